Source: an optimization exercise on an open RTL-to-GDS flow (aim: small area, a short achievable clock period and few clock cycles per item). Production flows keep margins and buffers that such runs may drop. At most, simulation tests tie the RTL to the original design; equivalence was not proved. Runs are listed by start time; runs that overlapped did not see each other's results, and the first one shown may already differ from the original design. The series may have gaps, and a smaller design here may also do less where the tests do not look. Only the layout flow was run in runs 3 to 10, 12, 13, 15 to 17 and 25 to 28; the RTL was not checked for function there. No activity file was given, so power comes from the tool's default toggle rates.

--- design.v ---
package klpc_pkg;
	localparam int GRID_SIZE = 32;
	localparam int COORD_W   = 5;
	localparam int COUNT_W   = 59;
	localparam int CNT_W     = COORD_W + 1;
	localparam logic [COORD_W-1:0] CoordMax = COORD_W'(GRID_SIZE - 1);
	typedef struct packed {
		logic               act;
		logic [COORD_W-1:0] col;
	} tok_t;
	typedef struct packed {
		logic [COORD_W-1:0] kx;
		logic [COORD_W-1:0] ky;
	} knight_t;
	typedef enum logic [1:0] {
		ST_IDLE,
		ST_RUN,
		ST_DONE
	} state_t;
endpackage
import klpc_pkg::*;
module klpc_cell (
	input  logic               clk,
	input  logic               arst_n,
	input  logic               clr,
	input  logic [COORD_W-1:0] row_idx,
	input  klpc_pkg::knight_t            knight,
	input  klpc_pkg::tok_t               tok_in,
	input  logic [COUNT_W-1:0] nb_cnt,
	output klpc_pkg::tok_t               tok_out,
	output logic [COUNT_W-1:0] cnt
);
	function automatic logic is_blocked(logic [COORD_W-1:0] x, logic [COORD_W-1:0] y,
	                                    logic [COORD_W-1:0] kx, logic [COORD_W-1:0] ky);
		logic [COORD_W-1:0] dx;
		logic [COORD_W-1:0] dy;
		logic               hit;
		dx = (x > kx) ? (x - kx) : (kx - x);
		dy = (y > ky) ? (y - ky) : (ky - y);
		hit = ((dx == COORD_W'(0)) && (dy == COORD_W'(0))) ||
		       ((dx == COORD_W'(1)) && (dy == COORD_W'(2))) ||
		       ((dx == COORD_W'(2)) && (dy == COORD_W'(1)));
		is_blocked = hit;
	endfunction
	klpc_pkg::tok_t               tok_q;
	logic [COUNT_W-1:0] cnt_q;
	logic [COUNT_W-1:0] cnt_nxt;
	logic               origin;
	assign origin = (tok_in.col == COORD_W'(0)) && (row_idx == COORD_W'(0));
	always_comb begin
		if (origin) begin
			cnt_nxt = COUNT_W'(1);
		end else if (is_blocked(tok_in.col, row_idx, knight.kx, knight.ky)) begin
			cnt_nxt = '0;
		end else begin
			cnt_nxt = cnt_q + nb_cnt;
		end
	end
	always_ff @(posedge clk or negedge arst_n) begin
		if (!arst_n) begin
			tok_q <= '0;
		end else if (clr) begin
			tok_q <= '0;
		end else begin
			tok_q <= tok_in;
		end
	end
	always_ff @(posedge clk) begin
		if (clr) begin
			cnt_q <= '0;
		end else if (tok_in.act) begin
			cnt_q <= cnt_nxt;
		end
	end
	assign tok_out = tok_q;
	assign cnt     = cnt_q;
endmodule
import klpc_pkg::*;
module klpc_ctrl (
	input  logic                              clk,
	input  logic                              arst_n,
	input  logic                              in_valid,
	output logic                              in_stall,
	input  logic [COORD_W-1:0]                target_x,
	input  logic [COORD_W-1:0]                target_y,
	input  logic [COORD_W-1:0]                knight_x,
	input  logic [COORD_W-1:0]                knight_y,
	input  logic [GRID_SIZE-1:0][COUNT_W-1:0] row_cnt,
	output logic                              clr,
	output klpc_pkg::knight_t                           knight,
	output klpc_pkg::tok_t                              tok0,
	output logic                              out_valid,
	input  logic                              out_stall,
	output logic [COUNT_W-1:0]                path_count
);
	function automatic logic [COORD_W-1:0] clamp_coord(logic [COORD_W-1:0] v);
		logic [COORD_W-1:0] r;
		r = (v > CoordMax) ? CoordMax : v;
		clamp_coord = r;
	endfunction
	klpc_pkg::state_t             state_q;
	klpc_pkg::state_t             state_nxt;
	logic [COORD_W-1:0] tx_q;
	logic [COORD_W-1:0] ty_q;
	klpc_pkg::knight_t            knight_q;
	logic [CNT_W-1:0]   col_q;
	logic [CNT_W-1:0]   cyc_q;
	logic [CNT_W-1:0]   last_cyc;
	logic               out_valid_q;
	logic [COUNT_W-1:0] path_count_q;
	logic               accept;
	logic               load;
	assign last_cyc = CNT_W'(tx_q) + CNT_W'(ty_q);
	always_comb begin
		state_nxt = state_q;
		in_stall  = 1'b1;
		accept    = 1'b0;
		load      = 1'b0;
		tok0      = '0;
		case (state_q)
			ST_IDLE: begin
				in_stall = 1'b0;
				if (in_valid) begin
					accept    = 1'b1;
					state_nxt = ST_RUN;
				end
			end
			ST_RUN: begin
				tok0.act = (col_q <= CNT_W'(tx_q));
				tok0.col = col_q[COORD_W-1:0];
				if (cyc_q == last_cyc) begin
					state_nxt = ST_DONE;
				end
			end
			ST_DONE: begin
				if (!out_valid_q || !out_stall) begin
					load      = 1'b1;
					state_nxt = ST_IDLE;
				end
			end
			default: begin
				state_nxt = ST_IDLE;
			end
		endcase
	end
	always_ff @(posedge clk or negedge arst_n) begin
		if (!arst_n) begin
			state_q     <= ST_IDLE;
			col_q       <= '0;
			cyc_q       <= '0;
			out_valid_q <= 1'b0;
		end else begin
			state_q <= state_nxt;
			if (accept) begin
				col_q <= '0;
				cyc_q <= '0;
			end else if (state_q == ST_RUN) begin
				if (tok0.act) begin
					col_q <= col_q + CNT_W'(1);
				end
				cyc_q <= cyc_q + CNT_W'(1);
			end
			if (load) begin
				out_valid_q <= 1'b1;
			end else if (!out_stall) begin
				out_valid_q <= 1'b0;
			end
		end
	end
	always_ff @(posedge clk) begin
		if (accept) begin
			tx_q        <= clamp_coord(target_x);
			ty_q        <= clamp_coord(target_y);
			knight_q.kx <= knight_x;
			knight_q.ky <= knight_y;
		end
		if (load) begin
			path_count_q <= row_cnt[ty_q];
		end
	end
	assign clr        = accept;
	assign knight     = knight_q;
	assign out_valid  = out_valid_q;
	assign path_count = path_count_q;
endmodule
import klpc_pkg::*;
module knight_blocked_lattice_path_count (
	input  logic               clk,
	input  logic               arst_n,
	input  logic               in_valid,
	output logic               in_stall,
	input  logic [COORD_W-1:0] target_x,
	input  logic [COORD_W-1:0] target_y,
	input  logic [COORD_W-1:0] knight_x,
	input  logic [COORD_W-1:0] knight_y,
	output logic               out_valid,
	input  logic               out_stall,
	output logic [COUNT_W-1:0] path_count
);
	logic [GRID_SIZE:0][COORD_W:0]               tok_chain;
	logic [GRID_SIZE-1:0][COUNT_W-1:0] row_cnt;
	logic                              clr;
	klpc_pkg::knight_t                           knight;
	klpc_ctrl u_ctrl (
		.clk        (clk),
		.arst_n     (arst_n),
		.in_valid   (in_valid),
		.in_stall   (in_stall),
		.target_x   (target_x),
		.target_y   (target_y),
		.knight_x   (knight_x),
		.knight_y   (knight_y),
		.row_cnt    (row_cnt),
		.clr        (clr),
		.knight     (knight),
		.tok0       (tok_chain[0]),
		.out_valid  (out_valid),
		.out_stall  (out_stall),
		.path_count (path_count)
	);
	for (genvar i = 0; i < GRID_SIZE; i++) begin : g_cell
		logic [COUNT_W-1:0] nb_cnt;
		if (i == 0) begin : g_first
			assign nb_cnt = '0;
		end else begin : g_rest
			assign nb_cnt = row_cnt[i-1];
		end
		klpc_cell u_cell (
			.clk     (clk),
			.arst_n  (arst_n),
			.clr     (clr),
			.row_idx (COORD_W'(i)),
			.knight  (knight),
			.tok_in  (tok_chain[i]),
			.nb_cnt  (nb_cnt),
			.tok_out (tok_chain[i+1]),
			.cnt     (row_cnt[i])
		);
	end
endmodule
--- run.sh ---
#!/bin/bash
# synth_recipe.tcl (not shown) runs the flow's synth.tcl, then flattens the netlist and writes it again
# the make line also repeats each setting of config.mk as NAME=value (left out here)
make -C /OpenROAD-flow-scripts/flow DESIGN_CONFIG=/design/flow/config.mk WORK_HOME=/design/flow/orfs CLKGATE_MAP_FILE= SYNTH_SCRIPT=/design/flow/synth_recipe.tcl finish
--- config.mk ---
export PLATFORM = sky130hd
export DESIGN_NAME = knight_blocked_lattice_path_count
export DESIGN_NICKNAME = knight_blocked_lattice_path_count
export VERILOG_FILES = /design/flow/design.v
export SDC_FILE = /design/flow/constraint.sdc
export NUM_CORES = 4
export LEC_CHECK = 0
export CAP_MARGIN = 20
export CORE_MARGIN = 2
export CORE_UTILIZATION = 40
export PLACE_DENSITY = 0.6
export SLEW_MARGIN = 20
--- constraint.sdc ---
create_clock -name core_clock -period 6.0 [get_ports {clk}]
set_input_delay 1.2000 -clock core_clock [delete_from_list [all_inputs] [get_ports {clk}]]
set_output_delay 1.2000 -clock core_clock [all_outputs]
set_load 0.01 [all_outputs]
==> results of run 1 <==
-- sequential cells by signal, summed over array words and instances, names as in the netlist --
register,count
g_cell.u_cell.cnt_q,1830
g_cell.u_cell.tok_q,186
u_ctrl.col_q,6
u_ctrl.cyc_q,6
u_ctrl.knight_q,10
u_ctrl.out_valid_q,1
u_ctrl.path_count_q,59
u_ctrl.state_q,2
u_ctrl.tx_q,5
u_ctrl.ty_q,5
-- where the power goes --
group,internal [mW],total [mW],leakage [nW],switching (mW)
Clock,10.5,18.0,4.72,7.41
Sequential,17.2,21.1,18.3,3.89
Combinational,14.5,36.9,71.0,22.4
-- layout make-up --
cell class              instances  area [um^2]
diodes                         72          180
clock buffers                 421         8540
clock inverters                94         1020
fillers                     46900       265000
inverters                     672         2530
multi-input cells           19200       142000
flip-flops and latches       2110        44100
well taps                    6247         7820
repair buffers                389         3560
-- worst paths after layout --
path	startpoint	slack, ns	endpoint
max reg2reg	g_cell[4].u_cell.cnt_q[0]	0.78	g_cell[5].u_cell.cnt_q[56]
min reg2reg	g_cell[24].u_cell.tok_q[4]	0.47	g_cell[25].u_cell.tok_q[4]
max	g_cell[4].u_cell.cnt_q[0]	0.78	g_cell[5].u_cell.cnt_q[56]
min	arst_n	0.13	g_cell[23].u_cell.tok_q[5]
max in group asynchronous	arst_n	4.55	g_cell[1].u_cell.tok_q[5]
min in group core_clock	g_cell[24].u_cell.tok_q[4]	0.47	g_cell[25].u_cell.tok_q[4]
-- critical path: stages (launching register included) --
cell       delay, ns
dfxtp_1         0.35
ha_1            0.26
fa_1            0.42
a21oi_1         0.17
o21ai_1         0.12
a2111oi_0       0.66
o31ai_1         0.25
a21oi_1         0.46
o41ai_1         0.26
o211ai_1        0.47
a21oi_1         0.26
a31oi_1         0.53
o21ai_1         0.20
a21o_1          0.26
a21oi_1         0.18
xor2_1          0.17
o21ai_1         0.08
-- cells in the mapped netlist (82+ instances only) --
cell | count | area share
nand2_1 | 1732 | 0.034
a22o_1 | 274 | 0.013
and3_1 | 205 | 0.0067
a21oi_1 | 2803 | 0.074
o21ai_0 | 1251 | 0.033
mux2_2 | 82 | 0.0049
nor3_1 | 255 | 0.0067
mux4_2 | 533 | 0.063
o31ai_1 | 127 | 0.0050
xor2_1 | 711 | 0.033
fa_1 | 95 | 0.010
dfrtp_1 | 201 | 0.026
nand4_1 | 332 | 0.011
nand2b_1 | 728 | 0.024
xnor2_1 | 1056 | 0.049
o21a_1 | 175 | 0.0069
and2_1 | 178 | 0.0059
inv_1 | 661 | 0.013
nand3_1 | 1063 | 0.028
a31oi_1 | 259 | 0.0085
dfxtp_1 | 1830 | 0.19
nor2b_1 | 453 | 0.015
ha_1 | 2064 | 0.14
buf_1 | 112 | 0.0022
o21bai_1 | 299 | 0.012
o21ai_1 | 196 | 0.0052
clkbuf_1 | 1005 | 0.020
a21o_1 | 1240 | 0.049
a211oi_1 | 153 | 0.0060
nor2_1 | 1499 | 0.030
mux2i_1 | 122 | 0.0064
o211ai_1 | 82 | 0.0032
a22oi_1 | 163 | 0.0064
-- logic make-up after synthesis --
family          count (synthesis)
compound gates               7775
simple gates                 6793
fa+ha+maj                    2159
flops                        2110
buf+inv                      1798
xor+xnor                     1767
mux                           737
-- metrics by stage --
stage               power (mW)  TNS (ns)  std cells  utilization  instance area [um^2]
CTS                       75.8         0      29200        0.441                209000
finish                    75.9         0      29200        0.442                210000
floorplan                 47.6  -2887.53      23100            -                194000
global route              80.7         0      29200        0.442                210000
detailed placement        57.4         0      28600        0.421                200000
global placement          57.1         0      28600        0.421                200000
-- routing by layer --
layer / vias to the layer above / global-route usage / share of wire
met5: - / 0 / 0.000048
met4: 6 / 0.116 / 0.048
met3: 1248 / 0.0210 / 0.044
met2: 4368 / 0.466 / 0.48
met1: 83900 / 0.329 / 0.43
li1: 84700 / - / -
==> impl_metrics.toml, run 1 <==
[run_status]
status = "no timing/DRC/antenna violations"

[worst_setup_path]
reg2reg_depth = 16
cp.arrival_ns = 6.07
crit_path_max_fanout = 5
required_ns = 6.85
worst_setup_path_end_kind = "flip-flop"
critPathKind = "flip-flop to flip-flop"
start_kind = "flip-flop"

[sta]
timing.hold.ws_ns = 0.130
skew_ns = 0.0732
rsz0062_at_grt = "no"
relSlewSlack = 0.224
max_freq_mhz = 192
final_max_slew_viol_count = 0
setup_violations = 0
finalCritPeriodShare = 0.870
timing.final.crit_period_ns = 5.22
worstMarginPinSlew_ns = 1.16
hold_violations = 0
setup_ws_ns = 0.782

[clock_network]
cts_resized = 0
cts_buffers = 287
path_clk_slew_ns = 0.06
ctsRootBufferMaster = "clkbuf_16"
worstSkewPairLatency_ns = 1.01
cts.sinks = 2110
postCtsSetupBuffers = 0
htree_levels = 5
clock_path_buffers = 4
cts_tree = "built"
holdBufCountCts = 0

[synth]
synth-warning-count = 2
synth_comb_area_leader = "compound AO/OA/AOI/OAI gates"
synthSimpleGateAreaFrac = 0.174
synth_xor_xnor_area_share = 0.0813
syn-num-nets = 25300
yosysUniqueCellTypes = 113
synth_compound_area_frac = 0.258
ys_seq_area_frac = 0.231
synth-seq-cells = 2110
ys.flop_type = "dfxtp_1"
synthesis.area_mm2 = 0.190
synth_adder_area_share = 0.146
synth_cells = 23100
synthArstFlopShare = 0.0953
synthMuxAreaShare = 0.0744
syn_avg_cell_area_um2 = 8.22
synth_edf_count = 79

[global_routing]
groute.usage.overall = 0.264
grt_pass1_wl_mm = 1000
grt_max_degree = 163
antenna_found_initial = 80
overflow = 0
grt_pass1_vias = 172000

[floorplan]
initial_utilization = 0.401
row_count = 253
die_h_um = 694
fp.dieW_um = 694
core_mm2 = 0.474
ios = 85
fp.dieArea_mm2 = 0.481

[final_layout]
nNetsFinal = 24900
areaGrowthSynthToFinish_pct = 10.1
final_cell_mix = "a21oi_1 (2706), ha_1 (2064), dfxtp_1 (1830)"
layout-drive-gt1-share = 0.0878
final_common_cell = "a21oi_1"

[detailed_routing]
vias_per_cell = 5.96
drc_errors = 0
vias = 174000
first_pass_iters = 8
ant_nets = 0
wl_per_cell_um = 22.7
wirelength_mm = 663
initialDrtViolationCount = 11500

[power]
leakage_nw = 93.9
power.density_mw_per_mm2 = 362
ir_worst_vdd_uv = 238

[run]
cap_violations = 0

[worst_hold_path]
min-delay-path-class = "input pin to asynchronous set/reset pin"

[placement]
io_buffers = 84
preCtsSetupSlack_ns = 0.860
place_hpwl_mm = 524
gp_congestion = 1.00
Testbench counts, summed over its fixed seeds: cycles 54,356, items 1,600.
==> run 2, diff against run 1 <==
==> design.v (replaced) <==
package klpc_pkg;
	localparam int GRID_SIZE = 32;
	localparam int COORD_W   = 5;
	localparam int COUNT_W   = 59;
	localparam int NDIG = 8;
	localparam int KD0  = 4;
	localparam int KD   = 8;
	localparam int TD_W = 17;
	localparam int NSLOT = 3;
endpackage
import klpc_pkg::*;
module klpc_cell #(
	parameter int Y  = 0,
	parameter int W  = 1,
	parameter int WN = 1
) (
	input  logic            clk,
	input  logic            t_first,
	input  logic [TD_W-1:0] t_dat,
	input  logic [WN-1:0]   nb,
	output logic [W-1:0]    cnt
);
	function automatic int dlo(input int d);
		dlo = (d == 0) ? 0 : KD0 + (d - 1) * KD;
	endfunction
	function automatic int ndig(input int w);
		ndig = (w <= KD0) ? 1 : 1 + (w - KD0 + KD - 1) / KD;
	endfunction
	localparam int ND = ndig(W);
	logic [4:0] b0m, ky, ty;
	logic [1:0] cls;
	assign {b0m, ky, cls, ty} = t_dat;
	logic copy, z, init, hit, blk;
	assign copy = ({1'b0, ty} < 6'(Y));
	assign z    = t_first | copy;
	assign init = (6'(Y) <= {1'b0, b0m});
	assign hit  = ((cls == 2'd0) && ({1'b0, ky} == 6'(Y))) ||
	              ((cls == 2'd1) && (({1'b0, ky} == 6'(Y + 2)) || ((Y >= 2) && ({1'b0, ky} == 6'(Y - 2))))) ||
	              ((cls == 2'd2) && (({1'b0, ky} == 6'(Y + 1)) || ((Y >= 1) && ({1'b0, ky} == 6'(Y - 1)))));
	assign blk  = !copy && hit;
	logic [((ND > 1) ? ND - 1 : 1):1] zq, bq, cy;
	for (genvar d = 0; d < ND; d++) begin : g_dig
		localparam int LO  = dlo(d);
		localparam int HI  = ((dlo(d + 1) < W) ? dlo(d + 1) : W) - 1;
		localparam int DW  = HI - LO + 1;
		localparam int NHI = (HI < WN - 1) ? HI : WN - 1;
		logic [DW-1:0] q, own, nbd;
		logic [DW:0]   sum;
		assign cnt[HI:LO] = q;
		if (WN > LO) begin : g_nb
			assign nbd = DW'(nb[NHI:LO]);
		end else begin : g_nonb
			assign nbd = '0;
		end
		if (d == 0) begin : g_d0
			if (DW > 1) begin : g_w
				assign own = {cnt[HI:1] & {(DW-1){!z}}, !copy && (t_first ? init : cnt[0])};
			end else begin : g_n
				assign own = !copy && (t_first ? init : cnt[0]);
			end
			assign sum = {1'b0, own} + {1'b0, nbd};
			always_ff @(posedge clk) begin
				q <= blk ? '0 : sum[DW-1:0];
			end
			if (ND > 1) begin : g_c
				logic c_q, z_q, b_q;
				always_ff @(posedge clk) begin
					c_q <= sum[DW];
					z_q <= z;
					b_q <= blk;
				end
				assign cy[1] = c_q;
				assign zq[1] = z_q;
				assign bq[1] = b_q;
			end
		end else begin : g_dn
			assign own = cnt[HI:LO] & {DW{!zq[d]}};
			assign sum = {1'b0, own} + {1'b0, nbd} + (DW+1)'(cy[d]);
			always_ff @(posedge clk) begin
				q <= bq[d] ? '0 : sum[DW-1:0];
			end
			if (d < ND - 1) begin : g_c
				logic c_q, z_q, b_q;
				always_ff @(posedge clk) begin
					c_q <= sum[DW];
					z_q <= zq[d];
					b_q <= bq[d];
				end
				assign cy[d+1] = c_q;
				assign zq[d+1] = z_q;
				assign bq[d+1] = b_q;
			end
		end
	end
endmodule
import klpc_pkg::*;
module klpc_ctrl (
	input  logic               clk,
	input  logic               arst_n,
	input  logic               in_valid,
	output logic               in_stall,
	input  logic [COORD_W-1:0] target_x,
	input  logic [COORD_W-1:0] target_y,
	input  logic [COORD_W-1:0] knight_x,
	input  logic [COORD_W-1:0] knight_y,
	output logic               out_valid,
	input  logic               out_stall,
	output logic [COUNT_W-1:0] path_count,
	output logic               o_first,
	output logic               o_last,
	output logic [TD_W-1:0]    o_dat,
	input  logic               p_first,
	input  logic               x_first,
	input  logic               x_last,
	input  logic [TD_W-1:0]    x_dat,
	input  logic [COUNT_W-1:0] res
);
	localparam int RING = 33;        
	localparam int SP   = NDIG + 1;  
	function automatic int dlo(input int d);
		dlo = (d == 0) ? 0 : KD0 + (d - 1) * KD;
	endfunction
	function automatic logic [1:0] inc3(input logic [1:0] v);
		inc3 = (v == 2'(NSLOT - 1)) ? 2'd0 : v + 2'd1;
	endfunction
	logic       a_v, p_v, b_v;
	logic       a_take, p_take, b_take;
	logic [4:0] a_tx, a_ty, a_kx, a_ky;
	logic [4:0] p_tx, p_ty, p_kx, p_ky;
	logic       sw;
	logic stall_q;
	assign in_stall = stall_q;
	assign a_take   = in_valid && !in_stall;
	assign p_take   = a_v && (!p_v || b_take);
	logic a_v_n, p_v_n;
	assign a_v_n = a_take || (a_v && !p_take);
	assign p_v_n = p_take || (p_v && !b_take);
	always_ff @(posedge clk or negedge arst_n) begin
		if (!arst_n) begin
			a_v     <= 1'b0;
			p_v     <= 1'b0;
			stall_q <= 1'b0;
		end else begin
			a_v     <= a_v_n;
			p_v     <= p_v_n;
			stall_q <= a_v_n && p_v_n;
		end
	end
	always_ff @(posedge clk) begin
		if (a_take) begin
			sw   <= target_x > target_y;
			a_tx <= target_x;
			a_ty <= target_y;
			a_kx <= knight_x;
			a_ky <= knight_y;
		end
		if (p_take) begin
			p_tx <= sw ? a_ty : a_tx;
			p_ty <= sw ? a_tx : a_ty;
			p_kx <= sw ? a_ky : a_kx;
			p_ky <= sw ? a_kx : a_ky;
		end
	end
	logic       px0;
	logic [4:0] b0m;
	logic       b0none;
	assign px0 = (p_tx == 5'd0);
	always_comb begin
		b0m    = 5'd31;
		b0none = 1'b1;
		case (p_kx)
			5'd0: begin
				if (p_ky != 5'd0) begin
					b0m = p_ky - 5'd1;  b0none = 1'b0;
				end
			end
			5'd1: begin
				if (p_ky >= 5'd3) begin
					b0m = p_ky - 5'd3;  b0none = 1'b0;
				end else begin
					b0m = p_ky + 5'd1;  b0none = 1'b0;
				end
			end
			5'd2: begin
				if (p_ky >= 5'd2) begin
					b0m = p_ky - 5'd2;  b0none = 1'b0;
				end else begin
					b0m = p_ky;         b0none = 1'b0;
				end
			end
			default: begin
			end
		endcase
	end
	logic       b_first, b_x0, b_lastcol;
	logic [1:0] b_x0cls, b_cls;
	logic [4:0] b_ky, b_ty, b_b0m;
	logic [5:0] b_dxc, b_dxc0;
	logic [4:0] b_rc, b_rc0;
	logic       issue;
	logic       ring, enter_q;
	logic [NSLOT-1:0] tmr_ok;
	always_comb begin
		if (b_x0) begin
			b_cls = b_x0cls;
		end else begin
			case (b_dxc)
				6'd0:        b_cls = 2'd0;
				6'd1, 6'h3f: b_cls = 2'd1;
				6'd2, 6'h3e: b_cls = 2'd2;
				default:     b_cls = 2'd3;
			endcase
		end
	end
	logic [NSLOT-1:0] islot;
	assign issue  = b_v && !ring && !enter_q && (!b_first || |(tmr_ok & islot));
	assign b_take = p_v && (!b_v || (issue && b_lastcol));
	always_ff @(posedge clk or negedge arst_n) begin
		if (!arst_n) begin
			b_v     <= 1'b0;
			b_first <= 1'b1;
		end else begin
			if (b_take) begin
				b_v     <= 1'b1;
				b_first <= 1'b1;
			end else if (issue) begin
				b_first <= 1'b0;
				if (b_lastcol) b_v <= 1'b0;
			end else if (enter_q) begin
				b_first <= 1'b1;
			end
		end
	end
	always_ff @(posedge clk) begin
		if (b_take) begin
			b_x0      <= px0;
			b_x0cls   <= b0none ? 2'd3 : 2'd0;
			b_ky      <= px0 ? 5'(b0m + 5'd1) : p_ky;
			b_ty      <= p_ty;
			b_b0m     <= px0 ? 5'd0 : b0m;
			b_dxc     <= 6'd1 - {1'b0, p_kx};
			b_dxc0    <= 6'd1 - {1'b0, p_kx};
			b_rc      <= px0 ? 5'd0 : p_tx - 5'd1;
			b_rc0     <= px0 ? 5'd0 : p_tx - 5'd1;
			b_lastcol <= px0 || (p_tx == 5'd1);
		end else if (issue) begin
			b_dxc     <= b_dxc + 6'd1;
			b_rc      <= b_rc - 5'd1;
			b_lastcol <= (b_rc == 5'd1);
		end else if (enter_q) begin
			b_dxc     <= b_dxc0;
			b_rc      <= b_rc0;
			b_lastcol <= (b_rc0 == 5'd0);
		end
	end
	localparam logic [1:0] S_FREE = 2'd0, S_RES = 2'd1, S_VAL = 2'd2;
	logic [NSLOT-1:0][1:0] sst;
	logic [NSLOT-1:0] sfree;
	logic [1:0]       wslot, cslot, rslot;
	logic             inq, qpass, seek, hc0, kill;
	logic [5:0]       hc, kc;
	logic [4:0]       kn;
	logic [5:0]       npend;
	logic             npz, npo;
	logic [5:0]       npend_p1, npend_m1;
	assign npend_p1 = npend + 6'd1;
	assign npend_m1 = npend - 6'd1;
	logic             pass_q;
	logic [NSLOT-1:0][3:0] tmr;
	logic xf, xl, in_q, cur_pass, recirc, pass_ev, cap0, hand, head, lastiss;
	for (genvar i = 0; i < NSLOT; i++) begin : g_free
		assign sfree[i] = (sst[i] == S_FREE);
	end
	assign xf       = x_first && !kill;
	assign xl       = x_last && !kill;
	assign in_q     = xf || inq;
	assign cur_pass = xf ? pass_q : qpass;
	assign recirc   = in_q && !cur_pass && (ring || enter_q) && !kill;
	assign pass_ev  = xf && pass_q;
	assign cap0     = xl && in_q && cur_pass;
	assign head     = seek || hc0;
	assign lastiss  = issue && b_lastcol;
	logic       ring_n, seek_n, hc0_n, kill_n;
	logic [5:0] hc_n, kc_n;
	logic [4:0] kn_n, j;
	logic [1:0] wslot_n;
	assign j = b_v ? (b_rc0 - b_rc) : 5'd0;
	always_comb begin
		wslot_n = pass_ev ? inc3(wslot) : wslot;
		kc_n    = (kc != 6'd0) ? kc - 6'd1 : kc;
		kn_n    = kill ? kn - 5'd1 : kn;
		kill_n  = (kc <= 6'd1) && ((kn >= 5'd2) || ((kn == 5'd1) && !kill));
		hc_n    = (hc != 6'd0) ? hc - 6'd1 : hc;
		hc0_n   = (hc <= 6'd1);
		seek_n  = seek;
		ring_n  = ring;
		if (enter_q) begin
			ring_n = 1'b1;
			hc_n   = 6'(RING - 1);
			hc0_n  = 1'b0;
			seek_n = 1'b0;
			kn_n   = j;
			kc_n   = 6'(RING - 1) - {1'b0, j};
			kill_n = 1'b0;
		end else if (ring) begin
			if (xf && head) begin
				if (pass_q) begin
					seek_n = 1'b1;
				end else begin
					seek_n = 1'b0;
					hc_n   = 6'(RING - 1);
					hc0_n  = 1'b0;
				end
			end
			if (npz || (npo && pass_ev)) ring_n = 1'b0;
		end
	end
	logic n_first, n_head, n_free;
	assign n_first = p_first && !kill_n;
	assign n_head  = !ring_n || seek_n || hc0_n;
	assign n_free  = pass_ev ? sfree[inc3(wslot)] : sfree[wslot];
	always_ff @(posedge clk or negedge arst_n) begin
		if (!arst_n) begin
			ring    <= 1'b0;
			inq     <= 1'b0;
			qpass   <= 1'b0;
			seek    <= 1'b0;
			hc      <= 6'd0;
			hc0     <= 1'b1;
			kc      <= 6'd0;
			kn      <= 5'd0;
			kill    <= 1'b0;
			npend   <= 6'd0;
			npz     <= 1'b1;
			npo     <= 1'b0;
			pass_q  <= 1'b0;
			enter_q <= 1'b0;
			islot   <= NSLOT'(1);
			tmr     <= '0;
			tmr_ok  <= '1;
		end else begin
			ring    <= ring_n;
			inq     <= in_q && !xl;
			if (xf) qpass <= pass_q;
			seek    <= seek_n;
			hc      <= hc_n;
			hc0     <= hc0_n;
			kc      <= kc_n;
			kn      <= kn_n;
			kill    <= kill_n;
			if (lastiss && !pass_ev) begin
				npend <= npend_p1;
				npz   <= 1'b0;
				npo   <= npz;
			end else if (!lastiss && pass_ev) begin
				npend <= npend_m1;
				npz   <= npo;
				npo   <= (npend == 6'd2);
			end
			pass_q  <= n_head && n_free;
			enter_q <= !ring_n && n_first && !(n_head && n_free);
			for (int i = 0; i < NSLOT; i++) begin
				if (lastiss && islot[i]) begin
					tmr[i]    <= 4'(SP);
					tmr_ok[i] <= 1'b0;
				end else if (tmr[i] != 4'd0) begin
					tmr[i]    <= tmr[i] - 4'd1;
					tmr_ok[i] <= (tmr[i] == 4'd1);
				end
			end
			if (lastiss) islot <= {islot[NSLOT-2:0], islot[NSLOT-1]};
		end
	end
	always_ff @(posedge clk or negedge arst_n) begin
		if (!arst_n) begin
			o_first <= 1'b0;
			o_last  <= 1'b0;
		end else if (recirc) begin
			o_first <= x_first;
			o_last  <= x_last;
		end else if (issue) begin
			o_first <= b_first;
			o_last  <= b_lastcol;
		end else begin
			o_first <= 1'b0;
			o_last  <= 1'b0;
		end
	end
	always_ff @(posedge clk) begin
		if (recirc) begin
			o_dat <= x_dat;
		end else begin
			o_dat <= {b_b0m, b_ky, b_cls, b_ty};
		end
	end
	logic [NDIG-1:1]               capv;
	logic [NDIG-1:1][1:0]          caps;
	logic [NSLOT-1:0][COUNT_W-1:0] slot;
	always_ff @(posedge clk or negedge arst_n) begin
		if (!arst_n) begin
			capv  <= '0;
			cslot <= 2'd0;
			wslot <= 2'd0;
			rslot <= 2'd0;
			sst   <= '0;
		end else begin
			capv[1] <= cap0;
			for (int d = 2; d < NDIG; d++) capv[d] <= capv[d-1];
			if (cap0) cslot <= inc3(cslot);
			wslot <= wslot_n;
			if (pass_ev) sst[wslot] <= S_RES;
			if (capv[NDIG-1]) sst[caps[NDIG-1]] <= S_VAL;
			if (hand) begin
				sst[rslot] <= S_FREE;
				rslot      <= inc3(rslot);
			end
		end
	end
	always_ff @(posedge clk) begin
		caps[1] <= cslot;
		for (int d = 2; d < NDIG; d++) caps[d] <= caps[d-1];
	end
	for (genvar d = 0; d < NDIG; d++) begin : g_cap
		localparam int LO = dlo(d);
		localparam int HI = ((dlo(d + 1) < COUNT_W) ? dlo(d + 1) : COUNT_W) - 1;
		logic       en;
		logic [1:0] ci;
		if (d == 0) begin : g_e0
			assign en = cap0;
			assign ci = cslot;
		end else begin : g_en
			assign en = capv[d];
			assign ci = caps[d];
		end
		for (genvar s = 0; s < NSLOT; s++) begin : g_s
			logic [HI-LO:0] q;
			always_ff @(posedge clk) begin
				if (en && (ci == 2'(s))) q <= res[HI:LO];
			end
			assign slot[s][HI:LO] = q;
		end
	end
	assign out_valid  = (sst[rslot] == S_VAL);
	assign path_count = slot[rslot];
	assign hand       = out_valid && !out_stall;
endmodule
import klpc_pkg::*;
module knight_blocked_lattice_path_count (
	input  logic               clk,
	input  logic               arst_n,
	input  logic               in_valid,
	output logic               in_stall,
	input  logic [COORD_W-1:0] target_x,
	input  logic [COORD_W-1:0] target_y,
	input  logic [COORD_W-1:0] knight_x,
	input  logic [COORD_W-1:0] knight_y,
	output logic               out_valid,
	input  logic               out_stall,
	output logic [COUNT_W-1:0] path_count
);
	function automatic int roww(input int y);
		case (y)
			0: roww = 1;   1: roww = 6;   2: roww = 10;  3: roww = 13;
			4: roww = 16;  5: roww = 19;  6: roww = 22;  7: roww = 24;
			8: roww = 26;  9: roww = 29;  10: roww = 31; 11: roww = 32;
			12: roww = 34; 13: roww = 36; 14: roww = 38; 15: roww = 39;
			16: roww = 41; 17: roww = 42; 18: roww = 44; 19: roww = 45;
			20: roww = 47; 21: roww = 48; 22: roww = 49; 23: roww = 50;
			24: roww = 52; 25: roww = 53; 26: roww = 54; 27: roww = 55;
			28: roww = 56; 29: roww = 57; 30: roww = 58; default: roww = 59;
		endcase
	endfunction
	function automatic int rowoff(input int y);
		case (y)
			0: rowoff = 0;  1: rowoff = 1;  2: rowoff = 7;  3: rowoff = 17;
			4: rowoff = 30;  5: rowoff = 46;  6: rowoff = 65;  7: rowoff = 87;
			8: rowoff = 111;  9: rowoff = 137;  10: rowoff = 166;  11: rowoff = 197;
			12: rowoff = 229;  13: rowoff = 263;  14: rowoff = 299;  15: rowoff = 337;
			16: rowoff = 376;  17: rowoff = 417;  18: rowoff = 459;  19: rowoff = 503;
			20: rowoff = 548;  21: rowoff = 595;  22: rowoff = 643;  23: rowoff = 692;
			24: rowoff = 742;  25: rowoff = 794;  26: rowoff = 847;  27: rowoff = 901;
			28: rowoff = 956;  29: rowoff = 1012;  30: rowoff = 1069;  31: rowoff = 1127;
			32: rowoff = 1186;
			default: rowoff = 0;
		endcase
	endfunction
	localparam int NB = rowoff(GRID_SIZE);
	logic [GRID_SIZE:0]           t_first, t_last;
	logic [GRID_SIZE:0][TD_W-1:0] t_dat;
	logic [GRID_SIZE:1]           tq_first, tq_last;
	logic [GRID_SIZE:1][TD_W-1:0] tq_dat;
	logic                         t0_first, t0_last;
	logic [TD_W-1:0]              t0_dat;
	logic [NB-1:0]                rows;
	klpc_ctrl u_ctrl (
		.clk        (clk),
		.arst_n     (arst_n),
		.in_valid   (in_valid),
		.in_stall   (in_stall),
		.target_x   (target_x),
		.target_y   (target_y),
		.knight_x   (knight_x),
		.knight_y   (knight_y),
		.out_valid  (out_valid),
		.out_stall  (out_stall),
		.path_count (path_count),
		.o_first    (t0_first),
		.o_last     (t0_last),
		.o_dat      (t0_dat),
		.p_first    (t_first[GRID_SIZE-1]),
		.x_first    (t_first[GRID_SIZE]),
		.x_last     (t_last[GRID_SIZE]),
		.x_dat      (t_dat[GRID_SIZE]),
		.res        (rows[NB-1 -: COUNT_W])
	);
	assign t_first = {tq_first, t0_first};
	assign t_last  = {tq_last, t0_last};
	assign t_dat   = {tq_dat, t0_dat};
	always_ff @(posedge clk or negedge arst_n) begin
		if (!arst_n) begin
			tq_first <= '0;
			tq_last  <= '0;
		end else begin
			tq_first <= t_first[GRID_SIZE-1:0];
			tq_last  <= t_last[GRID_SIZE-1:0];
		end
	end
	always_ff @(posedge clk) begin
		tq_dat <= t_dat[GRID_SIZE-1:0];
	end
	for (genvar i = 0; i < GRID_SIZE; i++) begin : g_cell
		localparam int W   = roww(i);
		localparam int OFF = rowoff(i);
		localparam int WN  = (i == 0) ? 1 : roww(i - 1);
		logic [WN-1:0] nb;
		if (i == 0) begin : g_first
			assign nb = '0;
		end else begin : g_rest
			assign nb = rows[rowoff(i - 1) +: WN];
		end
		klpc_cell #(.Y(i), .W(W), .WN(WN)) u_cell (
			.clk     (clk),
			.t_first (t_first[i]),
			.t_dat   (t_dat[i]),
			.nb      (nb),
			.cnt     (rows[OFF +: W])
		);
	end
endmodule
==> run 2 against run 1 <==
Clock skew is 0.030 ns lower; sequential share of layout area rose by 21 points; via count is 56% lower; sequential power is 27% higher; global-route usage decreased by 11 points; non-clock buffer count shrank 289; largest cell class unchanged.
==> impl_metrics.toml, run 2 <==
[sta]
hold_violations = 0
relSlewSlack = 0.319
final_max_slew_viol_count = 0
rsz0062_at_grt = "no"
max_freq_mhz = 221
setup_tns_ns = 0
skew_ns = 0.0436
worstMarginPinSlew_ns = 1.01
setup_violations = 0
finalCritPeriodShare = 0.755
timing.final.crit_period_ns = 4.53

[detailed_routing]
drc_errors = 0
maxUsedRoutingLayer = "met4"
wl_met1_mm = 103
wl_met2_mm = 120
wl_per_cell_um = 14.7
vias_per_cell = 4.86
ant_nets = 0
first_pass_iters = 5
vias = 77400
initialDrtViolationCount = 3255
wirelength_mm = 235
wl_met3_mm = 5.34

[final_layout]
nNetsFinal = 13200
reg_top3 = "g_cell.u_cell.g_dig.q (1186), tq_dat (544), u_ctrl.g_cap.g_s.q (177)"
final_common_cell = "dfxtp_1"
layout-drive-gt1-share = 0.0533
largest-register = "g_cell.u_cell.g_dig.q"
largest_reg_flops = 1186
final_cells = 15900
areaGrowthSynthToFinish_pct = 12.3
final_cell_mix = "dfxtp_1 (2202), nor2b_1 (1356), nor2_1 (1215)"
nFillCells = 27500

[global_routing]
overflow = 0
grt_pass1_wl_mm = 400
grt_max_degree = 131
grt_pass1_vias = 81100
antenna_found_initial = 4
groute.usage.overall = 0.158

[worst_setup_path]
crit_path_max_fanout = 65
critPathKind = "flip-flop to output port"
r2r_start = "u_ctrl.enter_q"
required_ns = 4.80
cp.arrival_ns = 3.33
start_kind = "flip-flop"
worst_setup_path_end_kind = "output port"
startpoint = "u_ctrl.rslot[0]"

[clock_network]
holdBufCountCts = 0
cts_resized = 0
ctsRootBufferMaster = "clkbuf_16"
htree_levels = 5
postCtsSetupBuffers = 0
cts.sinks = 2601
path_clk_slew_ns = 0.06
cts_buffers = 283
worstSkewPairLatency_ns = 0.86
clock_path_buffers = 4
cts_tree = "built"

[run]
cap_violations = 0

[synth]
synth_cells = 11600
synth_edf_count = 258
yosysUniqueCellTypes = 87
yosysTopAreaCellShare = 0.375
ys.flop_type = "dfxtp_1"
synth-seq-cells = 2601
synth_most_common_cell = "dfxtp_1"
ys_seq_area_frac = 0.471
synthesis.area_mm2 = 0.118
syn_avg_cell_area_um2 = 10.2
synthArstFlopShare = 0.0542
synth_area_leader_cell = "dfxtp_1"
synth-warning-count = 34
synth_area_leaders = "dfxtp_1 (37%), ha_1 (11%), nor2b_1 (7.2%)"
synthTopCellsByCount = "dfxtp_1 (2202), nor2b_1 (1358), nor2_1 (1215)"
syn-num-nets = 13000

[floorplan]
initial_utilization = 0.401
row_count = 199
fp.dieW_um = 546
fp.dieArea_mm2 = 0.298
core_mm2 = 0.293
die_h_um = 546
ios = 85

[run_status]
status = "no timing/DRC/antenna violations"

[placement]
io_buffers = 84
place_hpwl_mm = 179
gp_congestion = 0.817
placedCellCount = 15400

[worst_hold_path]
min-delay-path-class = "input pin to asynchronous set/reset pin"

[power]
leakage_nw = 57.7
power.density_mw_per_mm2 = 478
ir_worst_vdd_uv = 363
p_total_mw = 63.2
[run 2: stage by stage]
stage	utilization	worst slack, ns	cell area [um^2]	hold WS [ns]
after detailed placement	0.419	2.29	123000	0.312
after floorplan	-	3.11	118000	0.310
after CTS	0.450	1.38	132000	0.114
after global placement	0.419	2.37	123000	0.310
after global routing	0.451	1.12	132000	0.140
final	0.451	1.47	132000	0.189
[run 2: cell type report]
| cell class | instances | area [um^2] | area share |
|---|---|---|---|
| Inverter | 870 | 3270 | 0.0247 |
| Sequential cell | 2601 | 55400 | 0.419 |
| Timing Repair Buffer | 100 | 975 | 0.00738 |
| Antenna cell | 1 | 2.50 | 0.0000189 |
| Clock inverter | 105 | 1090 | 0.00828 |
| Clock buffer | 397 | 8130 | 0.0615 |
| Tap cell | 3919 | 4900 | 0.0371 |
| Multi-Input combinational cell | 7945 | 58400 | 0.442 |
[run 2: worst paths after layout]
kind                                    to  slack, ns  depth (start not counted)
min in group core_clock        tq_dat[340]       0.30                          0
max in group asynchronous      tq_last[29]       4.66                          2
hold reg to reg                tq_dat[340]       0.30                          0
setup reg to reg           u_ctrl.npend[5]       2.37                         12
setup / recovery            path_count[47]       1.47                          5
hold / removal              u_ctrl.capv[4]       0.19                          1
[run 2: layer usage]
layer | GRT usage | vias to the layer above
met1 | 0.189 | 36700
met5 | 0 | -
met4 | 0.0461 | 0
met2 | 0.296 | 739
li1 | - | 39600
met3 | 0.0172 | 396
[run 2: cell families after synthesis]
kind of cell,share of synthesized area
AND/OR/NAND/NOR,0.176
multiplexers,0.0206
XOR/XNOR,0.0369
flip-flops,0.471
buffers and inverters,0.0332
AO/OA/AOI/OAI,0.0988
adder cells (fa/ha/maj),0.163
[run 2: critical path, stage by stage, from the launching register on]
cell and delay, ns:
dfrtp_2 0.92, nor2b_4 0.29, buf_4 0.45, nand2_1 0.11, o21ai_0 0.10, clkdlybuf4s50_1 0.57
[run 2: report_power, final]
group | internal, mW | total (mW) | switching, mW
registers | 22.6 | 26.8 | 4.13
clock network | 10.2 | 17.3 | 7.05
logic | 9.50 | 19.2 | 9.66
Testbench counts for the RTL of run 2, summed over its fixed seeds: cycles 17,293, items 1,600.
==> run 3, diff against run 2 <==
--- a/design.v
+++ b/design.v
@@ -5,7 +5,7 @@
 	localparam int NDIG = 8;
 	localparam int KD0  = 4;
 	localparam int KD   = 8;
-	localparam int TD_W = 17;
+	localparam int TD_W = 12;
 	localparam int NSLOT = 3;
 endpackage
 import klpc_pkg::*;
@@ -16,6 +16,7 @@
 ) (
 	input  logic            clk,
 	input  logic            t_first,
+	input  logic            t_last,
 	input  logic [TD_W-1:0] t_dat,
 	input  logic [WN-1:0]   nb,
 	output logic [W-1:0]    cnt
@@ -27,13 +28,13 @@
 		ndig = (w <= KD0) ? 1 : 1 + (w - KD0 + KD - 1) / KD;
 	endfunction
 	localparam int ND = ndig(W);
-	logic [4:0] b0m, ky, ty;
+	logic [4:0] f, ky;
 	logic [1:0] cls;
-	assign {b0m, ky, cls, ty} = t_dat;
+	assign {f, ky, cls} = t_dat;
 	logic copy, z, init, hit, blk;
-	assign copy = ({1'b0, ty} < 6'(Y));
-	assign z    = t_first | copy;
-	assign init = (6'(Y) <= {1'b0, b0m});
+	assign copy = t_last && ({1'b0, f} < 6'(Y));
+	assign z    = t_first || copy;
+	assign init = t_last ? (Y == 0) : (6'(Y) <= {1'b0, f});
 	assign hit  = ((cls == 2'd0) && ({1'b0, ky} == 6'(Y))) ||
 	              ((cls == 2'd1) && (({1'b0, ky} == 6'(Y + 2)) || ((Y >= 2) && ({1'b0, ky} == 6'(Y - 2))))) ||
 	              ((cls == 2'd2) && (({1'b0, ky} == 6'(Y + 1)) || ((Y >= 1) && ({1'b0, ky} == 6'(Y - 1)))));
@@ -161,10 +162,8 @@
 			p_ky <= sw ? a_kx : a_ky;
 		end
 	end
-	logic       px0;
 	logic [4:0] b0m;
 	logic       b0none;
-	assign px0 = (p_tx == 5'd0);
 	always_comb begin
 		b0m    = 5'd31;
 		b0none = 1'b1;
@@ -192,16 +191,17 @@
 			end
 		endcase
 	end
-	logic       b_first, b_x0, b_lastcol;
+	logic       b_first, b_x0, b_lastcol, b_tok0;
 	logic [1:0] b_x0cls, b_cls;
-	logic [4:0] b_ky, b_ty, b_b0m;
+	logic [4:0] b_ky, b_x0ky, b_ty, b_ff, b_f;
 	logic [5:0] b_dxc, b_dxc0;
 	logic [4:0] b_rc, b_rc0;
 	logic       issue;
 	logic       ring, enter_q;
 	logic [NSLOT-1:0] tmr_ok;
+	assign b_tok0 = b_x0 && b_first;
 	always_comb begin
-		if (b_x0) begin
+		if (b_tok0) begin
 			b_cls = b_x0cls;
 		end else begin
 			case (b_dxc)
@@ -212,6 +212,7 @@
 			endcase
 		end
 	end
+	assign b_f = b_lastcol ? b_ty : b_ff;
 	logic [NSLOT-1:0] islot;
 	assign issue  = b_v && !ring && !enter_q && (!b_first || |(tmr_ok & islot));
 	assign b_take = p_v && (!b_v || (issue && b_lastcol));
@@ -231,20 +232,23 @@
 			end
 		end
 	end
+	logic px01;
+	assign px01 = (p_tx[4:1] == 4'd0);
 	always_ff @(posedge clk) begin
 		if (b_take) begin
-			b_x0      <= px0;
+			b_x0      <= px01;
 			b_x0cls   <= b0none ? 2'd3 : 2'd0;
-			b_ky      <= px0 ? 5'(b0m + 5'd1) : p_ky;
+			b_x0ky    <= 5'(b0m + 5'd1);
+			b_ky      <= p_ky;
 			b_ty      <= p_ty;
-			b_b0m     <= px0 ? 5'd0 : b0m;
+			b_ff      <= px01 ? 5'd0 : b0m;
 			b_dxc     <= 6'd1 - {1'b0, p_kx};
 			b_dxc0    <= 6'd1 - {1'b0, p_kx};
-			b_rc      <= px0 ? 5'd0 : p_tx - 5'd1;
-			b_rc0     <= px0 ? 5'd0 : p_tx - 5'd1;
-			b_lastcol <= px0 || (p_tx == 5'd1);
+			b_rc      <= px01 ? {4'd0, p_tx[0]} : p_tx - 5'd1;
+			b_rc0     <= px01 ? {4'd0, p_tx[0]} : p_tx - 5'd1;
+			b_lastcol <= (p_tx == 5'd0);
 		end else if (issue) begin
-			b_dxc     <= b_dxc + 6'd1;
+			if (!b_tok0) b_dxc <= b_dxc + 6'd1;
 			b_rc      <= b_rc - 5'd1;
 			b_lastcol <= (b_rc == 5'd1);
 		end else if (enter_q) begin
@@ -267,7 +271,7 @@
 	assign npend_m1 = npend - 6'd1;
 	logic             pass_q;
 	logic [NSLOT-1:0][3:0] tmr;
-	logic xf, xl, in_q, cur_pass, recirc, pass_ev, cap0, hand, head, lastiss;
+	logic xf, xl, in_q, cur_pass, recirc, pass_ev, cap0, head, lastiss, oload;
 	for (genvar i = 0; i < NSLOT; i++) begin : g_free
 		assign sfree[i] = (sst[i] == S_FREE);
 	end
@@ -390,7 +394,7 @@
 		if (recirc) begin
 			o_dat <= x_dat;
 		end else begin
-			o_dat <= {b_b0m, b_ky, b_cls, b_ty};
+			o_dat <= {b_f, b_tok0 ? b_x0ky : b_ky, b_cls};
 		end
 	end
 	logic [NDIG-1:1]               capv;
@@ -410,7 +414,7 @@
 			wslot <= wslot_n;
 			if (pass_ev) sst[wslot] <= S_RES;
 			if (capv[NDIG-1]) sst[caps[NDIG-1]] <= S_VAL;
-			if (hand) begin
+			if (oload) begin
 				sst[rslot] <= S_FREE;
 				rslot      <= inc3(rslot);
 			end
@@ -440,9 +444,21 @@
 			assign slot[s][HI:LO] = q;
 		end
 	end
-	assign out_valid  = (sst[rslot] == S_VAL);
-	assign path_count = slot[rslot];
-	assign hand       = out_valid && !out_stall;
+	logic               ov_q;
+	logic [COUNT_W-1:0] out_q;
+	assign oload = (sst[rslot] == S_VAL) && (!ov_q || !out_stall);
+	always_ff @(posedge clk or negedge arst_n) begin
+		if (!arst_n) begin
+			ov_q <= 1'b0;
+		end else begin
+			ov_q <= oload || (ov_q && out_stall);
+		end
+	end
+	always_ff @(posedge clk) begin
+		if (oload) out_q <= slot[rslot];
+	end
+	assign out_valid  = ov_q;
+	assign path_count = out_q;
 endmodule
 import klpc_pkg::*;
 module knight_blocked_lattice_path_count (
@@ -541,6 +557,7 @@
 		klpc_cell #(.Y(i), .W(W), .WN(WN)) u_cell (
 			.clk     (clk),
 			.t_first (t_first[i]),
+			.t_last  (t_last[i]),
 			.t_dat   (t_dat[i]),
 			.nb      (nb),
 			.cnt     (rows[OFF +: W])
--- a/config.mk
+++ b/config.mk
@@ -9,4 +9,5 @@
 export CORE_MARGIN = 2
 export CORE_UTILIZATION = 40
 export PLACE_DENSITY = 0.6
+export SETUP_SLACK_MARGIN = 3.0
 export SLEW_MARGIN = 20
==> run 3 against run 2 <==
Still clean; global-route usage shrank 0.48 points; synthesized cell count shrank 0.50%; wire length shrank 4.2%; critical path type is now flip-flop to flip-flop; critical endpoint is now u_ctrl.npend[5]; highest routed layer unchanged.
==> impl_metrics.toml, run 3 <==
[run_status]
status = "no timing/DRC/antenna violations"

[final_layout]
nNetsFinal = 13100
reg_top3 = "g_cell.u_cell.g_dig.q (1186), tq_dat (384), u_ctrl.g_cap.g_s.q (177)"
layout-drive-gt1-share = 0.0527
final_common_cell = "dfxtp_1"
largest-register = "g_cell.u_cell.g_dig.q"
nFillCells = 27200
largest_reg_flops = 1186
final_cell_mix = "dfxtp_1 (2037), nor2b_1 (1348), nor2_1 (1157)"
areaGrowthSynthToFinish_pct = 12.6
final_cells = 15800

[sta]
timing.final.crit_period_ns = 2.95
relSlewSlack = 0.262
rsz0062_at_grt = "yes"
setup_violations = 0
hold_violations = 0
setup_tns_ns = 0
skew_ns = 0.0407
finalCritPeriodShare = 0.492
max_freq_mhz = 339
final_max_slew_viol_count = 0
worstMarginPinSlew_ns = 1.10

[worst_setup_path]
startpoint = "u_ctrl.ring"
crit_family = "compound AO/OA/AOI/OAI gates"
required_ns = 6.71
worst_setup_path_end_kind = "flip-flop"
cp.arrival_ns = 3.67
cp_common_cell = "a21o_1"
rrSetupSlack_ns = 3.05
reg2reg_depth = 13
crit_buf_inv = 2
critPathKind = "flip-flop to flip-flop"
start_kind = "flip-flop"
r2r_end = "u_ctrl.npend[5]"
critical-path-slowest-cell = "dfrtp_1"
r2r_start = "u_ctrl.ring"
max_stage_delay_ns = 0.45
crit_chain = "or3b_1 -> a31oi_2 -> nand2_2 -> inv_4 -> ha_4 -> inv_2 -> ha_1 -> a21o_1 -> a21o_1 -> a21oi_1 -> nor3_1 -> a211o_1 -> xor2_1"
crit_path_max_fanout = 7

[floorplan]
die_h_um = 543
initial_utilization = 0.401
ios = 85
fp.dieW_um = 543
core_mm2 = 0.290
row_count = 198
fp.dieArea_mm2 = 0.295

[global_routing]
grt_pass1_vias = 79900
grt_pass1_wl_mm = 384
groute.usage.overall = 0.154
grt_max_degree = 132
overflow = 0
antenna_found_initial = 2

[placement]
place_hpwl_mm = 171
placedCellCount = 15400
gp_congestion = 0.809
io_buffers = 84

[synth]
synthTopCellsByCount = "dfxtp_1 (2037), nor2b_1 (1351), nor2_1 (1157)"
synth_most_common_cell = "dfxtp_1"
syn-num-nets = 12900
yosysTopAreaCellShare = 0.350
synthArstFlopShare = 0.0568
syn_avg_cell_area_um2 = 10.1
synth-seq-cells = 2501
ys.flop_type = "dfxtp_1"
synth_cells = 11500
synth_edf_count = 322
synthesis.area_mm2 = 0.116
yosysUniqueCellTypes = 85
ys_seq_area_frac = 0.464
synth-warning-count = 34
synth_area_leaders = "dfxtp_1 (35%), ha_1 (11%), edfxtp_1 (8.3%)"
synth_area_leader_cell = "dfxtp_1"

[detailed_routing]
wirelength_mm = 225
drc_errors = 0
vias_per_cell = 4.86
initialDrtViolationCount = 2969
vias = 77000
wl_per_cell_um = 14.2
ant_nets = 0
first_pass_iters = 7

[clock_network]
ctsRootBufferMaster = "clkbuf_16"
path_clk_slew_ns = 0.06
cts.sinks = 2501
holdBufCountCts = 0
cts_tree = "built"
htree_levels = 5
clock_path_buffers = 4
cts_buffers = 278
worstSkewPairLatency_ns = 0.85

[worst_hold_path]
min-delay-path-class = "input pin to asynchronous set/reset pin"

[run]
cap_violations = 0
-- run 3: cell types whose count changed after synthesis, sizes merged, moves of 19 or more --
| cell | before | now |
|---|---|---|
| o21ai | 398 | 431 |
| o22ai | 1 | 20 |
| dfxtp | 2202 | 2037 |
| edfxtp | 258 | 322 |
| nand2 | 411 | 463 |
| nor2 | 1216 | 1157 |
-- run 3: final cells by class --
class,count,area (um^2),area share
timing repair buffer,101,988,0.00754
inverter,885,3330,0.0254
tap,3900,4880,0.0372
clock inverter,97,1270,0.00967
clock buffer,391,8110,0.0619
antenna,2,5.00,0.0000382
multi-input combinational,7967,58500,0.446
sequential,2501,54000,0.412
-- run 3: what timing repair did --
action / in CTS / in global routing
endpoints found under the setup margin: 8 / 16
setup buffers: 2 / 0
hold endpoints to repair: 0 / 0
resized for setup: 11 / 11
-- run 3: worst max-delay path by stage --
stage | slack [ns] | depth (start not counted) | endpoint
global placement | 2.54 | 13 | u_ctrl.npend[5]
CTS | 2.92 | 13 | u_ctrl.npend[5]
detailed placement | 2.58 | 13 | u_ctrl.npend[5]
global route | 2.96 | 13 | u_ctrl.npend[5]
finish | 3.05 | 13 | u_ctrl.npend[5]
floorplan | 3.03 | 2 | u_ctrl.out_q[0]
-- run 3: logic make-up after synthesis --
logic type,after synthesis,synth area share
muxes,213,0.0198
xor gates and xnor gates,483,0.0363
AOI/OAI and AO/OA,1880,0.103
and+or+nand+nor,4040,0.178
buffers and inverters,1052,0.0343
adders and majority gates,1351,0.165
DFF,2501,0.464
-- run 3: per-stage QoR --
stage | setup WS [ns] | utilization | hold slack, ns | cell area [um^2]
global placement | 2.54 | 0.419 | 0.313 | 122000
global route | 2.96 | 0.451 | 0.142 | 131000
CTS | 2.92 | 0.451 | 0.127 | 131000
finish | 3.05 | 0.451 | 0.209 | 131000
detailed placement | 2.58 | 0.419 | 0.314 | 122000
floorplan | 3.03 | - | 0.310 | 116000
-- run 3: routing by layer --
layer | GRT usage | part of all wire | up-vias
met3 | 0.0206 | 0.026 | 424
met4 | 0.0498 | 0.030 | 0
met2 | 0.283 | 0.50 | 748
met5 | 0 | 0 | -
li1 | - | - | 39500
met1 | 0.183 | 0.44 | 36400
Power of run 3 is not shown: the default activity estimate is doubtful for this run.
==> run 4, diff against run 3 <==
--- a/config.mk
+++ b/config.mk
@@ -9,5 +9,5 @@
 export CORE_MARGIN = 2
 export CORE_UTILIZATION = 40
 export PLACE_DENSITY = 0.6
-export SETUP_SLACK_MARGIN = 3.0
+export SETUP_SLACK_MARGIN = 3.6
 export SLEW_MARGIN = 20
==> run 4 against run 3 <==
Still clean; register-to-register slack better by 0.23 ns; synthesized cell count stayed put; clock-buffer cell count is 10 higher; final cell count is 0.49% higher; hold slack worse by 0.0088 ns; critical path depth is 1 higher; design area is 2.3% higher; utilization is 1.0 points higher; via count is 0.52% higher; global-route usage hardly changed; non-clock buffer count is 67 higher; largest cell class unchanged.
==> impl_metrics.toml, run 4 <==
[run_status]
status = "no timing/DRC/antenna violations"

[synth]
synth_area_leaders = "dfxtp_1 (35%), ha_1 (11%), edfxtp_1 (8.3%)"
synth_cells = 11500
synthesis.area_mm2 = 0.116
ys_seq_area_frac = 0.464
yosysUniqueCellTypes = 85
synth_area_leader_cell = "dfxtp_1"
yosysTopAreaCellShare = 0.350
syn_avg_cell_area_um2 = 10.1
synth-seq-cells = 2501
syn-num-nets = 12900
synth_most_common_cell = "dfxtp_1"
synthArstFlopShare = 0.0568
ys.flop_type = "dfxtp_1"
synth_edf_count = 322
synth-warning-count = 34
synthTopCellsByCount = "dfxtp_1 (2037), nor2b_1 (1351), nor2_1 (1157)"

[clock_network]
clock_path_buffers = 4
htree_levels = 5
ctsRootBufferMaster = "clkbuf_16"
cts_tree = "built"
cts.sinks = 2501
cts_buffers = 277
path_clk_slew_ns = 0.06
worstSkewPairLatency_ns = 0.83

[global_routing]
grt_max_degree = 136
antenna_found_initial = 1
grt_pass1_wl_mm = 383
overflow = 0
groute.usage.overall = 0.153
grt_pass1_vias = 79200

[sta]
relSlewSlack = 0.336
setup_violations = 0
final_max_slew_viol_count = 0
timing.final.crit_period_ns = 2.73
rsz0062_at_grt = "yes"
hold_violations = 0
worstMarginPinSlew_ns = 0.988
finalCritPeriodShare = 0.454
setup_tns_ns = 0
skew_ns = 0.0415
max_freq_mhz = 367
setup_ws_ns = 3.27

[worst_setup_path]
start_kind = "flip-flop"
required_ns = 6.70
crit_buf_inv = 4
cp_common_cell = "ha_4"
crit_chain = "buf_12 -> or3b_4 -> a31oi_4 -> nand2_2 -> inv_4 -> ha_4 -> inv_8 -> buf_4 -> ha_4 -> a21o_1 -> a21oi_2 -> nor3_1 -> a211o_1 -> xor2_1"
worst_setup_path_end_kind = "flip-flop"
cp.arrival_ns = 3.42
critical-path-slowest-cell = "dfrtp_1"
rrSetupSlack_ns = 3.27
critPathKind = "flip-flop to flip-flop"
crit_path_max_fanout = 5
max_stage_delay_ns = 0.40
crit_family = "compound AO/OA/AOI/OAI gates"

[detailed_routing]
initialDrtViolationCount = 2924
vias_per_cell = 4.86
wirelength_mm = 229
vias = 77400
ant_nets = 0
wl_per_cell_um = 14.4
first_pass_iters = 5
drc_errors = 0

[final_layout]
nNetsFinal = 13200
final_common_cell = "dfxtp_1"
reg_top3 = "g_cell.u_cell.g_dig.q (1186), tq_dat (384), u_ctrl.g_cap.g_s.q (177)"
largest_reg_flops = 1186
areaGrowthSynthToFinish_pct = 15.2
largest-register = "g_cell.u_cell.g_dig.q"
final_cell_mix = "dfxtp_1 (1891), nor2b_1 (1243), nor2_1 (1150)"
layout-drive-gt1-share = 0.111

[placement]
preCtsSetupSlack_ns = 2.18
gp_congestion = 0.808
place_hpwl_mm = 169
io_buffers = 84

[floorplan]
row_count = 198
core_mm2 = 0.290
die_h_um = 543
fp.dieArea_mm2 = 0.295
ios = 85
initial_utilization = 0.401
fp.dieW_um = 543

[run]
cap_violations = 0

[worst_hold_path]
min-delay-path-class = "input pin to asynchronous set/reset pin"
## run 4: layout make-up
| type | count | area, um^2 |
|---|---|---|
| Antenna cell | 3 | 7.51 |
| Clock buffer | 401 | 8030 |
| Clock inverter | 89 | 1190 |
| Fill cell | 27000 | 156000 |
| Inverter | 885 | 3350 |
| Multi-Input combinational cell | 7970 | 60800 |
| Sequential cell | 2501 | 54400 |
| Tap cell | 3900 | 4880 |
| Timing Repair Buffer | 168 | 1380 |
| Timing Repair inverter | 4 | 38.8 |
## run 4: repair_timing
action / in CTS / in global routing
cloned: 4 / 5
endpoints found under the setup margin: 488 / 521
setup buffers: 31 / 38
hold buffers: 0 / 0
resized for setup: 514 / 605
pin swaps: 11 / 32
## run 4: final timing paths
kind | startpoint | end | cells after the start
worst min register to register | tq_dat[188] | tq_dat[200] | 0
worst max-delay path | u_ctrl.enter_q | u_ctrl.npend[5] | 14
worst min-delay path | arst_n | u_ctrl.capv[2] | 1
min in group core_clock | tq_dat[188] | tq_dat[200] | 0
worst max register to register | u_ctrl.enter_q | u_ctrl.npend[5] | 14
max in group asynchronous | arst_n | tq_last[12] | 2
## run 4: cell families (layout without fill, tap and decap cells)
| kind of cell | after synthesis | count (layout) | share of synthesized area |
|---|---|---|---|
| adder cells (fa/ha/maj) | 1351 | 1351 | 0.165 |
| flip-flops | 2501 | 2501 | 0.464 |
| XOR/XNOR | 483 | 483 | 0.0363 |
| other | 0 | 3 | 0 |
| buffers and inverters | 1052 | 1547 | 0.0343 |
| multiplexers | 213 | 213 | 0.0198 |
| AND/OR/NAND/NOR | 4040 | 4042 | 0.178 |
| AO/OA/AOI/OAI | 1880 | 1881 | 0.103 |
## run 4: per-layer routing
metal  track usage  share of wire
met5             0              0
met4        0.0450          0.028
met3        0.0194          0.024
met2         0.281           0.51
met1         0.186           0.44
## run 4: metrics by stage
step / util / instance area (um^2) / cells / hold WS [ns]
floorplan: - / 117000 / 11500 / 0.310
global route: 0.462 / 134000 / 15900 / 0.129
CTS: 0.453 / 132000 / 15900 / 0.119
detailed placement: 0.419 / 122000 / 15400 / 0.313
finish: 0.462 / 134000 / 15900 / 0.200
global placement: 0.419 / 122000 / 15400 / 0.312
Power of run 4 is not shown: the default activity estimate is doubtful for this run.
==> run 5, diff against run 4 <==
--- a/design.v
+++ b/design.v
@@ -6,7 +6,7 @@
 	localparam int KD0  = 4;
 	localparam int KD   = 8;
 	localparam int TD_W = 12;
-	localparam int NSLOT = 3;
+	localparam int NSLOT = 4;
 endpackage
 import klpc_pkg::*;
 module klpc_cell #(
@@ -267,8 +267,6 @@
 	logic [5:0]       npend;
 	logic             npz, npo;
 	logic [5:0]       npend_p1, npend_m1;
-	assign npend_p1 = npend + 6'd1;
-	assign npend_m1 = npend - 6'd1;
 	logic             pass_q;
 	logic [NSLOT-1:0][3:0] tmr;
 	logic xf, xl, in_q, cur_pass, recirc, pass_ev, cap0, head, lastiss, oload;
@@ -334,8 +332,10 @@
 			kc      <= 6'd0;
 			kn      <= 5'd0;
 			kill    <= 1'b0;
-			npend   <= 6'd0;
-			npz     <= 1'b1;
+			npend    <= 6'd0;
+			npend_p1 <= 6'd1;
+			npend_m1 <= 6'h3f;
+			npz      <= 1'b1;
 			npo     <= 1'b0;
 			pass_q  <= 1'b0;
 			enter_q <= 1'b0;
@@ -353,13 +353,17 @@
 			kn      <= kn_n;
 			kill    <= kill_n;
 			if (lastiss && !pass_ev) begin
-				npend <= npend_p1;
-				npz   <= 1'b0;
-				npo   <= npz;
+				npend    <= npend_p1;
+				npend_p1 <= npend_p1 + 6'd1;
+				npend_m1 <= npend;
+				npz      <= 1'b0;
+				npo      <= npz;
 			end else if (!lastiss && pass_ev) begin
-				npend <= npend_m1;
-				npz   <= npo;
-				npo   <= (npend == 6'd2);
+				npend    <= npend_m1;
+				npend_p1 <= npend;
+				npend_m1 <= npend_m1 - 6'd1;
+				npz      <= npo;
+				npo      <= (npend == 6'd2);
 			end
 			pass_q  <= n_head && n_free;
 			enter_q <= !ring_n && n_first && !(n_head && n_free);
--- a/config.mk
+++ b/config.mk
@@ -7,7 +7,7 @@
 export LEC_CHECK = 0
 export CAP_MARGIN = 20
 export CORE_MARGIN = 2
-export CORE_UTILIZATION = 40
-export PLACE_DENSITY = 0.6
-export SETUP_SLACK_MARGIN = 3.6
+export CORE_UTILIZATION = 60
+export PLACE_DENSITY = 0.75
+export SETUP_SLACK_MARGIN = 3.8
 export SLEW_MARGIN = 20
==> run 5 against run 4 <==
Still clean; sequential share of layout area hardly changed; clock-buffer cell count stayed put; final cell count fell by 6.5%.
==> impl_metrics.toml, run 5 <==
[synth]
syn_avg_cell_area_um2 = 10.5
synth_area_leader_cell = "dfxtp_1"
synth_edf_count = 381
synthTopCellsByCount = "dfxtp_1 (2037), nor2b_1 (1309), nor2_1 (1290)"
synth_cells = 11300
ys.flop_type = "dfxtp_1"
synthesis.area_mm2 = 0.118
synth_comb_area_leader = "simple AND/OR/NAND/NOR gates"
synthMuxAreaShare = 0.0197
synth_compound_area_frac = 0.0949
synth_adder_area_share = 0.164
synth_area_leaders = "dfxtp_1 (35%), ha_1 (11%), edfxtp_1 (9.7%)"
synth_xor_xnor_area_share = 0.0532
syn-num-nets = 12600
synth-warning-count = 34
synthSimpleGateAreaFrac = 0.167
yosysTopAreaCellShare = 0.346
synthArstFlopShare = 0.0628
ys_seq_area_frac = 0.478
yosysUniqueCellTypes = 91
synth_most_common_cell = "dfxtp_1"
synth-seq-cells = 2580

[detailed_routing]
initialDrtViolationCount = 3252
wirelength_mm = 237
ant_nets = 0
wl_per_cell_um = 15.9
vias_per_cell = 5.38
first_pass_iters = 12
drc_errors = 0
vias = 80100

[final_layout]
areaGrowthSynthToFinish_pct = 18.7
nFillCells = 13300
largest-register = "g_cell.u_cell.g_dig.q"
final_cell_mix = "dfxtp_1 (1854), nor2_1 (1255), nor2b_1 (1185)"
layout-drive-gt1-share = 0.193
reg_top3 = "g_cell.u_cell.g_dig.q (1186), tq_dat (384), u_ctrl.g_cap.g_s.q (236)"
nNetsFinal = 13400
final_common_cell = "dfxtp_1"
largest_reg_flops = 1186

[floorplan]
fp.dieArea_mm2 = 0.200
fp.dieW_um = 447
row_count = 162
core_mm2 = 0.195
die_h_um = 447
initial_utilization = 0.604
ios = 85

[placement]
place_hpwl_mm = 160
gp_congestion = 0.825
io_buffers = 84

[worst_setup_path]
crit_buf_inv = 1
critical-path-slowest-cell = "edfxtp_1"
critPathKind = "flip-flop to output port"
crit_family = "flip-flops"
max_stage_delay_ns = 0.46
start_kind = "flip-flop"
crit_path_max_fanout = 1
required_ns = 4.80
cp.arrival_ns = 1.54
worst_setup_path_end_kind = "output port"
crit_chain = "buf_2"

[sta]
setup_violations = 0
setup_tns_ns = 0
max_freq_mhz = 364
hold_violations = 0
final_max_slew_viol_count = 0
skew_ns = 0.0752
finalCritPeriodShare = 0.457
relSlewSlack = 0.314
worstMarginPinSlew_ns = 1.03
timing.final.crit_period_ns = 2.74
rsz0062_at_grt = "yes"

[clock_network]
path_clk_slew_ns = 0.06
cts_buffers = 287
cts_tree = "built"
worstSkewPairLatency_ns = 0.92
ctsRootBufferMaster = "clkbuf_16"
htree_levels = 5
cts.sinks = 2580
clock_path_buffers = 4

[global_routing]
grt_pass1_vias = 82500
grt_pass1_wl_mm = 388
antenna_found_initial = 2
overflow = 0
grt_max_degree = 106
groute.usage.overall = 0.230

[run_status]
status = "no timing/DRC/antenna violations"

[worst_hold_path]
min-delay-path-class = "input pin to asynchronous set/reset pin"

[run]
cap_violations = 0
## run 5: cell types whose count changed after synthesis, moves of 70 or more
cell      before   now
a21boi_0     110    38
a21o_1       195   295
a21oi_1      517   616
clkbuf_1     148    78
inv_1        884   643
mux2_2       137    60
nand2_1      462   571
nor2_1      1157  1290
nor3_1       571   278
o21a_1       255    21
xor2_1       171   414
## run 5: path summary, 6_finish.rpt
| kind | to | start | depth (start not counted) | slack, ns |
|---|---|---|---|---|
| max | path_count[2] | u_ctrl.out_q[2] | 1 | 3.26 |
| min | tq_last[5] | arst_n | 1 | 0.26 |
| max reg2reg | u_ctrl.b_x0ky[4] | u_ctrl.p_ky[2] | 10 | 3.40 |
| min reg2reg | tq_dat[246] | tq_dat[234] | 0 | 0.30 |
| max in group asynchronous | u_ctrl.rslot[0] | arst_n | 2 | 4.52 |
| min in group core_clock | tq_dat[246] | tq_dat[234] | 0 | 0.30 |
## run 5: through the flow
| step | util | area (um^2) | instances | setup slack (ns) | hold slack (ns) |
|---|---|---|---|---|---|
| 2_1_floorplan | - | 118000 | 11300 | 3.35 | 0.310 |
| 3_3_place_gp | 0.626 | 122000 | 13900 | 2.59 | 0.313 |
| 3_5_place_dp | 0.626 | 122000 | 13900 | 2.49 | 0.312 |
| 4_1_cts | 0.695 | 136000 | 14600 | 3.17 | 0.235 |
| 5_1_grt | 0.718 | 140000 | 14900 | 3.20 | 0.259 |
| 6_report | 0.718 | 140000 | 14900 | 3.26 | 0.257 |
## run 5: per-layer routing
metal,wire (um),up-vias,global-route usage
met5,0,-,0
met4,7860,0,0.0822
met3,7190,486,0.0309
met2,125000,1068,0.430
met1,97000,38700,0.267
li1,-,39800,-
## run 5: logic make-up after synthesis
family,Yosys count
compound gates,1790
simple gates,3918
xor+xnor,716
buf+inv,738
fa+ha+maj,1364
flops,2580
mux,150
## run 5: layout make-up
cell class / count / area (um^2) / share of cell area
diodes: 4 / 10.0 / 0.0000715
clock buffers: 401 / 8260 / 0.0590
clock inverters: 98 / 1130 / 0.00805
inverters: 645 / 2460 / 0.0176
multi-input cells: 7941 / 63200 / 0.452
flip-flops and latches: 2580 / 56800 / 0.406
well taps: 2624 / 3280 / 0.0235
repair buffers: 593 / 4750 / 0.0339
repair inverters: 4 / 30.0 / 0.000215
## run 5: what timing repair did
action                                 4_1_cts  5_1_grt
setup endpoints to repair                  692      586
pin swaps                                  208      433
hold buffers                                 0        0
endpoints found under the hold margin        0        0
setup buffers                              241      253
cloned                                       8        0
gates resized for setup                   1013      713
Power of run 5 is not shown: default switching activity piles up to over one toggle a cycle in this logic, so the estimate is an artifact.
==> run 6, diff against run 5 <==
--- a/config.mk
+++ b/config.mk
@@ -7,7 +7,9 @@
 export LEC_CHECK = 0
 export CAP_MARGIN = 20
 export CORE_MARGIN = 2
-export CORE_UTILIZATION = 60
-export PLACE_DENSITY = 0.75
-export SETUP_SLACK_MARGIN = 3.8
+export CORE_UTILIZATION = 40
+export CTS_CLUSTER_DIAMETER = 60
+export CTS_CLUSTER_SIZE = 30
+export PLACE_DENSITY = 0.6
+export SETUP_SLACK_MARGIN = 3.6
 export SLEW_MARGIN = 20
==> run 6 against run 5 <==
Still clean; final cell count up 5.1%; worst setup slack improved by 0.017 ns; design area shrank 4.5%; critical endpoint is now path_count[56]; largest cell class unchanged.
==> impl_metrics.toml, run 6 <==
[clock_network]
clock_path_buffers = 4
cts_tree = "built"
cts_buffers = 198
path_clk_slew_ns = 0.10
ctsRootBufferMaster = "clkbuf_16"
cts.sinks = 2580
worstSkewPairLatency_ns = 0.89
holdBufCountCts = 0
htree_levels = 4

[worst_hold_path]
min-delay-path-class = "input pin to asynchronous set/reset pin"

[global_routing]
grt_max_degree = 93
groute.usage.overall = 0.145
overflow = 0
grt_pass1_vias = 78600
antenna_found_initial = 2
grt_pass1_wl_mm = 374

[worst_setup_path]
critPathKind = "flip-flop to output port"
worst_setup_path_end_kind = "output port"
start_kind = "flip-flop"
cp.arrival_ns = 1.53
crit_family = "flip-flops"
crit_path_max_fanout = 1
r2r_start = "u_ctrl.p_ky[2]"
critPathCapture = "path_count[56]"
crit_chain = "buf_2"
path_depth = 1
required_ns = 4.80
critical-path-slowest-cell = "edfxtp_1"
max_stage_delay_ns = 0.47
reg2reg_depth = 10
startpoint = "u_ctrl.out_q[56]"
r2r_end = "u_ctrl.b_x0ky[4]"
rrSetupSlack_ns = 3.41
crit_buf_inv = 1

[synth]
synthArstFlopShare = 0.0628
ys_seq_area_frac = 0.478
yosysTopAreaCellShare = 0.346
synthesis.area_mm2 = 0.118
synth_most_common_cell = "dfxtp_1"
yosysUniqueCellTypes = 91
synth-seq-cells = 2580
synth_cells = 11300
synth_area_leader_cell = "dfxtp_1"
syn-num-nets = 12600
syn_avg_cell_area_um2 = 10.5
synthTopCellsByCount = "dfxtp_1 (2037), nor2b_1 (1309), nor2_1 (1290)"
synth_area_leaders = "dfxtp_1 (35%), ha_1 (11%), edfxtp_1 (9.7%)"
ys.flop_type = "dfxtp_1"
synth-warning-count = 34
synth_edf_count = 381

[detailed_routing]
ant_nets = 0
wl_per_cell_um = 13.9
drc_errors = 0
initialDrtViolationCount = 2761
vias_per_cell = 4.86
wirelength_mm = 218
first_pass_iters = 7
vias = 76000

[floorplan]
initial_utilization = 0.402
die_h_um = 547
fp.dieArea_mm2 = 0.299
core_mm2 = 0.294
fp.dieW_um = 547
ios = 85
row_count = 199

[final_layout]
reg_top3 = "g_cell.u_cell.g_dig.q (1186), tq_dat (384), u_ctrl.g_cap.g_s.q (236)"
largest-register = "g_cell.u_cell.g_dig.q"
areaGrowthSynthToFinish_pct = 13.4
regArea_mm2 = 0.0567
nNetsFinal = 12900
final_common_cell = "dfxtp_1"
layout-drive-gt1-share = 0.112
nFillCells = 26900
largest_reg_flops = 1186
final_cell_mix = "dfxtp_1 (1914), nor2_1 (1281), nor2b_1 (1260)"
multi_input_area_mm2 = 0.0606

[sta]
max_freq_mhz = 367
rsz0062_at_grt = "yes"
timing.hold.ws_ns = 0.259
hold_violations = 0
final_max_slew_viol_count = 0
finalCritPeriodShare = 0.454
setup_violations = 0
setup_ws_ns = 3.27
setup_tns_ns = 0
timing.final.crit_period_ns = 2.73
worstMarginPinSlew_ns = 1.03
skew_ns = 0.0883
relSlewSlack = 0.309

[placement]
gp_congestion = 0.812
io_buffers = 84
preCtsSetupSlack_ns = 2.32
place_hpwl_mm = 164

[run]
cap_violations = 0

[run_status]
status = "no timing/DRC/antenna violations"
[run 6: what timing repair did]
action | CTS | global route
resized for setup | 595 | 463
pin swaps | 40 | 75
endpoints found under the setup margin | 545 | 465
gates cloned | 3 | 0
setup buffers | 55 | 37
[run 6: cells by family after synthesis]
family | Yosys count | synth area share
and+or+nand+nor | 3918 | 0.167
DFF | 2580 | 0.478
AOI/OAI and AO/OA | 1790 | 0.0949
adders and majority gates | 1364 | 0.164
buffers and inverters | 738 | 0.0237
xor gates and xnor gates | 716 | 0.0532
muxes | 150 | 0.0197
[run 6: worst min path at each step]
stage,cells past startpoint,end,startpoint
4_1_cts,1,tq_first[25],arst_n
2_1_floorplan,0,tq_dat[103],tq_dat[91]
5_1_grt,1,tq_first[25],arst_n
3_5_place_dp,0,tq_dat[10],u_ctrl.o_dat[10]
3_3_place_gp,0,tq_dat[8],u_ctrl.o_dat[8]
6_report,1,tq_first[25],arst_n
[run 6: through the flow]
stage          cell area, um^2  cells  utilization
6_report                134000  15700        0.455
5_1_grt                 134000  15600        0.455
4_1_cts                 132000  15600        0.449
3_5_place_dp            124000  15200        0.421
3_3_place_gp            123000  15200        0.421
2_1_floorplan           118000  11300            -
[run 6: layer usage]
layer | track usage | vias up | part of all wire
li1 | - | 38900 | -
met1 | 0.175 | 36200 | 0.44
met2 | 0.266 | 644 | 0.51
met3 | 0.0182 | 284 | 0.028
met4 | 0.0444 | 0 | 0.028
met5 | 0 | - | 0
[run 6: final cells by class]
class | instances | share of cell area
Sequential cell | 2580 | 0.424
Clock inverter | 156 | 0.0171
Clock buffer | 214 | 0.0388
Multi-Input combinational cell | 7940 | 0.454
Inverter | 645 | 0.0183
Antenna cell | 2 | 0.0000374
Timing Repair Buffer | 193 | 0.0112
Tap cell | 3919 | 0.0367
Timing Repair inverter | 1 | 0.0000468
[run 6: worst reg2reg max path, stage by stage, from the launching register on]
cell and delay [ns]:
edfxtp_1 0.44, clkinv_4 0.08, ha_4 0.12, or3b_4 0.37
or3_1 0.31, a31o_1 0.23, a221o_1 0.36, ha_4 0.18
nand2_1 0.06, nor2_1 0.06, xnor2_1 0.14
Power of run 6 is not shown: the default activity estimate is doubtful for this run.
==> run 7, diff against run 6 <==
--- a/config.mk
+++ b/config.mk
@@ -8,8 +8,6 @@
 export CAP_MARGIN = 20
 export CORE_MARGIN = 2
 export CORE_UTILIZATION = 40
-export CTS_CLUSTER_DIAMETER = 60
-export CTS_CLUSTER_SIZE = 30
 export PLACE_DENSITY = 0.6
 export SETUP_SLACK_MARGIN = 3.6
 export SLEW_MARGIN = 20
==> run 7 against run 6 <==
Design area is 1.4% higher; hold slack better by 0.0078 ns; critical endpoint unchanged; highest routed layer unchanged; sequential cell count stayed put; utilization is 0.66 points higher; global-route usage is 0.15 points higher; non-clock buffer count is 24 lower; still clean on timing, DRC and antenna; synthesized area stayed put; wire length is 1.2% higher.
==> impl_metrics.toml, run 7 <==
[synth]
synth_area_leader_cell = "dfxtp_1"
ys.flop_type = "dfxtp_1"
synth_area_leaders = "dfxtp_1 (35%), ha_1 (11%), edfxtp_1 (9.7%)"
yosysTopAreaCellShare = 0.346
synth-warning-count = 34
synthesis.area_mm2 = 0.118
synth_edf_count = 381
synth-seq-cells = 2580
syn-num-nets = 12600
synth_cells = 11300
syn_avg_cell_area_um2 = 10.5
yosysUniqueCellTypes = 91
synthTopCellsByCount = "dfxtp_1 (2037), nor2b_1 (1309), nor2_1 (1290)"
ys_seq_area_frac = 0.478
synthArstFlopShare = 0.0628
synth_most_common_cell = "dfxtp_1"

[clock_network]
cts.sinks = 2580
cts_buffers = 288
clock_path_buffers = 4
htree_levels = 5
cts_tree = "built"
ctsRootBufferMaster = "clkbuf_16"
worstSkewPairLatency_ns = 0.89
holdBufCountCts = 0
path_clk_slew_ns = 0.06

[global_routing]
grt_pass1_vias = 79700
grt_max_degree = 93
antenna_found_initial = 2
grt_pass1_wl_mm = 378
overflow = 0
groute.usage.overall = 0.146

[final_layout]
final_common_cell = "dfxtp_1"
largest-register = "g_cell.u_cell.g_dig.q"
regArea_mm2 = 0.0567
reg_top3 = "g_cell.u_cell.g_dig.q (1186), tq_dat (384), u_ctrl.g_cap.g_s.q (236)"
multi_input_area_mm2 = 0.0606
final_cell_mix = "dfxtp_1 (1917), nor2_1 (1282), nor2b_1 (1270)"
layout-drive-gt1-share = 0.114
areaGrowthSynthToFinish_pct = 15.1
nFillCells = 26800
final_cells = 15800
largest_reg_flops = 1186
fin_area_mm2 = 0.136
nNetsFinal = 13000

[worst_setup_path]
reg2reg_depth = 8
critical-path-slowest-cell = "edfxtp_1"
critPathCapture = "path_count[56]"
crit_buf_inv = 1
crit_family = "flip-flops"
r2r_end = "u_ctrl.b_x0ky[4]"
start_kind = "flip-flop"
r2r_start = "u_ctrl.p_ky[4]"
rrSetupSlack_ns = 3.40
startpoint = "u_ctrl.out_q[56]"
crit_path_max_fanout = 1
worst_setup_path_end_kind = "output port"
required_ns = 4.80
max_stage_delay_ns = 0.46
path_depth = 1
cp.arrival_ns = 1.48
critPathKind = "flip-flop to output port"
crit_chain = "buf_2"

[floorplan]
ios = 85
fp.dieArea_mm2 = 0.299
initial_utilization = 0.402
die_h_um = 547
core_mm2 = 0.294
row_count = 199
fp.dieW_um = 547

[detailed_routing]
wirelength_mm = 221
vias = 76600
vias_per_cell = 4.85
initialDrtViolationCount = 2558
wl_per_cell_um = 14.0
first_pass_iters = 5
drc_errors = 0
ant_nets = 0

[run]
cap_violations = 0

[sta]
final_max_slew_viol_count = 0
timing.final.crit_period_ns = 2.68
hold_violations = 0
setup_tns_ns = 0
setup_violations = 0
worstMarginPinSlew_ns = 1.03
max_freq_mhz = 373
skew_ns = 0.0873
timing.hold.ws_ns = 0.267
relSlewSlack = 0.309
rsz0062_at_grt = "yes"
finalCritPeriodShare = 0.447

[placement]
gp_congestion = 0.812
placedCellCount = 15200
place_area_mm2 = 0.124
place_hpwl_mm = 164
io_buffers = 84

[worst_hold_path]
min-delay-path-class = "flip-flop to flip-flop"

[run_status]
status = "no timing/DRC/antenna violations"
run 7: cell counts after synthesis:
No cell type changed its count.
run 7: stage by stage:
step / util / setup WS, ns
detailed placement: 0.421 / 2.32
CTS: 0.456 / 3.21
floorplan: - / 3.34
global route: 0.462 / 3.25
finish: 0.462 / 3.32
global placement: 0.421 / 2.46
run 7: area by class of cell:
| type | instances | share of cell area |
|---|---|---|
| well taps | 3919 | 0.0362 |
| repair inverters | 1 | 0.0000461 |
| clock inverters | 120 | 0.0109 |
| flip-flops and latches | 2580 | 0.418 |
| repair buffers | 169 | 0.00950 |
| clock buffers | 404 | 0.0606 |
| diodes | 2 | 0.0000369 |
| multi-input cells | 7940 | 0.447 |
| inverters | 645 | 0.0181 |
run 7: cell families after synthesis:
family,count (synthesis),synth area share
simple gates,3918,0.167
flops,2580,0.478
fa+ha+maj,1364,0.164
buf+inv,738,0.0237
mux,150,0.0197
compound gates,1790,0.0949
xor+xnor,716,0.0532
run 7: how the worst min path moves through the flow:
| stage | from | endpoint | slack, ns | depth (start not counted) |
|---|---|---|---|---|
| global route | arst_n | tq_first[25] | 0.25 | 1 |
| global placement | u_ctrl.o_dat[8] | tq_dat[8] | 0.31 | 0 |
| finish | tq_dat[307] | tq_dat[319] | 0.27 | 0 |
| floorplan | tq_dat[91] | tq_dat[103] | 0.31 | 0 |
| CTS | arst_n | tq_first[25] | 0.22 | 1 |
| detailed placement | u_ctrl.o_dat[10] | tq_dat[10] | 0.31 | 0 |
run 7: timing repair:
item / in CTS / in global routing
setup buffers: 39 / 29
gates cloned: 3 / 0
setup endpoints to repair: 534 / 438
resized for setup: 575 / 436
pin swaps: 36 / 67
run 7: layer usage:
metal / global-route usage / vias to the layer above / part of all wire
met4: 0.0495 / 0 / 0.031
met5: 0 / - / 0
li1: - / 39000 / -
met2: 0.268 / 695 / 0.51
met3: 0.0201 / 351 / 0.033
met1: 0.174 / 36500 / 0.43
Power of run 7 is not shown: the default activity estimate is doubtful for this run.
==> run 8, diff against run 7 <==
--- a/design.v
+++ b/design.v
@@ -117,7 +117,7 @@
 	input  logic [COUNT_W-1:0] res
 );
 	localparam int RING = 33;        
-	localparam int SP   = NDIG + 1;  
+	localparam int SP   = NDIG + 2;  
 	function automatic int dlo(input int d);
 		dlo = (d == 0) ? 0 : KD0 + (d - 1) * KD;
 	endfunction
@@ -162,29 +162,30 @@
 			p_ky <= sw ? a_kx : a_ky;
 		end
 	end
-	logic [4:0] b0m;
+	logic [4:0] b0m, b0;
 	logic       b0none;
 	always_comb begin
 		b0m    = 5'd31;
+		b0     = 5'd0;
 		b0none = 1'b1;
 		case (p_kx)
 			5'd0: begin
 				if (p_ky != 5'd0) begin
-					b0m = p_ky - 5'd1;  b0none = 1'b0;
+					b0m = p_ky - 5'd1;  b0 = p_ky;         b0none = 1'b0;
 				end
 			end
 			5'd1: begin
 				if (p_ky >= 5'd3) begin
-					b0m = p_ky - 5'd3;  b0none = 1'b0;
+					b0m = p_ky - 5'd3;  b0 = p_ky - 5'd2;  b0none = 1'b0;
 				end else begin
-					b0m = p_ky + 5'd1;  b0none = 1'b0;
+					b0m = p_ky + 5'd1;  b0 = p_ky + 5'd2;  b0none = 1'b0;
 				end
 			end
 			5'd2: begin
 				if (p_ky >= 5'd2) begin
-					b0m = p_ky - 5'd2;  b0none = 1'b0;
+					b0m = p_ky - 5'd2;  b0 = p_ky - 5'd1;  b0none = 1'b0;
 				end else begin
-					b0m = p_ky;         b0none = 1'b0;
+					b0m = p_ky;         b0 = p_ky + 5'd1;  b0none = 1'b0;
 				end
 			end
 			default: begin
@@ -238,7 +239,7 @@
 		if (b_take) begin
 			b_x0      <= px01;
 			b_x0cls   <= b0none ? 2'd3 : 2'd0;
-			b_x0ky    <= 5'(b0m + 5'd1);
+			b_x0ky    <= b0;
 			b_ky      <= p_ky;
 			b_ty      <= p_ty;
 			b_ff      <= px01 ? 5'd0 : b0m;
@@ -269,7 +270,7 @@
 	logic [5:0]       npend_p1, npend_m1;
 	logic             pass_q;
 	logic [NSLOT-1:0][3:0] tmr;
-	logic xf, xl, in_q, cur_pass, recirc, pass_ev, cap0, head, lastiss, oload;
+	logic xf, xl, in_q, cur_pass, recirc, pass_ev, cap0, head, lastiss;
 	for (genvar i = 0; i < NSLOT; i++) begin : g_free
 		assign sfree[i] = (sst[i] == S_FREE);
 	end
@@ -418,10 +419,8 @@
 			wslot <= wslot_n;
 			if (pass_ev) sst[wslot] <= S_RES;
 			if (capv[NDIG-1]) sst[caps[NDIG-1]] <= S_VAL;
-			if (oload) begin
-				sst[rslot] <= S_FREE;
-				rslot      <= inc3(rslot);
-			end
+			if (hand) sst[rslot] <= S_FREE;
+			rslot <= rslot_n;
 		end
 	end
 	always_ff @(posedge clk) begin
@@ -448,18 +447,20 @@
 			assign slot[s][HI:LO] = q;
 		end
 	end
-	logic               ov_q;
+	logic               ov_q, hand;
+	logic [1:0]         rslot_n;
 	logic [COUNT_W-1:0] out_q;
-	assign oload = (sst[rslot] == S_VAL) && (!ov_q || !out_stall);
+	assign hand    = ov_q && !out_stall;
+	assign rslot_n = hand ? inc3(rslot) : rslot;
 	always_ff @(posedge clk or negedge arst_n) begin
 		if (!arst_n) begin
 			ov_q <= 1'b0;
 		end else begin
-			ov_q <= oload || (ov_q && out_stall);
+			ov_q <= (sst[rslot_n] == S_VAL);
 		end
 	end
 	always_ff @(posedge clk) begin
-		if (oload) out_q <= slot[rslot];
+		out_q <= slot[rslot_n];
 	end
 	assign out_valid  = ov_q;
 	assign path_count = out_q;
--- a/config.mk
+++ b/config.mk
@@ -9,5 +9,5 @@
 export CORE_MARGIN = 2
 export CORE_UTILIZATION = 40
 export PLACE_DENSITY = 0.6
-export SETUP_SLACK_MARGIN = 3.6
+export SETUP_SLACK_MARGIN = 3.3
 export SLEW_MARGIN = 20
==> run 8 against run 7 <==
Still clean; register-to-register slack about the same; hold slack better by 0.024 ns; clock skew down 0.039 ns; utilization down 1.0 points; final cell count up 6.6%; non-clock buffer count down 54; clock-buffer cell count up 20; via count up 7.3%; sequential cell count unchanged; synthesized cell count up 9.2%; design area up 2.1%; synthesized area up 4.6%; largest cell class unchanged.
==> impl_metrics.toml, run 8 <==
[worst_setup_path]
crit_family = "flip-flops"
cp.arrival_ns = 1.43
critPathKind = "flip-flop to output port"
r2r_start = "u_ctrl.p_ky[0]"
crit_chain = "buf_2"
critical-path-slowest-cell = "dfrtp_2"
start_kind = "flip-flop"
crit_path_max_fanout = 2
max_stage_delay_ns = 0.43
startpoint = "u_ctrl.stall_q"
worst_setup_path_end_kind = "output port"
required_ns = 4.80
crit_buf_inv = 1

[floorplan]
die_h_um = 559
fp.dieArea_mm2 = 0.313
fp.dieW_um = 559
ios = 85
core_mm2 = 0.306
row_count = 203
initial_utilization = 0.402

[detailed_routing]
drc_errors = 0
wl_per_cell_um = 14.3
vias_per_cell = 4.88
vias = 82200
wirelength_mm = 241
ant_nets = 0
first_pass_iters = 5
initialDrtViolationCount = 3426

[clock_network]
clock_path_buffers = 4
ctsRootBufferMaster = "clkbuf_16"
cts_tree = "built"
cts_buffers = 285
holdBufCountCts = 0
htree_levels = 5
path_clk_slew_ns = 0.06
worstSkewPairLatency_ns = 0.85
cts.sinks = 2580

[run]
cap_violations = 0

[global_routing]
antenna_found_initial = 2
grt_pass1_vias = 81700
groute.usage.overall = 0.154
grt_pass1_wl_mm = 407
grt_max_degree = 96
overflow = 0

[sta]
relSlewSlack = 0.253
rsz0062_at_grt = "yes"
final_max_slew_viol_count = 0
setup_tns_ns = 0
timing.hold.ws_ns = 0.291
max_freq_mhz = 380
skew_ns = 0.0486
hold_violations = 0
timing.final.crit_period_ns = 2.63
worstMarginPinSlew_ns = 1.12
finalCritPeriodShare = 0.438
setup_violations = 0

[final_layout]
reg_top3 = "g_cell.u_cell.g_dig.q (1186), tq_dat (384), u_ctrl.g_cap.g_s.q (236)"
layout-drive-gt1-share = 0.0624
final_cell_mix = "dfxtp_1 (2027), nor2b_1 (1403), nor2_1 (1389)"
largest_reg_flops = 1186
nNetsFinal = 13900
areaGrowthSynthToFinish_pct = 12.3
largest-register = "g_cell.u_cell.g_dig.q"
final_common_cell = "dfxtp_1"
utilization = 0.452
nFillCells = 29200
fin_area_mm2 = 0.138

[synth]
ys.flop_type = "dfxtp_1"
syn_avg_cell_area_um2 = 10.0
synth_area_leaders = "dfxtp_1 (34%), ha_1 (11%), edfxtp_1 (7.8%)"
syn-num-nets = 13700
synth-seq-cells = 2580
yosysUniqueCellTypes = 86
synth_most_common_cell = "dfxtp_1"
synthesis.area_mm2 = 0.123
synth_cells = 12300
yosysTopAreaCellShare = 0.340
synth-warning-count = 34
synthArstFlopShare = 0.0628
synth_area_leader_cell = "dfxtp_1"
synth_edf_count = 322
ys_seq_area_frac = 0.452
synthTopCellsByCount = "dfxtp_1 (2096), nor2b_1 (1404), nor2_1 (1389)"

[placement]
place_hpwl_mm = 179
gp_congestion = 0.810
place_area_mm2 = 0.129
io_buffers = 84

[worst_hold_path]
min_from = "tq_dat[235]"
min-delay-path-class = "flip-flop to flip-flop"

[run_status]
status = "no timing/DRC/antenna violations"
run 8: stage by stage:
| stage | setup slack (ns) | cells |
|---|---|---|
| global route | 3.23 | 16800 |
| CTS | 3.28 | 16800 |
| finish | 3.37 | 16800 |
| global placement | 1.99 | 16300 |
| floorplan | 3.35 | 12300 |
| detailed placement | 1.96 | 16300 |
run 8: kinds of logic (layout without fill, tap and decap cells):
family | Yosys count | in the layout | share of synthesized area
and+or+nand+nor | 4788 | 4788 | 0.205
adders and majority gates | 1361 | 1361 | 0.157
other | 0 | 1 | 0
buffers and inverters | 813 | 1244 | 0.0250
xor gates and xnor gates | 523 | 523 | 0.0372
DFF | 2580 | 2580 | 0.452
muxes | 177 | 177 | 0.0158
AOI/OAI and AO/OA | 2052 | 2052 | 0.108
run 8: layout make-up:
type	instances	area (um^2)	area share
Tap cell	4100	5130	0.0371
Sequential cell	2580	55800	0.403
Inverter	619	2330	0.0168
Antenna cell	1	2.50	0.0000181
Timing Repair Buffer	115	1120	0.00806
Clock buffer	424	8480	0.0613
Clock inverter	86	975	0.00704
Multi-Input combinational cell	8901	64600	0.467
run 8: path summary, 6_finish.rpt:
check / endpoint / slack, ns / cells past startpoint
min reg2reg: tq_dat[247] / 0.29 / 0
min in group asynchronous: tq_first[7] / 0.45 / 1
max: in_stall / 3.37 / 1
min: tq_dat[247] / 0.29 / 0
max reg2reg: u_ctrl.b_x0ky[3] / 3.40 / 6
max in group asynchronous: u_ctrl.npend[0] / 4.48 / 2
run 8: repair_timing:
action | in CTS | in global routing
pin swaps | 1 | 2
setup buffers | 0 | 7
setup endpoints to repair | 134 | 141
gates resized for setup | 186 | 82
run 8: metal layers:
layer  vias up  share of wire  global-route usage  wire, um
met4         0          0.029              0.0463      6990
met1     38100           0.44               0.184    107000
met2       668           0.51               0.285    122000
met3       401          0.023              0.0175      5460
met5         -              0                   0         0
li1      43000              -                   -         -
Power of run 8 is not shown: default switching activity piles up to over one toggle a cycle in this logic, so the estimate is an artifact.
==> run 9, diff against run 8 <==
--- a/config.mk
+++ b/config.mk
@@ -9,5 +9,5 @@
 export CORE_MARGIN = 2
 export CORE_UTILIZATION = 40
 export PLACE_DENSITY = 0.6
-export SETUP_SLACK_MARGIN = 3.3
+export SETUP_SLACK_MARGIN = 3.55
 export SLEW_MARGIN = 20
==> run 9 against run 8 <==
Still clean; worst setup slack got worse by 0.0055 ns; wire length decreased by 5.9%; hold slack improved by 0.020 ns; non-clock buffer count increased by 18; largest cell class unchanged.
==> impl_metrics.toml, run 9 <==
[floorplan]
row_count = 203
core_mm2 = 0.306
die_h_um = 559
ios = 85
fp.dieW_um = 559
initial_utilization = 0.402
fp.dieArea_mm2 = 0.313

[clock_network]
holdBufCountCts = 0
worstSkewPairLatency_ns = 0.90
ctsRootBufferMaster = "clkbuf_16"
cts_tree = "built"
clock_path_buffers = 4
htree_levels = 5
path_clk_slew_ns = 0.06
cts.sinks = 2580
cts_buffers = 287

[sta]
hold_violations = 0
skew_ns = 0.0569
finalCritPeriodShare = 0.439
rsz0062_at_grt = "yes"
setup_tns_ns = 0
timing.final.crit_period_ns = 2.64
final_max_slew_viol_count = 0
max_freq_mhz = 380
worstMarginPinSlew_ns = 1.09
setup_violations = 0
relSlewSlack = 0.274

[worst_setup_path]
critPathKind = "flip-flop to output port"
start_kind = "flip-flop"
crit_family = "flip-flops"
max_stage_delay_ns = 0.43
path_depth = 1
crit_path_max_fanout = 2
required_ns = 4.80
startpoint = "u_ctrl.stall_q"
crit_chain = "buf_6"
reg2reg_depth = 7
crit_buf_inv = 1
cp.arrival_ns = 1.43
worst_setup_path_end_kind = "output port"
critPathCapture = "in_stall"
r2r_end = "u_ctrl.b_ff[3]"
rrSetupSlack_ns = 3.59
r2r_start = "u_ctrl.p_kx[1]"
critical-path-slowest-cell = "dfrtp_2"

[final_layout]
reg_top3 = "g_cell.u_cell.g_dig.q (1186), tq_dat (384), u_ctrl.g_cap.g_s.q (236)"
final_common_cell = "dfxtp_1"
largest-register = "g_cell.u_cell.g_dig.q"
final_cells = 16900
nNetsFinal = 13900
multi_input_area_mm2 = 0.0656
nFillCells = 29200
regArea_mm2 = 0.0561
largest_reg_flops = 1186
final_cell_mix = "dfxtp_1 (1924), nor2b_1 (1393), nor2_1 (1386)"
areaGrowthSynthToFinish_pct = 13.6
layout-drive-gt1-share = 0.0911

[detailed_routing]
initialDrtViolationCount = 3337
wl_per_cell_um = 13.5
drc_errors = 0
first_pass_iters = 6
ant_nets = 0
wirelength_mm = 227
vias = 82100
vias_per_cell = 4.87

[global_routing]
groute.usage.overall = 0.144
antenna_found_initial = 1
grt_pass1_wl_mm = 391
grt_max_degree = 87
overflow = 0
grt_pass1_vias = 82400

[synth]
synthesis.area_mm2 = 0.123
synth_area_leader_cell = "dfxtp_1"
synthTopCellsByCount = "dfxtp_1 (2096), nor2b_1 (1404), nor2_1 (1389)"
synth-warning-count = 34
yosysTopAreaCellShare = 0.340
synthArstFlopShare = 0.0628
yosysUniqueCellTypes = 86
syn_avg_cell_area_um2 = 10.0
synth_most_common_cell = "dfxtp_1"
syn-num-nets = 13700
ys.flop_type = "dfxtp_1"
ys_seq_area_frac = 0.452
synth-seq-cells = 2580
synth_edf_count = 322
synth_area_leaders = "dfxtp_1 (34%), ha_1 (11%), edfxtp_1 (7.8%)"
synth_cells = 12300

[placement]
io_buffers = 84
gp_congestion = 0.764
placedCellCount = 16300
place_hpwl_mm = 161

[run]
cap_violations = 0

[worst_hold_path]
min-delay-path-class = "flip-flop to flip-flop"

[run_status]
status = "no timing/DRC/antenna violations"
==> run 9: cell counts after synthesis <==
No cell type changed its count.
==> run 9: worst min path at each step <==
stage,from,slack (ns),depth (start not counted),endpoint
floorplan,tq_dat[91],0.31,0,tq_dat[103]
CTS,tq_dat[163],0.32,0,tq_dat[175]
global placement,tq_dat[140],0.31,0,tq_dat[152]
global route,tq_dat[93],0.33,0,tq_dat[105]
finish,tq_dat[163],0.31,0,tq_dat[175]
detailed placement,tq_dat[211],0.31,0,tq_dat[223]
==> run 9: repair_timing <==
item | 4_1_cts | 5_1_grt
pin swaps | 9 | 32
setup buffers | 12 | 16
gates resized for setup | 554 | 354
setup endpoints to repair | 361 | 454
gates cloned | 7 | 3
==> run 9: through the flow <==
step | cell area (um^2) | util | setup slack, ns | hold WS (ns)
floorplan | 123000 | - | 3.53 | 0.310
global placement | 129000 | 0.420 | 1.95 | 0.310
detailed placement | 129000 | 0.420 | 1.88 | 0.312
CTS | 139000 | 0.453 | 3.25 | 0.321
global route | 140000 | 0.457 | 3.29 | 0.332
finish | 140000 | 0.457 | 3.37 | 0.310
==> run 9: worst register-to-register path, stage by stage (launching register included) <==
cell      delay, ns
edfxtp_1       0.64
inv_1          0.27
ha_1           0.32
and2_1         0.17
o21ai_1        0.32
o21bai_1       0.23
a31oi_1        0.07
a21oi_1        0.21
==> run 9: area by class of cell <==
cell class / count / share of cell area
well taps: 4100 / 0.0366
clock buffers: 412 / 0.0587
clock inverters: 106 / 0.00818
inverters: 619 / 0.0166
flip-flops and latches: 2580 / 0.401
diodes: 2 / 0.0000357
repair buffers: 133 / 0.0106
repair inverters: 1 / 0.0000357
multi-input cells: 8905 / 0.469
==> run 9: kinds of logic (layout without fill, tap and decap cells) <==
family	after synthesis	after routing	synth area share
DFF	2580	2580	0.452
muxes	177	177	0.0158
adders and majority gates	1361	1361	0.157
xor gates and xnor gates	523	523	0.0372
other	0	2	0
buffers and inverters	813	1271	0.0250
AOI/OAI and AO/OA	2052	2052	0.108
and+or+nand+nor	4788	4792	0.205
==> run 9: metal layers <==
layer / GRT usage / up-vias / routed length, um
met3: 0.0200 / 321 / 7000
met5: 0 / - / 0
met1: 0.191 / 38000 / 109000
li1: - / 43000 / -
met2: 0.245 / 721 / 106000
met4: 0.0365 / 0 / 4740
Power of run 9 is left out for the same reason.
==> run 10, diff against run 9 <==
--- a/config.mk
+++ b/config.mk
@@ -8,6 +8,8 @@
 export CAP_MARGIN = 20
 export CORE_MARGIN = 2
 export CORE_UTILIZATION = 40
+export CTS_CLUSTER_DIAMETER = 120
+export CTS_CLUSTER_SIZE = 30
 export PLACE_DENSITY = 0.6
 export SETUP_SLACK_MARGIN = 3.55
 export SLEW_MARGIN = 20
==> run 10 against run 9 <==
Still clean on timing, DRC and antenna; hold slack better by 0.025 ns; fmax up 1.7%; non-clock buffer count up 20; worst setup slack better by 0.044 ns; critical path depth unchanged; design area down 4.5%; register-to-register slack better by 0.02 ns; via count down 2.0%; final cell count down 2.0%; global-route usage down 0.37 points; synthesized cell count unchanged; synthesized area unchanged; critical path type unchanged.
==> impl_metrics.toml, run 10 <==
[run_status]
status = "no timing/DRC/antenna violations"

[detailed_routing]
vias = 80500
wl_per_cell_um = 13.3
vias_per_cell = 4.87
ant_nets = 0
wirelength_mm = 220
drc_errors = 0
first_pass_iters = 5
initialDrtViolationCount = 3711

[floorplan]
fp.dieW_um = 559
die_h_um = 559
row_count = 203
fp.dieArea_mm2 = 0.313
ios = 85
initial_utilization = 0.402
core_mm2 = 0.306

[synth]
synth_compound_area_frac = 0.108
synth_adder_area_share = 0.157
synth-warning-count = 34
synthArstFlopShare = 0.0628
synth-seq-cells = 2580
synthSimpleGateAreaFrac = 0.205
synth_area_leaders = "dfxtp_1 (34%), ha_1 (11%), edfxtp_1 (7.8%)"
synth_comb_area_leader = "simple AND/OR/NAND/NOR gates"
synthesis.area_mm2 = 0.123
yosysTopAreaCellShare = 0.340
synth_edf_count = 322
synthTopCellsByCount = "dfxtp_1 (2096), nor2b_1 (1404), nor2_1 (1389)"
ys_seq_area_frac = 0.452
synth_cells = 12300
yosysUniqueCellTypes = 86
ys.flop_type = "dfxtp_1"
syn-num-nets = 13700
syn_avg_cell_area_um2 = 10.0
synth_xor_xnor_area_share = 0.0372
synth_most_common_cell = "dfxtp_1"
synth_area_leader_cell = "dfxtp_1"
synthMuxAreaShare = 0.0158

[worst_setup_path]
critPathKind = "flip-flop to output port"
critical-path-slowest-cell = "dfrtp_2"
crit_path_max_fanout = 2
r2r_end = "u_ctrl.b_dxc[1]"
worst_setup_path_end_kind = "output port"
crit_family = "flip-flops"
cp.arrival_ns = 1.39
crit_buf_inv = 1
max_stage_delay_ns = 0.46
required_ns = 4.80
reg2reg_depth = 7
rrSetupSlack_ns = 3.61
crit_chain = "buf_6"
r2r_start = "u_ctrl.islot[0]"
start_kind = "flip-flop"

[clock_network]
cts_tree = "built"
path_clk_slew_ns = 0.12
cts.sinks = 2580
cts_buffers = 98
htree_levels = 3
ctsRootBufferMaster = "clkbuf_16"
holdBufCountCts = 0
clock_path_buffers = 3
worstSkewPairLatency_ns = 0.79

[final_layout]
nNetsFinal = 13700
largest-register = "g_cell.u_cell.g_dig.q"
largest_reg_flops = 1186
layout-drive-gt1-share = 0.0692
areaGrowthSynthToFinish_pct = 8.47
final_common_cell = "dfxtp_1"
reg_top3 = "g_cell.u_cell.g_dig.q (1186), tq_dat (384), u_ctrl.g_cap.g_s.q (236)"
fin_area_mm2 = 0.134
final_cell_mix = "dfxtp_1 (1918), nor2b_1 (1392), nor2_1 (1386)"
final_cells = 16500
nFillCells = 29800

[sta]
max_freq_mhz = 386
setup_tns_ns = 0
hold_violations = 0
finalCritPeriodShare = 0.432
timing.final.crit_period_ns = 2.59
worstMarginPinSlew_ns = 1.08
setup_violations = 0
final_max_slew_viol_count = 0
timing.hold.ws_ns = 0.335
rsz0062_at_grt = "yes"
relSlewSlack = 0.280
skew_ns = 0.0428

[run]
cap_violations = 0

[global_routing]
grt_pass1_vias = 79800
overflow = 0
grt_pass1_wl_mm = 382
grt_max_degree = 87
groute.usage.overall = 0.140
antenna_found_initial = 1

[worst_hold_path]
hold_end = "tq_dat[175]"
min_from = "tq_dat[163]"
min-delay-path-class = "flip-flop to flip-flop"
worstHoldPathCells = 0

[placement]
gp_congestion = 0.764
placedCellCount = 16300
io_buffers = 84
place_hpwl_mm = 161
place_area_mm2 = 0.129
==> run 10: metrics by stage <==
step,util,worst slack (ns)
2_1_floorplan,-,3.53
3_3_place_gp,0.420,1.95
3_5_place_dp,0.420,1.88
4_1_cts,0.432,3.28
5_1_grt,0.436,3.31
6_report,0.436,3.41
==> run 10: layer usage <==
metal	wire, um	vias up	track usage
li1	-	42500	-
met1	109000	37400	0.192
met2	104000	422	0.242
met3	4440	145	0.0127
met4	2930	0	0.0248
met5	0	-	0
==> run 10: worst max-delay path by stage <==
stage | startpoint | endpoint | cells after the start
4_1_cts | u_ctrl.stall_q | in_stall | 1
3_5_place_dp | out_stall | u_ctrl.out_q[19] | 9
5_1_grt | u_ctrl.stall_q | in_stall | 1
6_report | u_ctrl.stall_q | in_stall | 1
3_3_place_gp | out_stall | u_ctrl.out_q[14] | 9
2_1_floorplan | out_stall | u_ctrl.out_q[20] | 9
==> run 10: cell type report <==
cell class	count	area, um^2	share of cell area
inverter	619	2330	0.0174
timing repair inverter	1	5.00	0.0000374
tap	4100	5130	0.0384
antenna	2	5.00	0.0000374
clock buffer	139	2630	0.0196
sequential	2580	56100	0.420
multi-input combinational	8905	65600	0.491
timing repair buffer	153	1620	0.0121
clock inverter	18	249	0.00186
==> run 10: cell families (layout without fill, tap and decap cells) <==
logic type	Yosys count	in the layout
buf+inv	813	930
flops	2580	2580
xor+xnor	523	523
simple gates	4788	4792
mux	177	177
other cells	0	2
fa+ha+maj	1361	1361
compound gates	2052	2052
==> run 10: what timing repair did <==
item	CTS	global route
endpoints found under the hold margin	0	0
pin swaps	6	35
gates cloned	8	2
endpoints found under the setup margin	374	481
gates resized for setup	562	371
setup buffers	17	31
Power of run 10 is left out for the same reason.
==> run 11, diff against run 10 <==
--- a/design.v
+++ b/design.v
@@ -127,12 +127,12 @@
 	logic       a_v, p_v, b_v;
 	logic       a_take, p_take, b_take;
 	logic [4:0] a_tx, a_ty, a_kx, a_ky;
-	logic [4:0] p_tx, p_ty, p_kx, p_ky;
 	logic       sw;
 	logic stall_q;
 	assign in_stall = stall_q;
 	assign a_take   = in_valid && !in_stall;
 	assign p_take   = a_v && (!p_v || b_take);
+	assign sw       = target_x > target_y;
 	logic a_v_n, p_v_n;
 	assign a_v_n = a_take || (a_v && !p_take);
 	assign p_v_n = p_take || (p_v && !b_take);
@@ -149,17 +149,10 @@
 	end
 	always_ff @(posedge clk) begin
 		if (a_take) begin
-			sw   <= target_x > target_y;
-			a_tx <= target_x;
-			a_ty <= target_y;
-			a_kx <= knight_x;
-			a_ky <= knight_y;
-		end
-		if (p_take) begin
-			p_tx <= sw ? a_ty : a_tx;
-			p_ty <= sw ? a_tx : a_ty;
-			p_kx <= sw ? a_ky : a_kx;
-			p_ky <= sw ? a_kx : a_ky;
+			a_tx <= sw ? target_y : target_x;
+			a_ty <= sw ? target_x : target_y;
+			a_kx <= sw ? knight_y : knight_x;
+			a_ky <= sw ? knight_x : knight_y;
 		end
 	end
 	logic [4:0] b0m, b0;
@@ -168,30 +161,49 @@
 		b0m    = 5'd31;
 		b0     = 5'd0;
 		b0none = 1'b1;
-		case (p_kx)
+		case (a_kx)
 			5'd0: begin
-				if (p_ky != 5'd0) begin
-					b0m = p_ky - 5'd1;  b0 = p_ky;         b0none = 1'b0;
+				if (a_ky != 5'd0) begin
+					b0m = a_ky - 5'd1;  b0 = a_ky;         b0none = 1'b0;
 				end
 			end
 			5'd1: begin
-				if (p_ky >= 5'd3) begin
-					b0m = p_ky - 5'd3;  b0 = p_ky - 5'd2;  b0none = 1'b0;
+				if (a_ky >= 5'd3) begin
+					b0m = a_ky - 5'd3;  b0 = a_ky - 5'd2;  b0none = 1'b0;
 				end else begin
-					b0m = p_ky + 5'd1;  b0 = p_ky + 5'd2;  b0none = 1'b0;
+					b0m = a_ky + 5'd1;  b0 = a_ky + 5'd2;  b0none = 1'b0;
 				end
 			end
 			5'd2: begin
-				if (p_ky >= 5'd2) begin
-					b0m = p_ky - 5'd2;  b0 = p_ky - 5'd1;  b0none = 1'b0;
+				if (a_ky >= 5'd2) begin
+					b0m = a_ky - 5'd2;  b0 = a_ky - 5'd1;  b0none = 1'b0;
 				end else begin
-					b0m = p_ky;         b0 = p_ky + 5'd1;  b0none = 1'b0;
+					b0m = a_ky;         b0 = a_ky + 5'd1;  b0none = 1'b0;
 				end
 			end
 			default: begin
 			end
 		endcase
 	end
+	logic       px01;
+	assign px01 = (a_tx[4:1] == 4'd0);
+	logic       p_x0, p_lastcol;
+	logic [1:0] p_x0cls;
+	logic [4:0] p_x0ky, p_ky, p_ty, p_ff, p_rc0;
+	logic [5:0] p_dxc0;
+	always_ff @(posedge clk) begin
+		if (p_take) begin
+			p_x0      <= px01;
+			p_x0cls   <= b0none ? 2'd3 : 2'd0;
+			p_x0ky    <= b0;
+			p_ky      <= a_ky;
+			p_ty      <= a_ty;
+			p_ff      <= px01 ? 5'd0 : b0m;
+			p_dxc0    <= 6'd1 - {1'b0, a_kx};
+			p_rc0     <= px01 ? {4'd0, a_tx[0]} : a_tx - 5'd1;
+			p_lastcol <= (a_tx == 5'd0);
+		end
+	end
 	logic       b_first, b_x0, b_lastcol, b_tok0;
 	logic [1:0] b_x0cls, b_cls;
 	logic [4:0] b_ky, b_x0ky, b_ty, b_ff, b_f;
@@ -233,21 +245,19 @@
 			end
 		end
 	end
-	logic px01;
-	assign px01 = (p_tx[4:1] == 4'd0);
 	always_ff @(posedge clk) begin
 		if (b_take) begin
-			b_x0      <= px01;
-			b_x0cls   <= b0none ? 2'd3 : 2'd0;
-			b_x0ky    <= b0;
+			b_x0      <= p_x0;
+			b_x0cls   <= p_x0cls;
+			b_x0ky    <= p_x0ky;
 			b_ky      <= p_ky;
 			b_ty      <= p_ty;
-			b_ff      <= px01 ? 5'd0 : b0m;
-			b_dxc     <= 6'd1 - {1'b0, p_kx};
-			b_dxc0    <= 6'd1 - {1'b0, p_kx};
-			b_rc      <= px01 ? {4'd0, p_tx[0]} : p_tx - 5'd1;
-			b_rc0     <= px01 ? {4'd0, p_tx[0]} : p_tx - 5'd1;
-			b_lastcol <= (p_tx == 5'd0);
+			b_ff      <= p_ff;
+			b_dxc     <= p_dxc0;
+			b_dxc0    <= p_dxc0;
+			b_rc      <= p_rc0;
+			b_rc0     <= p_rc0;
+			b_lastcol <= p_lastcol;
 		end else if (issue) begin
 			if (!b_tok0) b_dxc <= b_dxc + 6'd1;
 			b_rc      <= b_rc - 5'd1;
--- a/config.mk
+++ b/config.mk
@@ -11,5 +11,5 @@
 export CTS_CLUSTER_DIAMETER = 120
 export CTS_CLUSTER_SIZE = 30
 export PLACE_DENSITY = 0.6
-export SETUP_SLACK_MARGIN = 3.55
+export SETUP_SLACK_MARGIN = 3.5
 export SLEW_MARGIN = 20
==> run 11 against run 10 <==
Critical endpoint unchanged; non-clock buffer count fell by 2; hold slack got worse by 0.015 ns; still clean on timing, DRC and antenna; clock-buffer cell count rose by 3; wire length rose by 11%; final cell count rose by 0.28%; global-route usage rose by 1.4 points; clock skew rose by 0.0068 ns; critical path depth did not move.
==> impl_metrics.toml, run 11 <==
[synth]
synth_area_leader_cell = "dfxtp_1"
yosysTopAreaCellShare = 0.339
syn_avg_cell_area_um2 = 10.0
synth-seq-cells = 2593
synth-warning-count = 34
ys_seq_area_frac = 0.453
yosysUniqueCellTypes = 83
synth_area_leaders = "dfxtp_1 (34%), ha_1 (11%), edfxtp_1 (8.1%)"
synthesis.area_mm2 = 0.124
synth_most_common_cell = "dfxtp_1"
syn-num-nets = 13700
synthArstFlopShare = 0.0625
synth_cells = 12300
synth_edf_count = 335
synthTopCellsByCount = "dfxtp_1 (2096), nor2_1 (1399), nor2b_1 (1388)"
ys.flop_type = "dfxtp_1"

[global_routing]
grt_max_degree = 97
overflow = 0
groute.usage.overall = 0.154
antenna_found_initial = 2
grt_pass1_wl_mm = 409
grt_pass1_vias = 80500

[worst_hold_path]
min-delay-path-class = "flip-flop to flip-flop"
min_from = "tq_dat[259]"

[sta]
hold_violations = 0
relSlewSlack = 0.282
setup_violations = 0
finalCritPeriodShare = 0.428
setup_tns_ns = 0
max_freq_mhz = 389
final_max_slew_viol_count = 0
skew_ns = 0.0496
rsz0062_at_grt = "yes"
worstMarginPinSlew_ns = 1.07
timing.final.crit_period_ns = 2.57

[worst_setup_path]
crit_path_max_fanout = 2
critical-path-slowest-cell = "dfrtp_2"
start_kind = "flip-flop"
crit_family = "flip-flops"
crit_buf_inv = 1
crit_chain = "buf_6"
required_ns = 4.80
critPathKind = "flip-flop to output port"
r2r_start = "u_ctrl.islot[0]"
startpoint = "u_ctrl.stall_q"
max_stage_delay_ns = 0.46
cp.arrival_ns = 1.37
worst_setup_path_end_kind = "output port"

[floorplan]
fp.dieArea_mm2 = 0.314
fp.dieW_um = 560
row_count = 204
initial_utilization = 0.401
ios = 85
core_mm2 = 0.308
die_h_um = 560

[placement]
gp_congestion = 0.796
place_hpwl_mm = 184
io_buffers = 84

[detailed_routing]
drc_errors = 0
vias = 81500
initialDrtViolationCount = 3581
wirelength_mm = 245
wl_per_cell_um = 14.8
vias_per_cell = 4.92
first_pass_iters = 7
ant_nets = 0

[final_layout]
nFillCells = 29900
largest_reg_flops = 1186
largest-register = "g_cell.u_cell.g_dig.q"
nNetsFinal = 13800
final_cell_mix = "dfxtp_1 (1931), nor2_1 (1396), nor2b_1 (1379)"
final_common_cell = "dfxtp_1"
reg_top3 = "g_cell.u_cell.g_dig.q (1186), tq_dat (384), u_ctrl.g_cap.g_s.q (236)"
regArea_mm2 = 0.0565
multi_input_area_mm2 = 0.0653
areaGrowthSynthToFinish_pct = 8.13
layout-drive-gt1-share = 0.0631

[clock_network]
path_clk_slew_ns = 0.11
cts_buffers = 98
cts_tree = "built"
worstSkewPairLatency_ns = 0.81
clock_path_buffers = 3
cts.sinks = 2593
ctsRootBufferMaster = "clkbuf_16"
htree_levels = 3

[run]
cap_violations = 0

[run_status]
status = "no timing/DRC/antenna violations"
[run 11: cell types whose count changed after synthesis, sizes merged, moves of 12 or more]
| cell | before | now |
|---|---|---|
| nor2b | 1404 | 1388 |
| inv | 619 | 632 |
| a21oi | 502 | 490 |
| nand2b | 305 | 334 |
| a21o | 171 | 159 |
| edfxtp | 322 | 335 |
[run 11: kinds of logic (layout without fill, tap and decap cells)]
group,Yosys count,count (layout),synth area share
XOR/XNOR,514,514,0.0364
AO/OA/AOI/OAI,2021,2021,0.106
AND/OR/NAND/NOR,4834,4838,0.207
flip-flops,2593,2593,0.453
other,0,2,0
buffers and inverters,830,941,0.0258
adder cells (fa/ha/maj),1360,1360,0.156
multiplexers,175,175,0.0156
[run 11: final cells by class]
class / instances / area share
well taps: 4120 / 0.0385
inverters: 633 / 0.0178
repair buffers: 151 / 0.0118
clock buffers: 142 / 0.0196
multi-input cells: 8908 / 0.488
flip-flops and latches: 2593 / 0.422
repair inverters: 1 / 0.0000374
clock inverters: 14 / 0.00161
diodes: 2 / 0.0000374
[run 11: worst reg2reg max path: stages, from the launching register on]
cell      delay (ns)
dfstp_2         0.40
a222oi_1        0.51
a311oi_2        0.20
buf_4           0.21
a21o_4          0.26
and2_4          0.21
a221o_2         0.39
[run 11: per-layer routing]
metal	vias to the layer above	share of wire	global-route usage
met5	-	0	0
met4	0	0.019	0.0285
met3	193	0.019	0.0124
met2	522	0.51	0.289
met1	38100	0.45	0.193
li1	42600	-	-
[run 11: what timing repair did]
item / CTS / global route
setup buffers: 13 / 30
pin swaps: 5 / 24
hold buffers: 0 / 0
hold endpoints to repair: 0 / 0
gates resized for setup: 485 / 335
gates cloned: 5 / 5
setup endpoints to repair: 375 / 495
[run 11: metrics by stage]
| step | setup WS [ns] | util | cell area [um^2] | hold slack [ns] | instances |
|---|---|---|---|---|---|
| floorplan | 3.25 | - | 124000 | 0.310 | 12300 |
| global placement | 2.09 | 0.419 | 129000 | 0.310 | 16400 |
| detailed placement | 2.05 | 0.419 | 129000 | 0.312 | 16400 |
| CTS | 3.34 | 0.430 | 132000 | 0.318 | 16500 |
| global route | 3.35 | 0.434 | 134000 | 0.327 | 16600 |
| finish | 3.43 | 0.434 | 134000 | 0.320 | 16600 |
[run 11: path summary, 6_finish.rpt]
check                                   to  cells past startpoint  slack [ns]
max reg2reg                u_ctrl.b_dxc[5]                      6        3.58
max                               in_stall                      1        3.43
min                            tq_dat[271]                      0        0.32
min in group asynchronous   u_ctrl.stall_q                      1        0.49
min reg2reg                    tq_dat[271]                      0        0.32
max in group asynchronous  u_ctrl.npend[4]                      2        4.42
Testbench counts for the RTL of run 11, summed over its fixed seeds: cycles 16,946, items 1,600.
Power of run 11 is left out for the same reason.
==> run 12, diff against run 11 <==
--- a/design.v
+++ b/design.v
@@ -2,11 +2,11 @@
 	localparam int GRID_SIZE = 32;
 	localparam int COORD_W   = 5;
 	localparam int COUNT_W   = 59;
-	localparam int NDIG = 8;
-	localparam int KD0  = 4;
-	localparam int KD   = 8;
+	localparam int NDIG = 13;
+	localparam int KD0  = 3;
+	localparam int KD   = 5;
 	localparam int TD_W = 12;
-	localparam int NSLOT = 4;
+	localparam int NSLOT = 5;
 endpackage
 import klpc_pkg::*;
 module klpc_cell #(
@@ -45,6 +45,15 @@
 		localparam int HI  = ((dlo(d + 1) < W) ? dlo(d + 1) : W) - 1;
 		localparam int DW  = HI - LO + 1;
 		localparam int NHI = (HI < WN - 1) ? HI : WN - 1;
+		function automatic logic [DW:0] rca(input logic [DW-1:0] a, input logic [DW-1:0] b, input logic ci);
+			logic c;
+			c = ci;
+			for (int i = 0; i < DW; i++) begin
+				rca[i] = a[i] ^ b[i] ^ c;
+				c = (a[i] & b[i]) | (a[i] & c) | (b[i] & c);
+			end
+			rca[DW] = c;
+		endfunction
 		logic [DW-1:0] q, own, nbd;
 		logic [DW:0]   sum;
 		assign cnt[HI:LO] = q;
@@ -59,7 +68,7 @@
 			end else begin : g_n
 				assign own = !copy && (t_first ? init : cnt[0]);
 			end
-			assign sum = {1'b0, own} + {1'b0, nbd};
+			assign sum = rca(own, nbd, 1'b0);
 			always_ff @(posedge clk) begin
 				q <= blk ? '0 : sum[DW-1:0];
 			end
@@ -76,7 +85,7 @@
 			end
 		end else begin : g_dn
 			assign own = cnt[HI:LO] & {DW{!zq[d]}};
-			assign sum = {1'b0, own} + {1'b0, nbd} + (DW+1)'(cy[d]);
+			assign sum = rca(own, nbd, cy[d]);
 			always_ff @(posedge clk) begin
 				q <= bq[d] ? '0 : sum[DW-1:0];
 			end
@@ -121,8 +130,9 @@
 	function automatic int dlo(input int d);
 		dlo = (d == 0) ? 0 : KD0 + (d - 1) * KD;
 	endfunction
-	function automatic logic [1:0] inc3(input logic [1:0] v);
-		inc3 = (v == 2'(NSLOT - 1)) ? 2'd0 : v + 2'd1;
+	localparam int SIW = (NSLOT > 4) ? 3 : 2;    
+	function automatic logic [SIW-1:0] inc3(input logic [SIW-1:0] v);
+		inc3 = (v == SIW'(NSLOT - 1)) ? '0 : v + SIW'(1);
 	endfunction
 	logic       a_v, p_v, b_v;
 	logic       a_take, p_take, b_take;
@@ -271,7 +281,7 @@
 	localparam logic [1:0] S_FREE = 2'd0, S_RES = 2'd1, S_VAL = 2'd2;
 	logic [NSLOT-1:0][1:0] sst;
 	logic [NSLOT-1:0] sfree;
-	logic [1:0]       wslot, cslot, rslot;
+	logic [SIW-1:0]   wslot, cslot, rslot;
 	logic             inq, qpass, seek, hc0, kill;
 	logic [5:0]       hc, kc;
 	logic [4:0]       kn;
@@ -279,7 +289,8 @@
 	logic             npz, npo;
 	logic [5:0]       npend_p1, npend_m1;
 	logic             pass_q;
-	logic [NSLOT-1:0][3:0] tmr;
+	localparam int TW = $clog2(SP + 1);
+	logic [NSLOT-1:0][TW-1:0] tmr;
 	logic xf, xl, in_q, cur_pass, recirc, pass_ev, cap0, head, lastiss;
 	for (genvar i = 0; i < NSLOT; i++) begin : g_free
 		assign sfree[i] = (sst[i] == S_FREE);
@@ -296,7 +307,7 @@
 	logic       ring_n, seek_n, hc0_n, kill_n;
 	logic [5:0] hc_n, kc_n;
 	logic [4:0] kn_n, j;
-	logic [1:0] wslot_n;
+	logic [SIW-1:0] wslot_n;
 	assign j = b_v ? (b_rc0 - b_rc) : 5'd0;
 	always_comb begin
 		wslot_n = pass_ev ? inc3(wslot) : wslot;
@@ -380,11 +391,11 @@
 			enter_q <= !ring_n && n_first && !(n_head && n_free);
 			for (int i = 0; i < NSLOT; i++) begin
 				if (lastiss && islot[i]) begin
-					tmr[i]    <= 4'(SP);
+					tmr[i]    <= TW'(SP);
 					tmr_ok[i] <= 1'b0;
-				end else if (tmr[i] != 4'd0) begin
-					tmr[i]    <= tmr[i] - 4'd1;
-					tmr_ok[i] <= (tmr[i] == 4'd1);
+				end else if (tmr[i] != '0) begin
+					tmr[i]    <= tmr[i] - TW'(1);
+					tmr_ok[i] <= (tmr[i] == TW'(1));
 				end
 			end
 			if (lastiss) islot <= {islot[NSLOT-2:0], islot[NSLOT-1]};
@@ -413,14 +424,14 @@
 		end
 	end
 	logic [NDIG-1:1]               capv;
-	logic [NDIG-1:1][1:0]          caps;
+	logic [NDIG-1:1][SIW-1:0]      caps;
 	logic [NSLOT-1:0][COUNT_W-1:0] slot;
 	always_ff @(posedge clk or negedge arst_n) begin
 		if (!arst_n) begin
 			capv  <= '0;
-			cslot <= 2'd0;
-			wslot <= 2'd0;
-			rslot <= 2'd0;
+			cslot <= '0;
+			wslot <= '0;
+			rslot <= '0;
 			sst   <= '0;
 		end else begin
 			capv[1] <= cap0;
@@ -441,7 +452,7 @@
 		localparam int LO = dlo(d);
 		localparam int HI = ((dlo(d + 1) < COUNT_W) ? dlo(d + 1) : COUNT_W) - 1;
 		logic       en;
-		logic [1:0] ci;
+		logic [SIW-1:0] ci;
 		if (d == 0) begin : g_e0
 			assign en = cap0;
 			assign ci = cslot;
@@ -452,13 +463,13 @@
 		for (genvar s = 0; s < NSLOT; s++) begin : g_s
 			logic [HI-LO:0] q;
 			always_ff @(posedge clk) begin
-				if (en && (ci == 2'(s))) q <= res[HI:LO];
+				if (en && (ci == SIW'(s))) q <= res[HI:LO];
 			end
 			assign slot[s][HI:LO] = q;
 		end
 	end
 	logic               ov_q, hand;
-	logic [1:0]         rslot_n;
+	logic [SIW-1:0]     rslot_n;
 	logic [COUNT_W-1:0] out_q;
 	assign hand    = ov_q && !out_stall;
 	assign rslot_n = hand ? inc3(rslot) : rslot;
--- a/config.mk
+++ b/config.mk
@@ -8,8 +8,8 @@
 export CAP_MARGIN = 20
 export CORE_MARGIN = 2
 export CORE_UTILIZATION = 40
-export CTS_CLUSTER_DIAMETER = 120
-export CTS_CLUSTER_SIZE = 30
+export CTS_CLUSTER_DIAMETER = 110
+export CTS_CLUSTER_SIZE = 24
 export PLACE_DENSITY = 0.6
 export SETUP_SLACK_MARGIN = 3.5
 export SLEW_MARGIN = 20
==> run 12 against run 11 <==
Hold slack better by 0.0044 ns; synthesized area is 7.3% lower; clock-buffer cell count grew 56; critical path type is now flip-flop to flip-flop; final cell count fell by 19%; fmax up 0.27%; wire length fell by 23%; design area shrank 1.6%; via count is 25% lower; still clean; synthesized cell count decreased by 26%; register-to-register slack worse by 0.14 ns; utilization rose by 2.8 points; non-clock buffer count is 236 higher.
==> impl_metrics.toml, run 12 <==
[worst_setup_path]
required_ns = 6.74
start_kind = "flip-flop"
cp.arrival_ns = 3.31
critical-path-slowest-cell = "fa_1"
max_stage_delay_ns = 0.41
worst_setup_path_end_kind = "flip-flop"
cp_common_cell = "fa_2"
crit_chain = "nor2b_4 -> fa_2 -> fa_2 -> fa_2 -> fa_2 -> inv_2 -> fa_1 -> nor2_1"
critPathKind = "flip-flop to flip-flop"
crit_path_max_fanout = 2

[final_layout]
final_cell_mix = "dfxtp_1 (1914), nor2b_1 (1592), fa_2 (798)"
layout-drive-gt1-share = 0.238
largest-register = "g_cell.u_cell.g_dig.q"
final_common_cell = "dfxtp_1"
areaGrowthSynthToFinish_pct = 14.8
reg_top3 = "g_cell.u_cell.g_dig.q (1186), tq_dat (384), u_ctrl.g_cap.g_s.q (295)"
largest_reg_flops = 1186
nNetsFinal = 10800

[detailed_routing]
initialDrtViolationCount = 2467
drc_errors = 0
wirelength_mm = 190
wl_per_cell_um = 14.2
first_pass_iters = 7
vias_per_cell = 4.56
vias = 60800
ant_nets = 0

[synth]
synth_edf_count = 394
syn_avg_cell_area_um2 = 12.6
synth_most_common_cell = "dfxtp_1"
synth-seq-cells = 2945
synth-warning-count = 34
ys_seq_area_frac = 0.556
synthArstFlopShare = 0.0604
synth_area_leader_cell = "dfxtp_1"
ys.flop_type = "dfxtp_1"
yosysTopAreaCellShare = 0.414
syn-num-nets = 10300
synth_cells = 9092
synth_area_leaders = "dfxtp_1 (41%), fa_1 (19%), edfxtp_1 (10%)"
synthesis.area_mm2 = 0.115
synthTopCellsByCount = "dfxtp_1 (2373), nor2b_1 (1765), fa_1 (1097)"
yosysUniqueCellTypes = 88

[global_routing]
groute.usage.overall = 0.133
grt_pass1_vias = 65200
antenna_found_initial = 3
overflow = 0
grt_pass1_wl_mm = 326
grt_max_degree = 91

[clock_network]
htree_levels = 4
path_clk_slew_ns = 0.10
worstSkewPairLatency_ns = 0.82
ctsRootBufferMaster = "clkbuf_16"
clock_path_buffers = 4
cts_tree = "built"
cts.sinks = 2945
holdBufCountCts = 0
cts_buffers = 149

[placement]
gp_congestion = 0.775
place_hpwl_mm = 131
io_buffers = 84

[floorplan]
row_count = 196
fp.dieW_um = 540
ios = 85
core_mm2 = 0.285
die_h_um = 540
initial_utilization = 0.402
fp.dieArea_mm2 = 0.291

[run_status]
status = "no timing/DRC/antenna violations"

[sta]
worstMarginPinSlew_ns = 1.06
hold_violations = 0
max_freq_mhz = 390
finalCritPeriodShare = 0.427
skew_ns = 0.0354
rsz0062_at_grt = "yes"
relSlewSlack = 0.290
setup_tns_ns = 0
final_max_slew_viol_count = 0
timing.final.crit_period_ns = 2.56
setup_violations = 0

[run]
cap_violations = 0

[worst_hold_path]
min-delay-path-class = "flip-flop to flip-flop"
==> run 12: changes by cell type in the layout (fill, tap and decap cells not counted), sizes merged, moves of 228 or more <==
| cell | previous run | this run |
|---|---|---|
| nor2 | 1399 | 390 |
| dfxtp | 2096 | 2373 |
| nor3 | 426 | 58 |
| inv | 637 | 865 |
| xnor2 | 376 | 58 |
| o21bai | 259 | 3 |
| fa | 307 | 1097 |
| o21ai | 474 | 188 |
| ha | 1052 | 130 |
| nor2b | 1389 | 1765 |
| buf | 122 | 357 |
| a21oi | 490 | 184 |
==> run 12: worst max-delay path, delay by kind of cell, from the launching register on <==
kind | cells | cell delay (ns)
adders and majority gates | 5 | 1.87
and+or+nand+nor | 2 | 0.22
buffers and inverters | 1 | 0.06
DFF | 1 | 0.35
==> run 12: per-stage QoR <==
stage | setup slack (ns) | area [um^2] | cells | util | hold slack [ns]
2_1_floorplan | 3.06 | 117000 | 9092 | - | 0.310
3_3_place_gp | 1.62 | 122000 | 12900 | 0.428 | 0.311
3_5_place_dp | 1.58 | 122000 | 12900 | 0.428 | 0.312
4_1_cts | 3.26 | 131000 | 13300 | 0.458 | 0.330
5_1_grt | 3.35 | 132000 | 13400 | 0.462 | 0.334
6_report | 3.44 | 132000 | 13400 | 0.462 | 0.324
==> run 12: per-layer routing <==
| metal | up-vias | part of all wire | track usage |
|---|---|---|---|
| met2 | 642 | 0.50 | 0.237 |
| met3 | 245 | 0.032 | 0.0181 |
| met1 | 30400 | 0.44 | 0.171 |
| li1 | 29600 | - | - |
| met5 | - | 0 | 0 |
| met4 | 0 | 0.026 | 0.0317 |
==> run 12: path summary, 6_finish.rpt <==
kind                                                    endpoint  cells past startpoint  slack, ns                             start
worst max-delay path            g_cell[31].u_cell.g_dig[10].q[4]                      8       3.44  g_cell[31].u_cell.g_dig[10].q[0]
worst min-delay path                                 tq_dat[343]                      0       0.32                       tq_dat[331]
worst max register to register  g_cell[31].u_cell.g_dig[10].q[4]                      8       3.44  g_cell[31].u_cell.g_dig[10].q[0]
worst min register to register                       tq_dat[343]                      0       0.32                       tq_dat[331]
max in group asynchronous                        u_ctrl.rslot[0]                      2       4.30                            arst_n
min in group asynchronous                         u_ctrl.stall_q                      1       0.44                            arst_n
==> run 12: cell type report <==
| cell class | count | area (um^2) |
|---|---|---|
| sequential | 2945 | 64900 |
| timing repair inverter | 1 | 7.51 |
| clock buffer | 198 | 3970 |
| inverter | 864 | 3280 |
| antenna | 1 | 2.50 |
| timing repair buffer | 387 | 3560 |
| multi-input combinational | 5195 | 51200 |
| clock inverter | 4 | 50.0 |
| fill | 25500 | 154000 |
| tap | 3762 | 4710 |
==> run 12: kinds of logic (layout without fill, tap and decap cells) <==
group | after synthesis | in the layout | synth area share
fa+ha+maj | 1228 | 1228 | 0.206
flops | 2945 | 2945 | 0.556
mux | 69 | 69 | 0.00662
other cells | 0 | 1 | 0
xor+xnor | 74 | 74 | 0.00565
simple gates | 3164 | 3167 | 0.158
buf+inv | 961 | 1454 | 0.0318
compound gates | 651 | 657 | 0.0361
==> run 12: timing repair <==
| action | CTS | global route |
|---|---|---|
| pin swaps | 1013 | 458 |
| resized for setup | 1561 | 134 |
| setup endpoints to repair | 420 | 418 |
| gates cloned | 18 | 2 |
| setup buffers | 212 | 58 |
Power of run 12 is not shown: the default activity estimate is doubtful for this run.
==> run 13, diff against run 12 <==
--- a/design.v
+++ b/design.v
@@ -2,9 +2,9 @@
 	localparam int GRID_SIZE = 32;
 	localparam int COORD_W   = 5;
 	localparam int COUNT_W   = 59;
-	localparam int NDIG = 13;
+	localparam int NDIG = 15;
 	localparam int KD0  = 3;
-	localparam int KD   = 5;
+	localparam int KD   = 4;
 	localparam int TD_W = 12;
 	localparam int NSLOT = 5;
 endpackage
==> run 13 against run 12 <==
Still clean on timing, DRC and antenna; final cell count decreased by 0.31%; wire length decreased by 7.0%; synthesized cell count about the same; design area decreased by 1.3%; critical path depth decreased by 7; hold slack got worse by 0.014 ns; sequential share of layout area increased by 2.8 points; non-clock buffer count decreased by 256; fmax decreased by 1.5%; worst setup slack got worse by 0.039 ns; largest cell class unchanged.
==> impl_metrics.toml, run 13 <==
[synth]
synthMuxAreaShare = 0.0169
yosysTopAreaCellShare = 0.430
ys.flop_type = "dfxtp_1"
syn-num-nets = 10400
synthTopCellsByCount = "dfxtp_1 (2538), nor2b_1 (1658), fa_1 (1097)"
synth_area_leader_cell = "dfxtp_1"
synth_adder_area_share = 0.200
synth_most_common_cell = "dfxtp_1"
synthSimpleGateAreaFrac = 0.146
synthesis.area_mm2 = 0.118
yosysUniqueCellTypes = 85
synthArstFlopShare = 0.0594
synth_area_leaders = "dfxtp_1 (43%), fa_1 (19%), edfxtp_1 (10%)"
ys_seq_area_frac = 0.569
synth-warning-count = 34
synth_cells = 9101
synth_edf_count = 394
syn_avg_cell_area_um2 = 13.0
synth-seq-cells = 3117
synth_xor_xnor_area_share = 0.00549
synth_compound_area_frac = 0.0273
synth_comb_area_leader = "adder cells"

[floorplan]
fp.dieArea_mm2 = 0.300
row_count = 199
fp.dieW_um = 548
core_mm2 = 0.294
die_h_um = 548
initial_utilization = 0.402
ios = 85

[sta]
relSlewSlack = 0.281
setup_ws_ns = 3.40
timing.hold.ws_ns = 0.310
worstMarginPinSlew_ns = 1.07
setup_tns_ns = 0
timing.final.crit_period_ns = 2.60
rsz0062_at_grt = "yes"
final_max_slew_viol_count = 0
skew_ns = 0.0396
setup_violations = 0
finalCritPeriodShare = 0.434
max_freq_mhz = 384
hold_violations = 0

[worst_setup_path]
required_ns = 4.80
r2r_end = "g_cell[20].u_cell.g_dig[7].q[3]"
crit_family = "flip-flops"
crit_buf_inv = 1
start_kind = "flip-flop"
r2r_start = "g_cell[20].u_cell.g_dig[7].q[0]"
cp.arrival_ns = 1.40
crit_path_max_fanout = 2
critical-path-slowest-cell = "dfrtp_1"
critPathKind = "flip-flop to output port"
reg2reg_depth = 7
max_stage_delay_ns = 0.41
startpoint = "u_ctrl.stall_q"
worst_setup_path_end_kind = "output port"
rrSetupSlack_ns = 3.58
crit_chain = "buf_2"

[run_status]
status = "no timing/DRC/antenna violations"

[final_layout]
nFillCells = 26600
fin_area_mm2 = 0.130
areaGrowthSynthToFinish_pct = 9.96
nNetsFinal = 10600
largest_reg_flops = 1186
largest-register = "g_cell.u_cell.g_dig.q"
reg_top3 = "g_cell.u_cell.g_dig.q (1186), tq_dat (384), u_ctrl.g_cap.g_s.q (295)"
final_common_cell = "dfxtp_1"
layout-drive-gt1-share = 0.101
final_cell_mix = "dfxtp_1 (2283), nor2b_1 (1657), inv_1 (1008)"

[global_routing]
antenna_found_initial = 3
grt_use_met2 = 0.214
use_met3 = 0.0172
grtUsageMet1 = 0.160
grt_pass1_wl_mm = 312
grt_pass1_vias = 64100
grt_max_degree = 140
groute.usage.overall = 0.123
grt.busiest_layer = "met2"
overflow = 0

[detailed_routing]
wirelength_mm = 176
vias_per_cell = 4.48
drc_errors = 0
vias = 59700
wl_per_cell_um = 13.2
first_pass_iters = 23
ant_nets = 0
initialDrtViolationCount = 2420

[clock_network]
worstSkewPairLatency_ns = 0.84
cts_tree = "built"
cts_buffers = 156
ctsRootBufferMaster = "clkbuf_16"
cts.sinks = 3117
clock_path_buffers = 4
htree_levels = 4
path_clk_slew_ns = 0.10

[power]
ir_worst_vdd_uv = 286
leakage_nw = 54.1
power.density_mw_per_mm2 = 520

[placement]
place_hpwl_mm = 129
preCtsSetupSlack_ns = 1.92
place_area_mm2 = 0.124
io_buffers = 84
gp_congestion = 0.757

[run]
cap_violations = 0

[worst_hold_path]
min-delay-path-class = "input pin to asynchronous set/reset pin"
## run 13: kinds of logic (layout without fill, tap and decap cells)
group / count (synthesis) / after routing
simple gates: 2993 / 2994
buf+inv: 1069 / 1355
other cells: 0 / 3
fa+ha+maj: 1229 / 1229
flops: 3117 / 3117
compound gates: 499 / 505
mux: 120 / 120
xor+xnor: 74 / 74
## run 13: cell type report
type	instances	area, um^2	share of cell area
Inverter	1013	3850	0.0297
Clock inverter	6	60.1	0.000462
Multi-Input combinational cell	4922	47800	0.368
Timing Repair Buffer	131	1390	0.0107
Antenna cell	3	7.51	0.0000578
Timing Repair inverter	2	17.5	0.000135
Tap cell	3919	4900	0.0377
Clock buffer	203	4190	0.0322
Sequential cell	3117	67700	0.521
## run 13: per-layer routing
layer / vias to the layer above / part of all wire
li1: 29000 / -
met3: 252 / 0.036
met2: 574 / 0.50
met5: - / 0.000091
met4: 4 / 0.023
met1: 29800 / 0.45
## run 13: worst max-delay path by stage
stage / cells after the start / slack (ns) / end
after floorplan: 8 / 3.07 / u_ctrl.a_kx[2]
after global placement: 7 / 1.88 / u_ctrl.out_q[15]
after detailed placement: 7 / 1.92 / u_ctrl.out_q[36]
after CTS: 1 / 3.28 / out_valid
after global routing: 1 / 3.31 / in_stall
final: 1 / 3.40 / in_stall
## run 13: through the flow
stage                util  power (mW)  cells
floorplan               -        51.6   9101
global placement    0.421        55.9  13100
detailed placement  0.421        57.3  13100
CTS                 0.438        68.8  13300
global route        0.442        75.9  13300
finish              0.442        67.6  13300
## run 13: what timing repair did
item,CTS,global route
pin swaps,6,14
gates cloned,12,0
setup endpoints to repair,291,417
setup buffers,14,16
hold buffers,0,0
gates resized for setup,464,462
## run 13: power breakdown
| part | switching (mW) | internal (mW) | total (mW) |
|---|---|---|---|
| Sequential | 3.43 | 27.6 | 31.1 |
| Combinational | 11.7 | 13.5 | 25.3 |
| Clock | 6.29 | 4.93 | 11.2 |
==> run 14, diff against run 13 <==
==> design.v: back to that of run 11 <==
==> run 14 against run 13 <==
Wire length grew 39%; design area grew 3.4%; sequential share of layout area shrank 10 points; global-route usage grew 3.2 points; highest routed layer is now met4.
==> impl_metrics.toml, run 14 <==
[worst_setup_path]
reg2reg_depth = 7
cp.arrival_ns = 1.39
crit_family = "flip-flops"
start_kind = "flip-flop"
crit_path_max_fanout = 2
path_depth = 1
rrSetupSlack_ns = 3.58
critPathKind = "flip-flop to output port"
r2r_end = "u_ctrl.p_x0ky[2]"
startpoint = "u_ctrl.stall_q"
crit_buf_inv = 1
worst_setup_path_end_kind = "output port"
critical-path-slowest-cell = "dfrtp_2"
critPathCapture = "in_stall"
r2r_start = "u_ctrl.a_ky[0]"
crit_chain = "buf_6"
max_stage_delay_ns = 0.45
required_ns = 4.80

[synth]
synth_xor_xnor_area_share = 0.0364
synth_comb_area_leader = "simple AND/OR/NAND/NOR gates"
synth_area_leader_cell = "dfxtp_1"
synthMuxAreaShare = 0.0156
synth_area_leaders = "dfxtp_1 (34%), ha_1 (11%), edfxtp_1 (8.1%)"
synthesis.area_mm2 = 0.124
ys.flop_type = "dfxtp_1"
synth-warning-count = 34
synth_most_common_cell = "dfxtp_1"
synth_adder_area_share = 0.156
synth_edf_count = 335
yosysTopAreaCellShare = 0.339
syn_avg_cell_area_um2 = 10.0
synth-seq-cells = 2593
synth_cells = 12300
synthArstFlopShare = 0.0625
synth_compound_area_frac = 0.106
synthSimpleGateAreaFrac = 0.207
yosysUniqueCellTypes = 83
ys_seq_area_frac = 0.453
synthTopCellsByCount = "dfxtp_1 (2096), nor2_1 (1399), nor2b_1 (1388)"
syn-num-nets = 13700

[global_routing]
grt_pass1_vias = 80900
grt_pass1_wl_mm = 411
groute.usage.overall = 0.155
antenna_found_initial = 1
grt_max_degree = 97
overflow = 0

[floorplan]
core_mm2 = 0.308
fp.dieArea_mm2 = 0.314
ios = 85
row_count = 204
initial_utilization = 0.401
die_h_um = 560
fp.dieW_um = 560

[sta]
setup_violations = 0
relSlewSlack = 0.237
rsz0062_at_grt = "yes"
timing.final.crit_period_ns = 2.59
finalCritPeriodShare = 0.431
setup_tns_ns = 0
max_freq_mhz = 387
hold_violations = 0
skew_ns = 0.0419
final_max_slew_viol_count = 0
worstMarginPinSlew_ns = 1.14

[clock_network]
cts.sinks = 2593
ctsRootBufferMaster = "clkbuf_16"
worstSkewPairLatency_ns = 0.81
clock_path_buffers = 3
cts_buffers = 121
htree_levels = 3
path_clk_slew_ns = 0.10
cts_tree = "built"

[final_layout]
areaGrowthSynthToFinish_pct = 8.66
largest_reg_flops = 1186
final_common_cell = "dfxtp_1"
reg_top3 = "g_cell.u_cell.g_dig.q (1186), tq_dat (384), u_ctrl.g_cap.g_s.q (236)"
nNetsFinal = 13800
final_cell_mix = "dfxtp_1 (1932), nor2_1 (1396), nor2b_1 (1380)"
nFillCells = 29800
layout-drive-gt1-share = 0.0645
largest-register = "g_cell.u_cell.g_dig.q"

[detailed_routing]
initialDrtViolationCount = 3561
ant_nets = 0
vias_per_cell = 4.91
wirelength_mm = 245
first_pass_iters = 5
drc_errors = 0
vias = 81600
wl_per_cell_um = 14.8

[run]
cap_violations = 0

[placement]
gp_congestion = 0.796
place_hpwl_mm = 184
io_buffers = 84

[worst_hold_path]
min-delay-path-class = "flip-flop to flip-flop"

[run_status]
status = "no timing/DRC/antenna violations"
[run 14: cell count changes after synthesis, moves of 359 or more]
cell / previous run / this run
inv_1: 1011 / 632
nor3_1: 67 / 426
a21oi_1: 121 / 490
fa_1: 1097 / 307
nor2_1: 429 / 1399
dfxtp_1: 2538 / 2096
ha_1: 132 / 1052
[run 14: how the worst min path moves through the flow]
stage / end / startpoint / cells after the start
global placement: tq_dat[11] / u_ctrl.o_dat[11] / 0
detailed placement: tq_dat[247] / tq_dat[235] / 0
global route: tq_dat[10] / u_ctrl.o_dat[10] / 0
CTS: tq_dat[271] / tq_dat[259] / 0
finish: tq_dat[271] / tq_dat[259] / 0
floorplan: tq_dat[103] / tq_dat[91] / 0
[run 14: metal layers]
| layer | track usage | share of wire | vias up | routed length [um] |
|---|---|---|---|---|
| met5 | 0 | 0 | - | 0 |
| met4 | 0.0316 | 0.021 | 0 | 5070 |
| met3 | 0.0122 | 0.017 | 220 | 4130 |
| met2 | 0.290 | 0.51 | 521 | 125000 |
| met1 | 0.193 | 0.45 | 38200 | 111000 |
| li1 | - | - | 42700 | - |
[run 14: timing repair]
action,CTS,global route
endpoints found under the setup margin,370,494
setup buffers,11,38
gates resized for setup,479,324
cloned,5,3
pin swaps,6,27
hold buffers,0,0
[run 14: layout make-up]
class	count	area [um^2]	area share
Clock buffer	177	3300	0.0246
Sequential cell	2593	56500	0.420
Clock inverter	16	236	0.00176
Tap cell	4120	5150	0.0384
Multi-Input combinational cell	8908	65300	0.486
Timing Repair Buffer	154	1580	0.0117
Antenna cell	1	2.50	0.0000186
Timing Repair inverter	1	5.00	0.0000372
Inverter	633	2380	0.0177
[run 14: cells by family (layout without fill, tap and decap cells)]
logic type      count (synthesis)  in the layout
other cells                     0              1
compound gates               2021           2021
flops                        2593           2593
xor+xnor                      514            514
buf+inv                       830            981
mux                           175            175
simple gates                 4834           4838
fa+ha+maj                    1360           1360
[run 14: through the flow]
stage                     utilization  hold WS (ns)  worst slack (ns)  instances  cell area [um^2]
after detailed placement        0.419         0.312              2.05      16400            129000
after CTS                       0.432         0.324              3.32      16600            133000
final                           0.436         0.320              3.41      16600            134000
after global placement          0.419         0.310              2.09      16400            129000
after floorplan                     -         0.310              3.25      12300            124000
after global routing            0.436         0.326              3.33      16600            134000
Testbench counts for the RTL of run 14, summed over its fixed seeds: cycles 16,946, items 1,600.
Power of run 14 is not shown: default switching activity piles up to over one toggle a cycle in this logic, so the estimate is an artifact.
==> run 15, diff against run 14 <==
==> design.v: back to that of run 12 <==
--- a/config.mk
+++ b/config.mk
@@ -11,5 +11,5 @@
 export CTS_CLUSTER_DIAMETER = 110
 export CTS_CLUSTER_SIZE = 24
 export PLACE_DENSITY = 0.6
-export SETUP_SLACK_MARGIN = 3.5
+export SETUP_SLACK_MARGIN = 3.3
 export SLEW_MARGIN = 20
==> run 15 against run 14 <==
Worst setup slack lost 0.14 ns; wire length shrank 26%; final cell count shrank 21%; synthesized area shrank 7.3%; sequential cell count grew 352; die area shrank 7.2%; via count shrank 27%; first-iteration DRC count shrank 29%; clock-buffer cell count grew 18; synthesized cell count shrank 26%; global-route usage shrank 2.6 points; hold slack gained 0.0072 ns.
==> impl_metrics.toml, run 15 <==
[run_status]
status = "no timing/DRC/antenna violations"

[floorplan]
ios = 85
row_count = 196
core_mm2 = 0.285
initial_utilization = 0.402
die_h_um = 540
fp.dieArea_mm2 = 0.291
fp.dieW_um = 540

[detailed_routing]
vias = 59500
first_pass_iters = 6
wl_per_cell_um = 13.9
drc_errors = 0
wirelength_mm = 182
ant_nets = 0
vias_per_cell = 4.54
initialDrtViolationCount = 2530

[placement]
gp_congestion = 0.766
io_buffers = 84
place_hpwl_mm = 130
preCtsSetupSlack_ns = 1.65

[worst_setup_path]
path_depth = 8
reg2reg_depth = 8
max_stage_delay_ns = 0.57
crit_chain = "clkdlybuf4s50_1 -> inv_6 -> ha_4 -> nor2b_1 -> o21a_1 -> o21a_1 -> o31a_4 -> mux2_1"
cp.arrival_ns = 3.30
critPathKind = "input pin to flip-flop"
required_ns = 6.58
crit_buf_inv = 2
crit_family = "compound AO/OA/AOI/OAI gates"
cp_common_cell = "o21a_1"
critical-path-slowest-cell = "clkdlybuf4s50_1"
crit_path_max_fanout = 18
start_kind = "input pin"
worst_setup_path_end_kind = "flip-flop"

[sta]
relSlewSlack = 0.262
setup_ws_ns = 3.28
setup_tns_ns = 0
skew_ns = 0.0434
worstMarginPinSlew_ns = 1.09
finalCritPeriodShare = 0.454
max_freq_mhz = 367
rsz0062_at_grt = "yes"
setup_violations = 0
timing.final.crit_period_ns = 2.72
hold_violations = 0
final_max_slew_viol_count = 0

[synth]
synthTopCellsByCount = "dfxtp_1 (2373), nor2b_1 (1765), fa_1 (1097)"
syn_avg_cell_area_um2 = 12.6
synth_most_common_cell = "dfxtp_1"
synth-warning-count = 34
synth-seq-cells = 2945
synth_edf_count = 394
ys_seq_area_frac = 0.556
synthesis.area_mm2 = 0.115
syn-num-nets = 10300
ys.flop_type = "dfxtp_1"
yosysTopAreaCellShare = 0.414
synth_cells = 9092
yosysUniqueCellTypes = 88
synth_area_leaders = "dfxtp_1 (41%), fa_1 (19%), edfxtp_1 (10%)"
synth_area_leader_cell = "dfxtp_1"
synthArstFlopShare = 0.0604

[global_routing]
antenna_found_initial = 7
groute.usage.overall = 0.128
grt_pass1_vias = 63900
grt_pass1_wl_mm = 317
overflow = 0
grt_max_degree = 94

[final_layout]
utilization = 0.446
largest_reg_flops = 1186
areaGrowthSynthToFinish_pct = 10.8
largest-register = "g_cell.u_cell.g_dig.q"
final_cell_mix = "dfxtp_1 (1958), nor2b_1 (1761), inv_1 (748)"
reg_top3 = "g_cell.u_cell.g_dig.q (1186), tq_dat (384), u_ctrl.g_cap.g_s.q (295)"
layout-drive-gt1-share = 0.171
final_common_cell = "dfxtp_1"
nNetsFinal = 10600

[clock_network]
cts_buffers = 148
path_clk_slew_ns = 0.09
ctsRootBufferMaster = "clkbuf_16"
htree_levels = 4
cts.sinks = 2945
clock_path_buffers = 4
worstSkewPairLatency_ns = 0.82
cts_tree = "built"

[run]
cap_violations = 0

[worst_hold_path]
worstHoldPathCells = 0
min-delay-path-class = "flip-flop to flip-flop"
[run 15: final cells by class]
type / count / area [um^2]
antenna: 3 / 7.51
clock buffer: 195 / 3920
clock inverter: 6 / 60.1
fill: 25800 / 158000
inverter: 864 / 3270
multi-input combinational: 5188 / 49300
sequential: 2945 / 64500
tap: 3762 / 4710
timing repair buffer: 157 / 1430
timing repair inverter: 1 / 8.76
[run 15: logic make-up after synthesis]
kind of cell	count (synthesis)	share of synthesized area
muxes	69	0.00662
xor gates and xnor gates	74	0.00565
buffers and inverters	961	0.0318
and+or+nand+nor	3164	0.158
adders and majority gates	1228	0.206
DFF	2945	0.556
AOI/OAI and AO/OA	651	0.0361
[run 15: final timing paths]
| kind | start | end | slack (ns) |
|---|---|---|---|
| setup / recovery | target_y[1] | u_ctrl.a_tx[2] | 3.28 |
| hold / removal | tq_dat[283] | tq_dat[295] | 0.33 |
| setup reg to reg | g_cell[22].u_cell.g_dig[5].q[0] | g_cell[22].u_cell.g_dig[5].q[4] | 3.37 |
| hold reg to reg | tq_dat[283] | tq_dat[295] | 0.33 |
| max in group asynchronous | arst_n | u_ctrl.rslot[1] | 4.45 |
| min in group asynchronous | arst_n | u_ctrl.o_first | 0.45 |
[run 15: what timing repair did]
item | in CTS | in global routing
setup buffers | 14 | 32
pin swaps | 65 | 326
cloned | 3 | 1
resized for setup | 875 | 444
endpoints found under the setup margin | 439 | 356
hold buffers | 0 | 0
[run 15: stage by stage]
stage	hold WS [ns]	cells	instance area (um^2)
after floorplan	0.310	9092	115000
after global placement	0.310	12900	121000
after detailed placement	0.312	12900	121000
after CTS	0.323	13100	126000
after global routing	0.335	13100	127000
final	0.328	13100	127000
[run 15: metal layers]
metal	global-route usage	routed length (um)	vias to the layer above
li1	-	-	29100
met1	0.167	81900	29600
met2	0.225	90200	625
met3	0.0160	5610	228
met4	0.0320	4260	0
met5	0	0	-
Power of run 15 is not shown: the default activity estimate is doubtful for this run.
==> run 16, diff against run 15 <==
--- a/design.v
+++ b/design.v
@@ -2,9 +2,9 @@
 	localparam int GRID_SIZE = 32;
 	localparam int COORD_W   = 5;
 	localparam int COUNT_W   = 59;
-	localparam int NDIG = 13;
+	localparam int NDIG = 15;
 	localparam int KD0  = 3;
-	localparam int KD   = 5;
+	localparam int KD   = 4;
 	localparam int TD_W = 12;
 	localparam int NSLOT = 5;
 endpackage
--- a/config.mk
+++ b/config.mk
@@ -11,5 +11,5 @@
 export CTS_CLUSTER_DIAMETER = 110
 export CTS_CLUSTER_SIZE = 24
 export PLACE_DENSITY = 0.6
-export SETUP_SLACK_MARGIN = 3.3
+export SETUP_SLACK_MARGIN = 3.4
 export SLEW_MARGIN = 20
==> run 16 against run 15 <==
Fmax up 4.7%; utilization down 0.77 points; sequential cell count up 172; clock skew up 0.00051 ns; design area up 1.2%; first-iteration DRC count down 8.8%; wire length down 4.5%; clock-buffer cell count up 15; largest cell class unchanged.
==> impl_metrics.toml, run 16 <==
[run_status]
status = "no timing/DRC/antenna violations"

[worst_hold_path]
min-delay-path-class = "input pin to asynchronous set/reset pin"

[clock_network]
cts_buffers = 156
cts.sinks = 3117
path_clk_slew_ns = 0.10
ctsRootBufferMaster = "clkbuf_16"
htree_levels = 4
worstSkewPairLatency_ns = 0.85
cts_tree = "built"
holdBufCountCts = 0
clock_path_buffers = 4

[synth]
yosysTopAreaCellShare = 0.430
synth_area_leaders = "dfxtp_1 (43%), fa_1 (19%), edfxtp_1 (10%)"
synthesis.area_mm2 = 0.118
synth_edf_count = 394
synth_area_leader_cell = "dfxtp_1"
yosysUniqueCellTypes = 85
synth_cells = 9101
synthArstFlopShare = 0.0594
synth_most_common_cell = "dfxtp_1"
syn-num-nets = 10400
ys_seq_area_frac = 0.569
synthTopCellsByCount = "dfxtp_1 (2538), nor2b_1 (1658), fa_1 (1097)"
synth-seq-cells = 3117
synth-warning-count = 34
syn_avg_cell_area_um2 = 13.0
ys.flop_type = "dfxtp_1"

[final_layout]
layout-drive-gt1-share = 0.0537
nNetsFinal = 10600
fin_area_mm2 = 0.129
nFillCells = 26800
final_common_cell = "dfxtp_1"
final_cells = 13300
reg_top3 = "g_cell.u_cell.g_dig.q (1186), tq_dat (384), u_ctrl.g_cap.g_s.q (295)"
largest_reg_flops = 1186
final_cell_mix = "dfxtp_1 (2469), nor2b_1 (1657), fa_1 (1093)"
areaGrowthSynthToFinish_pct = 8.92
largest-register = "g_cell.u_cell.g_dig.q"

[placement]
gp_congestion = 0.765
placedCellCount = 13100
preCtsSetupSlack_ns = 1.95
place_area_mm2 = 0.124
io_buffers = 84
place_hpwl_mm = 128

[sta]
max_freq_mhz = 384
final_max_slew_viol_count = 0
skew_ns = 0.0439
finalCritPeriodShare = 0.434
worstMarginPinSlew_ns = 1.06
timing.final.crit_period_ns = 2.60
rsz0062_at_grt = "yes"
setup_tns_ns = 0
setup_ws_ns = 3.40
hold_violations = 0
setup_violations = 0
relSlewSlack = 0.285

[power]
p_total_mw = 67.1
ir_worst_vdd_uv = 331
power.density_mw_per_mm2 = 521
leakage_nw = 54.0

[worst_setup_path]
start_kind = "flip-flop"
required_ns = 4.80
critPathKind = "flip-flop to output port"
cp.arrival_ns = 1.40
crit_buf_inv = 1
crit_chain = "buf_2"
worst_setup_path_end_kind = "output port"
crit_path_max_fanout = 2
max_stage_delay_ns = 0.41
critical-path-slowest-cell = "dfrtp_1"
crit_family = "flip-flops"

[floorplan]
initial_utilization = 0.402
fp.dieArea_mm2 = 0.300
fp.dieW_um = 548
core_mm2 = 0.294
die_h_um = 548
ios = 85
row_count = 199

[detailed_routing]
drc_errors = 0
wirelength_mm = 174
vias = 59200
initialDrtViolationCount = 2307
wl_per_cell_um = 13.1
first_pass_iters = 17
ant_nets = 0
vias_per_cell = 4.45

[global_routing]
grt_max_degree = 140
grt_pass1_vias = 63700
grt_pass1_wl_mm = 309
groute.usage.overall = 0.121
overflow = 0
antenna_found_initial = 3

[run]
cap_violations = 0
==> run 16: changes by cell type in the layout (fill, tap and decap cells not counted), sizes merged, moves of 55 or more <==
cell	before	now
dfxtp	2373	2538
a311o	59	0
a21oi	184	122
nor2b	1765	1658
a22o	1	61
nand2b	259	314
mux4	0	59
inv	867	1017
nand2	337	215
nand3	97	37
==> run 16: repair_timing <==
action	in CTS	in global routing
pin swaps	3	3
gates resized for setup	378	62
setup endpoints to repair	262	176
gates cloned	6	2
setup buffers	12	9
==> run 16: where the power goes <==
group | leakage (nW) | switching (mW) | internal, mW
clock network | 2.08 | 6.32 | 4.97
logic | 24.7 | 11.6 | 13.3
registers | 27.2 | 3.37 | 27.6
total | 54.0 | 21.3 | 45.8
==> run 16: layout make-up <==
type / count / area, um^2 / share of cell area
flip-flops and latches: 3117 / 67400 / 0.524
multi-input cells: 4921 / 47100 / 0.366
well taps: 3919 / 4900 / 0.0381
clock buffers: 210 / 4230 / 0.0329
inverters: 1013 / 3840 / 0.0298
repair buffers: 120 / 1100 / 0.00858
clock inverters: 4 / 45.0 / 0.000350
repair inverters: 1 / 8.76 / 0.0000681
diodes: 3 / 7.51 / 0.0000583
==> run 16: worst paths after layout <==
| check | start | end | slack (ns) | cells past startpoint |
|---|---|---|---|---|
| min in group core_clock | tq_dat[211] | tq_dat[223] | 0.30 | 0 |
| worst max register to register | u_ctrl.wslot[0] | u_ctrl.enter_q | 3.48 | 6 |
| worst min register to register | tq_dat[211] | tq_dat[223] | 0.30 | 0 |
| worst max-delay path | u_ctrl.stall_q | in_stall | 3.40 | 1 |
| max in group asynchronous | arst_n | u_ctrl.rslot[0] | 4.41 | 2 |
| worst min-delay path | arst_n | u_ctrl.stall_q | 0.29 | 1 |
==> run 16: logic make-up after synthesis <==
family | Yosys count | share of synthesized area
flip-flops | 3117 | 0.569
AND/OR/NAND/NOR | 2993 | 0.146
adder cells (fa/ha/maj) | 1229 | 0.200
buffers and inverters | 1069 | 0.0347
AO/OA/AOI/OAI | 499 | 0.0273
multiplexers | 120 | 0.0169
XOR/XNOR | 74 | 0.00549
==> run 16: worst register-to-register path: cells and delay by family, from the launching register on <==
kind | cells | cell delay [ns]
AO/OA/AOI/OAI | 1 | 0.57
multiplexers | 1 | 0.53
flip-flops | 1 | 0.50
adder cells (fa/ha/maj) | 2 | 0.52
buffers and inverters | 1 | 0.11
AND/OR/NAND/NOR | 1 | 0.24
==> run 16: through the flow <==
stage	util	hold slack, ns
after detailed placement	0.421	0.312
after global routing	0.438	0.246
after CTS	0.437	0.225
final	0.438	0.286
after floorplan	-	0.310
after global placement	0.421	0.311
==> run 16: layer usage <==
metal | vias up | global-route usage | wire length, um
met3 | 214 | 0.0178 | 5500
met5 | - | 0 | 0
met1 | 29500 | 0.159 | 78900
met2 | 552 | 0.212 | 86200
li1 | 29000 | - | -
met4 | 0 | 0.0250 | 3250
==> run 17, diff against run 16 <==
--- a/config.mk
+++ b/config.mk
@@ -5,6 +5,7 @@
 export SDC_FILE = /design/flow/constraint.sdc
 export NUM_CORES = 4
 export LEC_CHECK = 0
+export ABC_AREA = 1
 export CAP_MARGIN = 20
 export CORE_MARGIN = 2
 export CORE_UTILIZATION = 40
==> run 17 against run 16 <==
Global-route usage rose by 0.45 points; largest power group unchanged; clock-buffer cell count fell by 7; total power rose by 4.1%; highest routed layer unchanged; die area rose by 2.1%.
==> impl_metrics.toml, run 17 <==
[power]
power.density_mw_per_mm2 = 533
leakage_nw = 63.8
ir_worst_vdd_uv = 281

[worst_setup_path]
reg2reg_depth = 7
max_stage_delay_ns = 0.41
r2r_start = "g_cell[24].u_cell.g_dig[9].g_dn.g_c.z_q"
crit_buf_inv = 1
crit_path_max_fanout = 2
crit_family = "flip-flops"
crit_chain = "buf_2"
start_kind = "flip-flop"
critPathKind = "flip-flop to output port"
critical-path-slowest-cell = "dfrtp_1"
r2r_end = "g_cell[24].u_cell.g_dig[10].q[3]"
required_ns = 4.80
rrSetupSlack_ns = 3.53
cp.arrival_ns = 1.40
worst_setup_path_end_kind = "output port"

[global_routing]
grt_pass1_vias = 68000
groute.usage.overall = 0.126
antenna_found_initial = 4
grt_pass1_wl_mm = 326
overflow = 0
grt_max_degree = 92

[synth]
synth_area_leaders = "dfxtp_1 (42%), fa_1 (18%), edfxtp_1 (9.8%)"
ys.flop_type = "dfxtp_1"
synth_most_common_cell = "inv_1"
yosysTopAreaCellShare = 0.421
yosysUniqueCellTypes = 54
synth_edf_count = 394
synth_cells = 11600
synth-seq-cells = 3117
synthTopCellsByCount = "inv_1 (2961), dfxtp_1 (2538), nor2_1 (2241)"
synthesis.area_mm2 = 0.121
synthArstFlopShare = 0.0594
synth-warning-count = 34
synth_area_leader_cell = "dfxtp_1"
ys_seq_area_frac = 0.557
syn-num-nets = 12900
syn_avg_cell_area_um2 = 10.4

[placement]
io_buffers = 84
preCtsSetupSlack_ns = 1.96
gp_congestion = 0.775
place_hpwl_mm = 134

[floorplan]
row_count = 201
die_h_um = 553
core_mm2 = 0.300
fp.dieArea_mm2 = 0.306
initial_utilization = 0.402
ios = 85
fp.dieW_um = 553

[sta]
finalCritPeriodShare = 0.433
setup_ws_ns = 3.40
worstMarginPinSlew_ns = 0.912
rsz0062_at_grt = "yes"
setup_tns_ns = 0
relSlewSlack = 0.392
timing.final.crit_period_ns = 2.60
final_max_slew_viol_count = 0
max_freq_mhz = 385
setup_violations = 0
skew_ns = 0.0350
hold_violations = 0

[final_layout]
final_cell_mix = "inv_1 (2954), dfxtp_1 (2449), nor2_1 (2237)"
layout-drive-gt1-share = 0.0566
nNetsFinal = 13100
largest_reg_flops = 1186
final_common_cell = "inv_1"
reg_top3 = "g_cell.u_cell.g_dig.q (1186), tq_dat (384), u_ctrl.g_cap.g_s.q (295)"
largest-register = "g_cell.u_cell.g_dig.q"
utilization = 0.437
areaGrowthSynthToFinish_pct = 8.52

[detailed_routing]
wirelength_mm = 183
drc_errors = 0
first_pass_iters = 5
ant_nets = 0
initialDrtViolationCount = 2712
vias_per_cell = 4.17
wl_per_cell_um = 11.6
vias = 65900

[clock_network]
worstSkewPairLatency_ns = 0.84
cts_tree = "built"
cts.sinks = 3117
cts_buffers = 157
ctsRootBufferMaster = "clkbuf_16"
path_clk_slew_ns = 0.10
clock_path_buffers = 4
htree_levels = 4

[worst_hold_path]
min-delay-path-class = "input pin to asynchronous set/reset pin"

[run]
cap_violations = 0

[run_status]
status = "no timing/DRC/antenna violations"
[run 17: cell types whose count changed after synthesis, moves of 30 or more]
cell / before / now
a22o_1: 61 / 0
and2_1: 82 / 3
inv_1: 1011 / 2961
mux2i_1: 31 / 0
mux4_2: 59 / 0
nand2_1: 215 / 798
nand2b_1: 314 / 0
nand3_1: 37 / 301
nor2_1: 429 / 2241
nor2b_1: 1658 / 0
nor3b_1: 32 / 2
or2_2: 3 / 252
xnor2_1: 60 / 23
[run 17: per-stage QoR]
| step | cell area, um^2 | hold WS, ns | total power [mW] | instances |
|---|---|---|---|---|
| global placement | 126000 | 0.310 | 58.6 | 15600 |
| finish | 131000 | 0.320 | 69.9 | 15800 |
| detailed placement | 126000 | 0.312 | 60.1 | 15600 |
| CTS | 131000 | 0.256 | 71.6 | 15800 |
| floorplan | 121000 | 0.310 | 54.1 | 11600 |
| global route | 131000 | 0.285 | 79.2 | 15800 |
[run 17: timing repair]
action | in CTS | in global routing
setup buffers | 10 | 9
cloned | 6 | 1
setup endpoints to repair | 217 | 240
hold buffers | 0 | 0
pin swaps | 4 | 5
gates resized for setup | 373 | 63
[run 17: routing by layer]
layer,routed length (um),track usage
met1,85200,0.165
met2,88000,0.217
met3,5650,0.0174
met4,4390,0.0319
met5,0,0
[run 17: power by group]
group / switching [mW] / leakage, nW / internal, mW
Combinational: 15.2 / 34.4 / 12.4
Sequential: 3.30 / 27.2 / 27.7
Clock: 6.38 / 2.08 / 4.95
[run 17: layout make-up]
cell class | count | area [um^2]
Tap cell | 3958 | 4950
Clock inverter | 9 | 115
Sequential cell | 3117 | 67400
Clock buffer | 203 | 4170
Multi-Input combinational cell | 5454 | 42100
Antenna cell | 2 | 5.00
Inverter | 2965 | 11200
Timing Repair inverter | 1 | 7.51
Fill cell | 28500 | 169000
Timing Repair Buffer | 115 | 1030
[run 17: worst max-delay path by stage]
stage | cells past startpoint | slack [ns] | from | end
after floorplan | 8 | 3.40 | target_y[3] | u_ctrl.a_tx[0]
after global placement | 8 | 2.01 | out_stall | u_ctrl.out_q[46]
after detailed placement | 8 | 1.96 | out_stall | u_ctrl.out_q[20]
after CTS | 1 | 3.30 | u_ctrl.stall_q | in_stall
after global routing | 13 | 3.30 | u_ctrl.wslot[0] | u_ctrl.enter_q
final | 1 | 3.40 | u_ctrl.stall_q | in_stall
[run 17: cell families after synthesis]
group / Yosys count / synth area share
AO/OA/AOI/OAI: 398 / 0.0189
XOR/XNOR: 57 / 0.00414
adder cells (fa/ha/maj): 1229 / 0.196
buffers and inverters: 3041 / 0.0954
flip-flops: 3117 / 0.557
AND/OR/NAND/NOR: 3765 / 0.129
[run 17: worst register-to-register path, cell delays in order (launching register included)]
cell and delay [ns]:
dfxtp_1 0.42, nor2_1 0.10, fa_1 0.45, fa_1 0.45, fa_1 0.39, inv_1 0.08
fa_1 0.42, nor2_1 0.10
==> run 18, diff against run 17 <==
--- a/design.v
+++ b/design.v
@@ -289,7 +289,7 @@
 	logic             npz, npo;
 	logic [5:0]       npend_p1, npend_m1;
 	logic             pass_q;
-	localparam int TW = $clog2(SP + 1);
+	localparam int TW = (SP < 16) ? 4 : ((SP < 32) ? 5 : 6);
 	logic [NSLOT-1:0][TW-1:0] tmr;
 	logic xf, xl, in_q, cur_pass, recirc, pass_ev, cap0, head, lastiss;
 	for (genvar i = 0; i < NSLOT; i++) begin : g_free
--- a/config.mk
+++ b/config.mk
@@ -5,7 +5,6 @@
 export SDC_FILE = /design/flow/constraint.sdc
 export NUM_CORES = 4
 export LEC_CHECK = 0
-export ABC_AREA = 1
 export CAP_MARGIN = 20
 export CORE_MARGIN = 2
 export CORE_UTILIZATION = 40
==> run 18 against run 17 <==
Synthesized area is 2.1% lower; fmax is 0.25% lower; utilization is 0.14 points higher; final cell count is 16% lower; wire length is 5.1% lower; highest routed layer unchanged; largest power group unchanged; non-clock buffer count is 5 higher; first-iteration DRC count is 15% lower; critical endpoint unchanged; design area is 1.8% lower; via count is 10% lower; clock-buffer cell count is 7 higher; still clean on timing, DRC and antenna.
==> impl_metrics.toml, run 18 <==
[run_status]
status = "no timing/DRC/antenna violations"

[power]
clock_power_share = 0.168
p_sw_frac = 0.317
power.density_mw_per_mm2 = 521
leakage_nw = 54.0
pwr-share-seq = 0.462
combPwrFrac = 0.370
netSwitchingPower_mw = 21.3
ir_worst_vdd_uv = 331
p_int_mw = 45.8

[sta]
timing.hold.ws_ns = 0.286
skew_ns = 0.0439
relSlewSlack = 0.285
setup_tns_ns = 0
timing.final.crit_period_ns = 2.60
rsz0062_at_grt = "yes"
setup_violations = 0
worstMarginPinSlew_ns = 1.06
hold_violations = 0
final_max_slew_viol_count = 0
max_freq_mhz = 384
finalCritPeriodShare = 0.434

[clock_network]
ctsRootBufferMaster = "clkbuf_16"
cts.sinks = 3117
htree_levels = 4
cts_buffers = 156
cts_tree = "built"
path_clk_slew_ns = 0.10
clock_path_buffers = 4
holdBufCountCts = 0
worstSkewPairLatency_ns = 0.85

[synth]
yosysTopAreaCellShare = 0.430
yosysUniqueCellTypes = 85
synthArstFlopShare = 0.0594
syn-num-nets = 10400
ys.flop_type = "dfxtp_1"
synth_edf_count = 394
syn_avg_cell_area_um2 = 13.0
ys_seq_area_frac = 0.569
synthTopCellsByCount = "dfxtp_1 (2538), nor2b_1 (1658), fa_1 (1097)"
synth_area_leader_cell = "dfxtp_1"
synth_cells = 9101
synth_area_leaders = "dfxtp_1 (43%), fa_1 (19%), edfxtp_1 (10%)"
synthesis.area_mm2 = 0.118
synth_most_common_cell = "dfxtp_1"
synth-seq-cells = 3117
synth-warning-count = 34

[detailed_routing]
initialDrtViolationCount = 2307
vias = 59200
drc_errors = 0
wirelength_mm = 174
first_pass_iters = 17
ant_nets = 0
vias_per_cell = 4.45
wl_per_cell_um = 13.1

[worst_setup_path]
max_stage_delay_ns = 0.41
cp.arrival_ns = 1.40
crit_chain = "buf_2"
start_kind = "flip-flop"
required_ns = 4.80
worst_setup_path_end_kind = "output port"
critical-path-slowest-cell = "dfrtp_1"
startpoint = "u_ctrl.stall_q"
critPathKind = "flip-flop to output port"
crit_family = "flip-flops"
crit_path_max_fanout = 2
crit_buf_inv = 1
r2r_start = "u_ctrl.wslot[0]"

[placement]
gp_congestion = 0.765
io_buffers = 84
place_hpwl_mm = 128

[floorplan]
initial_utilization = 0.402
fp.dieW_um = 548
row_count = 199
die_h_um = 548
ios = 85
core_mm2 = 0.294
fp.dieArea_mm2 = 0.300

[final_layout]
layout-drive-gt1-share = 0.0537
nNetsFinal = 10600
reg_top3 = "g_cell.u_cell.g_dig.q (1186), tq_dat (384), u_ctrl.g_cap.g_s.q (295)"
nFillCells = 26800
areaGrowthSynthToFinish_pct = 8.92
largest_reg_flops = 1186
largest-register = "g_cell.u_cell.g_dig.q"
final_cell_mix = "dfxtp_1 (2469), nor2b_1 (1657), fa_1 (1093)"
final_common_cell = "dfxtp_1"

[global_routing]
groute.usage.overall = 0.121
grt_pass1_vias = 63700
grt_max_degree = 140
grt_pass1_wl_mm = 309
antenna_found_initial = 3
overflow = 0

[worst_hold_path]
min-delay-path-class = "input pin to asynchronous set/reset pin"

[run]
cap_violations = 0
-- run 18: changes by cell type after synthesis, sizes merged, moves of 79 or more --
cell    delta
and2      +79
inv     -1952
nand2    -585
nand2b   +314
nand3    -266
nor2    -1813
nor2b   +1658
or2      -250
-- run 18: final timing paths --
path / depth (start not counted) / to / slack (ns)
setup / recovery: 1 / in_stall / 3.40
hold / removal: 1 / u_ctrl.stall_q / 0.29
setup reg to reg: 6 / u_ctrl.enter_q / 3.48
hold reg to reg: 0 / tq_dat[223] / 0.30
max in group asynchronous: 2 / u_ctrl.rslot[0] / 4.41
min in group core_clock: 0 / tq_dat[223] / 0.30
-- run 18: layout make-up --
type / instances / area (um^2) / share of cell area
multi-input combinational: 4921 / 47100 / 0.366
inverter: 1013 / 3840 / 0.0298
tap: 3919 / 4900 / 0.0381
sequential: 3117 / 67400 / 0.524
timing repair buffer: 120 / 1100 / 0.00858
timing repair inverter: 1 / 8.76 / 0.0000681
clock inverter: 4 / 45.0 / 0.000350
clock buffer: 210 / 4230 / 0.0329
antenna: 3 / 7.51 / 0.0000583
-- run 18: metal layers --
| layer | track usage | vias to the layer above | share of wire |
|---|---|---|---|
| li1 | - | 29000 | - |
| met1 | 0.159 | 29500 | 0.45 |
| met2 | 0.212 | 552 | 0.50 |
| met3 | 0.0178 | 214 | 0.032 |
| met4 | 0.0250 | 0 | 0.019 |
| met5 | 0 | - | 0 |
-- run 18: cells by family after synthesis --
group,count (synthesis),share of synthesized area
compound gates,499,0.0273
simple gates,2993,0.146
xor+xnor,74,0.00549
mux,120,0.0169
flops,3117,0.569
fa+ha+maj,1229,0.200
buf+inv,1069,0.0347
-- run 18: repair_timing --
action                                  in CTS  in global routing
gates resized for setup                    378                 62
pin swaps                                    3                  3
setup buffers                               12                  9
endpoints found under the setup margin     262                176
cloned                                       6                  2
-- run 18: power by group through the flow --
stage                     Sequential (mW)  Clock [mW]  Combinational [mW]
after floorplan                      30.4           0                21.1
after global placement               31.5           0                24.4
after detailed placement             31.6           0                25.7
after CTS                            31.1        11.8                25.9
after global routing                 31.8        12.5                31.0
final                                31.0        11.3                24.8
-- run 18: metrics by stage --
step | cells | utilization | area, um^2 | power (mW) | setup WS, ns
2_1_floorplan | 9101 | - | 118000 | 51.6 | 3.07
3_3_place_gp | 13100 | 0.421 | 124000 | 55.9 | 2.00
3_5_place_dp | 13100 | 0.421 | 124000 | 57.3 | 1.95
4_1_cts | 13300 | 0.437 | 128000 | 68.9 | 3.29
5_1_grt | 13300 | 0.438 | 129000 | 75.3 | 3.29
6_report | 13300 | 0.438 | 129000 | 67.1 | 3.40
Testbench counts for the RTL of run 18, summed over its fixed seeds: cycles 17,016, items 1,600.
==> run 19, diff against run 18 <==
--- a/config.mk
+++ b/config.mk
@@ -7,9 +7,9 @@
 export LEC_CHECK = 0
 export CAP_MARGIN = 20
 export CORE_MARGIN = 2
-export CORE_UTILIZATION = 40
+export CORE_UTILIZATION = 50
 export CTS_CLUSTER_DIAMETER = 110
 export CTS_CLUSTER_SIZE = 24
-export PLACE_DENSITY = 0.6
+export PLACE_DENSITY = 0.7
 export SETUP_SLACK_MARGIN = 3.4
 export SLEW_MARGIN = 20
==> run 19 against run 18 <==
Via count rose by 0.21%; fmax increased by 0.45%; wire length down 1.6%; combinational power grew 2%; first-iteration DRC count is 12% higher; total power about the same; synthesized cell count stayed put; non-clock buffer count is 10 lower; die area shrank 20%; critical path depth unchanged; final cell count fell by 5.9%.
==> impl_metrics.toml, run 19 <==
[floorplan]
initial_utilization = 0.502
fp.dieArea_mm2 = 0.240
ios = 85
core_mm2 = 0.235
die_h_um = 490
row_count = 178
fp.dieW_um = 490

[clock_network]
cts_buffers = 148
htree_levels = 4
holdBufCountCts = 0
ctsRootBufferMaster = "clkbuf_16"
clock_path_buffers = 3
cts.sinks = 3117
worstSkewPairLatency_ns = 0.83
cts_tree = "built"
path_clk_slew_ns = 0.09

[placement]
place_hpwl_mm = 126
io_buffers = 84
place_area_mm2 = 0.123
gp_congestion = 0.773

[run_status]
status = "no timing/DRC/antenna violations"

[worst_setup_path]
max_stage_delay_ns = 0.43
cp.arrival_ns = 1.39
crit_chain = "buf_2"
start_kind = "flip-flop"
worst_setup_path_end_kind = "output port"
crit_buf_inv = 1
crit_path_max_fanout = 2
crit_family = "flip-flops"
critical-path-slowest-cell = "dfrtp_1"
required_ns = 4.80
critPathKind = "flip-flop to output port"

[sta]
skew_ns = 0.0300
rsz0062_at_grt = "yes"
final_max_slew_viol_count = 0
relSlewSlack = 0.246
timing.final.crit_period_ns = 2.59
hold_violations = 0
worstMarginPinSlew_ns = 1.12
setup_tns_ns = 0
finalCritPeriodShare = 0.432
max_freq_mhz = 386
setup_violations = 0

[synth]
synth_area_leaders = "dfxtp_1 (43%), fa_1 (19%), edfxtp_1 (10%)"
synth_most_common_cell = "dfxtp_1"
synthArstFlopShare = 0.0594
yosysUniqueCellTypes = 85
synthesis.area_mm2 = 0.118
synth_cells = 9101
synth_edf_count = 394
ys.flop_type = "dfxtp_1"
synthTopCellsByCount = "dfxtp_1 (2538), nor2b_1 (1658), fa_1 (1097)"
synth_area_leader_cell = "dfxtp_1"
ys_seq_area_frac = 0.569
syn-num-nets = 10400
syn_avg_cell_area_um2 = 13.0
yosysTopAreaCellShare = 0.430
synth-seq-cells = 3117
synth-warning-count = 34

[power]
pwr-share-seq = 0.462
ir_worst_vdd_uv = 360
leakage_nw = 53.9
netSwitchingPower_mw = 21.4
clock_power_share = 0.163
p_int_mw = 45.6
p_sw_frac = 0.320
p_total_mw = 67.1
combPwrFrac = 0.375
power.density_mw_per_mm2 = 527

[detailed_routing]
wl_met3_mm = 4.99
wirelength_mm = 171
drc_errors = 0
vias = 59400
ant_nets = 0
maxUsedRoutingLayer = "met4"
first_pass_iters = 5
wl_met1_mm = 76.2
wl_met2_mm = 86.8
wl_per_cell_um = 13.7
initialDrtViolationCount = 2593
vias_per_cell = 4.74

[final_layout]
nFillCells = 19600
multi_input_area_mm2 = 0.0471
fin_area_mm2 = 0.127
final_cell_mix = "dfxtp_1 (2474), nor2b_1 (1656), fa_1 (1092)"
reg_top3 = "g_cell.u_cell.g_dig.q (1186), tq_dat (384), u_ctrl.g_cap.g_s.q (295)"
nNetsFinal = 10600
final_common_cell = "dfxtp_1"
regArea_mm2 = 0.0674
largest-register = "g_cell.u_cell.g_dig.q"
layout-drive-gt1-share = 0.0526
areaGrowthSynthToFinish_pct = 7.83
largest_reg_flops = 1186

[global_routing]
overflow = 0
grt_pass1_vias = 63900
grt_pass1_wl_mm = 305
groute.usage.overall = 0.149
antenna_found_initial = 1
grt_max_degree = 142

[run]
cap_violations = 0

[worst_hold_path]
min-delay-path-class = "flip-flop to flip-flop"
-- run 19: cell counts after synthesis --
No cell type changed its count.
-- run 19: worst paths after layout --
| path | from | depth (start not counted) | slack [ns] | to |
|---|---|---|---|---|
| max | u_ctrl.stall_q | 1 | 3.41 | in_stall |
| min | tq_dat[43] | 0 | 0.32 | tq_dat[55] |
| max reg2reg | g_cell[31].u_cell.g_dig[10].q[0] | 7 | 3.50 | g_cell[31].u_cell.g_dig[10].q[3] |
| min reg2reg | tq_dat[43] | 0 | 0.32 | tq_dat[55] |
| max in group asynchronous | arst_n | 2 | 4.49 | u_ctrl.rslot[0] |
| min in group asynchronous | arst_n | 1 | 0.33 | tq_last[6] |
-- run 19: cell families (layout without fill, tap and decap cells) --
family,Yosys count,in the layout,synth area share
AOI/OAI and AO/OA,499,503,0.0273
xor gates and xnor gates,74,74,0.00549
adders and majority gates,1229,1229,0.200
buffers and inverters,1069,1337,0.0347
DFF,3117,3117,0.569
muxes,120,120,0.0169
other,0,1,0
and+or+nand+nor,2993,2994,0.146
-- run 19: final cells by class --
cell class,instances,share of cell area
repair inverters,3,0.000265
repair buffers,110,0.00717
clock buffers,194,0.0306
diodes,1,0.0000196
well taps,3150,0.0309
flip-flops and latches,3117,0.529
multi-input cells,4920,0.370
clock inverters,17,0.00208
inverters,1013,0.0302
-- run 19: layer usage --
layer,vias to the layer above,global-route usage
li1,29000,-
met1,29700,0.194
met2,507,0.264
met3,183,0.0195
met4,0,0.0334
met5,-,0
-- run 19: power by group through the flow --
stage               combinational (mW)  clock [mW]  sequential, mW
detailed placement                26.0           0            31.5
global placement                  24.3           0            31.4
global route                      31.2        12.1            31.7
finish                            25.2        11.0            31.0
floorplan                         21.1           0            30.4
CTS                               26.3        11.3            31.1
-- run 19: metrics by stage --
stage	hold WS (ns)	utilization	cells	setup WS, ns
4_1_cts	0.251	0.541	12500	3.31
5_1_grt	0.283	0.542	12500	3.32
2_1_floorplan	0.310	-	9101	3.07
6_report	0.322	0.542	12500	3.41
3_5_place_dp	0.312	0.522	12300	1.83
3_3_place_gp	0.310	0.522	12300	1.89
-- run 19: timing repair --
action	in CTS	in global routing
gates resized for setup	362	53
cloned	6	2
pin swaps	2	3
setup endpoints to repair	227	146
setup buffers	4	9
==> run 20, diff against run 19 <==
--- a/config.mk
+++ b/config.mk
@@ -11,5 +11,5 @@
 export CTS_CLUSTER_DIAMETER = 110
 export CTS_CLUSTER_SIZE = 24
 export PLACE_DENSITY = 0.7
-export SETUP_SLACK_MARGIN = 3.4
+export SETUP_SLACK_MARGIN = 3.2
 export SLEW_MARGIN = 20
==> run 20 against run 19 <==
Fmax decreased by 9.2%; synthesized area is the same; design area decreased by 0.21%; via count about the same; total power is 0.14% lower; highest routed layer unchanged.
==> impl_metrics.toml, run 20 <==
[run_status]
status = "no timing/DRC/antenna violations"

[sta]
skew_ns = 0.0271
setup_tns_ns = 0
setup_violations = 0
worstMarginPinSlew_ns = 1.09
hold_violations = 0
rsz0062_at_grt = "yes"
timing.final.crit_period_ns = 2.85
finalCritPeriodShare = 0.476
final_max_slew_viol_count = 0
relSlewSlack = 0.263
max_freq_mhz = 350
setup_ws_ns = 3.15

[floorplan]
die_h_um = 490
ios = 85
initial_utilization = 0.502
core_mm2 = 0.235
fp.dieArea_mm2 = 0.240
fp.dieW_um = 490
row_count = 178

[clock_network]
cts.sinks = 3117
clock_path_buffers = 3
path_clk_slew_ns = 0.10
cts_tree = "built"
ctsRootBufferMaster = "clkbuf_16"
htree_levels = 4
worstSkewPairLatency_ns = 0.84
cts_buffers = 147
holdBufCountCts = 0

[final_layout]
final_cell_mix = "dfxtp_1 (2522), nor2b_1 (1657), fa_1 (1097)"
utilization = 0.541
nNetsFinal = 10600
regArea_mm2 = 0.0673
layout-drive-gt1-share = 0.0370
multi_input_area_mm2 = 0.0469
largest-register = "g_cell.u_cell.g_dig.q"
nFillCells = 19500
largest_reg_flops = 1186
areaGrowthSynthToFinish_pct = 7.60
final_common_cell = "dfxtp_1"
reg_top3 = "g_cell.u_cell.g_dig.q (1186), tq_dat (384), u_ctrl.g_cap.g_s.q (295)"

[power]
power.density_mw_per_mm2 = 527
ir_worst_vdd_uv = 374
leakage_nw = 53.8

[worst_hold_path]
min_from = "tq_dat[93]"
worstHoldPathCells = 0
hold_end = "tq_dat[105]"
min-delay-path-class = "flip-flop to flip-flop"

[synth]
synth_edf_count = 394
synth_area_leaders = "dfxtp_1 (43%), fa_1 (19%), edfxtp_1 (10%)"
syn-num-nets = 10400
synth_most_common_cell = "dfxtp_1"
synthArstFlopShare = 0.0594
synth-warning-count = 34
ys_seq_area_frac = 0.569
synth-seq-cells = 3117
syn_avg_cell_area_um2 = 13.0
synth_area_leader_cell = "dfxtp_1"
yosysUniqueCellTypes = 85
synthTopCellsByCount = "dfxtp_1 (2538), nor2b_1 (1658), fa_1 (1097)"
ys.flop_type = "dfxtp_1"
synthesis.area_mm2 = 0.118
yosysTopAreaCellShare = 0.430
synth_cells = 9101

[detailed_routing]
drc_errors = 0
vias_per_cell = 4.74
wirelength_mm = 170
initialDrtViolationCount = 2620
wl_per_cell_um = 13.6
vias = 59400
first_pass_iters = 6
ant_nets = 0

[placement]
preCtsSetupSlack_ns = 1.63
gp_congestion = 0.790
io_buffers = 84
place_hpwl_mm = 126

[worst_setup_path]
start_kind = "input pin"
cp.arrival_ns = 3.59
rrSetupSlack_ns = 3.29
reg2reg_depth = 7
worst_setup_path_end_kind = "flip-flop"
r2r_start = "u_ctrl.rslot[1]"
critPathKind = "input pin to flip-flop"
r2r_end = "u_ctrl.ov_q"
required_ns = 6.73
crit_path_max_fanout = 41

[global_routing]
groute.usage.overall = 0.148
antenna_found_initial = 5
grt_pass1_wl_mm = 303
grt_max_degree = 106
overflow = 0
grt_pass1_vias = 63600

[run]
cap_violations = 0
==> run 20: cell count changes in the layout (fill, tap and decap cells not counted), moves of 3 or more <==
cell             before   now
dlygate4sd2_1         1    54
buf_2                42     0
buf_6                22     3
clkdlybuf4s50_1      19    22
clkdlybuf4s15_1       0     6
a21oi_1             117   120
fa_2                  5     0
buf_4                19    15
dfxtp_2              54    16
dfxtp_4              10     0
fa_1               1092  1097
dfxtp_1            2474  2522
==> run 20: kinds of logic after synthesis <==
kind of cell	after synthesis	synth area share
xor gates and xnor gates	74	0.00549
muxes	120	0.0169
buffers and inverters	1069	0.0347
adders and majority gates	1229	0.200
AOI/OAI and AO/OA	499	0.0273
DFF	3117	0.569
and+or+nand+nor	2993	0.146
==> run 20: worst max path at each step <==
| stage | start | endpoint | slack (ns) | cells after the start |
|---|---|---|---|---|
| 2_1_floorplan | target_x[1] | u_ctrl.a_kx[3] | 3.07 | 8 |
| 4_1_cts | out_stall | u_ctrl.ov_q | 3.07 | 6 |
| 5_1_grt | out_stall | u_ctrl.ov_q | 3.13 | 7 |
| 3_5_place_dp | out_stall | u_ctrl.out_q[7] | 1.63 | 7 |
| 3_3_place_gp | out_stall | u_ctrl.out_q[6] | 1.70 | 7 |
| 6_report | out_stall | u_ctrl.ov_q | 3.15 | 7 |
==> run 20: final cells by class <==
| class | instances | area share |
|---|---|---|
| Antenna cell | 2 | 0.0000394 |
| Clock buffer | 194 | 0.0305 |
| Clock inverter | 15 | 0.00178 |
| Inverter | 1013 | 0.0301 |
| Multi-Input combinational cell | 4916 | 0.369 |
| Sequential cell | 3117 | 0.529 |
| Tap cell | 3150 | 0.0310 |
| Timing Repair Buffer | 106 | 0.00796 |
| Timing Repair inverter | 2 | 0.000157 |
==> run 20: through the flow <==
| stage | instance area (um^2) | instances | total power [mW] | hold slack [ns] |
|---|---|---|---|---|
| after global routing | 127000 | 12500 | 75.0 | 0.318 |
| final | 127000 | 12500 | 67.0 | 0.313 |
| after floorplan | 118000 | 9101 | 51.6 | 0.310 |
| after CTS | 127000 | 12500 | 68.7 | 0.307 |
| after global placement | 123000 | 12300 | 55.7 | 0.310 |
| after detailed placement | 123000 | 12300 | 57.6 | 0.313 |
==> run 20: worst max-delay path, cell delays in order <==
cell             delay, ns
clkdlybuf4s50_1       0.50
nor3b_1               0.06
mux2i_1               0.26
a2bb2oi_4             0.62
buf_6                 0.46
inv_1                 0.15
o31ai_1               0.31
==> run 20: timing repair <==
| action | 4_1_cts | 5_1_grt |
|---|---|---|
| setup buffers | 0 | 6 |
| endpoints found under the setup margin | 172 | 95 |
| cloned | 0 | 4 |
| resized for setup | 99 | 14 |
==> run 20: power by group <==
group / switching (mW) / leakage, nW / internal, mW
Sequential: 3.38 / 27.2 / 27.6
Combinational: 11.8 / 24.6 / 13.3
Clock: 6.28 / 1.99 / 4.62
Total: 21.4 / 53.8 / 45.6
==> run 20: per-layer routing <==
layer / GRT usage / routed length [um] / up-vias
li1: - / - / 28900
met1: 0.193 / 75200 / 29700
met2: 0.261 / 86100 / 552
met3: 0.0196 / 4970 / 211
met4: 0.0354 / 3390 / 0
met5: 0 / 0 / -
==> run 21, diff against run 20 <==
--- a/config.mk
+++ b/config.mk
@@ -11,5 +11,5 @@
 export CTS_CLUSTER_DIAMETER = 110
 export CTS_CLUSTER_SIZE = 24
 export PLACE_DENSITY = 0.7
-export SETUP_SLACK_MARGIN = 3.2
+export SETUP_SLACK_MARGIN = 3.0
 export SLEW_MARGIN = 20
==> run 21 against run 20 <==
Synthesized cell count unchanged; combinational power about the same; wire length decreased by 0.35%; utilization about the same; total power increased by 0.15%; non-clock buffer count decreased by 7; clock power about the same; worst setup slack got worse by 0.073 ns; critical path type is now flip-flop to output port; critical endpoint is now path_count[32].
==> impl_metrics.toml, run 21 <==
[clock_network]
clock_path_buffers = 3
cts_buffers = 148
cts.sinks = 3117
cts_tree = "built"
ctsRootBufferMaster = "clkbuf_16"
path_clk_slew_ns = 0.09
htree_levels = 4
worstSkewPairLatency_ns = 0.83
holdBufCountCts = 0

[placement]
preCtsSetupSlack_ns = 1.44
io_buffers = 84
place_area_mm2 = 0.123
place_hpwl_mm = 127
gp_congestion = 0.778

[final_layout]
largest-register = "g_cell.u_cell.g_dig.q"
areaGrowthSynthToFinish_pct = 7.56
nFillCells = 19500
largest_reg_flops = 1186
final_common_cell = "dfxtp_1"
fin_area_mm2 = 0.127
final_cell_mix = "dfxtp_1 (2532), nor2b_1 (1657), fa_1 (1097)"
layout-drive-gt1-share = 0.0347
nNetsFinal = 10500
reg_top3 = "g_cell.u_cell.g_dig.q (1186), tq_dat (384), u_ctrl.g_cap.g_s.q (295)"

[worst_setup_path]
worst_setup_path_end_kind = "output port"
crit_chain = "clkdlybuf4s50_1"
cp.arrival_ns = 1.73
required_ns = 4.80
critPathKind = "flip-flop to output port"
crit_family = "buffers and inverters"
start_kind = "flip-flop"
max_stage_delay_ns = 0.55
critical-path-slowest-cell = "clkdlybuf4s50_1"
crit_buf_inv = 1
crit_path_max_fanout = 1

[run]
cap_violations = 0

[sta]
relSlewSlack = 0.256
final_max_slew_viol_count = 0
setup_ws_ns = 3.07
rsz0062_at_grt = "no"
finalCritPeriodShare = 0.488
setup_violations = 0
skew_ns = 0.0280
hold_violations = 0
timing.final.crit_period_ns = 2.93
max_freq_mhz = 342
worstMarginPinSlew_ns = 1.10
setup_tns_ns = 0

[detailed_routing]
wl_per_cell_um = 13.5
initialDrtViolationCount = 2511
drc_errors = 0
wirelength_mm = 169
ant_nets = 0
first_pass_iters = 5
vias_per_cell = 4.74
vias = 59200

[global_routing]
overflow = 0
grt_pass1_vias = 63700
groute.usage.overall = 0.148
antenna_found_initial = 2
grt_pass1_wl_mm = 302
grt_max_degree = 107

[synth]
ys.flop_type = "dfxtp_1"
synth-warning-count = 34
synthTopCellsByCount = "dfxtp_1 (2538), nor2b_1 (1658), fa_1 (1097)"
synthesis.area_mm2 = 0.118
synth-seq-cells = 3117
ys_seq_area_frac = 0.569
synth_most_common_cell = "dfxtp_1"
synthArstFlopShare = 0.0594
yosysTopAreaCellShare = 0.430
synth_area_leaders = "dfxtp_1 (43%), fa_1 (19%), edfxtp_1 (10%)"
yosysUniqueCellTypes = 85
syn-num-nets = 10400
synth_cells = 9101
syn_avg_cell_area_um2 = 13.0
synth_edf_count = 394
synth_area_leader_cell = "dfxtp_1"

[power]
power.density_mw_per_mm2 = 528
p_sw_frac = 0.319
pwr-share-seq = 0.462
p_int_mw = 45.7
clock_power_share = 0.163
combPwrFrac = 0.375
ir_worst_vdd_uv = 289
netSwitchingPower_mw = 21.4
leakage_nw = 53.8

[floorplan]
die_h_um = 490
fp.dieArea_mm2 = 0.240
fp.dieW_um = 490
row_count = 178
core_mm2 = 0.235
initial_utilization = 0.502
ios = 85

[worst_hold_path]
min-delay-path-class = "flip-flop to flip-flop"

[run_status]
status = "no timing/DRC/antenna violations"
-- run 21: final cells by class --
cell class / count / area, um^2 / share of cell area
Antenna cell: 2 / 5.00 / 0.0000394
Clock buffer: 198 / 4020 / 0.0316
Clock inverter: 12 / 151 / 0.00119
Inverter: 1013 / 3840 / 0.0302
Multi-Input combinational cell: 4916 / 46900 / 0.369
Sequential cell: 3117 / 67300 / 0.530
Tap cell: 3150 / 3940 / 0.0310
Timing Repair Buffer: 99 / 970 / 0.00763
Timing Repair inverter: 1 / 8.76 / 0.0000689
-- run 21: through the flow --
step | util | power (mW) | hold slack, ns | cells
final | 0.540 | 67.1 | 0.322 | 12500
after global routing | 0.540 | 75.1 | 0.334 | 12500
after CTS | 0.540 | 68.8 | 0.332 | 12500
after detailed placement | 0.522 | 57.6 | 0.312 | 12300
after global placement | 0.522 | 55.7 | 0.311 | 12300
after floorplan | - | 51.6 | 0.310 | 9101
-- run 21: power groups by stage --
| stage | logic [mW] | clock network (mW) | registers, mW |
|---|---|---|---|
| floorplan | 21.1 | 0 | 30.4 |
| global placement | 24.2 | 0 | 31.5 |
| detailed placement | 26.1 | 0 | 31.6 |
| CTS | 26.3 | 11.4 | 31.1 |
| global route | 31.3 | 12.1 | 31.7 |
| finish | 25.1 | 11.0 | 31.0 |
-- run 21: per-layer routing --
layer,track usage,routed length [um],vias to the layer above,part of all wire
met5,0,0,-,0
met4,0.0397,3970,0,0.023
met3,0.0211,5250,217,0.031
met2,0.262,86100,616,0.51
met1,0.189,73800,29500,0.44
li1,-,-,28900,-
-- run 21: what timing repair did --
item | CTS | global route
pin swaps | 1 | 0
endpoints found under the setup margin | 105 | 49
setup buffers | 1 | 0
gates cloned | 1 | 2
gates resized for setup | 55 | 7
-- run 21: worst paths after layout --
kind                                    end  slack, ns  cells past startpoint             start
max                          path_count[32]       3.07                      1  u_ctrl.out_q[32]
min                             tq_dat[271]       0.32                      0       tq_dat[259]
max reg2reg                u_ctrl.out_q[11]       3.12                      9   u_ctrl.rslot[1]
min reg2reg                     tq_dat[271]       0.32                      0       tq_dat[259]
max in group asynchronous    u_ctrl.o_first       4.51                      2            arst_n
min in group asynchronous      u_ctrl.kc[5]       0.39                      1            arst_n
-- run 21: cell families after synthesis --
family / after synthesis / synth area share
DFF: 3117 / 0.569
and+or+nand+nor: 2993 / 0.146
adders and majority gates: 1229 / 0.200
buffers and inverters: 1069 / 0.0347
AOI/OAI and AO/OA: 499 / 0.0273
muxes: 120 / 0.0169
xor gates and xnor gates: 74 / 0.00549
==> run 22, diff against run 21 <==
--- a/config.mk
+++ b/config.mk
@@ -11,5 +11,5 @@
 export CTS_CLUSTER_DIAMETER = 110
 export CTS_CLUSTER_SIZE = 24
 export PLACE_DENSITY = 0.7
-export SETUP_SLACK_MARGIN = 3.0
+export SETUP_SLACK_MARGIN = 3.6
 export SLEW_MARGIN = 20
==> run 22 against run 21 <==
Still clean; final cell count up 0.42%; worst setup slack better by 0.33 ns; sequential cell count stayed put; via count is 0.88% higher; combinational power up 4%; sequential power about the same; first-iteration DRC count is 5.6% lower; clock-buffer cell count increased by 3; design area rose by 2.3%; largest cell class unchanged.
==> impl_metrics.toml, run 22 <==
[run_status]
status = "no timing/DRC/antenna violations"

[final_layout]
largest_reg_flops = 1186
multi_input_area_mm2 = 0.0486
reg_top3 = "g_cell.u_cell.g_dig.q (1186), tq_dat (384), u_ctrl.g_cap.g_s.q (295)"
utilization = 0.553
nNetsFinal = 10600
final_cell_mix = "dfxtp_1 (2146), nor2b_1 (1654), inv_1 (954)"
largest-register = "g_cell.u_cell.g_dig.q"
regArea_mm2 = 0.0679
nFillCells = 19200
final_common_cell = "dfxtp_1"
areaGrowthSynthToFinish_pct = 10.0
layout-drive-gt1-share = 0.151
final_cells = 12600

[global_routing]
overflow = 0
groute.usage.overall = 0.150
grt_pass1_wl_mm = 306
grt_max_degree = 142
antenna_found_initial = 2
grt_pass1_vias = 64000

[floorplan]
initial_utilization = 0.502
die_h_um = 490
fp.dieW_um = 490
core_mm2 = 0.235
fp.dieArea_mm2 = 0.240
ios = 85
row_count = 178

[placement]
io_buffers = 84
place_hpwl_mm = 126
preCtsSetupSlack_ns = 1.86
gp_congestion = 0.779
placedCellCount = 12300

[worst_setup_path]
worst_setup_path_end_kind = "output port"
max_stage_delay_ns = 0.43
crit_chain = "buf_2"
start_kind = "flip-flop"
critical-path-slowest-cell = "dfrtp_1"
required_ns = 4.80
critPathKind = "flip-flop to output port"
crit_family = "flip-flops"
crit_buf_inv = 1
crit_path_max_fanout = 2
cp.arrival_ns = 1.40

[synth]
ys_seq_area_frac = 0.569
synth_most_common_cell = "dfxtp_1"
syn-num-nets = 10400
synth_area_leader_cell = "dfxtp_1"
synth_cells = 9101
synthesis.area_mm2 = 0.118
yosysUniqueCellTypes = 85
ys.flop_type = "dfxtp_1"
synth-seq-cells = 3117
synth-warning-count = 34
synth_edf_count = 394
synthTopCellsByCount = "dfxtp_1 (2538), nor2b_1 (1658), fa_1 (1097)"
synthArstFlopShare = 0.0594
synth_area_leaders = "dfxtp_1 (43%), fa_1 (19%), edfxtp_1 (10%)"
syn_avg_cell_area_um2 = 13.0
yosysTopAreaCellShare = 0.430

[power]
ir_worst_vdd_uv = 354
power.density_mw_per_mm2 = 526
leakage_nw = 53.9

[worst_hold_path]
min-delay-path-class = "input pin to asynchronous set/reset pin"

[clock_network]
cts_buffers = 148
clock_path_buffers = 3
cts_tree = "built"
worstSkewPairLatency_ns = 0.82
htree_levels = 4
cts.sinks = 3117
ctsRootBufferMaster = "clkbuf_16"
path_clk_slew_ns = 0.10

[detailed_routing]
initialDrtViolationCount = 2371
first_pass_iters = 5
vias = 59800
ant_nets = 0
wl_per_cell_um = 13.9
wirelength_mm = 174
vias_per_cell = 4.76
drc_errors = 0

[sta]
setup_ws_ns = 3.40
hold_violations = 0
max_freq_mhz = 385
rsz0062_at_grt = "yes"
timing.final.crit_period_ns = 2.60
finalCritPeriodShare = 0.433
setup_violations = 0
final_max_slew_viol_count = 0
skew_ns = 0.0216
worstMarginPinSlew_ns = 1.11
relSlewSlack = 0.249
timing.hold.ws_ns = 0.319
setup_tns_ns = 0

[run]
cap_violations = 0
## run 22: changes by cell type in the layout (fill, tap and decap cells not counted), sizes merged, moves of 2 or more
| cell | change |
|---|---|
| buf | +102 |
| dlygate4sd2 | -34 |
| clkdlybuf4s50 | -28 |
| clkbuf | +5 |
| o21a | +2 |
| o31a | +2 |
## run 22: metrics by stage
step           power (mW)  area (um^2)
6_report             68.4       130000
5_1_grt              76.4       130000
4_1_cts              69.3       129000
3_5_place_dp         57.5       123000
3_3_place_gp         55.7       123000
2_1_floorplan        51.6       118000
## run 22: cells by family (layout without fill, tap and decap cells)
group | Yosys count | after routing | synth area share
buf+inv | 1069 | 1370 | 0.0347
flops | 3117 | 3117 | 0.569
other cells | 0 | 2 | 0
compound gates | 499 | 505 | 0.0273
simple gates | 2993 | 2994 | 0.146
fa+ha+maj | 1229 | 1229 | 0.200
mux | 120 | 120 | 0.0169
xor+xnor | 74 | 74 | 0.00549
## run 22: repair_timing
action,in CTS,in global routing
pin swaps,10,123
hold buffers,0,0
cloned,9,5
endpoints found under the setup margin,509,455
gates resized for setup,871,527
setup buffers,28,15
## run 22: final timing paths
check | startpoint | to | slack, ns | cells after the start
setup / recovery | u_ctrl.stall_q | in_stall | 3.40 | 1
hold / removal | arst_n | u_ctrl.o_first | 0.32 | 1
setup reg to reg | g_cell[23].u_cell.g_dig[9].q[0] | g_cell[23].u_cell.g_dig[9].q[3] | 3.68 | 7
hold reg to reg | tq_dat[115] | tq_dat[127] | 0.32 | 0
max in group asynchronous | arst_n | u_ctrl.wslot[0] | 4.53 | 2
min in group core_clock | tq_dat[115] | tq_dat[127] | 0.32 | 0
## run 22: area by class of cell
type	count	share of cell area
flip-flops and latches	3117	0.522
inverters	1013	0.0296
multi-input cells	4922	0.374
repair inverters	3	0.000308
clock buffers	201	0.0308
diodes	2	0.0000385
repair buffers	142	0.0117
well taps	3150	0.0303
clock inverters	11	0.00116
## run 22: metal layers
| metal | routed length [um] | part of all wire | global-route usage | vias up |
|---|---|---|---|---|
| met4 | 3410 | 0.020 | 0.0353 | 0 |
| met5 | 0 | 0 | 0 | - |
| met2 | 89800 | 0.51 | 0.267 | 504 |
| met1 | 76300 | 0.44 | 0.193 | 30000 |
| li1 | - | - | - | 29000 |
| met3 | 4880 | 0.028 | 0.0205 | 201 |
## run 22: where the power goes
part	internal, mW	switching, mW
Combinational	14.0	12.2
Clock	4.73	6.24
Sequential	27.7	3.51
==> run 23, diff against run 22 <==
--- a/config.mk
+++ b/config.mk
@@ -8,8 +8,8 @@
 export CAP_MARGIN = 20
 export CORE_MARGIN = 2
 export CORE_UTILIZATION = 50
-export CTS_CLUSTER_DIAMETER = 110
-export CTS_CLUSTER_SIZE = 24
+export CTS_CLUSTER_DIAMETER = 90
+export CTS_CLUSTER_SIZE = 20
 export PLACE_DENSITY = 0.7
-export SETUP_SLACK_MARGIN = 3.6
+export SETUP_SLACK_MARGIN = 3.5
 export SLEW_MARGIN = 20
==> run 23 against run 22 <==
Still clean; design area down 0.42%; synthesized area unchanged; critical path depth did not move; critical path type unchanged; largest power group unchanged.
==> impl_metrics.toml, run 23 <==
[run_status]
status = "no timing/DRC/antenna violations"

[sta]
worstMarginPinSlew_ns = 1.13
finalCritPeriodShare = 0.428
final_max_slew_viol_count = 0
max_freq_mhz = 389
hold_violations = 0
rsz0062_at_grt = "yes"
setup_tns_ns = 0
timing.final.crit_period_ns = 2.57
skew_ns = 0.0330
timing.hold.ws_ns = 0.319
setup_violations = 0
relSlewSlack = 0.237

[synth]
synthesis.area_mm2 = 0.118
synth-warning-count = 34
syn_avg_cell_area_um2 = 13.0
syn-num-nets = 10400
ys_seq_area_frac = 0.569
synth_area_leaders = "dfxtp_1 (43%), fa_1 (19%), edfxtp_1 (10%)"
synth_area_leader_cell = "dfxtp_1"
synth_most_common_cell = "dfxtp_1"
synth_edf_count = 394
synth-seq-cells = 3117
synthArstFlopShare = 0.0594
synth_cells = 9101
synthTopCellsByCount = "dfxtp_1 (2538), nor2b_1 (1658), fa_1 (1097)"
yosysTopAreaCellShare = 0.430
ys.flop_type = "dfxtp_1"
yosysUniqueCellTypes = 85

[power]
p_total_mw = 68.6
power.density_mw_per_mm2 = 530
leakage_nw = 54.4
p_sw_frac = 0.317
netSwitchingPower_mw = 21.8
pwr-share-seq = 0.453
combPwrFrac = 0.373
ir_worst_vdd_uv = 340
p_int_mw = 46.8
clock_power_share = 0.174

[clock_network]
ctsRootBufferMaster = "clkbuf_16"
clock_path_buffers = 3
path_clk_slew_ns = 0.08
htree_levels = 4
cts_buffers = 174
cts_tree = "built"
worstSkewPairLatency_ns = 0.83
cts.sinks = 3117

[final_layout]
final_cell_mix = "dfxtp_1 (2285), nor2b_1 (1657), inv_1 (1010)"
utilization = 0.551
final_common_cell = "dfxtp_1"
nNetsFinal = 10600
layout-drive-gt1-share = 0.101
largest-register = "g_cell.u_cell.g_dig.q"
largest_reg_flops = 1186
areaGrowthSynthToFinish_pct = 9.58
reg_top3 = "g_cell.u_cell.g_dig.q (1186), tq_dat (384), u_ctrl.g_cap.g_s.q (295)"

[floorplan]
core_mm2 = 0.235
initial_utilization = 0.502
row_count = 178
fp.dieArea_mm2 = 0.240
fp.dieW_um = 490
die_h_um = 490
ios = 85

[worst_setup_path]
max_stage_delay_ns = 0.40
crit_path_max_fanout = 2
required_ns = 4.80
crit_buf_inv = 1
start_kind = "flip-flop"
cp.arrival_ns = 1.37
crit_chain = "buf_2"
critPathKind = "flip-flop to output port"
critical-path-slowest-cell = "dfrtp_1"
worst_setup_path_end_kind = "output port"
crit_family = "flip-flops"

[placement]
place_hpwl_mm = 126
io_buffers = 84
gp_congestion = 0.784

[global_routing]
grt_pass1_vias = 64000
grt_max_degree = 99
groute.usage.overall = 0.150
grt_pass1_wl_mm = 305
overflow = 0
antenna_found_initial = 1

[detailed_routing]
drc_errors = 0
first_pass_iters = 5
vias = 59800
wirelength_mm = 174
initialDrtViolationCount = 2629
wl_per_cell_um = 13.8
vias_per_cell = 4.75
ant_nets = 0

[worst_hold_path]
min-delay-path-class = "flip-flop to flip-flop"

[run]
cap_violations = 0
==> run 23: logic make-up after synthesis <==
family | share of synthesized area
xor+xnor | 0.00549
compound gates | 0.0273
mux | 0.0169
simple gates | 0.146
flops | 0.569
fa+ha+maj | 0.200
buf+inv | 0.0347
==> run 23: what timing repair did <==
item,CTS,global route
gates resized for setup,425,457
setup endpoints to repair,280,418
setup buffers,13,16
gates cloned,9,3
pin swaps,5,8
hold buffers,0,0
==> run 23: worst paths after layout <==
path                                      from              to  slack (ns)  cells past startpoint
min in group asynchronous               arst_n  u_ctrl.stall_q        0.43                      1
worst min-delay path                tq_dat[43]      tq_dat[55]        0.32                      0
worst min register to register      tq_dat[43]      tq_dat[55]        0.32                      0
worst max register to register  u_ctrl.enter_q  u_ctrl.p_ky[4]        3.56                      6
max in group asynchronous               arst_n    tq_first[22]        4.30                      2
worst max-delay path            u_ctrl.stall_q        in_stall        3.43                      1
==> run 23: cell type report <==
cell class              instances  area (um^2)
diodes                          1         2.50
clock buffers                 235         4740
clock inverters                 7          120
fillers                     19200       106000
inverters                    1013         3860
multi-input cells            4923        47800
flip-flops and latches       3117        67700
well taps                    3150         3940
repair buffers                130         1350
repair inverters                2         17.5
==> run 23: power groups by stage <==
stage | sequential [mW] | combinational, mW | clock (mW)
CTS | 31.1 | 26.2 | 12.3
global placement | 31.4 | 24.2 | 0
detailed placement | 31.5 | 25.9 | 0
floorplan | 30.4 | 21.1 | 0
global route | 31.8 | 31.7 | 13.1
finish | 31.1 | 25.6 | 11.9
==> run 23: per-stage QoR <==
stage | std cells | cell area [um^2] | worst slack, ns
final | 12600 | 129000 | 3.43
after CTS | 12600 | 128000 | 3.34
after global routing | 12600 | 129000 | 3.35
after floorplan | 9101 | 118000 | 3.07
after global placement | 12300 | 123000 | 1.88
after detailed placement | 12300 | 123000 | 1.91
==> run 23: per-layer routing <==
metal | GRT usage | vias to the layer above | share of wire
met5 | 0 | - | 0
met4 | 0.0393 | 0 | 0.023
met3 | 0.0243 | 271 | 0.034
met2 | 0.266 | 642 | 0.51
met1 | 0.191 | 29800 | 0.43
li1 | - | 29100 | -
==> run 24, diff against run 23 <==
--- a/design.v
+++ b/design.v
@@ -131,8 +131,8 @@
 		dlo = (d == 0) ? 0 : KD0 + (d - 1) * KD;
 	endfunction
 	localparam int SIW = (NSLOT > 4) ? 3 : 2;    
-	function automatic logic [SIW-1:0] inc3(input logic [SIW-1:0] v);
-		inc3 = (v == SIW'(NSLOT - 1)) ? '0 : v + SIW'(1);
+	function automatic logic [SIW-1:0] slot_inc(input logic [SIW-1:0] v);
+		slot_inc = (v == SIW'(NSLOT - 1)) ? '0 : v + SIW'(1);
 	endfunction
 	logic       a_v, p_v, b_v;
 	logic       a_take, p_take, b_take;
@@ -310,7 +310,7 @@
 	logic [SIW-1:0] wslot_n;
 	assign j = b_v ? (b_rc0 - b_rc) : 5'd0;
 	always_comb begin
-		wslot_n = pass_ev ? inc3(wslot) : wslot;
+		wslot_n = pass_ev ? slot_inc(wslot) : wslot;
 		kc_n    = (kc != 6'd0) ? kc - 6'd1 : kc;
 		kn_n    = kill ? kn - 5'd1 : kn;
 		kill_n  = (kc <= 6'd1) && ((kn >= 5'd2) || ((kn == 5'd1) && !kill));
@@ -342,7 +342,7 @@
 	logic n_first, n_head, n_free;
 	assign n_first = p_first && !kill_n;
 	assign n_head  = !ring_n || seek_n || hc0_n;
-	assign n_free  = pass_ev ? sfree[inc3(wslot)] : sfree[wslot];
+	assign n_free  = pass_ev ? sfree[slot_inc(wslot)] : sfree[wslot];
 	always_ff @(posedge clk or negedge arst_n) begin
 		if (!arst_n) begin
 			ring    <= 1'b0;
@@ -436,7 +436,7 @@
 		end else begin
 			capv[1] <= cap0;
 			for (int d = 2; d < NDIG; d++) capv[d] <= capv[d-1];
-			if (cap0) cslot <= inc3(cslot);
+			if (cap0) cslot <= slot_inc(cslot);
 			wslot <= wslot_n;
 			if (pass_ev) sst[wslot] <= S_RES;
 			if (capv[NDIG-1]) sst[caps[NDIG-1]] <= S_VAL;
@@ -472,7 +472,7 @@
 	logic [SIW-1:0]     rslot_n;
 	logic [COUNT_W-1:0] out_q;
 	assign hand    = ov_q && !out_stall;
-	assign rslot_n = hand ? inc3(rslot) : rslot;
+	assign rslot_n = hand ? slot_inc(rslot) : rslot;
 	always_ff @(posedge clk or negedge arst_n) begin
 		if (!arst_n) begin
 			ov_q <= 1'b0;
--- a/config.mk
+++ b/config.mk
@@ -7,9 +7,9 @@
 export LEC_CHECK = 0
 export CAP_MARGIN = 20
 export CORE_MARGIN = 2
-export CORE_UTILIZATION = 50
-export CTS_CLUSTER_DIAMETER = 90
-export CTS_CLUSTER_SIZE = 20
-export PLACE_DENSITY = 0.7
-export SETUP_SLACK_MARGIN = 3.5
+export CORE_UTILIZATION = 40
+export CTS_CLUSTER_DIAMETER = 110
+export CTS_CLUSTER_SIZE = 24
+export PLACE_DENSITY = 0.6
+export SETUP_SLACK_MARGIN = 3.4
 export SLEW_MARGIN = 20
==> run 24 against run 23 <==
Clock skew grew 0.011 ns; hold slack worse by 0.033 ns; via count fell by 0.87%; final cell count rose by 5.8%; total power decreased by 2.2%; die area grew 25%; critical endpoint unchanged; largest power group unchanged; highest routed layer unchanged.
==> impl_metrics.toml, run 24 <==
[final_layout]
final_common_cell = "dfxtp_1"
final_cell_mix = "dfxtp_1 (2469), nor2b_1 (1657), fa_1 (1093)"
layout-drive-gt1-share = 0.0537
fin_area_mm2 = 0.129
nNetsFinal = 10600
largest-register = "g_cell.u_cell.g_dig.q"
largest_reg_flops = 1186
reg_top3 = "g_cell.u_cell.g_dig.q (1186), tq_dat (384), u_ctrl.g_cap.g_s.q (295)"
areaGrowthSynthToFinish_pct = 8.92
nFillCells = 26800

[worst_setup_path]
start_kind = "flip-flop"
worst_setup_path_end_kind = "output port"
required_ns = 4.80
cp.arrival_ns = 1.40
critPathKind = "flip-flop to output port"
critical-path-slowest-cell = "dfrtp_1"
crit_chain = "buf_2"
max_stage_delay_ns = 0.41
crit_family = "flip-flops"
crit_buf_inv = 1
crit_path_max_fanout = 2

[synth]
synthArstFlopShare = 0.0594
synth-seq-cells = 3117
synthesis.area_mm2 = 0.118
syn-num-nets = 10400
synth-warning-count = 34
synth_cells = 9101
synth_area_leader_cell = "dfxtp_1"
syn_avg_cell_area_um2 = 13.0
ys.flop_type = "dfxtp_1"
yosysTopAreaCellShare = 0.430
synthTopCellsByCount = "dfxtp_1 (2538), nor2b_1 (1658), fa_1 (1097)"
synth_area_leaders = "dfxtp_1 (43%), fa_1 (19%), edfxtp_1 (10%)"
synth_most_common_cell = "dfxtp_1"
ys_seq_area_frac = 0.569
yosysUniqueCellTypes = 85
synth_edf_count = 394

[power]
ir_worst_vdd_uv = 331
netSwitchingPower_mw = 21.3
power.density_mw_per_mm2 = 521
pwr-share-seq = 0.462
p_sw_frac = 0.317
p_int_mw = 45.8
leakage_nw = 54.0
combPwrFrac = 0.370
clock_power_share = 0.168

[floorplan]
row_count = 199
ios = 85
core_mm2 = 0.294
initial_utilization = 0.402
fp.dieArea_mm2 = 0.300
fp.dieW_um = 548
die_h_um = 548

[global_routing]
grt_pass1_vias = 63700
overflow = 0
groute.usage.overall = 0.121
antenna_found_initial = 3
grt_pass1_wl_mm = 309
grt_max_degree = 140

[sta]
setup_tns_ns = 0
relSlewSlack = 0.285
hold_violations = 0
worstMarginPinSlew_ns = 1.06
setup_violations = 0
timing.final.crit_period_ns = 2.60
rsz0062_at_grt = "yes"
max_freq_mhz = 384
finalCritPeriodShare = 0.434
skew_ns = 0.0439
final_max_slew_viol_count = 0

[worst_hold_path]
min-delay-path-class = "input pin to asynchronous set/reset pin"

[detailed_routing]
vias_per_cell = 4.45
wirelength_mm = 174
initialDrtViolationCount = 2307
vias = 59200
drc_errors = 0
wl_per_cell_um = 13.1
ant_nets = 0
first_pass_iters = 17

[clock_network]
worstSkewPairLatency_ns = 0.85
clock_path_buffers = 4
cts.sinks = 3117
htree_levels = 4
holdBufCountCts = 0
ctsRootBufferMaster = "clkbuf_16"
cts_tree = "built"
path_clk_slew_ns = 0.10
cts_buffers = 156

[placement]
place_hpwl_mm = 128
place_area_mm2 = 0.124
gp_congestion = 0.765
io_buffers = 84

[run]
cap_violations = 0

[run_status]
status = "no timing/DRC/antenna violations"
-- run 24: cell count changes in the layout (fill, tap and decap cells not counted), moves of 5 or more --
cell,delta
buf_2,+21
buf_4,-8
buf_6,-23
clkbuf_1,-5
clkbuf_16,-19
clkdlybuf4s50_1,+5
clkinv_8,-5
dfxtp_1,+184
dfxtp_2,-182
fa_1,+208
fa_2,-208
-- run 24: cell type report --
class                      instances  area [um^2]  area share
inverter                        1013         3840      0.0298
timing repair buffer             120         1100     0.00858
antenna                            3         7.51   0.0000583
multi-input combinational       4921        47100       0.366
sequential                      3117        67400       0.524
tap                             3919         4900      0.0381
clock inverter                     4         45.0    0.000350
clock buffer                     210         4230      0.0329
timing repair inverter             1         8.76   0.0000681
-- run 24: worst paths after layout --
kind | startpoint | endpoint | slack (ns) | cells past startpoint
worst min register to register | tq_dat[211] | tq_dat[223] | 0.30 | 0
worst max register to register | u_ctrl.wslot[0] | u_ctrl.enter_q | 3.48 | 6
max in group asynchronous | arst_n | u_ctrl.rslot[0] | 4.41 | 2
min in group core_clock | tq_dat[211] | tq_dat[223] | 0.30 | 0
worst max-delay path | u_ctrl.stall_q | in_stall | 3.40 | 1
worst min-delay path | arst_n | u_ctrl.stall_q | 0.29 | 1
-- run 24: power by group through the flow --
stage,logic (mW),registers [mW],clock network [mW]
6_report,24.8,31.0,11.3
4_1_cts,25.9,31.1,11.8
3_5_place_dp,25.7,31.6,0
3_3_place_gp,24.4,31.5,0
2_1_floorplan,21.1,30.4,0
5_1_grt,31.0,31.8,12.5
-- run 24: kinds of logic (layout without fill, tap and decap cells) --
group,after synthesis,in the layout,share of synthesized area
flops,3117,3117,0.569
fa+ha+maj,1229,1229,0.200
other cells,0,3,0
xor+xnor,74,74,0.00549
simple gates,2993,2994,0.146
compound gates,499,504,0.0273
buf+inv,1069,1348,0.0347
mux,120,120,0.0169
-- run 24: layer usage --
layer,track usage,part of all wire,routed length [um],vias up
met2,0.212,0.50,86200,552
met1,0.159,0.45,78900,29500
met3,0.0178,0.032,5500,214
met4,0.0250,0.019,3250,0
li1,-,-,-,29000
met5,0,0,0,-
-- run 24: metrics by stage --
step	utilization	total power, mW	instances	hold slack, ns	setup slack (ns)
3_3_place_gp	0.421	55.9	13100	0.311	2.00
2_1_floorplan	-	51.6	9101	0.310	3.07
4_1_cts	0.437	68.9	13300	0.225	3.29
5_1_grt	0.438	75.3	13300	0.246	3.29
6_report	0.438	67.1	13300	0.286	3.40
3_5_place_dp	0.421	57.3	13100	0.312	1.95
-- run 24: timing repair --
| item | in CTS | in global routing |
|---|---|---|
| gates cloned | 6 | 2 |
| pin swaps | 3 | 3 |
| setup buffers | 12 | 9 |
| endpoints found under the setup margin | 262 | 176 |
| gates resized for setup | 378 | 62 |
Testbench counts for the RTL of run 24, summed over its fixed seeds: cycles 17,016, items 1,600.
==> run 25, diff against run 24 <==
--- a/design.v
+++ b/design.v
@@ -137,12 +137,11 @@
 	logic       a_v, p_v, b_v;
 	logic       a_take, p_take, b_take;
 	logic [4:0] a_tx, a_ty, a_kx, a_ky;
-	logic       sw;
+	logic       a_sw;
 	logic stall_q;
 	assign in_stall = stall_q;
 	assign a_take   = in_valid && !in_stall;
 	assign p_take   = a_v && (!p_v || b_take);
-	assign sw       = target_x > target_y;
 	logic a_v_n, p_v_n;
 	assign a_v_n = a_take || (a_v && !p_take);
 	assign p_v_n = p_take || (p_v && !b_take);
@@ -159,44 +158,57 @@
 	end
 	always_ff @(posedge clk) begin
 		if (a_take) begin
-			a_tx <= sw ? target_y : target_x;
-			a_ty <= sw ? target_x : target_y;
-			a_kx <= sw ? knight_y : knight_x;
-			a_ky <= sw ? knight_x : knight_y;
+			a_sw <= target_x > target_y;
+			a_tx <= target_x;
+			a_ty <= target_y;
+			a_kx <= knight_x;
+			a_ky <= knight_y;
 		end
 	end
-	logic [4:0] b0m, b0;
-	logic       b0none;
-	always_comb begin
-		b0m    = 5'd31;
-		b0     = 5'd0;
-		b0none = 1'b1;
-		case (a_kx)
+	function automatic logic [10:0] b0calc(input logic [4:0] kx, input logic [4:0] ky);
+		logic [4:0] m, b;
+		logic       none;
+		m    = 5'd31;
+		b    = 5'd0;
+		none = 1'b1;
+		case (kx)
 			5'd0: begin
-				if (a_ky != 5'd0) begin
-					b0m = a_ky - 5'd1;  b0 = a_ky;         b0none = 1'b0;
+				if (ky != 5'd0) begin
+					m = ky - 5'd1;  b = ky;         none = 1'b0;
 				end
 			end
 			5'd1: begin
-				if (a_ky >= 5'd3) begin
-					b0m = a_ky - 5'd3;  b0 = a_ky - 5'd2;  b0none = 1'b0;
+				if (ky >= 5'd3) begin
+					m = ky - 5'd3;  b = ky - 5'd2;  none = 1'b0;
 				end else begin
-					b0m = a_ky + 5'd1;  b0 = a_ky + 5'd2;  b0none = 1'b0;
+					m = ky + 5'd1;  b = ky + 5'd2;  none = 1'b0;
 				end
 			end
 			5'd2: begin
-				if (a_ky >= 5'd2) begin
-					b0m = a_ky - 5'd2;  b0 = a_ky - 5'd1;  b0none = 1'b0;
+				if (ky >= 5'd2) begin
+					m = ky - 5'd2;  b = ky - 5'd1;  none = 1'b0;
 				end else begin
-					b0m = a_ky;         b0 = a_ky + 5'd1;  b0none = 1'b0;
+					m = ky;         b = ky + 5'd1;  none = 1'b0;
 				end
 			end
 			default: begin
 			end
 		endcase
-	end
+		b0calc = {none, b, m};
+	endfunction
+	logic [4:0]  ptx, pty, pkx, pky;
+	logic [10:0] b0n, b0s;
+	logic [4:0]  b0m, b0;
+	logic        b0none;
+	assign ptx = a_sw ? a_ty : a_tx;
+	assign pty = a_sw ? a_tx : a_ty;
+	assign pkx = a_sw ? a_ky : a_kx;
+	assign pky = a_sw ? a_kx : a_ky;
+	assign b0n = b0calc(a_kx, a_ky);
+	assign b0s = b0calc(a_ky, a_kx);
+	assign {b0none, b0, b0m} = a_sw ? b0s : b0n;
 	logic       px01;
-	assign px01 = (a_tx[4:1] == 4'd0);
+	assign px01 = (ptx[4:1] == 4'd0);
 	logic       p_x0, p_lastcol;
 	logic [1:0] p_x0cls;
 	logic [4:0] p_x0ky, p_ky, p_ty, p_ff, p_rc0;
@@ -206,12 +218,12 @@
 			p_x0      <= px01;
 			p_x0cls   <= b0none ? 2'd3 : 2'd0;
 			p_x0ky    <= b0;
-			p_ky      <= a_ky;
-			p_ty      <= a_ty;
+			p_ky      <= pky;
+			p_ty      <= pty;
 			p_ff      <= px01 ? 5'd0 : b0m;
-			p_dxc0    <= 6'd1 - {1'b0, a_kx};
-			p_rc0     <= px01 ? {4'd0, a_tx[0]} : a_tx - 5'd1;
-			p_lastcol <= (a_tx == 5'd0);
+			p_dxc0    <= 6'd1 - {1'b0, pkx};
+			p_rc0     <= px01 ? {4'd0, ptx[0]} : ptx - 5'd1;
+			p_lastcol <= (ptx == 5'd0);
 		end
 	end
 	logic       b_first, b_x0, b_lastcol, b_tok0;
@@ -469,19 +481,20 @@
 		end
 	end
 	logic               ov_q, hand;
-	logic [SIW-1:0]     rslot_n;
+	logic [SIW-1:0]     rslot_n, rslot_i;
 	logic [COUNT_W-1:0] out_q;
 	assign hand    = ov_q && !out_stall;
-	assign rslot_n = hand ? slot_inc(rslot) : rslot;
+	assign rslot_i = slot_inc(rslot);
+	assign rslot_n = hand ? rslot_i : rslot;
 	always_ff @(posedge clk or negedge arst_n) begin
 		if (!arst_n) begin
 			ov_q <= 1'b0;
 		end else begin
-			ov_q <= (sst[rslot_n] == S_VAL);
+			ov_q <= hand ? (sst[rslot_i] == S_VAL) : (sst[rslot] == S_VAL);
 		end
 	end
 	always_ff @(posedge clk) begin
-		out_q <= slot[rslot_n];
+		out_q <= hand ? slot[rslot_i] : slot[rslot];
 	end
 	assign out_valid  = ov_q;
 	assign path_count = out_q;
--- a/config.mk
+++ b/config.mk
@@ -11,5 +11,5 @@
 export CTS_CLUSTER_DIAMETER = 110
 export CTS_CLUSTER_SIZE = 24
 export PLACE_DENSITY = 0.6
-export SETUP_SLACK_MARGIN = 3.4
+export SETUP_SLACK_MARGIN = 3.5
 export SLEW_MARGIN = 20
==> run 25 against run 24 <==
Clock-buffer cell count decreased by 8; critical path depth unchanged; still clean on timing, DRC and antenna; highest routed layer unchanged; non-clock buffer count increased by 38.
==> impl_metrics.toml, run 25 <==
[synth]
ys_seq_area_frac = 0.566
synth_area_leader_cell = "dfxtp_1"
synth-warning-count = 34
synthTopCellsByCount = "dfxtp_1 (2538), nor2b_1 (1662), fa_1 (1097)"
synth_area_leaders = "dfxtp_1 (43%), fa_1 (18%), edfxtp_1 (10%)"
syn_avg_cell_area_um2 = 12.8
yosysUniqueCellTypes = 94
synthesis.area_mm2 = 0.119
synth_edf_count = 395
synth_cells = 9329
synth-seq-cells = 3118
synthArstFlopShare = 0.0593
ys.flop_type = "dfxtp_1"
synth_most_common_cell = "dfxtp_1"
yosysTopAreaCellShare = 0.427
syn-num-nets = 10600

[clock_network]
worstSkewPairLatency_ns = 0.85
holdBufCountCts = 0
cts_tree = "built"
htree_levels = 4
path_clk_slew_ns = 0.10
cts_buffers = 157
cts.sinks = 3118
clock_path_buffers = 4
ctsRootBufferMaster = "clkbuf_16"

[global_routing]
grt_max_degree = 125
overflow = 0
antenna_found_initial = 3
grt_pass1_wl_mm = 322
grt_pass1_vias = 64900
groute.usage.overall = 0.126

[worst_setup_path]
max_stage_delay_ns = 0.42
required_ns = 4.80
critPathKind = "flip-flop to output port"
crit_chain = "buf_6"
crit_path_max_fanout = 2
start_kind = "flip-flop"
cp.arrival_ns = 1.40
crit_family = "flip-flops"
crit_buf_inv = 1
critical-path-slowest-cell = "dfrtp_1"
worst_setup_path_end_kind = "output port"

[sta]
worstMarginPinSlew_ns = 1.08
finalCritPeriodShare = 0.433
max_freq_mhz = 385
rsz0062_at_grt = "yes"
timing.final.crit_period_ns = 2.60
hold_violations = 0
skew_ns = 0.0471
setup_tns_ns = 0
final_max_slew_viol_count = 0
setup_violations = 0
relSlewSlack = 0.270

[final_layout]
final_cell_mix = "dfxtp_1 (2277), nor2b_1 (1661), inv_1 (1002)"
regArea_mm2 = 0.0677
reg_top3 = "g_cell.u_cell.g_dig.q (1186), tq_dat (384), u_ctrl.g_cap.g_s.q (295)"
fin_area_mm2 = 0.131
areaGrowthSynthToFinish_pct = 10.2
layout-drive-gt1-share = 0.105
nFillCells = 27000
final_common_cell = "dfxtp_1"
nNetsFinal = 10800
multi_input_area_mm2 = 0.0487
largest-register = "g_cell.u_cell.g_dig.q"
utilization = 0.442
largest_reg_flops = 1186

[floorplan]
ios = 85
die_h_um = 549
initial_utilization = 0.401
core_mm2 = 0.297
fp.dieW_um = 549
row_count = 200
fp.dieArea_mm2 = 0.302

[detailed_routing]
initialDrtViolationCount = 2422
wl_per_cell_um = 13.6
vias_per_cell = 4.49
ant_nets = 0
wirelength_mm = 184
drc_errors = 0
first_pass_iters = 7
vias = 60800

[run]
cap_violations = 0

[placement]
gp_congestion = 0.757
place_area_mm2 = 0.125
place_hpwl_mm = 133
io_buffers = 84

[run_status]
status = "no timing/DRC/antenna violations"

[worst_hold_path]
min-delay-path-class = "flip-flop to flip-flop"
-- run 25: final cells by class --
type,instances,share of cell area
well taps,3939,0.0376
multi-input cells,5125,0.371
diodes,4,0.0000763
flip-flops and latches,3118,0.516
clock inverters,8,0.000849
inverters,1009,0.0290
clock buffers,202,0.0316
repair buffers,158,0.0135
-- run 25: cell families (layout without fill, tap and decap cells) --
logic type / Yosys count / count (layout) / share of synthesized area
multiplexers: 179 / 179 / 0.0162
flip-flops: 3118 / 3118 / 0.566
adder cells (fa/ha/maj): 1238 / 1238 / 0.199
other: 0 / 4 / 0
AO/OA/AOI/OAI: 572 / 573 / 0.0305
XOR/XNOR: 90 / 90 / 0.00662
buffers and inverters: 1093 / 1377 / 0.0351
AND/OR/NAND/NOR: 3039 / 3045 / 0.146
-- run 25: what timing repair did --
item                                    4_1_cts  5_1_grt
gates resized for setup                     461      497
cloned                                        9        3
setup buffers                                35       17
endpoints found under the setup margin      240      417
pin swaps                                    11       17
-- run 25: metrics by stage --
step / setup WS (ns) / std cells / hold slack (ns)
2_1_floorplan: 3.45 / 9329 / 0.310
3_3_place_gp: 1.91 / 13300 / 0.312
3_5_place_dp: 1.80 / 13300 / 0.312
4_1_cts: 3.32 / 13500 / 0.274
5_1_grt: 3.32 / 13600 / 0.310
6_report: 3.40 / 13600 / 0.327
-- run 25: layer usage --
layer / wire length [um] / global-route usage
met5: 0 / 0
met1: 83500 / 0.166
met4: 4640 / 0.0335
met3: 5960 / 0.0173
met2: 90200 / 0.219
-- run 25: final timing paths --
kind	startpoint	end	slack (ns)	cells past startpoint
setup / recovery	u_ctrl.ov_q	out_valid	3.40	1
hold / removal	tq_dat[189]	tq_dat[201]	0.33	0
setup reg to reg	u_ctrl.rslot[0]	u_ctrl.out_q[1]	3.58	12
hold reg to reg	tq_dat[189]	tq_dat[201]	0.33	0
max in group asynchronous	arst_n	u_ctrl.rslot[0]	4.36	2
min in group asynchronous	arst_n	tq_first[11]	0.34	1
Power of run 25 is not shown: the default activity estimate is doubtful for this run.
==> run 26, diff against run 25 <==
--- a/config.mk
+++ b/config.mk
@@ -7,9 +7,9 @@
 export LEC_CHECK = 0
 export CAP_MARGIN = 20
 export CORE_MARGIN = 2
-export CORE_UTILIZATION = 40
+export CORE_UTILIZATION = 50
 export CTS_CLUSTER_DIAMETER = 110
 export CTS_CLUSTER_SIZE = 24
-export PLACE_DENSITY = 0.6
+export PLACE_DENSITY = 0.7
 export SETUP_SLACK_MARGIN = 3.5
 export SLEW_MARGIN = 20
==> run 26 against run 25 <==
Global-route usage increased by 2.8 points; via count increased by 0.96%; critical path type unchanged; clock-buffer cell count decreased by 5; largest cell class unchanged; first-iteration DRC count increased by 11%; register-to-register slack got worse by 0.04 ns; non-clock buffer count increased by 11; highest routed layer unchanged.
==> impl_metrics.toml, run 26 <==
[synth]
synth_area_leaders = "dfxtp_1 (43%), fa_1 (18%), edfxtp_1 (10%)"
synth_most_common_cell = "dfxtp_1"
synth_area_leader_cell = "dfxtp_1"
yosysTopAreaCellShare = 0.427
synth_edf_count = 395
syn-num-nets = 10600
synth-seq-cells = 3118
synthTopCellsByCount = "dfxtp_1 (2538), nor2b_1 (1662), fa_1 (1097)"
synth-warning-count = 34
syn_avg_cell_area_um2 = 12.8
yosysUniqueCellTypes = 94
ys.flop_type = "dfxtp_1"
ys_seq_area_frac = 0.566
synth_cells = 9329
synthArstFlopShare = 0.0593
synthesis.area_mm2 = 0.119

[run]
cap_violations = 0

[worst_setup_path]
critPathKind = "flip-flop to output port"
max_stage_delay_ns = 0.43
start_kind = "flip-flop"
rrSetupSlack_ns = 3.54
worst_setup_path_end_kind = "output port"
critical-path-slowest-cell = "dfrtp_1"
crit_buf_inv = 1
required_ns = 4.80
crit_family = "flip-flops"
cp.arrival_ns = 1.40
path_depth = 1
crit_path_max_fanout = 3
reg2reg_depth = 8
crit_chain = "buf_2"

[final_layout]
final_cell_mix = "dfxtp_1 (2296), nor2b_1 (1661), inv_1 (1000)"
largest_reg_flops = 1186
largest-register = "g_cell.u_cell.g_dig.q"
areaGrowthSynthToFinish_pct = 9.47
layout-drive-gt1-share = 0.109
reg_top3 = "g_cell.u_cell.g_dig.q (1186), tq_dat (384), u_ctrl.g_cap.g_s.q (295)"
nNetsFinal = 10800
fin_area_mm2 = 0.130
final_common_cell = "dfxtp_1"

[placement]
place_area_mm2 = 0.124
io_buffers = 84
gp_congestion = 0.777
place_hpwl_mm = 130

[sta]
relSlewSlack = 0.257
hold_violations = 0
max_freq_mhz = 384
skew_ns = 0.0307
timing.final.crit_period_ns = 2.60
final_max_slew_viol_count = 0
setup_tns_ns = 0
setup_violations = 0
worstMarginPinSlew_ns = 1.10
finalCritPeriodShare = 0.434
timing.hold.ws_ns = 0.316
rsz0062_at_grt = "yes"

[floorplan]
fp.dieW_um = 492
core_mm2 = 0.237
initial_utilization = 0.502
row_count = 179
fp.dieArea_mm2 = 0.242
die_h_um = 492
ios = 85

[detailed_routing]
drc_errors = 0
wirelength_mm = 182
initialDrtViolationCount = 2696
ant_nets = 0
wl_per_cell_um = 14.2
vias_per_cell = 4.80
first_pass_iters = 5
vias = 61400

[clock_network]
htree_levels = 4
ctsRootBufferMaster = "clkbuf_16"
path_clk_slew_ns = 0.10
cts.sinks = 3118
cts_buffers = 148
clock_path_buffers = 3
holdBufCountCts = 0
worstSkewPairLatency_ns = 0.82
cts_tree = "built"

[global_routing]
grt_pass1_wl_mm = 317
groute.usage.overall = 0.155
grt_pass1_vias = 65800
grt_max_degree = 147
overflow = 0
antenna_found_initial = 1

[worst_hold_path]
min-delay-path-class = "input pin to asynchronous set/reset pin"

[run_status]
status = "no timing/DRC/antenna violations"
[run 26: cells by family (layout without fill, tap and decap cells)]
| family | after synthesis | count (layout) | share of synthesized area |
|---|---|---|---|
| and+or+nand+nor | 3039 | 3046 | 0.146 |
| adders and majority gates | 1238 | 1238 | 0.199 |
| buffers and inverters | 1093 | 1387 | 0.0351 |
| xor gates and xnor gates | 90 | 90 | 0.00662 |
| other | 0 | 1 | 0 |
| AOI/OAI and AO/OA | 572 | 573 | 0.0305 |
| muxes | 179 | 179 | 0.0162 |
| DFF | 3118 | 3118 | 0.566 |
[run 26: layout make-up]
type                            count  area [um^2]
Timing Repair Buffer              169         1760
Multi-Input combinational cell   5126        48900
Clock buffer                      197         3980
Fill cell                       19400       107000
Sequential cell                  3118        67700
Inverter                         1009         3800
Antenna cell                        1         2.50
Clock inverter                     12          146
Tap cell                         3167         3960
[run 26: final timing paths]
check / startpoint / endpoint
min in group core_clock: tq_dat[187] / tq_dat[199]
min: arst_n / u_ctrl.tmr[23]
max in group asynchronous: arst_n / u_ctrl.rslot[0]
max reg2reg: u_ctrl.a_kx[1] / u_ctrl.p_x0ky[2]
min reg2reg: tq_dat[187] / tq_dat[199]
max: u_ctrl.ov_q / out_valid
[run 26: per-layer routing]
layer | global-route usage | share of wire | up-vias
li1 | - | - | 29700
met1 | 0.200 | 0.44 | 30800
met2 | 0.273 | 0.51 | 629
met3 | 0.0208 | 0.032 | 261
met4 | 0.0407 | 0.022 | 0
met5 | 0 | 0 | -
[run 26: per-stage QoR]
step | util | cells | worst slack, ns
after floorplan | - | 9329 | 3.45
after global placement | 0.521 | 12500 | 1.72
after detailed placement | 0.521 | 12500 | 1.58
after CTS | 0.542 | 12800 | 3.30
after global routing | 0.549 | 12800 | 3.31
final | 0.549 | 12800 | 3.40
[run 26: what timing repair did]
action | in CTS | in global routing
pin swaps | 10 | 24
setup buffers | 29 | 38
setup endpoints to repair | 282 | 427
gates cloned | 7 | 6
hold endpoints to repair | 0 | 0
gates resized for setup | 444 | 530
Power of run 26 is not shown: the default activity estimate is doubtful for this run.
==> run 27, diff against run 26 <==
--- a/design.v
+++ b/design.v
@@ -138,9 +138,9 @@
 	logic       a_take, p_take, b_take;
 	logic [4:0] a_tx, a_ty, a_kx, a_ky;
 	logic       a_sw;
-	logic stall_q;
+	logic stall_q, stall_i;
 	assign in_stall = stall_q;
-	assign a_take   = in_valid && !in_stall;
+	assign a_take   = in_valid && !stall_i;
 	assign p_take   = a_v && (!p_v || b_take);
 	logic a_v_n, p_v_n;
 	assign a_v_n = a_take || (a_v && !p_take);
@@ -150,10 +150,12 @@
 			a_v     <= 1'b0;
 			p_v     <= 1'b0;
 			stall_q <= 1'b0;
+			stall_i <= 1'b0;
 		end else begin
 			a_v     <= a_v_n;
 			p_v     <= p_v_n;
 			stall_q <= a_v_n && p_v_n;
+			stall_i <= (a_v_n && p_take) || (a_v_n && p_v && !b_take);
 		end
 	end
 	always_ff @(posedge clk) begin
@@ -480,21 +482,22 @@
 			assign slot[s][HI:LO] = q;
 		end
 	end
-	logic               ov_q, hand;
-	logic [SIW-1:0]     rslot_n, rslot_i;
+	logic               ov_q, ov_i, hand;
+	logic [SIW-1:0]     rslot_n;
 	logic [COUNT_W-1:0] out_q;
-	assign hand    = ov_q && !out_stall;
-	assign rslot_i = slot_inc(rslot);
-	assign rslot_n = hand ? rslot_i : rslot;
+	assign hand    = ov_i && !out_stall;
+	assign rslot_n = hand ? slot_inc(rslot) : rslot;
 	always_ff @(posedge clk or negedge arst_n) begin
 		if (!arst_n) begin
 			ov_q <= 1'b0;
+			ov_i <= 1'b0;
 		end else begin
-			ov_q <= hand ? (sst[rslot_i] == S_VAL) : (sst[rslot] == S_VAL);
+			ov_q <= (sst[rslot_n] == S_VAL);
+			ov_i <= hand ? (sst[slot_inc(rslot)] == S_VAL) : (sst[rslot] == S_VAL);
 		end
 	end
 	always_ff @(posedge clk) begin
-		out_q <= hand ? slot[rslot_i] : slot[rslot];
+		out_q <= slot[rslot_n];
 	end
 	assign out_valid  = ov_q;
 	assign path_count = out_q;
--- a/config.mk
+++ b/config.mk
@@ -7,9 +7,9 @@
 export LEC_CHECK = 0
 export CAP_MARGIN = 20
 export CORE_MARGIN = 2
-export CORE_UTILIZATION = 50
+export CORE_UTILIZATION = 40
 export CTS_CLUSTER_DIAMETER = 110
 export CTS_CLUSTER_SIZE = 24
-export PLACE_DENSITY = 0.7
+export PLACE_DENSITY = 0.6
 export SETUP_SLACK_MARGIN = 3.5
 export SLEW_MARGIN = 20
==> run 27 against run 26 <==
Still clean; hold slack improved by 0.0052 ns; synthesized area is essentially flat; wire length fell by 1.6%; design area rose by 0.33%; largest cell class unchanged; highest routed layer is now met5.
==> impl_metrics.toml, run 27 <==
[placement]
place_area_mm2 = 0.124
place_hpwl_mm = 129
gp_congestion = 0.774
placedCellCount = 13200
io_buffers = 84

[floorplan]
initial_utilization = 0.401
core_mm2 = 0.296
row_count = 200
fp.dieArea_mm2 = 0.302
ios = 85
fp.dieW_um = 549
die_h_um = 549

[final_layout]
largest_reg_flops = 1186
largest-register = "g_cell.u_cell.g_dig.q"
regArea_mm2 = 0.0677
nNetsFinal = 10700
reg_top3 = "g_cell.u_cell.g_dig.q (1186), tq_dat (384), u_ctrl.g_cap.g_s.q (295)"
final_common_cell = "dfxtp_1"
final_cell_mix = "dfxtp_1 (2296), nor2b_1 (1662), inv_1 (1012)"
multi_input_area_mm2 = 0.0484
areaGrowthSynthToFinish_pct = 9.89
final_cells = 13400
utilization = 0.441
layout-drive-gt1-share = 0.0994
fin_area_mm2 = 0.131
nFillCells = 26900

[worst_setup_path]
path_depth = 1
crit_family = "flip-flops"
crit_chain = "buf_6"
cp.arrival_ns = 1.38
rrSetupSlack_ns = 3.56
critPathCapture = "out_valid"
required_ns = 4.80
crit_buf_inv = 1
startpoint = "u_ctrl.ov_q"
r2r_end = "u_ctrl.p_x0ky[3]"
worst_setup_path_end_kind = "output port"
reg2reg_depth = 8
crit_path_max_fanout = 2
critPathKind = "flip-flop to output port"
max_stage_delay_ns = 0.44
r2r_start = "u_ctrl.a_kx[0]"
critical-path-slowest-cell = "dfrtp_2"
start_kind = "flip-flop"

[global_routing]
overflow = 0
groute.usage.overall = 0.123
antenna_found_initial = 5
grt.busiest_layer = "met2"
grt_use_met2 = 0.213
grt_pass1_wl_mm = 315
grt_pass1_vias = 64600
grt_max_degree = 127
grtUsageMet1 = 0.161
use_met3 = 0.0184

[detailed_routing]
vias_per_cell = 4.48
ant_nets = 0
first_pass_iters = 7
wirelength_mm = 179
initialDrtViolationCount = 2493
vias = 60200
wl_per_cell_um = 13.3
drc_errors = 0

[sta]
relSlewSlack = 0.267
max_freq_mhz = 387
final_max_slew_viol_count = 0
skew_ns = 0.0390
hold_violations = 0
setup_tns_ns = 0
setup_violations = 0
timing.final.crit_period_ns = 2.58
finalCritPeriodShare = 0.431
worstMarginPinSlew_ns = 1.08
rsz0062_at_grt = "yes"

[synth]
ys.flop_type = "dfxtp_1"
yosysTopAreaCellShare = 0.427
synthArstFlopShare = 0.0596
syn-num-nets = 10500
synthTopCellsByCount = "dfxtp_1 (2538), nor2b_1 (1663), fa_1 (1097)"
synth_most_common_cell = "dfxtp_1"
synth_cells = 9205
synth_area_leader_cell = "dfxtp_1"
synth-seq-cells = 3119
yosysUniqueCellTypes = 91
synth_area_leaders = "dfxtp_1 (43%), fa_1 (18%), edfxtp_1 (10%)"
syn_avg_cell_area_um2 = 12.9
synthesis.area_mm2 = 0.119
ys_seq_area_frac = 0.566
synth-warning-count = 34
synth_edf_count = 395

[run]
cap_violations = 0

[run_status]
status = "no timing/DRC/antenna violations"

[clock_network]
ctsRootBufferMaster = "clkbuf_16"
cts_buffers = 157
clock_path_buffers = 4
holdBufCountCts = 0
cts.sinks = 3119
path_clk_slew_ns = 0.09
cts_tree = "built"
worstSkewPairLatency_ns = 0.85
htree_levels = 4

[worst_hold_path]
min-delay-path-class = "flip-flop to flip-flop"
run 27: worst min path at each step:
stage                      from     endpoint  slack, ns  cells after the start
finish              tq_dat[283]  tq_dat[295]       0.32                      0
global route             arst_n  tq_first[8]       0.30                      1
CTS                      arst_n  tq_first[8]       0.28                      1
detailed placement  tq_dat[355]  tq_dat[367]       0.31                      0
global placement    tq_dat[139]  tq_dat[151]       0.31                      0
floorplan            tq_dat[91]  tq_dat[103]       0.31                      0
run 27: metrics by stage:
stage,hold WS [ns],setup slack (ns)
CTS,0.283,3.34
global placement,0.311,1.76
floorplan,0.310,3.33
global route,0.296,3.33
finish,0.321,3.42
detailed placement,0.312,1.74
run 27: per-layer routing:
metal,part of all wire,vias to the layer above
met2,0.49,678
met4,0.021,4
li1,-,29300
met5,0.00011,-
met1,0.45,30000
met3,0.036,249
run 27: cell type report:
| cell class | instances | area share |
|---|---|---|
| inverters | 1016 | 0.0293 |
| well taps | 3939 | 0.0377 |
| multi-input cells | 4999 | 0.371 |
| clock inverters | 9 | 0.000862 |
| clock buffers | 203 | 0.0317 |
| flip-flops and latches | 3119 | 0.518 |
| diodes | 2 | 0.0000383 |
| repair buffers | 144 | 0.0118 |
run 27: kinds of logic (layout without fill, tap and decap cells):
family,Yosys count,count (layout),share of synthesized area
compound gates,510,511,0.0287
mux,122,123,0.0168
xor+xnor,90,90,0.00663
other cells,0,2,0
fa+ha+maj,1238,1238,0.199
flops,3119,3119,0.566
buf+inv,1090,1372,0.0352
simple gates,3036,3037,0.147
run 27: repair_timing:
item,in CTS,in global routing
gates cloned,3,4
setup buffers,31,10
setup endpoints to repair,236,450
pin swaps,2,8
gates resized for setup,448,449
Power of run 27 is not shown: the default activity estimate is doubtful for this run.
==> run 28, diff against run 27 <==
--- a/config.mk
+++ b/config.mk
@@ -7,9 +7,9 @@
 export LEC_CHECK = 0
 export CAP_MARGIN = 20
 export CORE_MARGIN = 2
-export CORE_UTILIZATION = 40
+export CORE_UTILIZATION = 50
 export CTS_CLUSTER_DIAMETER = 110
 export CTS_CLUSTER_SIZE = 24
-export PLACE_DENSITY = 0.6
+export PLACE_DENSITY = 0.7
 export SETUP_SLACK_MARGIN = 3.5
 export SLEW_MARGIN = 20
==> run 28 against run 27 <==
Clock-buffer cell count decreased by 2; register-to-register slack about the same; wire length down 1.3%; critical endpoint unchanged; critical path type unchanged.
==> impl_metrics.toml, run 28 <==
[detailed_routing]
vias_per_cell = 4.76
vias = 60300
wl_per_cell_um = 14.0
wirelength_mm = 177
drc_errors = 0
initialDrtViolationCount = 2619
first_pass_iters = 5
ant_nets = 0

[placement]
place_hpwl_mm = 129
gp_congestion = 0.770
io_buffers = 84

[final_layout]
areaGrowthSynthToFinish_pct = 8.94
final_common_cell = "dfxtp_1"
nFillCells = 19400
multi_input_area_mm2 = 0.0484
largest-register = "g_cell.u_cell.g_dig.q"
final_cell_mix = "dfxtp_1 (2284), nor2b_1 (1662), inv_1 (1012)"
layout-drive-gt1-share = 0.102
largest_reg_flops = 1186
reg_top3 = "g_cell.u_cell.g_dig.q (1186), tq_dat (384), u_ctrl.g_cap.g_s.q (295)"
nNetsFinal = 10700
regArea_mm2 = 0.0677

[run_status]
status = "no timing/DRC/antenna violations"

[sta]
setup_violations = 0
timing.final.crit_period_ns = 2.55
final_max_slew_viol_count = 0
relSlewSlack = 0.265
worstMarginPinSlew_ns = 1.09
skew_ns = 0.0242
setup_tns_ns = 0
max_freq_mhz = 393
hold_violations = 0
finalCritPeriodShare = 0.424
rsz0062_at_grt = "yes"

[worst_hold_path]
hold_end = "tq_dat[223]"
min_from = "tq_dat[211]"
min-delay-path-class = "flip-flop to flip-flop"
worstHoldPathCells = 0

[synth]
synth_cells = 9205
yosysUniqueCellTypes = 91
synth_adder_area_share = 0.199
synthSimpleGateAreaFrac = 0.147
synthMuxAreaShare = 0.0168
synth_edf_count = 395
synthTopCellsByCount = "dfxtp_1 (2538), nor2b_1 (1663), fa_1 (1097)"
yosysTopAreaCellShare = 0.427
synthesis.area_mm2 = 0.119
synthArstFlopShare = 0.0596
synth_comb_area_leader = "adder cells"
synth_most_common_cell = "dfxtp_1"
synth_area_leaders = "dfxtp_1 (43%), fa_1 (18%), edfxtp_1 (10%)"
synth-seq-cells = 3119
syn_avg_cell_area_um2 = 12.9
synth_area_leader_cell = "dfxtp_1"
synth_compound_area_frac = 0.0287
ys.flop_type = "dfxtp_1"
synth-warning-count = 34
ys_seq_area_frac = 0.566
syn-num-nets = 10500
synth_xor_xnor_area_share = 0.00663

[worst_setup_path]
required_ns = 4.80
crit_family = "flip-flops"
critical-path-slowest-cell = "dfrtp_2"
worst_setup_path_end_kind = "output port"
r2r_start = "u_ctrl.a_kx[4]"
start_kind = "flip-flop"
reg2reg_depth = 4
crit_path_max_fanout = 2
rrSetupSlack_ns = 3.56
critPathKind = "flip-flop to output port"
max_stage_delay_ns = 0.42
cp.arrival_ns = 1.34
crit_chain = "buf_6"
r2r_end = "u_ctrl.p_x0ky[4]"
crit_buf_inv = 1

[clock_network]
cts_tree = "built"
cts.sinks = 3119
ctsRootBufferMaster = "clkbuf_16"
clock_path_buffers = 3
holdBufCountCts = 0
worstSkewPairLatency_ns = 0.81
path_clk_slew_ns = 0.10
cts_buffers = 148
htree_levels = 4

[global_routing]
groute.usage.overall = 0.152
grt_max_degree = 89
overflow = 0
grt_pass1_vias = 64800
grt_pass1_wl_mm = 312
antenna_found_initial = 2

[run]
cap_violations = 0

[floorplan]
initial_utilization = 0.501
core_mm2 = 0.237
row_count = 179
ios = 85
die_h_um = 492
fp.dieW_um = 492
fp.dieArea_mm2 = 0.242
[run 28: cell count changes in the layout (fill, tap and decap cells not counted), sizes merged]
cell    before   now
clkbuf     207   204
inv       1023  1026
buf        117   119
and3b        2     1
diode        2     1
[run 28: how the worst max path moves through the flow]
stage | cells past startpoint | slack, ns | endpoint | startpoint
6_report | 1 | 3.46 | out_valid | u_ctrl.ov_q
5_1_grt | 1 | 3.38 | out_valid | u_ctrl.ov_q
4_1_cts | 1 | 3.37 | out_valid | u_ctrl.ov_q
3_5_place_dp | 6 | 1.81 | u_ctrl.out_q[46] | out_stall
3_3_place_gp | 6 | 1.84 | u_ctrl.out_q[35] | out_stall
2_1_floorplan | 6 | 3.33 | u_ctrl.out_q[0] | out_stall
[run 28: metrics by stage]
stage	utilization	hold slack (ns)	cells	setup WS [ns]	area [um^2]
6_report	0.546	0.331	12700	3.46	130000
5_1_grt	0.546	0.338	12700	3.38	130000
4_1_cts	0.541	0.329	12600	3.37	128000
3_5_place_dp	0.521	0.312	12400	1.81	124000
3_3_place_gp	0.521	0.311	12400	1.84	124000
2_1_floorplan	-	0.310	9205	3.33	119000
[run 28: what timing repair did]
action / in CTS / in global routing
gates resized for setup: 438 / 476
gates cloned: 3 / 3
setup endpoints to repair: 229 / 439
setup buffers: 20 / 15
pin swaps: 2 / 16
[run 28: metal layers]
metal  vias up  GRT usage  share of wire
li1      29300          -              -
met1     30300      0.197           0.44
met2       510      0.273           0.51
met3       195     0.0202          0.027
met4         0     0.0326          0.018
met5         -          0              0
[run 28: cell families (layout without fill, tap and decap cells)]
kind of cell	Yosys count	after routing
flip-flops	3119	3119
AND/OR/NAND/NOR	3036	3036
adder cells (fa/ha/maj)	1238	1238
buffers and inverters	1090	1374
AO/OA/AOI/OAI	510	511
multiplexers	122	123
XOR/XNOR	90	90
other	0	1
[run 28: area by class of cell]
cell class,instances,share of cell area
Antenna cell,1,0.0000193
Clock buffer,201,0.0309
Multi-Input combinational cell,4998,0.374
Timing Repair Buffer,145,0.0115
Inverter,1016,0.0295
Sequential cell,3119,0.523
Clock inverter,12,0.00109
Tap cell,3167,0.0306
Power of run 28 is not shown: the default activity estimate is doubtful for this run.

## port drivers added, routing unchanged
How much do the figures lean on ideal ports? The routed layouts below were timed once more, with nothing changed but the port constraints. Step 1 assumes that a clkbuf_16 drives the clock port and a buf_2 every other input. Step 2 also shifts input and output timing later by t, the mid clock arrival at the registers, as if the neighbouring blocks saw the same clock. Slacks: ideal / step 1 / step 2; pairs: ideal / step 1.
run	shift t [ns]	setup WS [ns]	worst setup path after step 2
run 1	1.101	0.782 / 0.782 / 0.782	register to register
run 2	0.922	1.468 / 1.368 / 2.290	register to output
run 3	0.908	3.047 / 3.009 / 2.761	input to register
run 4	0.901	3.274 / 3.274 / 2.914	input to register
run 5	0.976	3.256 / 3.170 / 2.927	input to register
run 6	0.938	3.273 / 3.184 / 2.935	input to register
run 7	0.936	3.318 / 3.232 / 2.944	input to register
run 8	0.922	3.371 / 3.273 / 2.530	input to register
run 9	0.968	3.365 / 3.267 / 3.004	input to register
run 10	0.871	3.409 / 3.311 / 3.037	input to register
run 11	0.871	3.430 / 3.337 / 2.708	input to register
run 12	0.897	3.437 / 3.353 / 2.682	input to register
run 13	0.913	3.399 / 3.312 / 2.625	input to register
run 14	0.884	3.413 / 3.323 / 2.702	input to register
run 15	0.893	3.276 / 3.287 / 2.449	input to register
run 16	0.919	3.398 / 3.307 / 2.590	input to register
run 17	0.906	3.404 / 3.317 / 2.698	input to register
run 18	0.919	3.398 / 3.307 / 2.590	input to register
run 19	0.899	3.410 / 3.325 / 2.580	input to register
run 20	0.897	3.146 / 3.195 / 2.312	input to register
run 21	0.893	3.073 / 2.990 / 2.312	input to register
run 22	0.892	3.402 / 3.317 / 2.758	input to register
run 23	0.895	3.430 / 3.347 / 2.644	input to register
run 24	0.919	3.398 / 3.307 / 2.590	input to register
run 25	0.919	3.401 / 3.308 / 2.672	input to register
run 26	0.889	3.396 / 3.314 / 2.712	input to register
run 27	0.918	3.415 / 3.324 / 2.632	input to register
run 28	0.887	3.455 / 3.368 / 2.663	input to register
After both steps setup and hold are still met in every run listed. For run 8, which loses most, drivers alone change the setup slack by -0.098 ns; drivers and shift together by -0.841 ns.
